From an optimization exercise on the open Yosys and OpenROAD flow, aimed at small area and a short achievable clock period; shortcuts taken in it are not production practice. At most, simulation tests tie the RTL to the original design; equivalence was not proved. The runs stand in the order in which they began. Some may have run side by side, so a run need not build on the results above it, and the first need not be the original design. Not every run is shown, and edits may drop behaviour that the tests do not exercise. For runs 2, 7 and 8, only the layout was checked, not whether the RTL still works. No activity file was given, so power comes from the tool's default toggle rates.

===== constraint.sdc =====
create_clock -name core_clock -period 6.0 [get_ports {clk}]
set_input_delay 1.2000 -clock core_clock [delete_from_list [all_inputs] [get_ports {clk}]]
set_output_delay 1.2000 -clock core_clock [all_outputs]
set_load 0.01 [all_outputs]

===== design.v =====
package pipe_isa_pkg;
    localparam int xlen      = 64;   
    localparam int reg_idx_w = 5;    
    localparam int dw_offset = 3;    
    typedef logic [reg_idx_w-1:0] reg_idx_t;
    typedef enum logic [2:0] {
        ic_nop    = 3'd0,    
        ic_alu    = 3'd1,
        ic_load   = 3'd2,
        ic_store  = 3'd3,
        ic_branch = 3'd4
    } iclass_e;
    typedef enum logic [2:0] {
        alu_add = 3'd0,
        alu_sub = 3'd1,
        alu_and = 3'd2,
        alu_or  = 3'd3,
        alu_xor = 3'd4,
        alu_sll = 3'd5,
        alu_srl = 3'd6,
        alu_slt = 3'd7       
    } alu_op_e;
endpackage
package pipe_stage_pkg;
    localparam int xlen      = 64;
    localparam int reg_idx_w = 5;
    typedef struct packed {
        logic mem_read;
        logic mem_write;
        logic mem_to_reg;
        logic reg_write_en;
        logic branch;
    } stage_ctrl_t;
    typedef struct packed {
        stage_ctrl_t       ctrl;
        logic [2:0]        alu_op;      
        logic [xlen-1:0]   op_a;
        logic [xlen-1:0]   op_b;
        logic [xlen-1:0]   data;       
        logic [reg_idx_w-1:0] rd;
    } id_ex_t;
    typedef struct packed {
        stage_ctrl_t       ctrl;
        logic              z_flag;     
        logic [xlen-1:0]   alu_out;
        logic [xlen-1:0]   data;
        logic [reg_idx_w-1:0] rd;
    } ex_mem_t;
    typedef struct packed {
        logic              reg_write_en;
        logic [reg_idx_w-1:0] rd;
        logic [xlen-1:0]   value;
    } wb_t;
endpackage
module issue_stage
(
    input  logic            clk,
    input  logic            reset,
    input  pipe_isa_pkg::iclass_e         iclass,
    input  pipe_isa_pkg::alu_op_e         alu_op,
    input  logic [pipe_isa_pkg::xlen-1:0] op_a,
    input  logic [pipe_isa_pkg::xlen-1:0] op_b,
    input  logic [pipe_isa_pkg::xlen-1:0] store_data,
    input  pipe_isa_pkg::reg_idx_t        rd,
    output pipe_stage_pkg::id_ex_t          id_ex
);
    pipe_stage_pkg::stage_ctrl_t ctrl;       
    pipe_isa_pkg::alu_op_e     eff_op;     
    always_comb begin
        ctrl   = '0;
        eff_op = alu_op;
        case (iclass)
            pipe_isa_pkg::ic_alu: begin
                ctrl.reg_write_en = 1'b1;
            end
            pipe_isa_pkg::ic_load: begin
                ctrl.mem_read     = 1'b1;
                ctrl.mem_to_reg   = 1'b1;
                ctrl.reg_write_en = 1'b1;
                eff_op            = pipe_isa_pkg::alu_add;    
            end
            pipe_isa_pkg::ic_store: begin
                ctrl.mem_write = 1'b1;
                eff_op         = pipe_isa_pkg::alu_add;
            end
            pipe_isa_pkg::ic_branch: begin
                ctrl.branch = 1'b1;
                eff_op      = pipe_isa_pkg::alu_sub;          
            end
            default: begin
                ctrl = '0;                      
            end
        endcase
        if (rd == '0) begin
            ctrl.reg_write_en = 1'b0;           
        end
    end
    always_ff @(posedge clk or posedge reset) begin
        if (reset) begin
            id_ex <= '0;
        end else begin
            id_ex.ctrl   <= ctrl;
            id_ex.alu_op <= eff_op;
            id_ex.op_a   <= op_a;
            id_ex.op_b   <= op_b;
            id_ex.data   <= store_data;
            id_ex.rd     <= rd;
        end
    end
endmodule
module execute_stage
(
    input  pipe_stage_pkg::id_ex_t  id_ex,
    output pipe_stage_pkg::ex_mem_t ex_in
);
    localparam int shamt_w = $clog2(pipe_isa_pkg::xlen);
    logic [pipe_isa_pkg::xlen-1:0]    alu_res;
    logic [shamt_w-1:0] shamt;
    logic               lt;
    assign shamt = id_ex.op_b[shamt_w-1:0];
    assign lt    = $signed(id_ex.op_a) < $signed(id_ex.op_b);
    always_comb begin
        case (id_ex.alu_op)
            pipe_isa_pkg::alu_add: alu_res = id_ex.op_a + id_ex.op_b;
            pipe_isa_pkg::alu_sub: alu_res = id_ex.op_a - id_ex.op_b;
            pipe_isa_pkg::alu_and: alu_res = id_ex.op_a & id_ex.op_b;
            pipe_isa_pkg::alu_or:  alu_res = id_ex.op_a | id_ex.op_b;
            pipe_isa_pkg::alu_xor: alu_res = id_ex.op_a ^ id_ex.op_b;
            pipe_isa_pkg::alu_sll: alu_res = id_ex.op_a << shamt;
            pipe_isa_pkg::alu_srl: alu_res = id_ex.op_a >> shamt;     
            pipe_isa_pkg::alu_slt: alu_res = {{(pipe_isa_pkg::xlen-1){1'b0}}, lt};
            default: alu_res = '0;
        endcase
    end
    always_comb begin
        ex_in.ctrl    = id_ex.ctrl;
        ex_in.z_flag  = (alu_res == '0);     
        ex_in.alu_out = alu_res;
        ex_in.data    = id_ex.data;
        ex_in.rd      = id_ex.rd;
    end
endmodule
module ex_mem_reg
(
    input  logic    clk,
    input  logic    reset,
    input  pipe_stage_pkg::ex_mem_t ex_in,
    output pipe_stage_pkg::ex_mem_t ex_mem
);
    always_ff @(posedge clk or posedge reset) begin
        if (reset) begin
            ex_mem.ctrl    <= '0;     
            ex_mem.z_flag  <= 1'b0;
            ex_mem.alu_out <= '0;
            ex_mem.data    <= '0;
            ex_mem.rd      <= '0;
        end else begin
            ex_mem.ctrl.mem_read     <= ex_in.ctrl.mem_read;
            ex_mem.ctrl.mem_write    <= ex_in.ctrl.mem_write;
            ex_mem.ctrl.mem_to_reg   <= ex_in.ctrl.mem_to_reg;
            ex_mem.ctrl.reg_write_en <= ex_in.ctrl.reg_write_en;
            ex_mem.ctrl.branch       <= ex_in.ctrl.branch;
            ex_mem.z_flag            <= ex_in.z_flag;
            ex_mem.alu_out           <= ex_in.alu_out;     
            ex_mem.data              <= ex_in.data;
            ex_mem.rd                <= ex_in.rd;
        end
    end
endmodule
module mem_stage
#(
    parameter int dmem_depth = 16
)
(
    input  logic    clk,
    input  logic    reset,
    input  pipe_stage_pkg::ex_mem_t ex_mem,
    output pipe_stage_pkg::wb_t     wb,
    output logic    branch_taken
);
    localparam int addr_w = $clog2(dmem_depth);
    logic [pipe_isa_pkg::xlen-1:0]   dmem [dmem_depth];
    logic [addr_w-1:0] addr;           
    logic [pipe_isa_pkg::xlen-1:0]   load_value;
    logic [pipe_isa_pkg::xlen-1:0]   wb_value;
    logic              taken;
    assign addr = ex_mem.alu_out[pipe_isa_pkg::dw_offset +: addr_w];
    always_ff @(posedge clk) begin
        if (ex_mem.ctrl.mem_write) begin
            dmem[addr] <= ex_mem.data;
        end
    end
    assign load_value = ex_mem.ctrl.mem_read ? dmem[addr] : '0;     
    assign wb_value = ex_mem.ctrl.mem_to_reg ? load_value : ex_mem.alu_out;
    assign taken    = ex_mem.ctrl.branch & ex_mem.z_flag;     
    always_ff @(posedge clk or posedge reset) begin
        if (reset) begin
            wb           <= '0;
            branch_taken <= 1'b0;
        end else begin
            wb.reg_write_en <= ex_mem.ctrl.reg_write_en;
            wb.rd           <= ex_mem.rd;
            wb.value        <= wb_value;
            branch_taken    <= taken;
        end
    end
endmodule
module exec_pipe_top
#(
    parameter int dmem_depth = 16     
)
(
    input  logic            clk,
    input  logic            reset,
    input  pipe_isa_pkg::iclass_e         iclass,
    input  pipe_isa_pkg::alu_op_e         alu_op,
    input  logic [pipe_isa_pkg::xlen-1:0] op_a,
    input  logic [pipe_isa_pkg::xlen-1:0] op_b,
    input  logic [pipe_isa_pkg::xlen-1:0] store_data,
    input  pipe_isa_pkg::reg_idx_t        rd,
    output pipe_stage_pkg::wb_t             wb,
    output logic            branch_taken
);
    pipe_stage_pkg::id_ex_t  id_ex;      
    pipe_stage_pkg::ex_mem_t ex_in;      
    pipe_stage_pkg::ex_mem_t ex_mem;     
    issue_stage u_issue (
        .clk        (clk),
        .reset      (reset),
        .iclass     (iclass),
        .alu_op     (alu_op),
        .op_a       (op_a),
        .op_b       (op_b),
        .store_data (store_data),
        .rd         (rd),
        .id_ex      (id_ex)
    );
    execute_stage u_execute (
        .id_ex (id_ex),
        .ex_in (ex_in)
    );
    ex_mem_reg u_ex_mem (
        .clk    (clk),
        .reset  (reset),
        .ex_in  (ex_in),
        .ex_mem (ex_mem)
    );
    mem_stage #(
        .dmem_depth (dmem_depth)
    ) u_mem (
        .clk          (clk),
        .reset        (reset),
        .ex_mem       (ex_mem),
        .wb           (wb),
        .branch_taken (branch_taken)
    );
endmodule

===== config.mk =====
export PLATFORM = sky130hd
export DESIGN_NAME = exec_pipe_top
export DESIGN_NICKNAME = exec_pipe_top
export VERILOG_FILES = /design/flow/design.v
export SDC_FILE = /design/flow/constraint.sdc
export NUM_CORES = 4
export LEC_CHECK = 0
export CAP_MARGIN = 30
export CORE_MARGIN = 2
export CORE_UTILIZATION = 35
export SETUP_SLACK_MARGIN = 0.2
export SLEW_MARGIN = 20

===== run.sh =====
#!/bin/bash
# synth_recipe.tcl (not shown) runs the flow's synth.tcl, then flattens the netlist and writes it again
# the make line also repeats each setting of config.mk as NAME=value (left out here)
make -C /OpenROAD-flow-scripts/flow DESIGN_CONFIG=/design/flow/config.mk WORK_HOME=/design/flow/orfs CLKGATE_MAP_FILE= SYNTH_SCRIPT=/design/flow/synth_recipe.tcl finish

==> run summary, run 1 <==
Status: no timing/DRC/antenna violations
Post-synthesis mux area share: 18.12%
Routed vias: 51270
Post-synthesis sequential area ratio: 57.40%
Remaining DRCs: 0
Total CTS buffers: 150
Max Cap Violations: 0
Hold_sp: u_issue.id_ex[42]$_DFF_PP0_
Vias in the first global route: 49910
Netlist cell types: 96
Post-DP HPWL: 208.0 mm
Share of the clock period used by the worst path: 96.22%
Dominant synthesized flop cell: edfxtp_1
Flops & latches, synth: 1437
CP max FO: 124
Clk slew on worst S/H paths: 70 ps
Pre-CTS WS: -123.1 ps
Post-CTS Repair Setup Buffers: 0
1st-iter DRT viols: 6884
Asr flop ratio synth: 28.74%
Internal power: 19.26 mW
Hold_ws: 337.8 ps
Worst skew pair latency: 870 ps
Fin. max-slew vios: 0
Largest family of logic cells by synthesized area: multiplexers
Total grt overflow: 0
Final worst-path setup slack: 226.9 ps
Die H: 456.2 um
Vias per inst: 6.143
Global-route wire length before repair: 405.1 mm
Clock Tree Root: clkbuf_16
Area after DPL: 0.07972 mm^2
Layout Utilization: 42.02%
Nets: 5933
Static leakage: 30.46 nW
Total Power: 27.14 mW
Routed WL per cell: 35.11 um
FF-to-FF path depth: 14
Routed Wire Length: 293.0 mm
Sw frac: 29.01%
Global router's overall resource usage: 27.55%
Initial Utilization: 35.31%
CTS Hold Bufs: 0
Pre-antenna DRT Iters: 7
Row count: 165
Final setup violation count: 0
Crit Path Category: reg -> reg
Cells along the critical path: buf_12 > mux4_2 > a222oi_1 > buf_4 > mux2i_1 > a211oi_1 > nand4_1 > a211oi_1 > o21ai_0 > nand2_1 > nand4b_1 > nor4_1 > nand4b_1 > nor4b_2
CTS tree: built
Synth warn: 4
Port Buffers: 275
Syn_area_per_cell: 14.09 um^2
Mapped Area: 0.07158 mm^2
Logic pwr share: 21.0%
Layout Skew: 80.51 ps
Share of layout cells above drive strength 1: 22.91%
Worst Hold End: u_ex_mem.ex_mem[42]$_DFF_PP0_
Die area: 0.2082 mm^2
H-tree depth: 4
Startpoint types: register
Max incr delay on CP: 810 ps
F_max: 173.2 MHz
PwrDens: 318.5 mW/mm^2
CTS Buffer Depth: 3
Seq pwr share: 42.3%
NetSw: 7.871 mW
Compound-gate portion of the synthesized area: 10.28%
Pin count of the biggest net entering global routing: 136
R2r setup slk: 230 ps
Highest-delay cell along the critical path: a211oi_1
Worst slew pin tran: 1197 ps
RSZ-0062 raised after global routing: no
Worst reg2reg path startpoint: u_issue.id_ex[72]$_DFF_PP0_
Tmin final: 5773 ps
I/O pins: 276
Worst r2r dst: u_ex_mem.ex_mem[133]$_DFF_PP0_
Peak supply drop: 0.3014 mV
Fillers: 18560
Max_slew headroom: 20.17%
Fin. Hold Viols: 0
Hold Path Class: reg -> reg
Routed Antenna Nets: 0
Simple logic cell fraction of the synthesized area: 7.202%
Gpl congestion: 1.036
Synth Instances: 5081
WP data required: 6750 ps
Clock Power Share: 36.7%
Worst EP arrival: 6520 ps
XOR/XNOR share of the synthesized area: 0.2569%
Initial antenna violation count: 31
Core area: 0.2027 mm^2
Adder-cell share of the synthesized area: 3.443%
Post-synthesis net count: 5481
Fin area: 0.08520 mm^2
Critical Path Sink Type: register
Die width: 456.2 um
Number of synthesized flops with an enable pin: 1024
Area Overhead vs Synth: 19.02%
Worst Hold Path Cells: 0
Clock sink total: 1437
Max FFs per register: 1024
-- worst max-delay path by stage --
stage / startpoint / endpoint / slack, ps / cells past startpoint
2_1_floorplan: reset / u_ex_mem.ex_mem[0]$_DFF_PP0_ / -770 / 1
3_3_place_gp: u_issue.id_ex[143]$_DFF_PP0_ / u_ex_mem.ex_mem[133]$_DFF_PP0_ / -150 / 18
3_5_place_dp: u_issue.id_ex[143]$_DFF_PP0_ / u_ex_mem.ex_mem[133]$_DFF_PP0_ / -120 / 18
4_1_cts: u_issue.id_ex[143]$_DFF_PP0_ / u_ex_mem.ex_mem[133]$_DFF_PP0_ / 260 / 18
5_1_grt: u_issue.id_ex[72]$_DFF_PP0_ / u_ex_mem.ex_mem[133]$_DFF_PP0_ / 210 / 15
6_report: u_issue.id_ex[72]$_DFF_PP0_ / u_ex_mem.ex_mem[133]$_DFF_PP0_ / 230 / 14
-- cells in the final DEF, fill, tap and decap left out, types with 20 or more instances in the layout --
cell and count:
clkdlybuf4s50_1 275, nor2_1 284, and2_1 23, clkbuf_1 30, mux2_2 115, nand4_1 45
and3_1 26, nor4_1 39, buf_12 31, nand2b_1 31, a21o_1 23, nand2_1 285
o21a_1 23, a21oi_1 228, ha_1 190, o21ai_0 155, o221ai_1 29, edfxtp_1 1024
mux4_2 452, dfrtp_1 401, buf_4 351, inv_1 212, o211ai_1 60, mux2i_1 138
clkinv_2 28, o21bai_1 24, clkbuf_16 155, a221oi_1 25, a22oi_1 72, o31ai_1 37
a211oi_1 70, or3_1 26, xnor2_1 20, or4_1 23, nor3_1 74, a31oi_1 34
nand3_1 86, nor2b_1 31, o22ai_1 79
-- power by group through the flow --
stage	combinational [mW]	sequential [mW]	clock, mW
floorplan	3.19	11.4	0
global placement	5.60	11.7	0
detailed placement	5.57	11.7	0
CTS	5.60	11.5	10.2
global route	5.91	11.5	10.6
finish	5.70	11.5	9.96
-- area by class of cell --
cell class	count	area [um^2]	area share, %
timing repair buffer	663	6082	7.139
sequential	1437	41120	48.27
antenna	11	27.53	0.03231
inverter	218	823.3	0.9663
multi-input combinational	3063	28430	33.37
clock inverter	79	1145	1.344
clock buffer	202	4225	4.959
tap	2672	3343	3.924
-- worst max-delay path, delay by kind of cell (launching register included) --
| family | cells | cell delay, ps |
|---|---|---|
| and+or+nand+nor | 6 | 1530 |
| buffers and inverters | 2 | 710 |
| AOI/OAI and AO/OA | 4 | 1930 |
| DFF | 1 | 440 |
| muxes | 2 | 810 |
-- logic make-up (layout without fill, tap and decap cells) --
family	Yosys count	in the layout
AOI/OAI and AO/OA	1072	1072
and+or+nand+nor	1064	1064
DFF	1437	1437
xor gates and xnor gates	21	21
adders and majority gates	196	196
buffers and inverters	581	1162
other	0	11
muxes	710	710
-- cells in the mapped netlist, types with 37 or more instances --
cell | n | share of area [%]
a211oi_1 | 71 | 0.74
a21oi_1 | 229 | 1.6
a22oi_1 | 72 | 0.76
buf_1 | 59 | 0.31
buf_2 | 42 | 0.29
clkbuf_1 | 240 | 1.3
dfrtp_1 | 413 | 14
edfxtp_1 | 1024 | 43
ha_1 | 193 | 3.4
inv_1 | 215 | 1.1
mux2_2 | 115 | 1.8
mux2i_1 | 138 | 1.9
mux4_2 | 452 | 14
nand2_1 | 286 | 1.5
nand3_1 | 87 | 0.61
nand4_1 | 45 | 0.39
nor2_1 | 299 | 1.6
nor3_1 | 78 | 0.55
nor4_1 | 42 | 0.37
o211ai_1 | 60 | 0.63
o21ai_0 | 158 | 1.1
o22ai_1 | 79 | 0.69
o31ai_1 | 37 | 0.39
-- through the flow --
step | TNS [ps] | cells
after floorplan | -317020 | 5081
after global placement | -146.9 | 8046
after detailed placement | -123.1 | 8052
after CTS | 0 | 8333
after global routing | 0 | 8339
final | 0 | 8345
-- layer usage --
layer,vias up,share of wire [%],GRT usage (%)
li1,20990,-,-
met1,26870,40,36.76
met2,2843,46,42.90
met3,555,8.7,6.182
met4,16,5.1,12.57
met5,-,0.035,0
-- repair_timing --
action / CTS / global route
setup endpoints to repair: 1 / 1
pin swaps: 0 / 0
gates resized for setup: 4 / 11
==> run 2, diff against run 1 <==
==> design.v (replaced) <==
package pipe_isa_pkg;
    localparam int xlen      = 64;   
    localparam int reg_idx_w = 5;    
    localparam int dw_offset = 3;    
    typedef logic [reg_idx_w-1:0] reg_idx_t;
    typedef enum logic [2:0] {
        ic_nop    = 3'd0,    
        ic_alu    = 3'd1,
        ic_load   = 3'd2,
        ic_store  = 3'd3,
        ic_branch = 3'd4
    } iclass_e;
    typedef enum logic [2:0] {
        alu_add = 3'd0,
        alu_sub = 3'd1,
        alu_and = 3'd2,
        alu_or  = 3'd3,
        alu_xor = 3'd4,
        alu_sll = 3'd5,
        alu_srl = 3'd6,
        alu_slt = 3'd7       
    } alu_op_e;
endpackage
package pipe_stage_pkg;
    localparam int xlen      = 64;
    localparam int reg_idx_w = 5;
    localparam int addr_w    = 4;     
    typedef struct packed {
        logic                 reg_write_en;
        logic                 mem_write;
        logic                 mem_read;
        logic                 branch;
        logic                 sel_sum;     
        logic                 sel_shr;     
        logic                 sel_shl;     
        logic                 sel_slt;
        logic                 cin;         
        logic [3:0]           lut;         
        logic [xlen-1:0]      x;           
        logic [xlen-1:0]      y;           
        logic [addr_w-1:0]    addr;        
        logic [reg_idx_w-1:0] rd;
    } id_ex_t;
    typedef struct packed {
        logic                 reg_write_en;
        logic                 mem_write;
        logic                 mem_read;
        logic                 taken;
        logic [xlen-1:0]      value;       
        logic [addr_w-1:0]    addr;
        logic [reg_idx_w-1:0] rd;
    } ex_mem_t;
    typedef struct packed {
        logic              reg_write_en;
        logic [reg_idx_w-1:0] rd;
        logic [xlen-1:0]   value;
    } wb_t;
endpackage
module issue_stage
(
    input  logic            clk,
    input  logic            reset,
    input  pipe_isa_pkg::iclass_e         iclass,
    input  pipe_isa_pkg::alu_op_e         alu_op,
    input  logic [pipe_isa_pkg::xlen-1:0] op_a,
    input  logic [pipe_isa_pkg::xlen-1:0] op_b,
    input  logic [pipe_isa_pkg::xlen-1:0] store_data,
    input  pipe_isa_pkg::reg_idx_t        rd,
    output pipe_stage_pkg::id_ex_t        id_ex
);
    localparam int xlen = pipe_isa_pkg::xlen;
    logic is_alu, is_load, is_store, is_branch;
    logic op_sll, op_inv;
    logic [xlen-1:0] a_rev;
    logic [6:0]      ea;         
    assign is_alu    = (iclass == pipe_isa_pkg::ic_alu);
    assign is_load   = (iclass == pipe_isa_pkg::ic_load);
    assign is_store  = (iclass == pipe_isa_pkg::ic_store);
    assign is_branch = (iclass == pipe_isa_pkg::ic_branch);
    assign op_sll    = is_alu & (alu_op == pipe_isa_pkg::alu_sll);
    assign op_inv    = is_alu & ((alu_op == pipe_isa_pkg::alu_sub) | (alu_op == pipe_isa_pkg::alu_slt));
    assign ea        = op_a[6:0] + op_b[6:0];
    always_comb begin
        for (int i = 0; i < xlen; i++) a_rev[i] = op_a[xlen-1-i];
    end
    always_ff @(posedge clk or posedge reset) begin
        if (reset) begin
            id_ex.reg_write_en <= 1'b0;
            id_ex.mem_write    <= 1'b0;
            id_ex.branch       <= 1'b0;
        end else begin
            id_ex.reg_write_en <= (is_alu | is_load) & (rd != '0);
            id_ex.mem_write    <= is_store;
            id_ex.branch       <= is_branch;
        end
    end
    always_ff @(posedge clk) begin
        id_ex.mem_read <= is_load;
        id_ex.sel_sum  <= is_alu & ((alu_op == pipe_isa_pkg::alu_add) | (alu_op == pipe_isa_pkg::alu_sub));
        id_ex.sel_shr  <= is_alu & (alu_op == pipe_isa_pkg::alu_srl);
        id_ex.sel_shl  <= op_sll;
        id_ex.sel_slt  <= is_alu & (alu_op == pipe_isa_pkg::alu_slt);
        id_ex.cin      <= op_inv;
        id_ex.lut[3]   <= is_store | (is_alu & ((alu_op == pipe_isa_pkg::alu_and) | (alu_op == pipe_isa_pkg::alu_or)));
        id_ex.lut[2]   <= is_store | (is_alu & ((alu_op == pipe_isa_pkg::alu_or) | (alu_op == pipe_isa_pkg::alu_xor)));
        id_ex.lut[1]   <= is_alu & ((alu_op == pipe_isa_pkg::alu_or) | (alu_op == pipe_isa_pkg::alu_xor));
        id_ex.lut[0]   <= 1'b0;
        id_ex.x        <= is_store ? store_data : (op_sll ? a_rev : op_a);
        id_ex.y        <= op_inv ? ~op_b : op_b;
        id_ex.addr     <= ea[6:3];
        id_ex.rd       <= rd;
    end
endmodule
module execute_stage
(
    input  pipe_stage_pkg::id_ex_t  id_ex,
    output pipe_stage_pkg::ex_mem_t ex_in
);
    localparam int xlen = pipe_isa_pkg::xlen;
    logic [xlen:0]   sum_c;
    logic [xlen-1:0] sum, shr, shl, bitwise, alu_res;
    logic            lt;
    assign sum_c = {id_ex.x, 1'b1} + {id_ex.y, id_ex.cin};
    assign sum   = sum_c[xlen:1];
    assign lt = (id_ex.x[xlen-1] == id_ex.y[xlen-1]) ? id_ex.x[xlen-1] : sum[xlen-1];
    assign shr = id_ex.x >> id_ex.y[5:0];
    always_comb begin
        for (int i = 0; i < xlen; i++) begin
            shl[i]     = shr[xlen-1-i];
            bitwise[i] = id_ex.lut[{id_ex.x[i], id_ex.y[i]}];
        end
    end
    assign alu_res = ({xlen{id_ex.sel_sum}} & sum)
                   | ({xlen{id_ex.sel_shr}} & shr)
                   | ({xlen{id_ex.sel_shl}} & shl)
                   | {{(xlen-1){1'b0}}, id_ex.sel_slt & lt}
                   | bitwise;
    always_comb begin
        ex_in.reg_write_en = id_ex.reg_write_en;
        ex_in.mem_write    = id_ex.mem_write;
        ex_in.mem_read     = id_ex.mem_read;
        ex_in.taken        = id_ex.branch & (id_ex.x == id_ex.y);
        ex_in.value        = alu_res;
        ex_in.addr         = id_ex.addr;
        ex_in.rd           = id_ex.rd;
    end
endmodule
module ex_mem_reg
(
    input  logic    clk,
    input  logic    reset,
    input  pipe_stage_pkg::ex_mem_t ex_in,
    output pipe_stage_pkg::ex_mem_t ex_mem
);
    always_ff @(posedge clk or posedge reset) begin
        if (reset) begin
            ex_mem.reg_write_en <= 1'b0;
            ex_mem.mem_write    <= 1'b0;
            ex_mem.taken        <= 1'b0;
        end else begin
            ex_mem.reg_write_en <= ex_in.reg_write_en;
            ex_mem.mem_write    <= ex_in.mem_write;
            ex_mem.taken        <= ex_in.taken;
        end
    end
    always_ff @(posedge clk) begin
        ex_mem.mem_read <= ex_in.mem_read;
        ex_mem.value    <= ex_in.value;
        ex_mem.addr     <= ex_in.addr;
        ex_mem.rd       <= ex_in.rd;
    end
endmodule
module mem_stage
(
    input  logic    clk,
    input  logic    reset,
    input  pipe_stage_pkg::ex_mem_t ex_mem,
    output pipe_stage_pkg::wb_t     wb,
    output logic    branch_taken
);
    logic [pipe_isa_pkg::xlen-1:0] dmem [16];
    always_ff @(posedge clk) begin
        if (ex_mem.mem_write) begin
            dmem[ex_mem.addr] <= ex_mem.value;
        end
    end
    always_ff @(posedge clk or posedge reset) begin
        if (reset) begin
            wb.reg_write_en <= 1'b0;
            branch_taken    <= 1'b0;
        end else begin
            wb.reg_write_en <= ex_mem.reg_write_en;
            branch_taken    <= ex_mem.taken;
        end
    end
    always_ff @(posedge clk) begin
        wb.rd    <= ex_mem.rd;
        wb.value <= ex_mem.mem_read ? dmem[ex_mem.addr] : ex_mem.value;
    end
endmodule
module exec_pipe_top
#(
    parameter int dmem_depth = 16     
)
(
    input  logic            clk,
    input  logic            reset,
    input  pipe_isa_pkg::iclass_e         iclass,
    input  pipe_isa_pkg::alu_op_e         alu_op,
    input  logic [pipe_isa_pkg::xlen-1:0] op_a,
    input  logic [pipe_isa_pkg::xlen-1:0] op_b,
    input  logic [pipe_isa_pkg::xlen-1:0] store_data,
    input  pipe_isa_pkg::reg_idx_t        rd,
    output pipe_stage_pkg::wb_t             wb,
    output logic            branch_taken
);
    pipe_stage_pkg::id_ex_t  id_ex;      
    pipe_stage_pkg::ex_mem_t ex_in;      
    pipe_stage_pkg::ex_mem_t ex_mem;     
    issue_stage u_issue (
        .clk        (clk),
        .reset      (reset),
        .iclass     (iclass),
        .alu_op     (alu_op),
        .op_a       (op_a),
        .op_b       (op_b),
        .store_data (store_data),
        .rd         (rd),
        .id_ex      (id_ex)
    );
    execute_stage u_execute (
        .id_ex (id_ex),
        .ex_in (ex_in)
    );
    ex_mem_reg u_ex_mem (
        .clk    (clk),
        .reset  (reset),
        .ex_in  (ex_in),
        .ex_mem (ex_mem)
    );
    mem_stage u_mem (
        .clk          (clk),
        .reset        (reset),
        .ex_mem       (ex_mem),
        .wb           (wb),
        .branch_taken (branch_taken)
    );
endmodule
==> run 2 against run 1 <==
  * Via count fell by 31%
  * Worst hold slack got worse by 15 ps
  * Non-clock buffer count down 304
  * Worst setup slack better by 1300 ps
  * Cell area down 20%
  * Sequential share of layout area rose by 5.8 points
  * First-iteration DRC count is 39% lower
  * Clock power down 14%
  * Critical path depth shrank 4
  * Critical endpoint is now u_ex_mem.ex_mem[61]$_DFF_P_
==> run summary, run 2 <==
Status: no timing/DRC/antenna violations
Peak supply drop: 0.2987 mV (-0.89%)
Pin count of the biggest net entering global routing: 108 (-21%)
Synth warn: 4 (unchanged)
Fin. Hold Viols: 0 (unchanged)
Share of the clock period used by the worst path: 74.36% (-22 points)
Post-synthesis net count: 3920 (-28%)
Worst skew pair latency: 810 ps (-60 ps)
PwrDens: 337.3 mW/mm^2 (+5.9%)
Post-synth top area share: 53.27% (+10 points)
I/O pins: 276 (unchanged)
Max FFs per register: 1024 (unchanged)
Initial Utilization: 35.11% (-0.20 points)
Gpl congestion: 0.9958 (-3.9%)
Total Power: 22.93 mW (-16%)
Area Overhead vs Synth: 17.74%
Number of synthesized flops with an enable pin: 1024 (unchanged)
CP max FO: 37 (-70%)
Share of layout cells above drive strength 1: 20.48% (-2.4 points)
CTS tree: built
Core area: 0.1644 mm^2 (-19%)
H-tree depth: 4 (unchanged)
Die area: 0.1682 mm^2 (-19%)
Synth top cells by count: 1024 x edfxtp_1, 390 x mux4_2, 289 x dfxtp_1
Vias in the first global route: 34770 (-30%)
Vias per inst: 5.697 (-7.3%)
Remaining DRCs: 0 (unchanged)
Pre-antenna DRT Iters: 6 (-1)
Hold_ws: 323.2 ps (-14.55 ps)
Critical Path Sink Type: register
Post-DP HPWL: 116.4 mm (-44%)
CTS Buffer Depth: 3 (unchanged)
Total CTS buffers: 141 (-6.0%)
Global router's overall resource usage: 21.28% (-6.3 points)
Post-synthesis sequential area ratio: 63.64% (+6.2 points)
Mapped Area: 0.05773 mm^2 (-19%)
Routed Antenna Nets: 0 (unchanged)
Cell taking the most area after synthesis: edfxtp_1
Sum Neg Setup Slack: 0 ps (unchanged)
Post_cts resized: 0 (-4)
Syn_area_per_cell: 15.83 um^2 (+12%)
Static leakage: 23.62 nW (-22%)
Routed WL per cell: 29.23 um (-17%)
F_max: 224.1 MHz (+29%)
CTS Hold Bufs: 0 (unchanged)
Global-route wire length before repair: 257.6 mm (-36%)
Dominant synthesized flop cell: edfxtp_1
Total grt overflow: 0 (unchanged)
Clk slew on worst S/H paths: 60 ps (about the same)
RSZ-0062 raised after global routing: no
Tmin final: 4461 ps (-1312 ps)
Top-count cell post-synth: edfxtp_1
Synth area leaders: edfxtp_1 53%, mux4_2 15%, dfxtp_1 10%
Final setup violation count: 0 (unchanged)
Die width: 410.1 um (-10%)
Most common cell after layout, fill and taps aside: edfxtp_1
Die H: 410.1 um (-10%)
1st-iter DRT viols: 4180 (-39%)
Crit Path Category: reg -> reg
Startpoint types: register
Routed vias: 35380 (-31%)
Clock Tree Root: clkbuf_16
Routed Wire Length: 181.6 mm (-38%)
Port Buffers: 275 (unchanged)
Synth Instances: 3646 (-28%)
Initial antenna violation count: 5 (-84%)
Flops & latches, synth: 1321 (-8.1%)
Fin. max-slew vios: 0 (unchanged)
Max_slew headroom: 35.17% (+15 points)
Asr flop ratio synth: 0.6056% (-28 points)
Nets: 4175 (-30%)
R2r setup slk: 1540 ps (+1310 ps)
Netlist cell types: 73 (-24%)
Row count: 149 (-9.7%)
WP data required: 6680 ps (-70 ps)
Fillers: 14870 (-20%)
Worst EP arrival: 5140 ps (-1380 ps)
Commonest non-fill, non-tap cells in the layout: 1024 x edfxtp_1, 390 x mux4_2, 277 x dfxtp_1
Clock sink total: 1321 (-8.1%)
Max Cap Violations: 0 (unchanged)
Layout Skew: 49.97 ps (-30.54 ps)
Worst slew pin tran: 972.5 ps (-225.0 ps)
Post-CTS Repair Setup Buffers: 0 (unchanged)
Hold Path Class: reg -> reg
[run 2: cell count changes in the layout (fill, tap and decap cells not counted), sizes merged, moves of 65 or more]
| cell | delta |
|---|---|
| inv | -182 |
| dfrtp | -405 |
| mux4 | -65 |
| ha | -125 |
| nor2 | -149 |
| xnor2 | +76 |
| dfxtp | +289 |
| buf | -303 |
| a22oi | -72 |
| nand2 | -69 |
[run 2: metrics by stage]
step	instance area, um^2	util, %	std cells	worst slack [ps]
after floorplan	57750	-	3646	1393
after global placement	63270	38.48	5941	1742
after detailed placement	63350	38.53	5945	1635
after CTS	67910	41.30	6206	1601
after global routing	67960	41.33	6208	1411
final	67970	41.34	6211	1539
[run 2: layout make-up]
type / instances / area [um^2] / area share (%)
inverters: 30 / 113.9 / 0.1675
multi-input cells: 2048 / 20090 / 29.55
repair buffers: 359 / 3691 / 5.431
flip-flops and latches: 1321 / 36770 / 54.10
diodes: 3 / 7.507 / 0.01105
clock buffers: 190 / 3844 / 5.655
well taps: 2189 / 2739 / 4.030
clock inverters: 71 / 719.4 / 1.059
[run 2: cells by family after synthesis]
family,Yosys count,synth area share [%]
compound gates,670,7.048
xor+xnor,120,1.821
fa+ha+maj,69,1.509
buf+inv,277,1.836
flops,1321,63.64
mux,655,20.01
simple gates,534,4.140
[run 2: per-layer routing]
metal | share of wire, % | global-route usage, %
met5 | 0 | 0
met4 | 3.7 | 7.822
met3 | 7.8 | 3.870
met2 | 46 | 33.17
met1 | 42 | 29.74
[run 2: power by group]
group	switching [mW]	leakage, nW	internal, mW
sequential	0.557	13.0	10.2
clock	3.75	2.21	4.83
combinational	1.91	8.42	1.66
total	6.21	23.6	16.7
[run 2: final timing paths]
check | from | endpoint | cells past startpoint
worst max-delay path | u_issue.id_ex[11]$_DFF_P_ | u_ex_mem.ex_mem[61]$_DFF_P_ | 10
worst min-delay path | u_issue.id_ex[7]$_DFF_P_ | u_ex_mem.ex_mem[7]$_DFF_P_ | 0
worst max register to register | u_issue.id_ex[11]$_DFF_P_ | u_ex_mem.ex_mem[61]$_DFF_P_ | 10
worst min register to register | u_issue.id_ex[7]$_DFF_P_ | u_ex_mem.ex_mem[7]$_DFF_P_ | 0
max in group asynchronous | reset | u_issue.id_ex[148]$_DFF_PP0_ | 2
min in group asynchronous | reset | u_ex_mem.ex_mem[75]$_DFF_PP0_ | 2
[run 2: critical path, cell delays in order (launching register included)]
cell and delay, ps:
dfxtp_4 670, ha_1 400, and2_1 210, a221o_1 340
o211a_1 280, o41ai_1 690, a21oi_1 310, o31ai_1 750
a21oi_1 170, xor2_1 180, a221o_1 350
==> run 3, diff against run 2 <==
--- a/design.v
+++ b/design.v
@@ -26,4 +26,5 @@
     localparam int reg_idx_w = 5;
     localparam int addr_w    = 4;     
+    localparam int pre_lvls  = 2;     
     typedef struct packed {
         logic                 reg_write_en;
@@ -35,8 +36,11 @@
         logic                 sel_shl;     
         logic                 sel_slt;
+        logic                 sel_p;       
         logic                 cin;         
-        logic [3:0]           lut;         
-        logic [xlen-1:0]      x;           
-        logic [xlen-1:0]      y;           
+        logic                 sgn_diff;    
+        logic                 a_sgn;       
+        logic [3:0]           shamt_hi;    
+        logic [xlen-1:0]      p;           
+        logic [xlen-1:0]      g;           
         logic [addr_w-1:0]    addr;        
         logic [reg_idx_w-1:0] rd;
@@ -70,7 +74,10 @@
 );
     localparam int xlen = pipe_isa_pkg::xlen;
+    localparam int nlvl = pipe_stage_pkg::pre_lvls;
     logic is_alu, is_load, is_store, is_branch;
-    logic op_sll, op_inv;
-    logic [xlen-1:0] a_rev;
+    logic op_add, op_sub, op_and, op_or, op_xor, op_sll, op_srl, op_slt;
+    logic inv, shift;
+    logic [xlen-1:0] bb, pp, a_rev, sh_in, sh_lo, p_val;
+    logic [xlen-1:0] g0, g_pre;
     logic [6:0]      ea;         
     assign is_alu    = (iclass == pipe_isa_pkg::ic_alu);
@@ -78,9 +85,46 @@
     assign is_store  = (iclass == pipe_isa_pkg::ic_store);
     assign is_branch = (iclass == pipe_isa_pkg::ic_branch);
+    assign op_add    = is_alu & (alu_op == pipe_isa_pkg::alu_add);
+    assign op_sub    = is_alu & (alu_op == pipe_isa_pkg::alu_sub);
+    assign op_and    = is_alu & (alu_op == pipe_isa_pkg::alu_and);
+    assign op_or     = is_alu & (alu_op == pipe_isa_pkg::alu_or);
+    assign op_xor    = is_alu & (alu_op == pipe_isa_pkg::alu_xor);
     assign op_sll    = is_alu & (alu_op == pipe_isa_pkg::alu_sll);
-    assign op_inv    = is_alu & ((alu_op == pipe_isa_pkg::alu_sub) | (alu_op == pipe_isa_pkg::alu_slt));
+    assign op_srl    = is_alu & (alu_op == pipe_isa_pkg::alu_srl);
+    assign op_slt    = is_alu & (alu_op == pipe_isa_pkg::alu_slt);
+    assign inv       = op_sub | op_slt;
+    assign shift     = op_sll | op_srl;
     assign ea        = op_a[6:0] + op_b[6:0];
+    assign bb = inv ? ~op_b : op_b;
+    assign pp = op_a ^ bb;
+    assign g0 = (op_a & bb) | {{(xlen-1){1'b0}}, pp[0] & inv};     
+    always_comb begin : prefix
+        logic [xlen-1:0] g, p, gn, pn;
+        g = g0;
+        p = pp;
+        for (int l = 1; l <= nlvl; l++) begin
+            gn = g;
+            pn = p;
+            for (int i = (1 << (l - 1)); i < xlen; i++) begin
+                gn[i] = g[i] | (p[i] & g[i - (1 << (l - 1))]);
+                pn[i] = p[i] & p[i - (1 << (l - 1))];
+            end
+            g = gn;
+            p = pn;
+        end
+        g_pre = g;
+    end
     always_comb begin
         for (int i = 0; i < xlen; i++) a_rev[i] = op_a[xlen-1-i];
+    end
+    assign sh_in = op_sll ? a_rev : op_a;
+    assign sh_lo = sh_in >> op_b[1:0];
+    always_comb begin
+        if (is_store)    p_val = store_data;
+        else if (op_and) p_val = op_a & op_b;
+        else if (op_or)  p_val = op_a | op_b;
+        else if (op_xor) p_val = op_a ^ op_b;
+        else if (shift)  p_val = sh_lo;
+        else             p_val = pp;
     end
     always_ff @(posedge clk or posedge reset) begin
@@ -97,15 +141,15 @@
     always_ff @(posedge clk) begin
         id_ex.mem_read <= is_load;
-        id_ex.sel_sum  <= is_alu & ((alu_op == pipe_isa_pkg::alu_add) | (alu_op == pipe_isa_pkg::alu_sub));
-        id_ex.sel_shr  <= is_alu & (alu_op == pipe_isa_pkg::alu_srl);
+        id_ex.sel_sum  <= op_add | op_sub;
+        id_ex.sel_shr  <= op_srl;
         id_ex.sel_shl  <= op_sll;
-        id_ex.sel_slt  <= is_alu & (alu_op == pipe_isa_pkg::alu_slt);
-        id_ex.cin      <= op_inv;
-        id_ex.lut[3]   <= is_store | (is_alu & ((alu_op == pipe_isa_pkg::alu_and) | (alu_op == pipe_isa_pkg::alu_or)));
-        id_ex.lut[2]   <= is_store | (is_alu & ((alu_op == pipe_isa_pkg::alu_or) | (alu_op == pipe_isa_pkg::alu_xor)));
-        id_ex.lut[1]   <= is_alu & ((alu_op == pipe_isa_pkg::alu_or) | (alu_op == pipe_isa_pkg::alu_xor));
-        id_ex.lut[0]   <= 1'b0;
-        id_ex.x        <= is_store ? store_data : (op_sll ? a_rev : op_a);
-        id_ex.y        <= op_inv ? ~op_b : op_b;
+        id_ex.sel_slt  <= op_slt;
+        id_ex.sel_p    <= op_and | op_or | op_xor | is_store;
+        id_ex.cin      <= inv;
+        id_ex.sgn_diff <= op_a[xlen-1] ^ op_b[xlen-1];
+        id_ex.a_sgn    <= op_a[xlen-1];
+        id_ex.shamt_hi <= op_b[5:2];
+        id_ex.p        <= p_val;
+        id_ex.g        <= g_pre;
         id_ex.addr     <= ea[6:3];
         id_ex.rd       <= rd;
@@ -118,27 +162,52 @@
 );
     localparam int xlen = pipe_isa_pkg::xlen;
-    logic [xlen:0]   sum_c;
-    logic [xlen-1:0] sum, shr, shl, bitwise, alu_res;
+    localparam int nlvl = pipe_stage_pkg::pre_lvls;
+    localparam int span = 1 << nlvl;
+    logic [xlen-1:0] pgrp, gfull, carry, sum, shr, shl, alu_res;
     logic            lt;
-    assign sum_c = {id_ex.x, 1'b1} + {id_ex.y, id_ex.cin};
-    assign sum   = sum_c[xlen:1];
-    assign lt = (id_ex.x[xlen-1] == id_ex.y[xlen-1]) ? id_ex.x[xlen-1] : sum[xlen-1];
-    assign shr = id_ex.x >> id_ex.y[5:0];
+    function automatic logic [xlen-1:0] prefix_g(input logic [xlen-1:0] g_in,
+                                                 input logic [xlen-1:0] p_in,
+                                                 input int from);
+        logic [xlen-1:0] g, p, gn, pn;
+        g = g_in;
+        p = p_in;
+        for (int l = from + 1; l <= 6; l++) begin
+            gn = g;
+            pn = p;
+            for (int i = (1 << (l - 1)); i < xlen; i++) begin
+                gn[i] = g[i] | (p[i] & g[i - (1 << (l - 1))]);
+                pn[i] = p[i] & p[i - (1 << (l - 1))];
+            end
+            g = gn;
+            p = pn;
+        end
+        prefix_g = g;
+    endfunction
     always_comb begin
         for (int i = 0; i < xlen; i++) begin
-            shl[i]     = shr[xlen-1-i];
-            bitwise[i] = id_ex.lut[{id_ex.x[i], id_ex.y[i]}];
-        end
+            pgrp[i] = 1'b1;
+            for (int j = 0; j < span; j++) begin
+                if (i - j >= 0) pgrp[i] = pgrp[i] & id_ex.p[i-j];
+            end
+        end
+    end
+    assign gfull = prefix_g(id_ex.g, pgrp, nlvl);
+    assign carry = {gfull[xlen-2:0], id_ex.cin};
+    assign sum   = id_ex.p ^ carry;
+    assign lt = id_ex.sgn_diff ? id_ex.a_sgn : sum[xlen-1];
+    assign shr = id_ex.p >> {id_ex.shamt_hi, 2'b00};
+    always_comb begin
+        for (int i = 0; i < xlen; i++) shl[i] = shr[xlen-1-i];
     end
     assign alu_res = ({xlen{id_ex.sel_sum}} & sum)
                    | ({xlen{id_ex.sel_shr}} & shr)
                    | ({xlen{id_ex.sel_shl}} & shl)
-                   | {{(xlen-1){1'b0}}, id_ex.sel_slt & lt}
-                   | bitwise;
+                   | ({xlen{id_ex.sel_p}}   & id_ex.p)
+                   | {{(xlen-1){1'b0}}, id_ex.sel_slt & lt};
     always_comb begin
         ex_in.reg_write_en = id_ex.reg_write_en;
         ex_in.mem_write    = id_ex.mem_write;
         ex_in.mem_read     = id_ex.mem_read;
-        ex_in.taken        = id_ex.branch & (id_ex.x == id_ex.y);
+        ex_in.taken        = id_ex.branch & (id_ex.p == '0);     
         ex_in.value        = alu_res;
         ex_in.addr         = id_ex.addr;
@@ -180,7 +249,16 @@
 );
     logic [pipe_isa_pkg::xlen-1:0] dmem [16];
+    logic [15:0]                   rsel;      
+    logic [pipe_isa_pkg::xlen-1:0] rdata;
     always_ff @(posedge clk) begin
         if (ex_mem.mem_write) begin
             dmem[ex_mem.addr] <= ex_mem.value;
+        end
+    end
+    always_comb begin
+        rdata = '0;
+        for (int w = 0; w < 16; w++) begin
+            rsel[w] = ex_mem.mem_read & (ex_mem.addr == w);
+            rdata   = rdata | ({pipe_isa_pkg::xlen{rsel[w]}} & dmem[w]);
         end
     end
@@ -196,5 +274,5 @@
     always_ff @(posedge clk) begin
         wb.rd    <= ex_mem.rd;
-        wb.value <= ex_mem.mem_read ? dmem[ex_mem.addr] : ex_mem.value;
+        wb.value <= rdata | ex_mem.value;
     end
 endmodule
--- a/config.mk
+++ b/config.mk
@@ -6,7 +6,8 @@
 export NUM_CORES = 4
 export LEC_CHECK = 0
+export ABC_CLOCK_PERIOD_IN_PS = 2500
 export CAP_MARGIN = 30
 export CORE_MARGIN = 2
 export CORE_UTILIZATION = 35
-export SETUP_SLACK_MARGIN = 0.2
+export SETUP_SLACK_MARGIN = 3.5
 export SLEW_MARGIN = 20
==> run 3 against run 2 <==
  * Worst hold slack lost 8.3 ps
  * Synthesized area about the same
  * Sequential share of layout area is 2.5 points lower
  * Cell area grew 5.4%
  * Power shrank 3.1%
  * Fmax rose by 62%
  * Cell count grew 13%
  * Wire length rose by 14%
  * Utilization is 2.6 points higher
  * Critical path depth fell by 2
  * Largest power group unchanged
==> run summary, run 3 <==
Max FFs per register: 1024 (unchanged)
Clock sink total: 1324 (+0.23%)
Fin. Hold Viols: 0 (unchanged)
Synth Instances: 4327 (+19%)
Startpoint types: register
Total CTS buffers: 142 (+0.71%)
Dominant synthesized flop cell: edfxtp_1
Asr flop ratio synth: 0.6042% (-0.0014 points)
Top-count cell post-synth: edfxtp_1
Worst reg2reg path startpoint: u_issue.id_ex[23]$_DFF_P_
Pre-antenna DRT Iters: 9 (+3)
Post-Place Cells: 6578 (+11%)
Routed Wire Length: 206.6 mm (+14%)
Flops & latches, synth: 1324 (+0.23%)
Synth warn: 4 (unchanged)
Vias per inst: 5.945 (+4.4%)
Number of synthesized flops with an enable pin: 1024 (unchanged)
CTS Buffer Depth: 3 (unchanged)
Static leakage: 27.57 nW (+17%)
Synth area leaders: edfxtp_1 53%, dfxtp_1 10%, mux2i_1 4.5%
Crit Path Category: reg -> reg
Max_slew headroom: 37.83% (+2.7 points)
Final setup violation count: 0 (unchanged)
CTS Hold Bufs: 0 (unchanged)
Remaining DRCs: 0 (unchanged)
Global router's overall resource usage: 23.56% (+2.3 points)
Tmin final: 2751 ps (-1710 ps)
CP max FO: 3 (-92%)
1st-iter DRT viols: 5416 (+30%)
Max Cap Violations: 0 (unchanged)
Initial antenna violation count: 16 (+11)
Post-DP HPWL: 118.9 mm (+2.1%)
Pre-CTS WS: 1672 ps (+37.27 ps)
Syn_area_per_cell: 13.33 um^2 (-16%)
Share of layout cells above drive strength 1: 20.07% (-0.41 points)
PwrDens: 310.2 mW/mm^2 (-8.1%)
Worst skew pair latency: 770 ps (-40 ps)
Gpl congestion: 0.9641 (-3.2%)
Status: no timing/DRC/antenna violations
Critical Path Sink Type: register
Synth top cells by count: 1024 x edfxtp_1, 295 x a21oi_1, 292 x dfxtp_1
Die area: 0.1681 mm^2 (about the same)
CTS tree: built
Peak supply drop: 0.2132 mV (-29%)
Routed vias: 41830 (+18%)
Most common cell after layout, fill and taps aside: edfxtp_1
WP data required: 6610 ps (-70 ps)
Die H: 410.0 um (about the same)
Row count: 148 (-0.67%)
Post-synthesis sequential area ratio: 63.78% (+0.15 points)
Hold_sp: u_ex_mem.ex_mem[1]$_DFF_P_
Routed WL per cell: 29.36 um (+0.45%)
Core area: 0.1631 mm^2 (-0.78%)
Global-route wire length before repair: 289.9 mm (+13%)
Layout Skew: 36.75 ps (-13.22 ps)
H-tree depth: 4 (unchanged)
Port Buffers: 275 (unchanged)
Post-synthesis net count: 4722 (+20%)
CP Launch Point: u_issue.id_ex[23]$_DFF_P_
Post-synth top area share: 53.30% (about the same)
Clock Tree Root: clkbuf_16
Final worst-path setup slack: 3249 ps (+1710 ps)
Final Instance Count excl. Fillers: 7036 (+13%)
Routed Antenna Nets: 0 (unchanged)
Share of the clock period used by the worst path: 45.85% (-29 points)
Worst slew pin tran: 931.5 ps (-40.94 ps)
Sum Neg Setup Slack: 0 ps (unchanged)
Die width: 410.0 um (about the same)
Hold_ws: 314.9 ps (-8.307 ps)
RSZ-0062 raised after global routing: yes
Initial Utilization: 35.36% (+0.25 points)
Hold Path Class: reg -> reg
Netlist cell types: 87 (+19%)
Pin count of the biggest net entering global routing: 127 (+18%)
Commonest non-fill, non-tap cells in the layout: 1024 x edfxtp_1, 260 x a21oi_1, 230 x dfxtp_1
Total grt overflow: 0 (unchanged)
Fillers: 14660 (-1.5%)
Cell taking the most area after synthesis: edfxtp_1
Worst EP arrival: 3360 ps (-1780 ps)
F_max: 363.5 MHz (+62%)
Nets: 5140 (+23%)
Vias in the first global route: 40310 (+16%)
I/O pins: 276 (unchanged)
Area Overhead vs Synth: 24.13%
Fin. max-slew vios: 0 (unchanged)
R2r setup slk: 3250 ps (+1710 ps)
Clk slew on worst S/H paths: 60 ps (about the same)
Mapped Area: 0.05769 mm^2 (about the same)
## run 3: per-layer routing
metal / global-route usage, % / share of wire [%] / up-vias
met1: 30.86 / 39 / 21010
met5: 0 / 0.050 / -
li1: - / - / 17950
met3: 4.349 / 8.9 / 517
met4: 10.12 / 5.0 / 14
met2: 38.19 / 47 / 2336
## run 3: timing repair
| action | 4_1_cts | 5_1_grt |
|---|---|---|
| setup buffers | 120 | 54 |
| gates resized for setup | 620 | 245 |
| gates cloned | 17 | 7 |
| pin swaps | 58 | 81 |
| endpoints found under the setup margin | 830 | 276 |
## run 3: kinds of logic (layout without fill, tap and decap cells)
group                    Yosys count  in the layout  share of synthesized area, %
flip-flops                      1324           1324                         63.78
AO/OA/AOI/OAI                   1237           1237                         15.59
AND/OR/NAND/NOR                  685            687                         5.772
buffers and inverters            493           1022                         3.650
multiplexers                     289            289                         5.424
adder cells (fa/ha/maj)          190            190                         4.121
XOR/XNOR                         109            109                         1.655
other                              0              3                             0
## run 3: per-stage QoR
step / instance area, um^2 / power (mW) / utilization [%]
final: 71610 / 22.21 / 43.89
after floorplan: 58030 / 11.96 / -
after global placement: 63020 / 13.06 / 38.63
after detailed placement: 63200 / 13.09 / 38.74
after CTS: 70040 / 22.08 / 42.93
after global routing: 71600 / 22.86 / 43.89
## run 3: worst max-delay path, cell delays in order (launching register included)
cell and delay (ps):
dfxtp_1 350, nor3_1 290, o21ai_2 150, nand4_1 230, a2111oi_4 130, o41ai_4 520, o221ai_2 220, or3_1 340
a31o_2 340
## run 3: cell type report
type                            count  area, um^2  area share [%]
Antenna cell                        3       7.507         0.01048
Clock buffer                      199        4075           5.691
Clock inverter                     58       610.6          0.8527
Inverter                          191       762.0           1.064
Multi-Input combinational cell   2512       20660           28.85
Sequential cell                  1324       36950           51.60
Tap cell                         2175        2721           3.800
Timing Repair Buffer              572        5807           8.109
Timing Repair inverter              2       17.52         0.02446
## run 3: report_power, final
group          leakage [nW]  internal (mW)  total, mW  switching [mW]
clock                  2.28           5.22       8.80            3.59
combinational          11.5           1.05       2.59            1.55
sequential             13.8           10.3       10.8           0.549
total                  27.6           16.5       22.2            5.68
## run 3: path summary, 6_finish.rpt
check / endpoint / depth (start not counted)
min reg2reg: u_mem.wb[65]$_DFF_P_ / 0
min in group asynchronous: u_mem.wb[69]$_DFF_PP0_ / 2
max in group asynchronous: u_ex_mem.ex_mem[75]$_DFF_PP0_ / 2
min: u_mem.wb[65]$_DFF_P_ / 0
max: u_ex_mem.ex_mem[72]$_DFF_P_ / 8
max reg2reg: u_ex_mem.ex_mem[72]$_DFF_P_ / 8
==> run 4, diff against run 3 <==
--- a/design.v
+++ b/design.v
@@ -31,13 +31,11 @@
         logic                 mem_write;
         logic                 mem_read;
-        logic                 branch;
+        logic                 taken;       
         logic                 sel_sum;     
-        logic                 sel_shr;     
-        logic                 sel_shl;     
-        logic                 sel_slt;
-        logic                 sel_p;       
+        logic                 sel_sh;      
+        logic                 rev;         
         logic                 cin;         
-        logic                 sgn_diff;    
-        logic                 a_sgn;       
+        logic                 slt_one;     
+        logic                 slt_same;    
         logic [3:0]           shamt_hi;    
         logic [xlen-1:0]      p;           
@@ -51,4 +49,7 @@
         logic                 mem_read;
         logic                 taken;
+        logic                 rev;         
+        logic                 slt_bit;     
+        logic [1:0]           shamt_top;   
         logic [xlen-1:0]      value;       
         logic [addr_w-1:0]    addr;
@@ -77,6 +78,8 @@
     logic is_alu, is_load, is_store, is_branch;
     logic op_add, op_sub, op_and, op_or, op_xor, op_sll, op_srl, op_slt;
-    logic inv, shift;
-    logic [xlen-1:0] bb, pp, a_rev, sh_in, sh_lo, p_val;
+    logic shift;
+    logic inv_d, sll_d;          
+    logic [xlen-1:0] alu_val;
+    logic [xlen-1:0] bb, pp, ga, a_rev, sh_in, sh_lo, p_val;
     logic [xlen-1:0] g0, g_pre;
     logic [6:0]      ea;         
@@ -93,10 +96,12 @@
     assign op_srl    = is_alu & (alu_op == pipe_isa_pkg::alu_srl);
     assign op_slt    = is_alu & (alu_op == pipe_isa_pkg::alu_slt);
-    assign inv       = op_sub | op_slt;
+    assign inv_d     = (alu_op == pipe_isa_pkg::alu_sub) | (alu_op == pipe_isa_pkg::alu_slt);
+    assign sll_d     = (alu_op == pipe_isa_pkg::alu_sll);
     assign shift     = op_sll | op_srl;
     assign ea        = op_a[6:0] + op_b[6:0];
-    assign bb = inv ? ~op_b : op_b;
+    assign bb = op_b ^ {xlen{inv_d}};
     assign pp = op_a ^ bb;
-    assign g0 = (op_a & bb) | {{(xlen-1){1'b0}}, pp[0] & inv};     
+    assign ga = op_a & bb;
+    assign g0 = ga | {{(xlen-1){1'b0}}, pp[0] & inv_d};     
     always_comb begin : prefix
         logic [xlen-1:0] g, p, gn, pn;
@@ -118,23 +123,26 @@
         for (int i = 0; i < xlen; i++) a_rev[i] = op_a[xlen-1-i];
     end
-    assign sh_in = op_sll ? a_rev : op_a;
+    assign sh_in = sll_d ? a_rev : op_a;
     assign sh_lo = sh_in >> op_b[1:0];
     always_comb begin
-        if (is_store)    p_val = store_data;
-        else if (op_and) p_val = op_a & op_b;
-        else if (op_or)  p_val = op_a | op_b;
-        else if (op_xor) p_val = op_a ^ op_b;
-        else if (shift)  p_val = sh_lo;
-        else             p_val = pp;
+        case (alu_op)
+            pipe_isa_pkg::alu_and: alu_val = ga;
+            pipe_isa_pkg::alu_or:  alu_val = pp | ga;
+            pipe_isa_pkg::alu_xor: alu_val = pp;
+            pipe_isa_pkg::alu_sll,
+            pipe_isa_pkg::alu_srl: alu_val = sh_lo;
+            default:               alu_val = pp;
+        endcase
     end
+    assign p_val = is_store ? store_data : alu_val;
     always_ff @(posedge clk or posedge reset) begin
         if (reset) begin
             id_ex.reg_write_en <= 1'b0;
             id_ex.mem_write    <= 1'b0;
-            id_ex.branch       <= 1'b0;
+            id_ex.taken        <= 1'b0;
         end else begin
             id_ex.reg_write_en <= (is_alu | is_load) & (rd != '0);
             id_ex.mem_write    <= is_store;
-            id_ex.branch       <= is_branch;
+            id_ex.taken        <= is_branch & (op_a == op_b);     
         end
     end
@@ -142,12 +150,10 @@
         id_ex.mem_read <= is_load;
         id_ex.sel_sum  <= op_add | op_sub;
-        id_ex.sel_shr  <= op_srl;
-        id_ex.sel_shl  <= op_sll;
-        id_ex.sel_slt  <= op_slt;
-        id_ex.sel_p    <= op_and | op_or | op_xor | is_store;
-        id_ex.cin      <= inv;
-        id_ex.sgn_diff <= op_a[xlen-1] ^ op_b[xlen-1];
-        id_ex.a_sgn    <= op_a[xlen-1];
-        id_ex.shamt_hi <= op_b[5:2];
+        id_ex.sel_sh   <= shift | op_and | op_or | op_xor | is_store;
+        id_ex.rev      <= op_sll;
+        id_ex.cin      <= inv_d;
+        id_ex.slt_one  <= op_slt & op_a[xlen-1] & ~op_b[xlen-1];
+        id_ex.slt_same <= op_slt & (op_a[xlen-1] == op_b[xlen-1]);
+        id_ex.shamt_hi <= shift ? op_b[5:2] : 4'd0;
         id_ex.p        <= p_val;
         id_ex.g        <= g_pre;
@@ -164,5 +170,5 @@
     localparam int nlvl = pipe_stage_pkg::pre_lvls;
     localparam int span = 1 << nlvl;
-    logic [xlen-1:0] pgrp, gfull, carry, sum, shr, shl, alu_res;
+    logic [xlen-1:0] pgrp, gfull, carry, sum, shr, alu_res;
     logic            lt;
     function automatic logic [xlen-1:0] prefix_g(input logic [xlen-1:0] g_in,
@@ -195,19 +201,16 @@
     assign carry = {gfull[xlen-2:0], id_ex.cin};
     assign sum   = id_ex.p ^ carry;
-    assign lt = id_ex.sgn_diff ? id_ex.a_sgn : sum[xlen-1];
-    assign shr = id_ex.p >> {id_ex.shamt_hi, 2'b00};
-    always_comb begin
-        for (int i = 0; i < xlen; i++) shl[i] = shr[xlen-1-i];
-    end
+    assign lt = id_ex.slt_one | (id_ex.slt_same & ~carry[xlen-1]);
+    assign shr = id_ex.p >> {id_ex.shamt_hi[1:0], 2'b00};
     assign alu_res = ({xlen{id_ex.sel_sum}} & sum)
-                   | ({xlen{id_ex.sel_shr}} & shr)
-                   | ({xlen{id_ex.sel_shl}} & shl)
-                   | ({xlen{id_ex.sel_p}}   & id_ex.p)
-                   | {{(xlen-1){1'b0}}, id_ex.sel_slt & lt};
+                   | ({xlen{id_ex.sel_sh}}  & shr);
     always_comb begin
         ex_in.reg_write_en = id_ex.reg_write_en;
         ex_in.mem_write    = id_ex.mem_write;
         ex_in.mem_read     = id_ex.mem_read;
-        ex_in.taken        = id_ex.branch & (id_ex.p == '0);     
+        ex_in.taken        = id_ex.taken;
+        ex_in.rev          = id_ex.rev;
+        ex_in.slt_bit      = lt;
+        ex_in.shamt_top    = id_ex.shamt_hi[3:2];
         ex_in.value        = alu_res;
         ex_in.addr         = id_ex.addr;
@@ -234,5 +237,8 @@
     end
     always_ff @(posedge clk) begin
-        ex_mem.mem_read <= ex_in.mem_read;
+        ex_mem.mem_read  <= ex_in.mem_read;
+        ex_mem.rev       <= ex_in.rev;
+        ex_mem.slt_bit   <= ex_in.slt_bit;
+        ex_mem.shamt_top <= ex_in.shamt_top;
         ex_mem.value    <= ex_in.value;
         ex_mem.addr     <= ex_in.addr;
@@ -251,4 +257,5 @@
     logic [15:0]                   rsel;      
     logic [pipe_isa_pkg::xlen-1:0] rdata;
+    logic [pipe_isa_pkg::xlen-1:0] shifted, result;
     always_ff @(posedge clk) begin
         if (ex_mem.mem_write) begin
@@ -263,4 +270,10 @@
         end
     end
+    assign shifted = ex_mem.value >> {ex_mem.shamt_top, 4'b0000};
+    always_comb begin
+        for (int i = 0; i < pipe_isa_pkg::xlen; i++) begin
+            result[i] = ex_mem.rev ? shifted[pipe_isa_pkg::xlen-1-i] : shifted[i];
+        end
+    end
     always_ff @(posedge clk or posedge reset) begin
         if (reset) begin
@@ -274,5 +287,5 @@
     always_ff @(posedge clk) begin
         wb.rd    <= ex_mem.rd;
-        wb.value <= rdata | ex_mem.value;
+        wb.value <= rdata | result | {{(pipe_isa_pkg::xlen-1){1'b0}}, ex_mem.slt_bit};
     end
 endmodule
==> flow/run.sh (new file) <==
#!/bin/bash
# The standard ORFS layout (standard.sh, standard synthesis unchanged)
# with two changes to how the layout is made:
#  - port buffers are buf_2 cells instead of the default delay-buffer pick;
#  - timing repair may resize a cell to any footprint (MATCH_CELL_FOOTPRINT=0).
# All of make's output goes to flow_make.log here; ORFS keeps its per-step logs
# under orfs/logs.
set -uo pipefail
bash standard.sh MATCH_CELL_FOOTPRINT=0 \
    "BUFFER_PORTS_ARGS=-buffer_cell sky130_fd_sc_hd__buf_2" \
    finish > flow_make.log 2>&1
status=$?
tail -20 flow_make.log
exit $status
==> standard.sh (new file) <==
#!/bin/bash
# synth_recipe.tcl (not shown) runs the flow's synth.tcl, then flattens the netlist and writes it again
# the make line also repeats each setting of config.mk as NAME=value (left out here)
make -C /OpenROAD-flow-scripts/flow DESIGN_CONFIG=/design/flow/config.mk WORK_HOME=/design/flow/orfs CLKGATE_MAP_FILE= SYNTH_SCRIPT=/design/flow/synth_recipe.tcl "${@:-finish}"
--- a/config.mk
+++ b/config.mk
@@ -9,5 +9,7 @@
 export CAP_MARGIN = 30
 export CORE_MARGIN = 2
-export CORE_UTILIZATION = 35
+export CORE_UTILIZATION = 55
+export CTS_CLUSTER_DIAMETER = 100
+export CTS_CLUSTER_SIZE = 30
 export SETUP_SLACK_MARGIN = 3.5
 export SLEW_MARGIN = 20
removed: run.sh
==> run 4 against run 3 <==
  * Combinational power grew 18%
  * Highest routed layer unchanged
  * First-iteration DRC count increased by 18%
  * Fmax decreased by 0.63%
  * Synthesized area fell by 0.63%
  * Non-clock buffer count up 32
  * Critical path type is now in -> reg
  * Critical endpoint is now u_issue.id_ex[83]$_DFF_P_
  * Still clean on timing, DRC and antenna
  * Sequential share of layout area up 2.2 points
==> run summary, run 4 <==
Critical Path Sink Type: register
Static leakage: 26.04 nW (-5.6%)
Fin. Hold Viols: 0 (unchanged)
Clock sink total: 1326 (+0.15%)
Total grt overflow: 0 (unchanged)
Largest family of logic cells by synthesized area: compound AO/OA/AOI/OAI gates
Synth Instances: 4468 (+3.3%)
Tmin final: 2768 ps (+17.45 ps)
R2r setup slk: 3370 ps (+120 ps)
Gpl congestion: 1.079 (+12%)
Remaining DRCs: 0 (unchanged)
Hold_ws: 335.2 ps (+20.27 ps)
Routed WL per cell: 35.26 um (+20%)
Area Overhead vs Synth: 19.97%
Number of synthesized flops with an enable pin: 1024 (unchanged)
Flops & latches, synth: 1326 (+0.15%)
Syn_area_per_cell: 12.83 um^2 (-3.8%)
Max FFs per register: 1024 (unchanged)
Simple logic cell fraction of the synthesized area: 7.535% (+1.8 points)
Worst Hold End: u_ex_mem.ex_mem[78]$_DFF_P_
PwrDens: 268.2 mW/mm^2 (-14%)
Area after DPL: 0.06069 mm^2 (-4.0%)
Clk slew on worst S/H paths: 110 ps (+50 ps)
Hold_sp: u_issue.id_ex[148]$_DFF_P_
Top-count cell post-synth: edfxtp_1
Post-synthesis sequential area ratio: 64.26% (+0.47 points)
Commonest non-fill, non-tap cells in the layout: 1024 x edfxtp_1, 427 x nand2_1, 342 x a22oi_1
1st-iter DRT viols: 6392 (+18%)
Most common cell after layout, fill and taps aside: edfxtp_1
Status: no timing/DRC/antenna violations
Row count: 118 (-20%)
Port Buffers: 275 (unchanged)
CTS tree: built
Final Instance Count excl. Fillers: 6267 (-11%)
Share of layout cells above drive strength 1: 26.88% (+6.8 points)
Max Cap Violations: 0 (unchanged)
Peak supply drop: 0.2376 mV (+11%)
Crit Path Category: in -> reg
Routed Antenna Nets: 0 (unchanged)
Global-route wire length before repair: 304.4 mm (+5.0%)
Total CTS buffers: 53 (-63%)
Final setup violation count: 0 (unchanged)
Worst EP arrival: 3390 ps (+30 ps)
Global router's overall resource usage: 40.13% (+17 points)
Max_slew headroom: 32.52% (-5.3 points)
WP data required: 6630 ps (+20 ps)
F_max: 361.2 MHz (-0.63%)
Worst reg2reg path startpoint: u_issue.id_ex[24]$_DFF_P_
Initial antenna violation count: 11 (-5)
Post-synthesis net count: 4807 (+1.8%)
Share of the clock period used by the worst path: 46.14% (+0.29 points)
Layout Skew: 45.05 ps (+8.307 ps)
CP max FO: 8 (+5)
Cell taking the most area after synthesis: edfxtp_1
Nets: 5179 (+0.76%)
Synth warn: 4 (unchanged)
Compound-gate portion of the synthesized area: 14.85% (-0.74 points)
Post-synth top area share: 53.64% (+0.34 points)
Die area: 0.1068 mm^2 (-36%)
Vias per inst: 6.859 (+15%)
XOR/XNOR share of the synthesized area: 2.414% (+0.76 points)
Post-Place Cells: 5939 (-9.7%)
Startpoint types: primary input
I/O pins: 276 (unchanged)
Worst Hold Path Cells: 0 (unchanged)
Asr flop ratio synth: 0.6033% (-0.00091 points)
Vias in the first global route: 40450 (+0.35%)
Routed Wire Length: 221.0 mm (+7.0%)
Post-DP HPWL: 133.0 mm (+12%)
Initial Utilization: 55.39% (+20 points)
Synth top cells by count: 1024 x edfxtp_1, 437 x nand2_1, 342 x a22oi_1
CTS Hold Bufs: 0 (unchanged)
Clock Tree Root: clkbuf_16
Mapped Area: 0.05732 mm^2 (-0.63%)
Sum Neg Setup Slack: 0 ps (unchanged)
Hold Path Class: reg -> reg
Die width: 326.8 um (-20%)
Worst skew pair latency: 710 ps (-60 ps)
Fin area: 0.06877 mm^2 (-4.0%)
RSZ-0062 raised after global routing: yes
Dominant synthesized flop cell: edfxtp_1
Pre-antenna DRT Iters: 7 (-2)
Synth area leaders: edfxtp_1 54%, dfxtp_1 10%, a22oi_1 4.5%
Pin count of the biggest net entering global routing: 65 (-49%)
Post-synthesis mux area share: 4.891% (-0.53 points)
Core area: 0.1035 mm^2 (-37%)
Worst slew pin tran: 1010 ps (+78.45 ps)
FF-to-FF path depth: 10 (+2)
Die H: 326.8 um (-20%)
Worst r2r dst: u_ex_mem.ex_mem[69]$_DFF_P_
CTS Buffer Depth: 3 (unchanged)
Adder-cell share of the synthesized area: 2.925% (-1.2 points)
Fin. max-slew vios: 0 (unchanged)
Routed vias: 42980 (+2.8%)
Netlist cell types: 80 (-8.0%)
H-tree depth: 2 (-2)
[run 4: per-stage QoR]
step,utilization (%),power [mW],setup WS [ps]
floorplan,-,12.01,2828
detailed placement,58.64,13.06,1431
global placement,58.44,13.04,1444
global route,66.44,18.90,3195
CTS,64.01,17.96,3334
finish,66.45,18.44,3232
[run 4: what timing repair did]
item	in CTS	in global routing
endpoints found under the setup margin	480	255
cloned	23	0
setup buffers	146	54
gates resized for setup	499	421
pin swaps	116	146
[run 4: critical path: stages]
cell and delay (ps):
buf_16 130, buf_12 150, nor2b_4 140, nor2_4 130, buf_6 160, nand2_8 110
buf_12 200, buf_12 130, xnor2_4 140, ha_2 240, nand2b_1 90, a21oi_2 160
a221oi_2 50, nand2_1 110, o21ai_0 80, a21oi_1 160
[run 4: layout make-up]
| cell class | count | area [um^2] |
|---|---|---|
| antenna | 3 | 7.507 |
| clock buffer | 89 | 1483 |
| clock inverter | 10 | 193.9 |
| fill | 7460 | 34730 |
| inverter | 152 | 609.3 |
| multi-input combinational | 2703 | 22740 |
| sequential | 1326 | 36980 |
| tap | 1380 | 1727 |
| timing repair buffer | 604 | 5030 |
[run 4: worst max-delay path by stage]
stage,from,endpoint,cells after the start
6_report,alu_op[2],u_issue.id_ex[83]$_DFF_P_,16
5_1_grt,alu_op[2],u_issue.id_ex[83]$_DFF_P_,16
4_1_cts,alu_op[2],u_issue.id_ex[70]$_DFF_P_,15
3_5_place_dp,alu_op[2],u_issue.id_ex[77]$_DFF_P_,11
3_3_place_gp,alu_op[2],u_issue.id_ex[77]$_DFF_P_,11
2_1_floorplan,alu_op[2],u_issue.id_ex[135]$_DFF_P_,16
[run 4: layer usage]
metal | part of all wire (%) | wire length (um) | GRT usage, % | vias to the layer above
li1 | - | - | - | 17870
met1 | 36 | 78740 | 52.42 | 21280
met2 | 46 | 101600 | 63.41 | 3187
met3 | 11 | 23740 | 7.038 | 625
met4 | 7.6 | 16800 | 23.56 | 20
met5 | 0.058 | 129 | 0 | -
[run 4: logic make-up after synthesis]
logic type | after synthesis
flops | 1326
simple gates | 922
buf+inv | 449
xor+xnor | 158
fa+ha+maj | 134
compound gates | 1251
mux | 228
[run 4: power breakdown]
part	total [mW]	switching (mW)	leakage, nW	internal (mW)
clock	4.67	2.86	0.789	1.81
sequential	10.7	0.483	14.0	10.2
combinational	3.05	1.81	11.3	1.25
==> run 5, diff against run 4 <==
--- a/design.v
+++ b/design.v
@@ -26,10 +26,12 @@
     localparam int reg_idx_w = 5;
     localparam int addr_w    = 4;     
-    localparam int pre_lvls  = 2;     
+    localparam int blk       = 4;     
+    localparam int nblk      = xlen / blk;
     typedef struct packed {
         logic                 reg_write_en;
         logic                 mem_write;
         logic                 mem_read;
-        logic                 taken;       
+        logic                 branch;
+        logic [7:0]           eq_part;     
         logic                 sel_sum;     
         logic                 sel_sh;      
@@ -38,7 +40,8 @@
         logic                 slt_one;     
         logic                 slt_same;    
-        logic [3:0]           shamt_hi;    
+        logic [5:0]           shamt;       
         logic [xlen-1:0]      p;           
         logic [xlen-1:0]      g;           
+        logic [nblk-1:0]      bp;          
         logic [addr_w-1:0]    addr;        
         logic [reg_idx_w-1:0] rd;
@@ -52,4 +55,5 @@
         logic                 slt_bit;     
         logic [1:0]           shamt_top;   
+        logic [15:0]          rsel;        
         logic [xlen-1:0]      value;       
         logic [addr_w-1:0]    addr;
@@ -75,5 +79,6 @@
 );
     localparam int xlen = pipe_isa_pkg::xlen;
-    localparam int nlvl = pipe_stage_pkg::pre_lvls;
+    localparam int blk  = pipe_stage_pkg::blk;
+    localparam int nblk = pipe_stage_pkg::nblk;
     logic is_alu, is_load, is_store, is_branch;
     logic op_add, op_sub, op_and, op_or, op_xor, op_sll, op_srl, op_slt;
@@ -81,6 +86,7 @@
     logic inv_d, sll_d;          
     logic [xlen-1:0] alu_val;
-    logic [xlen-1:0] bb, pp, ga, a_rev, sh_in, sh_lo, p_val;
+    logic [xlen-1:0] bb, pp, ga, a_rev, sh_in, p_val;
     logic [xlen-1:0] g0, g_pre;
+    logic [nblk-1:0] bp_pre;
     logic [6:0]      ea;         
     assign is_alu    = (iclass == pipe_isa_pkg::ic_alu);
@@ -96,5 +102,5 @@
     assign op_srl    = is_alu & (alu_op == pipe_isa_pkg::alu_srl);
     assign op_slt    = is_alu & (alu_op == pipe_isa_pkg::alu_slt);
-    assign inv_d     = (alu_op == pipe_isa_pkg::alu_sub) | (alu_op == pipe_isa_pkg::alu_slt);
+    assign inv_d     = alu_op[0];
     assign sll_d     = (alu_op == pipe_isa_pkg::alu_sll);
     assign shift     = op_sll | op_srl;
@@ -105,18 +111,9 @@
     assign g0 = ga | {{(xlen-1){1'b0}}, pp[0] & inv_d};     
     always_comb begin : prefix
-        logic [xlen-1:0] g, p, gn, pn;
-        g = g0;
-        p = pp;
-        for (int l = 1; l <= nlvl; l++) begin
-            gn = g;
-            pn = p;
-            for (int i = (1 << (l - 1)); i < xlen; i++) begin
-                gn[i] = g[i] | (p[i] & g[i - (1 << (l - 1))]);
-                pn[i] = p[i] & p[i - (1 << (l - 1))];
-            end
-            g = gn;
-            p = pn;
+        for (int i = 0; i < xlen; i++) begin
+            g_pre[i] = g0[i - (i % blk)];
+            for (int k = i - (i % blk) + 1; k <= i; k++) g_pre[i] = g0[k] | (pp[k] & g_pre[i]);
         end
-        g_pre = g;
+        for (int k = 0; k < nblk; k++) bp_pre[k] = &pp[k*blk +: blk];
     end
     always_comb begin
@@ -124,12 +121,11 @@
     end
     assign sh_in = sll_d ? a_rev : op_a;
-    assign sh_lo = sh_in >> op_b[1:0];
     always_comb begin
         case (alu_op)
             pipe_isa_pkg::alu_and: alu_val = ga;
-            pipe_isa_pkg::alu_or:  alu_val = pp | ga;
+            pipe_isa_pkg::alu_or:  alu_val = op_a | op_b;
             pipe_isa_pkg::alu_xor: alu_val = pp;
             pipe_isa_pkg::alu_sll,
-            pipe_isa_pkg::alu_srl: alu_val = sh_lo;
+            pipe_isa_pkg::alu_srl: alu_val = sh_in;
             default:               alu_val = pp;
         endcase
@@ -140,9 +136,9 @@
             id_ex.reg_write_en <= 1'b0;
             id_ex.mem_write    <= 1'b0;
-            id_ex.taken        <= 1'b0;
+            id_ex.branch       <= 1'b0;
         end else begin
             id_ex.reg_write_en <= (is_alu | is_load) & (rd != '0);
             id_ex.mem_write    <= is_store;
-            id_ex.taken        <= is_branch & (op_a == op_b);     
+            id_ex.branch       <= is_branch;
         end
     end
@@ -155,9 +151,11 @@
         id_ex.slt_one  <= op_slt & op_a[xlen-1] & ~op_b[xlen-1];
         id_ex.slt_same <= op_slt & (op_a[xlen-1] == op_b[xlen-1]);
-        id_ex.shamt_hi <= shift ? op_b[5:2] : 4'd0;
+        id_ex.shamt    <= shift ? op_b[5:0] : 6'd0;
         id_ex.p        <= p_val;
         id_ex.g        <= g_pre;
+        id_ex.bp       <= bp_pre;
         id_ex.addr     <= ea[6:3];
         id_ex.rd       <= rd;
+        for (int k = 0; k < 8; k++) id_ex.eq_part[k] <= (op_a[8*k +: 8] == op_b[8*k +: 8]);
     end
 endmodule
@@ -168,39 +166,44 @@
 );
     localparam int xlen = pipe_isa_pkg::xlen;
-    localparam int nlvl = pipe_stage_pkg::pre_lvls;
-    localparam int span = 1 << nlvl;
-    logic [xlen-1:0] pgrp, gfull, carry, sum, shr, alu_res;
+    localparam int blk  = pipe_stage_pkg::blk;
+    localparam int nblk = pipe_stage_pkg::nblk;
+    logic [nblk-1:0] bcarry;     
+    logic [xlen-1:0] carry, sum, shr, alu_res;
     logic            lt;
-    function automatic logic [xlen-1:0] prefix_g(input logic [xlen-1:0] g_in,
-                                                 input logic [xlen-1:0] p_in,
-                                                 input int from);
-        logic [xlen-1:0] g, p, gn, pn;
-        g = g_in;
-        p = p_in;
-        for (int l = from + 1; l <= 6; l++) begin
+    always_comb begin : block_prefix
+        logic [nblk-1:0] g, p, gn, pn;
+        for (int k = 0; k < nblk; k++) g[k] = id_ex.g[k*blk + blk - 1];
+        p = id_ex.bp;
+        for (int d = 1; d < nblk; d = d * 2) begin
             gn = g;
             pn = p;
-            for (int i = (1 << (l - 1)); i < xlen; i++) begin
-                gn[i] = g[i] | (p[i] & g[i - (1 << (l - 1))]);
-                pn[i] = p[i] & p[i - (1 << (l - 1))];
+            for (int k = d; k < nblk; k++) begin
+                gn[k] = g[k] | (p[k] & g[k-d]);
+                pn[k] = p[k] & p[k-d];
             end
             g = gn;
             p = pn;
         end
-        prefix_g = g;
-    endfunction
-    always_comb begin
+        bcarry = g;
+    end
+    always_comb begin : bit_carry
+        logic pb;
         for (int i = 0; i < xlen; i++) begin
-            pgrp[i] = 1'b1;
-            for (int j = 0; j < span; j++) begin
-                if (i - j >= 0) pgrp[i] = pgrp[i] & id_ex.p[i-j];
+            if (i == 0) begin
+                carry[i] = id_ex.cin;
+            end else if (i % blk == 0) begin
+                carry[i] = bcarry[i/blk - 1];
+            end else if (i < blk) begin
+                carry[i] = id_ex.g[i-1];     
+            end else begin
+                pb = 1'b1;
+                for (int k = i - (i % blk); k < i; k++) pb = pb & id_ex.p[k];
+                carry[i] = id_ex.g[i-1] | (pb & bcarry[i/blk - 1]);
             end
         end
     end
-    assign gfull = prefix_g(id_ex.g, pgrp, nlvl);
-    assign carry = {gfull[xlen-2:0], id_ex.cin};
-    assign sum   = id_ex.p ^ carry;
+    assign sum = id_ex.p ^ carry;
     assign lt = id_ex.slt_one | (id_ex.slt_same & ~carry[xlen-1]);
-    assign shr = id_ex.p >> {id_ex.shamt_hi[1:0], 2'b00};
+    assign shr = id_ex.p >> id_ex.shamt[3:0];
     assign alu_res = ({xlen{id_ex.sel_sum}} & sum)
                    | ({xlen{id_ex.sel_sh}}  & shr);
@@ -209,10 +212,11 @@
         ex_in.mem_write    = id_ex.mem_write;
         ex_in.mem_read     = id_ex.mem_read;
-        ex_in.taken        = id_ex.taken;
+        ex_in.taken        = id_ex.branch & (&id_ex.eq_part);     
         ex_in.rev          = id_ex.rev;
         ex_in.slt_bit      = lt;
-        ex_in.shamt_top    = id_ex.shamt_hi[3:2];
+        ex_in.shamt_top    = id_ex.shamt[5:4];
         ex_in.value        = alu_res;
         ex_in.addr         = id_ex.addr;
+        for (int w = 0; w < 16; w++) ex_in.rsel[w] = id_ex.mem_read & (id_ex.addr == w);
         ex_in.rd           = id_ex.rd;
     end
@@ -241,4 +245,5 @@
         ex_mem.slt_bit   <= ex_in.slt_bit;
         ex_mem.shamt_top <= ex_in.shamt_top;
+        ex_mem.rsel      <= ex_in.rsel;
         ex_mem.value    <= ex_in.value;
         ex_mem.addr     <= ex_in.addr;
@@ -255,5 +260,4 @@
 );
     logic [pipe_isa_pkg::xlen-1:0] dmem [16];
-    logic [15:0]                   rsel;      
     logic [pipe_isa_pkg::xlen-1:0] rdata;
     logic [pipe_isa_pkg::xlen-1:0] shifted, result;
@@ -266,6 +270,5 @@
         rdata = '0;
         for (int w = 0; w < 16; w++) begin
-            rsel[w] = ex_mem.mem_read & (ex_mem.addr == w);
-            rdata   = rdata | ({pipe_isa_pkg::xlen{rsel[w]}} & dmem[w]);
+            rdata = rdata | ({pipe_isa_pkg::xlen{ex_mem.rsel[w]}} & dmem[w]);
         end
     end
==> run 5 against run 4 <==
  * Still clean on timing, DRC and antenna
  * Wire length shrank 15%
  * Register-to-register slack improved by 80 ps
  * Global-route usage down 4.9 points
  * Cell area fell by 10%
  * Critical path type is now reg -> reg
  * Highest routed layer unchanged
==> run summary, run 5 <==
Row count: 117 (-0.85%)
Simple logic cell fraction of the synthesized area: 4.385% (-3.1 points)
Compound-gate portion of the synthesized area: 14.88% (+0.033 points)
Static leakage: 24.04 nW (-7.7%)
Post-synthesis net count: 4275 (-11%)
Post-synthesis sequential area ratio: 67.02% (+2.8 points)
Max_slew headroom: 30.81% (-1.7 points)
Logic pwr share: 11.1% (-5.4 points)
Fillers: 7776 (+4.2%)
1st-iter DRT viols: 5364 (-16%)
FF-to-FF path depth: 4 (-6)
Mapped Area: 0.05613 mm^2 (-2.1%)
Routed WL per cell: 34.06 um (-3.4%)
Global router's overall resource usage: 35.24% (-4.9 points)
Final setup violation count: 0 (unchanged)
Initial antenna violation count: 10 (-1)
Share of layout cells above drive strength 1: 15.20% (-12 points)
PwrDens: 282.6 mW/mm^2 (+5.4%)
XOR/XNOR share of the synthesized area: 1.716% (-0.70 points)
Syn_area_per_cell: 14.31 um^2 (+12%)
Post-synth top area share: 54.78% (+1.1 points)
Most common cell after layout, fill and taps aside: edfxtp_1
Core area: 0.1014 mm^2 (-2.0%)
Area Overhead vs Synth: 9.906%
Routed Wire Length: 188.8 mm (-15%)
Tmin final: 2551 ps (-217.2 ps)
Total grt overflow: 0 (unchanged)
CTS tree: built
Final Instance Count excl. Fillers: 5542 (-12%)
Post-DP HPWL: 115.2 mm (-13%)
Post-synthesis mux area share: 5.956% (+1.1 points)
Port Buffers: 275 (unchanged)
H-tree depth: 2 (unchanged)
Status: no timing/DRC/antenna violations
Vias in the first global route: 36880 (-8.8%)
Layout Skew: 46.18 ps (+1.130 ps)
Asr flop ratio synth: 0.5861% (-0.017 points)
Commonest non-fill, non-tap cells in the layout: 1024 x edfxtp_1, 288 x dfxtp_1, 279 x mux2i_1
Hold Path Class: reg -> reg
Synth Instances: 3921 (-12%)
CTS Hold Bufs: 0 (unchanged)
Worst Hold Path Cells: 0 (unchanged)
Routed vias: 38000 (-12%)
Initial Utilization: 55.33% (-0.060 points)
Adder-cell share of the synthesized area: 3.321% (+0.40 points)
Nets: 4481 (-13%)
Max incr delay on CP: 680 ps (+440 ps)
Clock Tree Root: clkbuf_16
Largest family of logic cells by synthesized area: compound AO/OA/AOI/OAI gates
Share of the clock period used by the worst path: 42.52% (-3.6 points)
Peak supply drop: 0.2346 mV (-1.2%)
Highest-delay cell along the critical path: a222oi_1
Dominant synthesized flop cell: edfxtp_1
NetSw: 4.475 mW (-13%)
Gpl congestion: 0.9311 (-14%)
Synth area leaders: edfxtp_1 55%, dfxtp_1 12%, mux2i_1 5.0%
Die width: 323.5 um (-1.0%)
WP data required: 6530 ps (-100 ps)
Pre-antenna DRT Iters: 6 (-1)
RSZ-0062 raised after global routing: yes
Worst Hold End: u_ex_mem.ex_mem[90]$_DFF_P_
Cell taking the most area after synthesis: edfxtp_1
Total CTS buffers: 53 (unchanged)
Layout Utilization: 60.81% (-5.6 points)
Top-count cell post-synth: edfxtp_1
Critical Path Sink Type: register
R2r setup slk: 3450 ps (+80 ps)
Pin count of the biggest net entering global routing: 95 (+46%)
Hold_sp: u_issue.id_ex[158]$_SDFF_PN0_
Crit Path Category: reg -> reg
Worst EP arrival: 3090 ps (-300 ps)
Hold_ws: 334.4 ps (-0.8090 ps)
Worst reg2reg path startpoint: u_issue.id_ex[155]$_SDFF_PN0_
Fin. Hold Viols: 0 (unchanged)
Internal power: 12.96 mW (-2.5%)
Cells along the critical path: buf_6 > mux2_2 > a222oi_1 > inv_2
CP max FO: 49 (+41)
Clock sink total: 1365 (+2.9%)
Routed Antenna Nets: 0 (unchanged)
Startpoint types: register
Fin. max-slew vios: 0 (unchanged)
Sw frac: 25.67% (-2.2 points)
Synth top cells by count: 1024 x edfxtp_1, 333 x dfxtp_1, 280 x mux2i_1
Global-route wire length before repair: 264.0 mm (-13%)
Synth warn: 4 (unchanged)
Worst slew pin tran: 1027 ps (+16.97 ps)
Clk slew on worst S/H paths: 120 ps (about the same)
Total Power: 17.43 mW (-5.5%)
Clock Power Share: 26.6% (+1.3 points)
Worst r2r dst: u_ex_mem.ex_mem[12]$_DFF_P_
Max FFs per register: 1024 (unchanged)
Netlist cell types: 58 (-28%)
Flops & latches, synth: 1365 (+2.9%)
Max Cap Violations: 0 (unchanged)
Worst skew pair latency: 730 ps (+20 ps)
CTS Buffer Depth: 3 (unchanged)
Seq pwr share: 62.4% (+4.3 points)
Number of synthesized flops with an enable pin: 1024 (unchanged)
Post-Place Cells: 5404 (-9.0%)
Die H: 323.5 um (-1.0%)
F_max: 392.0 MHz (+8.5%)
Vias per inst: 6.857 (about the same)
Sum Neg Setup Slack: 0 ps (unchanged)
Die area: 0.1046 mm^2 (-2.1%)
Remaining DRCs: 0 (unchanged)
I/O pins: 276 (unchanged)
==> run 5: metal layers <==
metal,GRT usage (%),vias up,wire (um),share of wire [%]
li1,-,15960,-,-
met1,48.05,19400,73820,39
met5,0,-,27,0.014
met4,12.11,4,7431,3.9
met2,57.95,2326,89910,48
met3,5.303,314,17590,9.3
==> run 5: how the worst max path moves through the flow <==
stage                                   from                          end  slack, ps
3_5_place_dp                       alu_op[0]   u_issue.id_ex[115]$_DFF_P_       2130
6_report       u_issue.id_ex[155]$_SDFF_PN0_  u_ex_mem.ex_mem[12]$_DFF_P_       3450
5_1_grt        u_issue.id_ex[154]$_SDFF_PN0_  u_ex_mem.ex_mem[12]$_DFF_P_       3440
3_3_place_gp                       alu_op[0]   u_issue.id_ex[126]$_DFF_P_       2250
2_1_floorplan     u_ex_mem.ex_mem[5]$_DFF_P_  u_mem.dmem[11][0]$_DFFE_PP_       3010
4_1_cts        u_issue.id_ex[155]$_SDFF_PN0_  u_ex_mem.ex_mem[12]$_DFF_P_       3270
==> run 5: power groups by stage <==
stage | Combinational (mW) | Clock (mW) | Sequential, mW
floorplan | 1.08 | 0 | 10.9
global placement | 1.80 | 0 | 11.1
detailed placement | 1.83 | 0 | 11.1
CTS | 1.87 | 4.67 | 10.9
global route | 2.05 | 4.98 | 10.9
finish | 1.93 | 4.63 | 10.9
==> run 5: what timing repair did <==
action,4_1_cts,5_1_grt
setup endpoints to repair,584,115
hold endpoints to repair,0,0
gates cloned,1,4
pin swaps,11,5
resized for setup,79,29
setup buffers,16,15
==> run 5: logic make-up (layout without fill, tap and decap cells) <==
family / count (synthesis) / count (layout)
compound gates: 1075 / 1075
xor+xnor: 110 / 110
fa+ha+maj: 149 / 149
buf+inv: 398 / 646
flops: 1365 / 1365
mux: 327 / 327
other cells: 0 / 2
simple gates: 497 / 500
==> run 5: final cells by class <==
cell class              count  area, um^2  share of cell area [%]
flip-flops and latches   1365       37700                   61.12
clock buffers              91        1490                   2.416
multi-input cells        2161       17360                   28.14
repair buffers            409        2774                   4.497
inverters                 137       524.3                  0.8498
well taps                1368        1712                   2.775
diodes                      2       5.005                0.008113
clock inverters             9       125.1                  0.2028
==> run 5: stage by stage <==
step / setup WS, ps / area (um^2)
final: 3449 / 61690
after global routing: 3439 / 61690
after CTS: 3275 / 61400
after detailed placement: 2129 / 59380
after global placement: 2249 / 59260
after floorplan: 3012 / 56430
==> run 5: worst max-delay path: cells and delay by family (launching register included) <==
kind / cells / cell delay (ps)
compound gates: 1 / 680
buf+inv: 2 / 690
mux: 1 / 420
flops: 1 / 560
==> run 6, diff against run 5 <==
--- a/config.mk
+++ b/config.mk
@@ -12,4 +12,5 @@
 export CTS_CLUSTER_DIAMETER = 100
 export CTS_CLUSTER_SIZE = 30
-export SETUP_SLACK_MARGIN = 3.5
+export SETUP_SLACK_MARGIN = 3.6
 export SLEW_MARGIN = 20
+export TNS_END_PERCENT = 5
==> run 6 against run 5 <==
  * Worst hold slack got worse by 12 ps
  * Cell count decreased by 0.58%
  * Clock power increased by 0.9%
  * Critical path type is now reg -> out
  * Sequential power about the same
  * Synthesized cell count unchanged
  * Via count decreased by 1.3%
  * Worst setup slack got worse by 80 ps
  * Largest cell class unchanged
  * Sequential cell count unchanged
  * Still clean
  * Power about the same
  * Utilization decreased by 0.20 points
  * Combinational power decreased by 2%
  * Die area unchanged
==> run summary, run 6 <==
Fin area: 0.06149 mm^2 (-0.33%)
Hold_ws: 322.2 ps (-12.17 ps)
Vias per inst: 6.807 (-0.72%)
PwrDens: 283.8 mW/mm^2 (+0.41%)
Clock Tree Root: clkbuf_16
Crit Path Category: reg -> out
Die area: 0.1046 mm^2 (unchanged)
Layout Skew: 46.69 ps (+0.5076 ps)
Worst skew pair latency: 680 ps (-50 ps)
Peak supply drop: 0.2301 mV (-1.9%)
Pin count of the biggest net entering global routing: 74 (-22%)
Mapped Area: 0.05613 mm^2 (unchanged)
RSZ-0062 raised after global routing: yes
Initial antenna violation count: 8 (-2)
Critical Path Sink Type: primary output
CTS tree: built
Synth top cells by count: 1024 x edfxtp_1, 333 x dfxtp_1, 280 x mux2i_1
Die width: 323.5 um (unchanged)
Post-synthesis mux area share: 5.956% (unchanged)
Tmin final: 2632 ps (+80.34 ps)
Syn_area_per_cell: 14.31 um^2 (unchanged)
Max_slew headroom: 32.27% (+1.5 points)
Share of the clock period used by the worst path: 43.86% (+1.3 points)
Remaining DRCs: 0 (unchanged)
1st-iter DRT viols: 4812 (-10%)
Core area: 0.1014 mm^2 (unchanged)
Gpl congestion: 0.9142 (-1.8%)
Largest family of logic cells by synthesized area: compound AO/OA/AOI/OAI gates
Total grt overflow: 0 (unchanged)
Number of synthesized flops with an enable pin: 1024 (unchanged)
Max incr delay on CP: 540 ps (-140 ps)
Most common cell after layout, fill and taps aside: edfxtp_1
Layout Utilization: 60.61% (-0.20 points)
Routed Wire Length: 185.6 mm (-1.7%)
I/O pins: 276 (unchanged)
Port Buffers: 275 (unchanged)
Routed Antenna Nets: 0 (unchanged)
Share of layout cells above drive strength 1: 13.82% (-1.4 points)
Area after DPL: 0.05929 mm^2 (-0.14%)
Fin. max-slew vios: 0 (unchanged)
XOR/XNOR share of the synthesized area: 1.716% (unchanged)
Post-synthesis net count: 4275 (unchanged)
Post-synth top area share: 54.78% (unchanged)
Top-count cell post-synth: edfxtp_1
Routed WL per cell: 33.69 um (-1.1%)
Clk slew on worst S/H paths: 110 ps (about the same)
Cells along the critical path: buf_2
Synth area leaders: edfxtp_1 55%, dfxtp_1 12%, mux2i_1 5.0%
Max FFs per register: 1024 (unchanged)
Startpoint types: register
F_max: 380.0 MHz (-3.1%)
WP data required: 4800 ps (-1730 ps)
Adder-cell share of the synthesized area: 3.321% (unchanged)
Synth Instances: 3921 (unchanged)
Cell taking the most area after synthesis: edfxtp_1
H-tree depth: 2 (unchanged)
Simple logic cell fraction of the synthesized area: 4.385% (unchanged)
Static leakage: 23.93 nW (-0.47%)
Row count: 117 (unchanged)
Commonest non-fill, non-tap cells in the layout: 1024 x edfxtp_1, 304 x dfxtp_1, 280 x mux2i_1
Synth warn: 4 (unchanged)
Fin. Hold Viols: 0 (unchanged)
Max Cap Violations: 0 (unchanged)
Global-route wire length before repair: 260.3 mm (-1.4%)
CTS Buffer Depth: 3 (unchanged)
Highest-delay cell along the critical path: dfxtp_1
Sum Neg Setup Slack: 0 ps (unchanged)
Routed vias: 37510 (-1.3%)
Dominant synthesized flop cell: edfxtp_1
Clock sink total: 1365 (unchanged)
Status: no timing/DRC/antenna violations
Post-DP HPWL: 112.1 mm (-2.7%)
CTS Hold Bufs: 0 (unchanged)
Flops & latches, synth: 1365 (unchanged)
Post-synthesis sequential area ratio: 67.02% (unchanged)
Area Overhead vs Synth: 9.545%
Pre-antenna DRT Iters: 6 (unchanged)
Netlist cell types: 58 (unchanged)
Hold Path Class: reg -> reg
Compound-gate portion of the synthesized area: 14.88% (unchanged)
Die H: 323.5 um (unchanged)
Asr flop ratio synth: 0.5861% (unchanged)
Nets: 4451 (-0.67%)
Worst EP arrival: 1430 ps (-1660 ps)
Critical path's top delay family: flip-flops
Final setup violation count: 0 (unchanged)
Global router's overall resource usage: 34.80% (-0.45 points)
Total CTS buffers: 54 (+1.9%)
CP max FO: 1 (-98%)
Worst slew pin tran: 1016 ps (-10.95 ps)
Initial Utilization: 55.33% (unchanged)
Vias in the first global route: 36490 (-1.1%)
WP buf/inv: 1 (-1)
## run 6: cell counts after synthesis
Identical to the previous run, type by type.
## run 6: layout make-up
cell class | instances | area (um^2)
Clock buffer | 92 | 1536
Tap cell | 1368 | 1712
Clock inverter | 7 | 120.1
Timing Repair Buffer | 381 | 2621
Antenna cell | 2 | 5.005
Fill cell | 7741 | 39960
Inverter | 137 | 514.2
Sequential cell | 1365 | 37670
Multi-Input combinational cell | 2158 | 17310
## run 6: per-layer routing
layer | GRT usage, % | part of all wire, %
met4 | 11.96 | 4.0
met5 | 0 | 0.050
met3 | 5.009 | 9.1
met1 | 47.24 | 39
met2 | 57.63 | 48
## run 6: cells by family (layout without fill, tap and decap cells)
family          after synthesis  count (layout)
compound gates             1075            1075
xor+xnor                    110             110
fa+ha+maj                   149             149
buf+inv                     398             617
flops                      1365            1365
mux                         327             327
other cells                   0               2
simple gates                497             497
## run 6: final timing paths
| kind | from | to | slack, ps | cells past startpoint |
|---|---|---|---|---|
| setup / recovery | u_mem.wb[2]$_DFF_P_ | wb[2] | 3370 | 1 |
| hold / removal | u_issue.id_ex[1]$_DFF_P_ | u_ex_mem.ex_mem[1]$_DFF_P_ | 320 | 0 |
| setup reg to reg | u_ex_mem.ex_mem[5]$_DFF_P_ | u_mem.dmem[9][60]$_DFFE_PP_ | 3430 | 3 |
| hold reg to reg | u_issue.id_ex[1]$_DFF_P_ | u_ex_mem.ex_mem[1]$_DFF_P_ | 320 | 0 |
| max in group asynchronous | reset | u_mem.branch_taken$_DFF_PP0_ | 5270 | 2 |
| min in group asynchronous | reset | u_mem.wb[69]$_DFF_PP0_ | 460 | 2 |
## run 6: timing repair
item                                    in CTS  in global routing
resized for setup                           30                 35
pin swaps                                    3                  9
setup buffers                                3                 13
gates cloned                                 3                  0
endpoints found under the setup margin     488                367
## run 6: power by group
group	switching, mW	total (mW)	internal, mW	leakage (nW)
clock network	2.85	4.67	1.82	0.786
registers	0.431	10.9	10.5	14.2
logic	1.16	1.89	0.730	8.90
## run 6: stage by stage
stage          total power, mW  cells  setup slack, ps
3_3_place_gp             12.85   5382             2156
5_1_grt                  17.95   5508             3367
3_5_place_dp             12.90   5388             2280
6_report                 17.45   5510             3368
4_1_cts                  17.43   5493             3276
2_1_floorplan            11.98   3921             3007
==> run 7, diff against run 6 <==
--- a/design.v
+++ b/design.v
@@ -40,5 +40,5 @@
         logic                 slt_one;     
         logic                 slt_same;    
-        logic [5:0]           shamt;       
+        logic [3:0]           shamt_hi;    
         logic [xlen-1:0]      p;           
         logic [xlen-1:0]      g;           
@@ -86,5 +86,5 @@
     logic inv_d, sll_d;          
     logic [xlen-1:0] alu_val;
-    logic [xlen-1:0] bb, pp, ga, a_rev, sh_in, p_val;
+    logic [xlen-1:0] bb, pp, ga, a_rev, sh_in, sh_lo, p_val;
     logic [xlen-1:0] g0, g_pre;
     logic [nblk-1:0] bp_pre;
@@ -121,4 +121,5 @@
     end
     assign sh_in = sll_d ? a_rev : op_a;
+    assign sh_lo = sh_in >> op_b[1:0];
     always_comb begin
         case (alu_op)
@@ -127,5 +128,5 @@
             pipe_isa_pkg::alu_xor: alu_val = pp;
             pipe_isa_pkg::alu_sll,
-            pipe_isa_pkg::alu_srl: alu_val = sh_in;
+            pipe_isa_pkg::alu_srl: alu_val = sh_lo;
             default:               alu_val = pp;
         endcase
@@ -151,5 +152,5 @@
         id_ex.slt_one  <= op_slt & op_a[xlen-1] & ~op_b[xlen-1];
         id_ex.slt_same <= op_slt & (op_a[xlen-1] == op_b[xlen-1]);
-        id_ex.shamt    <= shift ? op_b[5:0] : 6'd0;
+        id_ex.shamt_hi <= shift ? op_b[5:2] : 4'd0;
         id_ex.p        <= p_val;
         id_ex.g        <= g_pre;
@@ -187,23 +188,33 @@
         bcarry = g;
     end
-    always_comb begin : bit_carry
-        logic pb;
+    always_comb begin : bit_sum
+        logic pb, c0, c1;
         for (int i = 0; i < xlen; i++) begin
             if (i == 0) begin
-                carry[i] = id_ex.cin;
-            end else if (i % blk == 0) begin
-                carry[i] = bcarry[i/blk - 1];
+                c0 = id_ex.cin;
+                c1 = id_ex.cin;
             end else if (i < blk) begin
-                carry[i] = id_ex.g[i-1];     
+                c0 = id_ex.g[i-1];     
+                c1 = id_ex.g[i-1];
+            end else if (i % blk == 0) begin
+                c0 = 1'b0;
+                c1 = 1'b1;
             end else begin
                 pb = 1'b1;
                 for (int k = i - (i % blk); k < i; k++) pb = pb & id_ex.p[k];
-                carry[i] = id_ex.g[i-1] | (pb & bcarry[i/blk - 1]);
+                c0 = id_ex.g[i-1];
+                c1 = id_ex.g[i-1] | pb;
+            end
+            if (i < blk) begin
+                carry[i] = c0;
+            end else begin
+                carry[i] = bcarry[i/blk - 1] ? c1 : c0;
             end
+            sum[i] = (i < blk) ? (id_ex.p[i] ^ c0)
+                   : (bcarry[i/blk - 1] ? (id_ex.p[i] ^ c1) : (id_ex.p[i] ^ c0));
         end
     end
-    assign sum = id_ex.p ^ carry;
     assign lt = id_ex.slt_one | (id_ex.slt_same & ~carry[xlen-1]);
-    assign shr = id_ex.p >> id_ex.shamt[3:0];
+    assign shr = id_ex.p >> {id_ex.shamt_hi[1:0], 2'b00};
     assign alu_res = ({xlen{id_ex.sel_sum}} & sum)
                    | ({xlen{id_ex.sel_sh}}  & shr);
@@ -215,5 +226,5 @@
         ex_in.rev          = id_ex.rev;
         ex_in.slt_bit      = lt;
-        ex_in.shamt_top    = id_ex.shamt[5:4];
+        ex_in.shamt_top    = id_ex.shamt_hi[3:2];
         ex_in.value        = alu_res;
         ex_in.addr         = id_ex.addr;
==> run 7 against run 6 <==
  * Still clean on timing, DRC and antenna
  * Synthesized area is 0.10% higher
  * Sequential share of layout area shrank 0.12 points
  * Clock skew is 18 ps lower
  * Cell area is 0.14% higher
  * Global-route usage up 1.3 points
  * First-iteration DRC count is 7.5% higher
  * Die area barely moved
  * Power is essentially flat
  * Combinational power is 6% lower
  * Critical path depth increased by 4
  * Fmax down 0.36%
  * Worst setup slack lost 9.4 ps
  * Critical endpoint is now u_mem.wb[29]$_DFF_P_
  * Largest power group unchanged
  * Highest routed layer unchanged
==> run summary, run 7 <==
Initial antenna violation count: 1 (-7)
Remaining DRCs: 0 (unchanged)
RSZ-0062 raised after global routing: yes
Startpoint types: register
Mapped Area: 0.05619 mm^2 (+0.10%)
Cells along the critical path: clkinvlp_4 > nor2_1 > buf_4 > a22o_1 > a211o_1
Multi-input gate area: 0.01734 mm^2 (+0.19%)
Port Buffers: 275 (unchanged)
CTS tree: built
Syn_area_per_cell: 13.83 um^2 (-3.4%)
Die area: 0.1047 mm^2 (about the same)
Share of the clock period used by the worst path: 44.02% (+0.16 points)
Top-count cell post-synth: edfxtp_1
Tmin final: 2641 ps (+9.440 ps)
Max FFs per register: 1024 (unchanged)
F_max: 378.6 MHz (-0.36%)
Area after DPL: 0.05929 mm^2 (unchanged)
Post-Place Cells: 5531 (+2.7%)
Post-synthesis sequential area ratio: 66.88% (-0.14 points)
Initial Utilization: 55.30% (about the same)
Netlist cell types: 61 (+5.2%)
Critical path's top delay family: buffers and inverters
Highest-delay cell along the critical path: dfxtp_2
Die H: 323.6 um (about the same)
Static leakage: 24.51 nW (+2.4%)
Layout Skew: 28.55 ps (-18.14 ps)
Share of layout cells above drive strength 1: 13.50% (-0.32 points)
Routed Antenna Nets: 0 (unchanged)
Fin. Hold Viols: 0 (unchanged)
Clock sink total: 1363 (-0.15%)
Max Cap Violations: 0 (unchanged)
Ant. Diodes: 0 (-2)
Area Overhead vs Synth: 9.585% (about the same)
Final setup violation count: 0 (unchanged)
Post-synthesis net count: 4402 (+3.0%)
Routed Wire Length: 191.4 mm (+3.1%)
Pre-antenna DRT Iters: 5 (-1)
Total grt overflow: 0 (unchanged)
Global-route wire length before repair: 268.7 mm (+3.2%)
Die width: 323.6 um (about the same)
Worst EP arrival: 3300 ps (+1870 ps)
Commonest non-fill, non-tap cells in the layout: 1024 x edfxtp_1, 310 x dfxtp_1, 271 x a221oi_1, 271 x buf_2, 247 x a21oi_1
Status: no timing/DRC/antenna violations
Synth area leaders: edfxtp_1 55%, dfxtp_1 12%, a221oi_1 4.2%
Hold Path Class: reg -> reg
Crit Path Category: reg -> reg
Global router's overall resource usage: 36.09% (+1.3 points)
WP buf/inv: 2 (+1)
Peak supply drop: 0.2191 mV (-4.8%)
Vias in the first global route: 36560 (+0.20%)
CP max FO: 17 (+16)
Synth warn: 4 (unchanged)
Sum Neg Setup Slack: 0 ps (unchanged)
Dominant synthesized flop cell: edfxtp_1
Clk slew on worst S/H paths: 110 ps (about the same)
Pin count of the biggest net entering global routing: 76 (+2.7%)
Synth top cells by count: 1024 x edfxtp_1, 331 x dfxtp_1, 271 x a221oi_1
Row count: 117 (unchanged)
Fin area: 0.06157 mm^2 (+0.14%)
1st-iter DRT viols: 5173 (+7.5%)
Most common cell after layout, fill and taps aside: edfxtp_1
Routed WL per cell: 33.83 um (+0.42%)
Critical Path Sink Type: register
Asr flop ratio synth: 0.5869% (+0.00086 points)
Nets: 4584 (+3.0%)
Final Instance Count excl. Fillers: 5658 (+2.7%)
H-tree depth: 2 (unchanged)
Fin. max-slew vios: 0 (unchanged)
Gpl congestion: 0.9120 (-0.24%)
Synth Instances: 4063 (+3.6%)
Max_slew headroom: 26.38% (-5.9 points)
Post-synth top area share: 54.73% (-0.055 points)
Worst skew pair latency: 710 ps (+30 ps)
CTS Hold Bufs: 0 (unchanged)
Routed vias: 38150 (+1.7%)
Worst slew pin tran: 1093 ps (+76.67 ps)
Cell taking the most area after synthesis: edfxtp_1
Core area: 0.1016 mm^2 (+0.14%)
Sequential cell area: 0.03765 mm^2 (about the same)
WP data required: 6660 ps (+1860 ps)
Flops & latches, synth: 1363 (-0.15%)
CTS Buffer Depth: 3 (unchanged)
I/O pins: 276 (unchanged)
PwrDens: 283.5 mW/mm^2 (about the same)
Total CTS buffers: 54 (unchanged)
Post-DP HPWL: 117.6 mm (+4.9%)
Vias per inst: 6.743 (-0.94%)
Fillers: 8116 (+4.8%)
Clock Tree Root: clkbuf_16
Max incr delay on CP: 760 ps (+220 ps)
Number of synthesized flops with an enable pin: 1024 (unchanged)
## run 7: cell types whose count changed in the layout (fill, tap and decap cells not counted), sizes merged, moves of 22 or more
cell    before  now
a22o       268  226
a221oi     209  271
nor2       160  135
mux2i      280  182
o21ai      100  122
xor2        69   98
nand2      106  202
a222oi      43    1
a21oi      111  250
nand2b      11   72
o22ai       64   28
a221o       40   18
xnor2       41   18
## run 7: cell type report
cell class	instances	share of cell area (%)
Clock buffer	90	2.449
Sequential cell	1363	61.15
Inverter	140	0.8738
Tap cell	1368	2.780
Timing Repair Buffer	391	4.268
Clock inverter	11	0.3170
Multi-Input combinational cell	2295	28.17
## run 7: path summary, 6_finish.rpt
| kind | slack [ps] | end | cells after the start | from |
|---|---|---|---|---|
| max | 3360 | u_mem.wb[29]$_DFF_P_ | 5 | u_ex_mem.ex_mem[89]$_DFF_P_ |
| min in group asynchronous | 440 | u_ex_mem.ex_mem[95]$_DFF_PP0_ | 2 | reset |
| min reg2reg | 320 | u_ex_mem.ex_mem[4]$_DFF_P_ | 0 | u_issue.id_ex[4]$_DFF_P_ |
| min | 320 | u_ex_mem.ex_mem[4]$_DFF_P_ | 0 | u_issue.id_ex[4]$_DFF_P_ |
| max reg2reg | 3360 | u_mem.wb[29]$_DFF_P_ | 5 | u_ex_mem.ex_mem[89]$_DFF_P_ |
| max in group asynchronous | 5290 | u_issue.id_ex[171]$_DFF_PP0_ | 2 | reset |
## run 7: layer usage
metal / wire (um) / up-vias / GRT usage (%)
li1: - / 16230 / -
met1: 75830 / 19360 / 48.86
met2: 90600 / 2224 / 59.05
met3: 16300 / 338 / 5.013
met4: 8694 / 2 / 14.74
met5: 13 / - / 0
## run 7: timing repair
action                                  4_1_cts  5_1_grt
gates resized for setup                      58       22
endpoints found under the setup margin      678      640
setup buffers                                12        9
pin swaps                                     5        6
gates cloned                                  5        0
## run 7: power by group
| group | internal [mW] | switching (mW) | total, mW | leakage (nW) |
|---|---|---|---|---|
| clock | 1.88 | 2.93 | 4.81 | 0.807 |
| sequential | 10.4 | 0.441 | 10.9 | 14.3 |
| combinational | 0.676 | 1.10 | 1.77 | 9.45 |
## run 7: logic make-up (layout without fill, tap and decap cells)
| kind of cell | count (synthesis) | in the layout | share of synthesized area (%) |
|---|---|---|---|
| flops | 1363 | 1363 | 66.88 |
| fa+ha+maj | 134 | 134 | 2.984 |
| compound gates | 1180 | 1180 | 15.44 |
| simple gates | 630 | 632 | 5.518 |
| buf+inv | 407 | 632 | 2.768 |
| mux | 233 | 233 | 4.605 |
| xor+xnor | 116 | 116 | 1.808 |
## run 7: per-stage QoR
stage	hold WS [ps]	worst slack, ps	utilization, %	total power, mW
3_5_place_dp	312.1	1809	58.36	12.77
3_3_place_gp	310.2	1819	58.25	12.76
4_1_cts	317.9	3261	60.44	17.43
2_1_floorplan	309.6	2992	-	11.89
5_1_grt	325.5	3292	60.60	17.93
6_report	323.5	3359	60.60	17.46
==> run 8, diff against run 7 <==
--- a/design.v
+++ b/design.v
@@ -40,5 +40,5 @@
         logic                 slt_one;     
         logic                 slt_same;    
-        logic [3:0]           shamt_hi;    
+        logic [5:0]           shamt;       
         logic [xlen-1:0]      p;           
         logic [xlen-1:0]      g;           
@@ -86,5 +86,5 @@
     logic inv_d, sll_d;          
     logic [xlen-1:0] alu_val;
-    logic [xlen-1:0] bb, pp, ga, a_rev, sh_in, sh_lo, p_val;
+    logic [xlen-1:0] bb, pp, ga, a_rev, sh_in, p_val;
     logic [xlen-1:0] g0, g_pre;
     logic [nblk-1:0] bp_pre;
@@ -121,5 +121,4 @@
     end
     assign sh_in = sll_d ? a_rev : op_a;
-    assign sh_lo = sh_in >> op_b[1:0];
     always_comb begin
         case (alu_op)
@@ -128,5 +127,5 @@
             pipe_isa_pkg::alu_xor: alu_val = pp;
             pipe_isa_pkg::alu_sll,
-            pipe_isa_pkg::alu_srl: alu_val = sh_lo;
+            pipe_isa_pkg::alu_srl: alu_val = sh_in;
             default:               alu_val = pp;
         endcase
@@ -152,5 +151,5 @@
         id_ex.slt_one  <= op_slt & op_a[xlen-1] & ~op_b[xlen-1];
         id_ex.slt_same <= op_slt & (op_a[xlen-1] == op_b[xlen-1]);
-        id_ex.shamt_hi <= shift ? op_b[5:2] : 4'd0;
+        id_ex.shamt    <= shift ? op_b[5:0] : 6'd0;
         id_ex.p        <= p_val;
         id_ex.g        <= g_pre;
@@ -216,5 +215,5 @@
     end
     assign lt = id_ex.slt_one | (id_ex.slt_same & ~carry[xlen-1]);
-    assign shr = id_ex.p >> {id_ex.shamt_hi[1:0], 2'b00};
+    assign shr = id_ex.p >> id_ex.shamt[3:0];
     assign alu_res = ({xlen{id_ex.sel_sum}} & sum)
                    | ({xlen{id_ex.sel_sh}}  & shr);
@@ -226,5 +225,5 @@
         ex_in.rev          = id_ex.rev;
         ex_in.slt_bit      = lt;
-        ex_in.shamt_top    = id_ex.shamt_hi[3:2];
+        ex_in.shamt_top    = id_ex.shamt[5:4];
         ex_in.value        = alu_res;
         ex_in.addr         = id_ex.addr;
==> run 8 against run 7 <==
  * Still clean
  * Clock power decreased by 3%
  * Worst setup slack lost 130 ps
  * Critical path depth did not move
  * First-iteration DRC count up 11%
  * Global-route usage decreased by 0.73 points
  * Highest routed layer unchanged
==> run summary, run 8 <==
Tmin final: 2776 ps (+134.9 ps)
Commonest non-fill, non-tap cells in the layout: 1024 x edfxtp_1, 307 x dfxtp_1, 273 x buf_2
Clock sink total: 1365 (+0.15%)
Row count: 117 (unchanged)
Sum Neg Setup Slack: 0 ps (unchanged)
Max incr delay on CP: 730 ps (-30 ps)
Netlist cell types: 79 (+30%)
Number of synthesized flops with an enable pin: 1024 (unchanged)
Fin area: 0.06175 mm^2 (+0.29%)
Highest-delay cell along the critical path: buf_4
Share of layout cells above drive strength 1: 15.56% (+2.1 points)
Post-synthesis sequential area ratio: 66.58% (-0.30 points)
Vias in the first global route: 36980 (+1.1%)
CTS Hold Bufs: 0 (unchanged)
Max_slew headroom: 29.30% (+2.9 points)
Pin count of the biggest net entering global routing: 76 (unchanged)
Cell taking the most area after synthesis: edfxtp_1
Layout Skew: 25.84 ps (-2.710 ps)
Internal power: 12.98 mW (about the same)
Fillers: 7906 (-2.6%)
Worst slew pin tran: 1060 ps (-32.21 ps)
Synth top cells by count: 1024 x edfxtp_1, 333 x dfxtp_1, 227 x a22o_1
Most common cell after layout, fill and taps aside: edfxtp_1
Routed Wire Length: 190.8 mm (-0.32%)
Synth Instances: 3931 (-3.2%)
Area after DPL: 0.05964 mm^2 (+0.60%)
Fin. max-slew vios: 0 (unchanged)
Worst skew pair latency: 700 ps (about the same)
Synth warn: 4 (unchanged)
Status: no timing/DRC/antenna violations
Routed WL per cell: 34.47 um (+1.9%)
Peak supply drop: 0.2192 mV (about the same)
Max Cap Violations: 0 (unchanged)
Logic pwr share: 10.7% (+0.6 points)
Worst EP arrival: 3300 ps (about the same)
Dominant synthesized flop cell: edfxtp_1
Share of the clock period used by the worst path: 46.27% (+2.2 points)
Mapped Area: 0.05650 mm^2 (+0.56%)
CTS Buffer Depth: 3 (unchanged)
Global-route wire length before repair: 269.7 mm (+0.37%)
Core area: 0.1019 mm^2 (+0.29%)
Initial Utilization: 55.45% (+0.15 points)
Clock Tree Root: clkbuf_16
1st-iter DRT viols: 5740 (+11%)
Asr flop ratio synth: 0.5861% (-0.00086 points)
WP buf/inv: 1 (-1)
Gpl congestion: 0.9106 (-0.15%)
I/O pins: 276 (unchanged)
Vias per inst: 6.904 (+2.4%)
Sw frac: 25.44% (-0.16 points)
Hold Path Class: reg -> reg
Synth area leaders: edfxtp_1 54%, dfxtp_1 12%, a22o_1 3.5%
Post-synth top area share: 54.43% (-0.30 points)
Flops & latches, synth: 1365 (+0.15%)
WP data required: 6530 ps (-130 ps)
Critical path's top delay family: buffers and inverters
Critical Path Sink Type: register
Routed vias: 38220 (+0.18%)
Seq pwr share: 62.6% (+0.3 points)
Global router's overall resource usage: 35.36% (-0.73 points)
Cells along the critical path: buf_4 > mux2_2 > nand2_1 > o21ai_0 > a221o_1
Syn_area_per_cell: 14.37 um^2 (+3.9%)
F_max: 360.2 MHz (-4.9%)
Initial antenna violation count: 13 (+12)
Final setup violation count: 0 (unchanged)
Post-synthesis net count: 4270 (-3.0%)
NetSw: 4.428 mW (-0.91%)
Clock Power Share: 26.7% (-0.9 points)
Die area: 0.1053 mm^2 (+0.55%)
Clk slew on worst S/H paths: 110 ps (about the same)
Die H: 324.5 um (+0.28%)
Total grt overflow: 0 (unchanged)
CP max FO: 48 (+31)
Fin. Hold Viols: 0 (unchanged)
Static leakage: 24.30 nW (-0.84%)
Startpoint types: register
Routed Antenna Nets: 0 (unchanged)
Top-count cell post-synth: edfxtp_1
CTS tree: built
PwrDens: 281.9 mW/mm^2 (-0.59%)
Area Overhead vs Synth: 9.290%
RSZ-0062 raised after global routing: yes
Max FFs per register: 1024 (unchanged)
Layout Utilization: 60.60% (about the same)
Port Buffers: 275 (unchanged)
Total CTS buffers: 53 (-1.9%)
Nets: 4459 (-2.7%)
Remaining DRCs: 0 (unchanged)
Post-DP HPWL: 118.0 mm (+0.32%)
Crit Path Category: reg -> reg
H-tree depth: 2 (unchanged)
Pre-antenna DRT Iters: 7 (+2)
Die width: 324.5 um (+0.28%)
[run 8: cell count changes after synthesis, sizes merged, moves of 17 or more]
cell    change
nand2      -17
a221oi     -62
nand2b     -59
a222oi     +33
clkbuf     -47
buf        +45
o21ai      +37
a221o      +21
nor2       -25
mux4       +39
a21oi     -174
o22ai      +37
[run 8: final cells by class]
| type | count | area, um^2 | share of cell area [%] |
|---|---|---|---|
| sequential | 1365 | 37660 | 61.00 |
| clock buffer | 92 | 1536 | 2.488 |
| antenna | 3 | 7.507 | 0.01216 |
| multi-input combinational | 2159 | 17510 | 28.35 |
| clock inverter | 8 | 92.59 | 0.1499 |
| timing repair buffer | 398 | 2679 | 4.338 |
| tap | 1368 | 1712 | 2.772 |
| inverter | 143 | 550.5 | 0.8916 |
[run 8: cell families (layout without fill, tap and decap cells)]
family          count (synthesis)  count (layout)  share of synthesized area, %
flops                        1365            1365                         66.58
mux                           270             270                         6.128
xor+xnor                      107             107                         1.659
other cells                     0               3                             0
simple gates                  538             539                         4.655
fa+ha+maj                     134             134                         2.968
buf+inv                       408             641                         2.850
compound gates               1109            1109                         15.16
[run 8: path summary, 6_finish.rpt]
| check | cells after the start | slack, ps | start | endpoint |
|---|---|---|---|---|
| max | 5 | 3220 | u_ex_mem.ex_mem[90]$_DFF_P_ | u_mem.wb[56]$_DFF_P_ |
| min | 0 | 340 | u_ex_mem.ex_mem[4]$_DFF_P_ | u_mem.wb[68]$_DFF_P_ |
| max reg2reg | 5 | 3220 | u_ex_mem.ex_mem[90]$_DFF_P_ | u_mem.wb[56]$_DFF_P_ |
| min reg2reg | 0 | 340 | u_ex_mem.ex_mem[4]$_DFF_P_ | u_mem.wb[68]$_DFF_P_ |
| max in group asynchronous | 2 | 5270 | reset | u_mem.branch_taken$_DFF_PP0_ |
| min in group asynchronous | 2 | 460 | reset | u_issue.id_ex[175]$_DFF_PP0_ |
[run 8: what timing repair did]
item | in CTS | in global routing
pin swaps | 2 | 1
setup buffers | 10 | 10
cloned | 4 | 0
setup endpoints to repair | 837 | 762
hold endpoints to repair | 0 | 0
gates resized for setup | 46 | 6
[run 8: stage by stage]
step                      std cells  hold WS [ps]  worst slack [ps]  total power [mW]
final                          5536         335.4              3224             17.40
after CTS                      5522         337.6              3155             17.38
after floorplan                3931         309.6              2999             11.98
after global routing           5533         342.7              3140             17.87
after global placement         5401         309.8              2380             12.84
after detailed placement       5408         312.1              2251             12.89
[run 8: metal layers]
layer	global-route usage, %	wire length (um)	part of all wire, %	vias up
li1	-	-	-	16010
met3	5.215	17850	9.4	378
met4	13.23	8154	4.3	4
met1	48.10	74220	39	19400
met2	57.99	90570	47	2435
met5	0	27	0.014	-
[run 8: power groups by stage]
stage / Sequential [mW] / Clock (mW) / Combinational (mW)
final: 10.9 / 4.65 / 1.86
after global routing: 10.9 / 4.97 / 1.97
after CTS: 10.9 / 4.68 / 1.82
after detailed placement: 11.1 / 0 / 1.79
after global placement: 11.1 / 0 / 1.76
after floorplan: 10.9 / 0 / 1.06
==> run 9, diff against run 8 <==
--- a/design.v
+++ b/design.v
@@ -187,31 +187,21 @@
         bcarry = g;
     end
-    always_comb begin : bit_sum
-        logic pb, c0, c1;
+    always_comb begin : bit_carry
+        logic pb;
         for (int i = 0; i < xlen; i++) begin
             if (i == 0) begin
-                c0 = id_ex.cin;
-                c1 = id_ex.cin;
-            end else if (i < blk) begin
-                c0 = id_ex.g[i-1];     
-                c1 = id_ex.g[i-1];
+                carry[i] = id_ex.cin;
             end else if (i % blk == 0) begin
-                c0 = 1'b0;
-                c1 = 1'b1;
+                carry[i] = bcarry[i/blk - 1];
+            end else if (i < blk) begin
+                carry[i] = id_ex.g[i-1];     
             end else begin
                 pb = 1'b1;
                 for (int k = i - (i % blk); k < i; k++) pb = pb & id_ex.p[k];
-                c0 = id_ex.g[i-1];
-                c1 = id_ex.g[i-1] | pb;
-            end
-            if (i < blk) begin
-                carry[i] = c0;
-            end else begin
-                carry[i] = bcarry[i/blk - 1] ? c1 : c0;
+                carry[i] = id_ex.g[i-1] | (pb & bcarry[i/blk - 1]);
             end
-            sum[i] = (i < blk) ? (id_ex.p[i] ^ c0)
-                   : (bcarry[i/blk - 1] ? (id_ex.p[i] ^ c1) : (id_ex.p[i] ^ c0));
         end
     end
+    assign sum = id_ex.p ^ carry;
     assign lt = id_ex.slt_one | (id_ex.slt_same & ~carry[xlen-1]);
     assign shr = id_ex.p >> id_ex.shamt[3:0];
--- a/config.mk
+++ b/config.mk
@@ -6,11 +6,9 @@
 export NUM_CORES = 4
 export LEC_CHECK = 0
-export ABC_CLOCK_PERIOD_IN_PS = 2500
 export CAP_MARGIN = 30
 export CORE_MARGIN = 2
 export CORE_UTILIZATION = 55
-export CTS_CLUSTER_DIAMETER = 100
-export CTS_CLUSTER_SIZE = 30
+export CTS_CLUSTER_DIAMETER = 80
+export CTS_CLUSTER_SIZE = 24
 export SETUP_SLACK_MARGIN = 3.6
 export SLEW_MARGIN = 20
-export TNS_END_PERCENT = 5
==> run 9 against run 8 <==
  * Power up 5.2%
  * Global-route usage up 0.35 points
  * Worst setup slack better by 350 ps
  * Still clean on timing, DRC and antenna
  * Critical path type unchanged
  * Count of clock-buffer cells in the layout up 25
  * Synthesized cell count down 0.25%
  * Sequential cell count unchanged
  * Sequential share of layout area down 0.82 points
  * Largest power group unchanged
  * Wire length down 0.76%
==> run summary, run 9 <==
Clock Tree Root: clkbuf_16
Crit Path Category: reg -> reg
H-tree depth: 3 (+1)
Status: no timing/DRC/antenna violations
Remaining DRCs: 0 (unchanged)
Layout Skew: 42.81 ps (+16.97 ps)
Gpl congestion: 0.9308 (+2.2%)
Netlist cell types: 58 (-27%)
1st-iter DRT viols: 5500 (-4.2%)
Commonest non-fill, non-tap cells in the layout: 1024 x edfxtp_1, 279 x mux2i_1, 270 x dfxtp_1
F_max: 412.7 MHz (+15%)
Number of synthesized flops with an enable pin: 1024 (unchanged)
Global router's overall resource usage: 35.71% (+0.35 points)
Critical Path Sink Type: register
Final setup violation count: 0 (unchanged)
CP max FO: 4 (-92%)
Initial Utilization: 55.33% (-0.12 points)
Asr flop ratio synth: 0.5861% (unchanged)
Fin. max-slew vios: 0 (unchanged)
Peak supply drop: 0.2280 mV (+4.0%)
Sequential cell area: 0.03774 mm^2 (+0.21%)
Static leakage: 24.41 nW (+0.45%)
Die area: 0.1046 mm^2 (-0.65%)
Syn_area_per_cell: 14.31 um^2 (-0.40%)
Worst skew pair latency: 690 ps (about the same)
Clock sink total: 1365 (unchanged)
Routed WL per cell: 33.98 um (-1.4%)
Synth Instances: 3921 (-0.25%)
Clk slew on worst S/H paths: 100 ps (about the same)
PwrDens: 291.9 mW/mm^2 (+3.5%)
Mapped Area: 0.05613 mm^2 (-0.65%)
Post-DP HPWL: 113.5 mm (-3.9%)
Synth warn: 4 (unchanged)
I/O pins: 276 (unchanged)
Core area: 0.1014 mm^2 (-0.43%)
Initial antenna violation count: 7 (-6)
Worst EP arrival: 2950 ps (-350 ps)
Share of the clock period used by the worst path: 40.39% (-5.9 points)
Flops & latches, synth: 1365 (unchanged)
Post-synthesis net count: 4275 (+0.12%)
Vias per inst: 6.878 (-0.38%)
Die H: 323.5 um (-0.32%)
Share of layout cells above drive strength 1: 16.44% (+0.89 points)
Worst slew pin tran: 1057 ps (-3.665 ps)
Pre-antenna DRT Iters: 6 (-1)
CTS Hold Bufs: 0 (unchanged)
Startpoint types: register
Dominant synthesized flop cell: edfxtp_1
CTS tree: built
Max FFs per register: 1024 (unchanged)
Max_slew headroom: 29.55% (+0.24 points)
Routed vias: 38330 (+0.28%)
Routed Wire Length: 189.4 mm (-0.76%)
CTS Buffer Depth: 3 (unchanged)
Top-count cell post-synth: edfxtp_1
Area Overhead vs Synth: 11.75%
Sum Neg Setup Slack: 0 ps (unchanged)
Fin. Hold Viols: 0 (unchanged)
Total CTS buffers: 70 (+32%)
Vias in the first global route: 37510 (+1.4%)
Nets: 4499 (+0.90%)
Port Buffers: 275 (unchanged)
Routed Antenna Nets: 0 (unchanged)
Pin count of the biggest net entering global routing: 82 (+7.9%)
RSZ-0062 raised after global routing: yes
Synth top cells by count: 1024 x edfxtp_1, 333 x dfxtp_1, 280 x mux2i_1
Hold_ws: 313.2 ps (-22.19 ps)
Most common cell after layout, fill and taps aside: edfxtp_1
Synth area leaders: edfxtp_1 55%, dfxtp_1 12%, mux2i_1 5.0%
Post-synth top area share: 54.78% (+0.36 points)
Tmin final: 2423 ps (-352.9 ps)
Max Cap Violations: 0 (unchanged)
Hold Path Class: reg -> reg
Post-synthesis sequential area ratio: 67.02% (+0.44 points)
WP data required: 6530 ps (about the same)
Die width: 323.5 um (-0.32%)
Global-route wire length before repair: 266.6 mm (-1.2%)
Cell taking the most area after synthesis: edfxtp_1
Fillers: 7676 (-2.9%)
Total grt overflow: 0 (unchanged)
Row count: 117 (unchanged)
Multi-input gate area: 0.01749 mm^2 (about the same)
==> run 9: changes by cell type after synthesis, sizes merged, moves of 14 or more <==
| cell | change |
|---|---|
| a21oi | +35 |
| a22o | +41 |
| buf | -25 |
| clkbuf | +21 |
| ha | +15 |
| mux2i | +113 |
| mux4 | -55 |
| nand2 | -79 |
| nor2 | +51 |
| o211ai | -14 |
| o21ai | -59 |
| xnor2 | +26 |
| xor2 | -23 |
==> run 9: path summary, 6_finish.rpt <==
check                           cells past startpoint                  startpoint  slack (ps)                       endpoint
worst max-delay path                                8   u_issue.id_ex[16]$_DFF_P_        3580    u_ex_mem.ex_mem[67]$_DFF_P_
worst min-delay path                                0  u_ex_mem.ex_mem[3]$_DFF_P_         310           u_mem.wb[67]$_DFF_P_
worst max register to register                      8   u_issue.id_ex[16]$_DFF_P_        3580    u_ex_mem.ex_mem[67]$_DFF_P_
worst min register to register                      0  u_ex_mem.ex_mem[3]$_DFF_P_         310           u_mem.wb[67]$_DFF_P_
max in group asynchronous                           2                       reset        5260  u_ex_mem.ex_mem[95]$_DFF_PP0_
min in group asynchronous                           2                       reset         480  u_ex_mem.ex_mem[93]$_DFF_PP0_
==> run 9: area by class of cell <==
class | instances | area share, %
tap | 1368 | 2.729
timing repair buffer | 411 | 4.877
clock inverter | 12 | 0.2773
sequential | 1365 | 60.17
inverter | 137 | 0.8358
clock buffer | 117 | 3.210
multi-input combinational | 2160 | 27.88
antenna | 3 | 0.01197
==> run 9: cell families after synthesis <==
logic type,after synthesis,synth area share [%]
muxes,327,5.956
xor gates and xnor gates,110,1.716
AOI/OAI and AO/OA,1075,14.88
DFF,1365,67.02
buffers and inverters,398,2.720
adders and majority gates,149,3.321
and+or+nand+nor,497,4.385
==> run 9: metrics by stage <==
step / instance area (um^2) / utilization [%] / worst slack, ps / power (mW) / instances
final: 62720 / 61.83 / 3577 / 18.31 / 5573
after global routing: 62710 / 61.82 / 3534 / 18.85 / 5570
after CTS: 62390 / 61.50 / 3529 / 18.28 / 5552
after detailed placement: 59350 / 58.50 / 2091 / 12.90 / 5398
after global placement: 59240 / 58.40 / 2216 / 12.86 / 5390
after floorplan: 56430 / - / 3012 / 11.99 / 3921
==> run 9: layer usage <==
layer	GRT usage, %	share of wire [%]
met1	47.99	38
met5	0	0.0069
met3	4.765	9.7
met2	59.44	48
met4	13.44	4.0
==> run 9: worst max-delay path, stage by stage, from the launching register on <==
cell,delay (ps)
dfxtp_4,370
a211o_1,350
a211o_4,320
o21ai_4,180
o21ai_4,110
buf_4,170
a211oi_1,240
xnor2_1,240
o2bb2ai_1,280
==> run 9: report_power, final <==
part | switching (mW) | internal (mW) | total [mW]
Combinational | 1.20 | 0.774 | 1.98
Clock | 3.03 | 2.42 | 5.45
Sequential | 0.416 | 10.5 | 10.9
==> run 9: timing repair <==
action                                  CTS  global route
endpoints found under the setup margin  790           298
pin swaps                                18            13
setup buffers                            22            13
resized for setup                       170            30
gates cloned                              3             2
==> run 10, diff against run 9 <==
--- a/config.mk
+++ b/config.mk
@@ -8,7 +8,8 @@
 export CAP_MARGIN = 30
 export CORE_MARGIN = 2
-export CORE_UTILIZATION = 55
+export CORE_UTILIZATION = 65
 export CTS_CLUSTER_DIAMETER = 80
 export CTS_CLUSTER_SIZE = 24
-export SETUP_SLACK_MARGIN = 3.6
+export PLACE_DENSITY = 0.72
+export SETUP_SLACK_MARGIN = 3.75
 export SLEW_MARGIN = 20
==> run 10 against run 9 <==
  * Non-clock buffer count up 12
  * Global-route usage up 4.1 points
  * First-iteration DRC count up 6.5%
  * Highest routed layer unchanged
  * Worst setup slack worse by 51 ps
  * Die area down 15%
  * Sequential power about the same
  * Worst hold slack better by 13 ps
  * Utilization up 12 points
  * Still clean on timing, DRC and antenna
  * Synthesized area unchanged
  * Cell count down 3.8%
  * Synthesized cell count unchanged
  * Clock skew down 7.7 ps
==> run summary, run 10 <==
Initial Utilization: 65.71% (+10 points)
WP data required: 6540 ps (about the same)
Vias in the first global route: 38100 (+1.6%)
Cells along the critical path: a211o_1 > a211o_1 > o21ai_2 > o21ai_4 > buf_6 > buf_4 > a41oi_2 > xnor2_1 > a221o_1
Dominant synthesized flop cell: edfxtp_1
Flops & latches, synth: 1365 (unchanged)
Syn_area_per_cell: 14.31 um^2 (unchanged)
Critical Path Sink Type: register
Asr flop ratio synth: 0.5861% (unchanged)
Post-synthesis sequential area ratio: 67.02% (unchanged)
XOR/XNOR share of the synthesized area: 1.716% (unchanged)
CP max FO: 3 (-1)
Synth warn: 4 (unchanged)
GR Layer Usage met2: 64.82% (+5.4 points)
Simple logic cell fraction of the synthesized area: 4.385% (unchanged)
Number of synthesized flops with an enable pin: 1024 (unchanged)
Grt met3 use: 6.913% (+2.1 points)
FF-to-FF path depth: 9 (+1)
Mapped Area: 0.05613 mm^2 (unchanged)
Pre-antenna DRT Iters: 10 (+4)
1st-iter DRT viols: 5856 (+6.5%)
Max_slew headroom: 35.19% (+5.6 points)
Routed vias: 39170 (+2.2%)
Adder-cell share of the synthesized area: 3.321% (unchanged)
Synth Instances: 3921 (unchanged)
Vias per inst: 7.308 (+6.3%)
Met1 usage: 52.97% (+5.0 points)
Remaining DRCs: 0 (unchanged)
Netlist cell types: 58 (unchanged)
RSZ-0062 raised after global routing: yes
Post-synthesis net count: 4275 (unchanged)
F_max: 404.2 MHz (-2.1%)
CTS Buffer Depth: 3 (unchanged)
Final setup violation count: 0 (unchanged)
Global router's overall resource usage: 39.86% (+4.1 points)
Nets: 4512 (+0.29%)
Final Instance Count excl. Fillers: 5360 (-3.8%)
Die area: 0.08872 mm^2 (-15%)
Worst reg2reg path startpoint: u_issue.id_ex[52]$_DFF_P_
Worst skew pair latency: 670 ps (-20 ps)
Routed WL per cell: 34.15 um (+0.50%)
Static leakage: 24.70 nW (+1.2%)
Routed Wire Length: 183.0 mm (-3.3%)
Share of the clock period used by the worst path: 41.24% (+0.85 points)
Grt peak-use layer: met2
Clk slew on worst S/H paths: 90 ps (about the same)
Worst slew pin tran: 970.8 ps (-86.01 ps)
Synth top cells by count: 1024 x edfxtp_1, 333 x dfxtp_1, 280 x mux2i_1
Share of layout cells above drive strength 1: 17.99% (+1.5 points)
Compound-gate portion of the synthesized area: 14.88% (unchanged)
Post-DP HPWL: 107.4 mm (-5.3%)
PwrDens: 291.1 mW/mm^2 (-0.27%)
Clock Tree Root: clkbuf_16
Total grt overflow: 0 (unchanged)
Hold Path Class: reg -> reg
Initial antenna violation count: 9 (+2)
Worst Setup EP: u_ex_mem.ex_mem[64]$_DFF_P_
Row count: 107 (-8.5%)
Core area: 0.08541 mm^2 (-16%)
Worst r2r dst: u_ex_mem.ex_mem[64]$_DFF_P_
Layout Skew: 35.13 ps (-7.678 ps)
H-tree depth: 3 (unchanged)
Max Cap Violations: 0 (unchanged)
Sum Neg Setup Slack: 0 ps (unchanged)
Fin. Hold Viols: 0 (unchanged)
Max FFs per register: 1024 (unchanged)
Area Overhead vs Synth: 12.74%
CTS tree: built
Clock sink total: 1365 (unchanged)
Most frequent CP cell: a211o_1
Worst Hold Path Cells: 0 (unchanged)
Global-route wire length before repair: 257.8 mm (-3.3%)
Gpl congestion: 0.9673 (+3.9%)
Cell taking the most area after synthesis: edfxtp_1
Crit Path Category: reg -> reg
Max incr delay on CP: 360 ps (about the same)
CTS Hold Bufs: 0 (unchanged)
Top-count cell post-synth: edfxtp_1
Startpoint types: register
Total CTS buffers: 70 (unchanged)
Worst EP arrival: 3020 ps (+70 ps)
Routed Antenna Nets: 0 (unchanged)
Die width: 297.9 um (-7.9%)
Post-Place Cells: 5164 (-4.3%)
Largest family of logic cells by synthesized area: compound AO/OA/AOI/OAI gates
Fin. max-slew vios: 0 (unchanged)
CP Launch Point: u_issue.id_ex[52]$_DFF_P_
R2r setup slk: 3530 ps (-50 ps)
Pin count of the biggest net entering global routing: 80 (-2.4%)
Peak supply drop: 0.1968 mV (-14%)
I/O pins: 276 (unchanged)
Post-synthesis mux area share: 5.956% (unchanged)
Post-synth top area share: 54.78% (unchanged)
Most common cell after layout, fill and taps aside: edfxtp_1
Synth area leaders: edfxtp_1 55%, dfxtp_1 12%, mux2i_1 5.0%
Status: no timing/DRC/antenna violations
Commonest non-fill, non-tap cells in the layout: 1024 x edfxtp_1, 272 x mux2i_1, 264 x a22o_1
Die H: 297.9 um (-7.9%)
Highest-delay cell along the critical path: dfxtp_4
Port Buffers: 275 (unchanged)
Tmin final: 2474 ps (+51.11 ps)
==> run 10: per-stage QoR <==
| stage | cell area, um^2 | util (%) | hold WS [ps] | setup slack [ps] | power, mW |
|---|---|---|---|---|---|
| CTS | 62450 | 73.11 | 329.8 | 3562 | 18.23 |
| detailed placement | 58930 | 69.00 | 311.8 | 2410 | 12.85 |
| finish | 63280 | 74.09 | 326.5 | 3526 | 18.42 |
| global route | 63280 | 74.08 | 343.6 | 3485 | 18.87 |
| global placement | 58900 | 68.96 | 309.5 | 2406 | 12.79 |
| floorplan | 56440 | - | 309.6 | 3073 | 11.99 |
==> run 10: area by class of cell <==
class / count / area (um^2)
well taps: 1144 / 1431
clock buffers: 113 / 1966
diodes: 2 / 5.005
clock inverters: 15 / 259.0
inverters: 137 / 526.8
fillers: 5368 / 22130
flip-flops and latches: 1365 / 37780
repair buffers: 423 / 3521
multi-input cells: 2161 / 17790
==> run 10: power by group <==
| part | switching (mW) | internal, mW |
|---|---|---|
| registers | 0.441 | 10.5 |
| logic | 1.22 | 0.864 |
| clock network | 3.00 | 2.43 |
==> run 10: cell families after synthesis <==
kind of cell,Yosys count
flops,1365
compound gates,1075
simple gates,497
buf+inv,398
mux,327
fa+ha+maj,149
xor+xnor,110
==> run 10: metal layers <==
layer | share of wire, % | wire length, um | up-vias
li1 | - | - | 16060
met3 | 13 | 22900 | 554
met1 | 35 | 63970 | 19280
met5 | 0.026 | 48 | -
met4 | 5.5 | 10110 | 8
met2 | 47 | 86010 | 3265
==> run 10: worst min path at each step <==
stage	slack, ps	to	from
6_report	330	u_ex_mem.ex_mem[90]$_DFF_P_	u_issue.id_ex[158]$_SDFF_PN0_
5_1_grt	340	u_ex_mem.ex_mem[89]$_DFF_P_	u_issue.id_ex[157]$_SDFF_PN0_
4_1_cts	330	u_ex_mem.ex_mem[90]$_DFF_P_	u_issue.id_ex[158]$_SDFF_PN0_
3_5_place_dp	310	u_ex_mem.ex_mem[90]$_DFF_P_	u_issue.id_ex[158]$_SDFF_PN0_
3_3_place_gp	310	u_mem.wb[65]$_DFF_P_	u_ex_mem.ex_mem[1]$_DFF_P_
2_1_floorplan	310	u_ex_mem.ex_mem[0]$_DFF_P_	u_issue.id_ex[0]$_DFF_P_
==> run 10: what timing repair did <==
item,4_1_cts,5_1_grt
setup buffers,29,22
gates resized for setup,224,120
endpoints found under the setup margin,773,372
pin swaps,38,47
gates cloned,7,7
==> run 10: critical path: cells and delay by family (launching register included) <==
| family | cells | cell delay, ps |
|---|---|---|
| flip-flops | 1 | 360 |
| AO/OA/AOI/OAI | 6 | 1590 |
| XOR/XNOR | 1 | 120 |
| buffers and inverters | 2 | 290 |
==> run 11, diff against run 10 <==
--- a/config.mk
+++ b/config.mk
@@ -6,5 +6,5 @@
 export NUM_CORES = 4
 export LEC_CHECK = 0
-export CAP_MARGIN = 30
+export CAP_MARGIN = 15
 export CORE_MARGIN = 2
 export CORE_UTILIZATION = 65
@@ -12,4 +12,4 @@
 export CTS_CLUSTER_SIZE = 24
 export PLACE_DENSITY = 0.72
-export SETUP_SLACK_MARGIN = 3.75
-export SLEW_MARGIN = 20
+export SETUP_SLACK_MARGIN = 3.6
+export SLEW_MARGIN = 10
==> run 11 against run 10 <==
  * First-iteration DRC count rose by 1.4%
  * Still clean
  * Synthesized area did not move
  * Combinational power fell by 7%
  * Global-route usage fell by 0.51 points
  * Register-to-register slack improved by 30 ps
  * Sequential share of layout area rose by 1.1 points
  * Utilization fell by 1.4 points
==> run summary, run 11 <==
Max Cap Violations: 0 (unchanged)
Total CTS buffers: 70 (unchanged)
Worst skew pair latency: 670 ps (about the same)
CTS Buffer Depth: 3 (unchanged)
Clk slew on worst S/H paths: 90 ps (about the same)
Synth top cells by count: 1024 x edfxtp_1, 333 x dfxtp_1, 280 x mux2i_1
Synth area leaders: edfxtp_1 55%, dfxtp_1 12%, mux2i_1 5.0%
Hold_ws: 332.0 ps (+5.511 ps)
Status: no timing/DRC/antenna violations
Clock sink total: 1365 (unchanged)
Mapped Area: 0.05613 mm^2 (unchanged)
Fin. Hold Viols: 0 (unchanged)
Asr flop ratio synth: 0.5861% (unchanged)
Final worst-path setup slack: 3555 ps (+29.01 ps)
F_max: 409.0 MHz (+1.2%)
Share of layout cells above drive strength 1: 15.60% (-2.4 points)
Startpoint types: register
Sum Neg Setup Slack: 0 ps (unchanged)
Total Power: 18.11 mW (-1.7%)
Die width: 297.9 um (unchanged)
Cells along the critical path: buf_8 > mux2_2 > nand2_1 > o21ai_0 > a221o_1
Dominant synthesized flop cell: edfxtp_1
Crit Path Category: reg -> reg
Nets: 4487 (-0.55%)
Pin count of the biggest net entering global routing: 73 (-8.8%)
Static leakage: 24.29 nW (-1.7%)
Initial antenna violation count: 7 (-2)
Area Overhead vs Synth: 10.58%
PwrDens: 291.7 mW/mm^2 (+0.22%)
Clock Power Share: 29.3% (-0.2 points)
Worst reg2reg path startpoint: u_ex_mem.ex_mem[90]$_DFF_P_
Number of synthesized flops with an enable pin: 1024 (unchanged)
Share of the clock period used by the worst path: 40.75% (-0.48 points)
Fin. max-slew vios: 0 (unchanged)
Gpl congestion: 0.9578 (-0.98%)
Multi-input gate area: 0.01742 mm^2 (-2.1%)
Port Buffers: 275 (unchanged)
Logic pwr share: 10.6% (-0.7 points)
Hold_sp: u_ex_mem.ex_mem[1]$_DFF_P_
Max incr delay on CP: 580 ps (+220 ps)
Clock Tree Root: clkbuf_16
Global-route wire length before repair: 254.7 mm (-1.2%)
Routed Antenna Nets: 0 (unchanged)
Sequential cell area: 0.03772 mm^2 (-0.17%)
WP buf/inv: 1 (-1)
Layout Utilization: 72.66% (-1.4 points)
Global router's overall resource usage: 39.35% (-0.51 points)
Pre-CTS WS: 2245 ps (-164.5 ps)
Commonest non-fill, non-tap cells in the layout: 1024 x edfxtp_1, 287 x dfxtp_1, 280 x mux2i_1
Max_slew headroom: 19.76% (-15 points)
Pre-antenna DRT Iters: 8 (-2)
Vias in the first global route: 37550 (-1.5%)
Most common cell after layout, fill and taps aside: edfxtp_1
Netlist cell types: 58 (unchanged)
Max FFs per register: 1024 (unchanged)
Die H: 297.9 um (unchanged)
Routed WL per cell: 33.58 um (-1.7%)
CTS Hold Bufs: 0 (unchanged)
R2r setup slk: 3550 ps (+30 ps)
Worst r2r dst: u_mem.wb[51]$_DFF_P_
Critical Path Sink Type: register
Layout Skew: 44.74 ps (+9.614 ps)
Worst slew pin tran: 1202 ps (+231.2 ps)
Critical path's top delay family: compound AO/OA/AOI/OAI gates
Worst Hold Path Cells: 0 (unchanged)
Post-DP HPWL: 107.6 mm (+0.20%)
Internal power: 13.56 mW (-1.5%)
1st-iter DRT viols: 5937 (+1.4%)
Die area: 0.08872 mm^2 (unchanged)
Cell taking the most area after synthesis: edfxtp_1
CP max FO: 40 (+37)
Remaining DRCs: 0 (unchanged)
Flops & latches, synth: 1365 (unchanged)
Synth Instances: 3921 (unchanged)
Top-count cell post-synth: edfxtp_1
Peak supply drop: 0.2378 mV (+21%)
I/O pins: 276 (unchanged)
Worst EP arrival: 2960 ps (-60 ps)
H-tree depth: 3 (unchanged)
Row count: 107 (unchanged)
Hold Path Class: reg -> reg
Tmin final: 2445 ps (-29.01 ps)
CTS tree: built
FF-to-FF path depth: 5 (-4)
Initial Utilization: 65.71% (unchanged)
Total grt overflow: 0 (unchanged)
Final setup violation count: 0 (unchanged)
Seq pwr share: 60.0% (+0.8 points)
Highest-delay cell along the critical path: dfxtp_4
Worst Hold End: u_mem.wb[65]$_DFF_P_
WP data required: 6520 ps (-20 ps)
Post-synthesis sequential area ratio: 67.02% (unchanged)
Routed Wire Length: 179.0 mm (-2.2%)
Sw frac: 25.12% (-0.18 points)
Synth warn: 4 (unchanged)
Routed vias: 38450 (-1.9%)
RSZ-0062 raised after global routing: yes
NetSw: 4.548 mW (-2.4%)
Vias per inst: 7.212 (-1.3%)
Fillers: 5590 (+4.1%)
Core area: 0.08541 mm^2 (unchanged)
Post-synthesis net count: 4275 (unchanged)
Post-synth top area share: 54.78% (unchanged)
Syn_area_per_cell: 14.31 um^2 (unchanged)
run 11: worst max path at each step:
| stage | cells past startpoint | end | from |
|---|---|---|---|
| after CTS | 9 | u_ex_mem.ex_mem[46]$_DFF_P_ | u_issue.id_ex[16]$_DFF_P_ |
| after global routing | 10 | u_ex_mem.ex_mem[70]$_DFF_P_ | u_issue.id_ex[52]$_DFF_P_ |
| after global placement | 6 | u_issue.id_ex[132]$_DFF_P_ | alu_op[2] |
| after floorplan | 2 | u_mem.dmem[11][0]$_DFFE_PP_ | u_ex_mem.ex_mem[5]$_DFF_P_ |
| final | 5 | u_mem.wb[51]$_DFF_P_ | u_ex_mem.ex_mem[90]$_DFF_P_ |
| after detailed placement | 6 | u_issue.id_ex[133]$_DFF_P_ | alu_op[2] |
run 11: timing repair:
item                       4_1_cts  5_1_grt
pin swaps                       16       18
resized for setup              108       44
gates cloned                     5        4
setup buffers                   17       11
setup endpoints to repair      558      309
run 11: power groups by stage:
stage / Sequential (mW) / Combinational, mW / Clock, mW
3_5_place_dp: 11.1 / 1.78 / 0
2_1_floorplan: 10.9 / 1.08 / 0
4_1_cts: 10.9 / 1.84 / 5.33
3_3_place_gp: 11.1 / 1.75 / 0
6_report: 10.9 / 1.93 / 5.31
5_1_grt: 10.9 / 2.04 / 5.65
run 11: metrics by stage:
step,std cells,instance area [um^2]
2_1_floorplan,3921,56430
3_3_place_gp,5168,58920
3_5_place_dp,5168,58920
4_1_cts,5315,61700
5_1_grt,5330,62060
6_report,5331,62060
run 11: layout make-up:
cell class	instances	share of cell area (%)
clock buffers	110	3.099
clock inverters	15	0.3750
well taps	1144	2.306
diodes	1	0.004032
multi-input cells	2161	28.07
repair buffers	398	4.526
inverters	137	0.8447
flip-flops and latches	1365	60.77
run 11: cell families (layout without fill, tap and decap cells):
family	after synthesis	after routing	share of synthesized area, %
muxes	327	327	5.956
DFF	1365	1365	67.02
xor gates and xnor gates	110	110	1.716
adders and majority gates	149	149	3.321
buffers and inverters	398	660	2.720
and+or+nand+nor	497	500	4.385
AOI/OAI and AO/OA	1075	1075	14.88
other	0	1	0
run 11: metal layers:
metal  vias to the layer above  routed length, um  global-route usage, %
met3                       506              22580                  6.694
met4                        10               8935                  16.93
met1                     18880              63490                  53.26
met5                         -                 51                      0
met2                      3055              83940                  63.52
li1                      15990                  -                      -
==> run 12, diff against run 11 <==
--- a/config.mk
+++ b/config.mk
@@ -6,5 +6,5 @@
 export NUM_CORES = 4
 export LEC_CHECK = 0
-export CAP_MARGIN = 15
+export CAP_MARGIN = 30
 export CORE_MARGIN = 2
 export CORE_UTILIZATION = 65
@@ -13,3 +13,3 @@
 export PLACE_DENSITY = 0.72
 export SETUP_SLACK_MARGIN = 3.6
-export SLEW_MARGIN = 10
+export SLEW_MARGIN = 20
==> run 12 against run 11 <==
  * Clock skew shrank 13 ps
  * Sequential cell count unchanged
  * First-iteration DRC count down 2.0%
==> run summary, run 12 <==
Status: no timing/DRC/antenna violations
Total CTS buffers: 70 (unchanged)
CTS tree: built
Post-synthesis net count: 4275 (unchanged)
CP max FO: 47 (+18%)
Fin. max-slew vios: 0 (unchanged)
Core area: 0.08541 mm^2 (unchanged)
Most common cell after layout, fill and taps aside: edfxtp_1
Netlist cell types: 58 (unchanged)
Pre-CTS WS: 2220 ps (-24.75 ps)
Routed vias: 38520 (+0.19%)
Initial Utilization: 65.71% (unchanged)
Sequential cell area: 0.03771 mm^2 (about the same)
Critical Path Sink Type: register
Highest-delay cell along the critical path: a222oi_1
H-tree depth: 3 (unchanged)
Area Overhead vs Synth: 10.46%
Share of the clock period used by the worst path: 40.16% (-0.60 points)
Sum Neg Setup Slack: 0 ps (unchanged)
Hold_ws: 330.1 ps (-1.940 ps)
CTS Buffer Depth: 3 (unchanged)
Remaining DRCs: 0 (unchanged)
Mapped Area: 0.05613 mm^2 (unchanged)
Synth area leaders: edfxtp_1 55%, dfxtp_1 12%, mux2i_1 5.0%
Cells along the critical path: buf_12 > mux2i_1 > mux2_2 > a222oi_1 > inv_1
Die area: 0.08872 mm^2 (unchanged)
Clock sink total: 1365 (unchanged)
Port Buffers: 275 (unchanged)
Clock Tree Root: clkbuf_16
Post-synthesis sequential area ratio: 67.02% (unchanged)
Final worst-path setup slack: 3591 ps (+35.81 ps)
Row count: 107 (unchanged)
Fin. Hold Viols: 0 (unchanged)
Synth Instances: 3921 (unchanged)
Startpoint types: register
Static leakage: 24.28 nW (about the same)
FF-to-FF path depth: 5 (unchanged)
Crit Path Category: reg -> reg
Clk slew on worst S/H paths: 100 ps (about the same)
Routed Wire Length: 178.2 mm (-0.44%)
Routed WL per cell: 33.41 um (-0.50%)
Vias in the first global route: 37710 (+0.45%)
F_max: 415.0 MHz (+1.5%)
Total grt overflow: 0 (unchanged)
Multi-input gate area: 0.01735 mm^2 (-0.45%)
Pin count of the biggest net entering global routing: 73 (unchanged)
Global-route wire length before repair: 254.8 mm (about the same)
1st-iter DRT viols: 5821 (-2.0%)
Cell taking the most area after synthesis: edfxtp_1
Number of synthesized flops with an enable pin: 1024 (unchanged)
Worst skew pair latency: 660 ps (about the same)
Fillers: 5595 (+0.089%)
Dominant synthesized flop cell: edfxtp_1
Nets: 4487 (unchanged)
Final Instance Count excl. Fillers: 5334 (+0.056%)
Global router's overall resource usage: 39.34% (about the same)
Post-Place Cells: 5174 (+0.12%)
Internal power: 13.52 mW (-0.30%)
Vias per inst: 7.221 (+0.13%)
Pre-antenna DRT Iters: 10 (+2)
Synth warn: 4 (unchanged)
Worst EP arrival: 2870 ps (-90 ps)
Flops & latches, synth: 1365 (unchanged)
Commonest non-fill, non-tap cells in the layout: 1024 x edfxtp_1, 288 x dfxtp_1, 280 x mux2i_1
NetSw: 4.557 mW (+0.20%)
Syn_area_per_cell: 14.31 um^2 (unchanged)
Seq pwr share: 60.1% (about the same)
Logic pwr share: 10.6% (about the same)
Max incr delay on CP: 550 ps (-30 ps)
RSZ-0062 raised after global routing: yes
Post-synth top area share: 54.78% (unchanged)
Asr flop ratio synth: 0.5861% (unchanged)
Tmin final: 2409 ps (-35.81 ps)
Layout Skew: 31.79 ps (-12.95 ps)
Die H: 297.9 um (unchanged)
WP data required: 6460 ps (-60 ps)
Max FFs per register: 1024 (unchanged)
Hold Path Class: reg -> reg
Gpl congestion: 0.9578 (unchanged)
Routed Antenna Nets: 0 (unchanged)
Max_slew headroom: 35.56% (+16 points)
PwrDens: 291.5 mW/mm^2 (about the same)
Worst Hold Path Cells: 0 (unchanged)
Clock Power Share: 29.3% (about the same)
Die width: 297.9 um (unchanged)
Final setup violation count: 0 (unchanged)
I/O pins: 276 (unchanged)
Peak supply drop: 0.2051 mV (-14%)
Initial antenna violation count: 3 (-4)
Max Cap Violations: 0 (unchanged)
Share of layout cells above drive strength 1: 15.37% (-0.23 points)
Synth top cells by count: 1024 x edfxtp_1, 333 x dfxtp_1, 280 x mux2i_1
R2r setup slk: 3590 ps (+40 ps)
CTS Hold Bufs: 0 (unchanged)
Worst slew pin tran: 965.3 ps (-236.7 ps)
Top-count cell post-synth: edfxtp_1
Post-DP HPWL: 108.2 mm (+0.53%)
Sw frac: 25.22% (+0.095 points)
-- run 12: cell counts after synthesis --
Identical to the previous run, type by type.
-- run 12: final timing paths --
path                                                end                           from
min in group asynchronous  u_issue.id_ex[176]$_DFF_PP0_                          reset
max in group asynchronous  u_issue.id_ex[173]$_DFF_PP0_                          reset
min                         u_ex_mem.ex_mem[92]$_DFF_P_     u_issue.id_ex[162]$_DFF_P_
min reg2reg                 u_ex_mem.ex_mem[92]$_DFF_P_     u_issue.id_ex[162]$_DFF_P_
max                         u_ex_mem.ex_mem[12]$_DFF_P_  u_issue.id_ex[153]$_SDFF_PN0_
max reg2reg                 u_ex_mem.ex_mem[12]$_DFF_P_  u_issue.id_ex[153]$_SDFF_PN0_
-- run 12: through the flow --
step / total power [mW] / util, % / area, um^2
finish: 18.07 / 72.59 / 62000
global placement: 12.80 / 68.99 / 58920
detailed placement: 12.86 / 69.09 / 59020
CTS: 18.00 / 72.31 / 61760
global route: 18.55 / 72.58 / 62000
floorplan: 11.99 / - / 56430
-- run 12: layout make-up --
class	count	share of cell area [%]
Tap cell	1144	2.309
Multi-Input combinational cell	2159	27.98
Timing Repair Buffer	400	4.595
Sequential cell	1365	60.83
Clock buffer	112	3.080
Clock inverter	16	0.3572
Inverter	137	0.8456
Antenna cell	1	0.004036
-- run 12: kinds of logic after synthesis --
logic type / count (synthesis) / share of synthesized area (%)
mux: 327 / 5.956
fa+ha+maj: 149 / 3.321
flops: 1365 / 67.02
compound gates: 1075 / 14.88
xor+xnor: 110 / 1.716
buf+inv: 398 / 2.720
simple gates: 497 / 4.385
-- run 12: power by group through the flow --
stage,registers [mW],logic (mW),clock network [mW]
floorplan,10.9,1.08,0
global placement,11.1,1.75,0
detailed placement,11.1,1.79,0
CTS,10.9,1.84,5.30
global route,10.9,2.02,5.63
finish,10.9,1.91,5.29
-- run 12: per-layer routing --
layer	global-route usage, %	vias up	routed length (um)
li1	-	15990	-
met3	6.578	452	22920
met1	53.18	18920	63120
met2	63.83	3152	83710
met4	16.57	4	8425
met5	0	-	31
-- run 12: critical path, delay by kind of cell (launching register included) --
family | cells | cell delay (ps)
mux | 2 | 470
buf+inv | 2 | 640
compound gates | 1 | 550
flops | 1 | 520
-- run 12: what timing repair did --
action,in CTS,in global routing
endpoints found under the setup margin,561,250
pin swaps,19,7
setup buffers,18,6
gates resized for setup,107,27
cloned,3,3
==> run 13, diff against run 12 <==
--- a/config.mk
+++ b/config.mk
@@ -8,8 +8,8 @@
 export CAP_MARGIN = 30
 export CORE_MARGIN = 2
-export CORE_UTILIZATION = 65
+export CORE_UTILIZATION = 72
 export CTS_CLUSTER_DIAMETER = 80
 export CTS_CLUSTER_SIZE = 24
-export PLACE_DENSITY = 0.72
+export PLACE_DENSITY = 0.8
 export SETUP_SLACK_MARGIN = 3.6
 export SLEW_MARGIN = 20
==> run 13 against run 12 <==
  * Clock skew up 5.5 ps
  * Sequential share of layout area up 0.12 points
  * Still clean on timing, DRC and antenna
  * Largest power group unchanged
  * First-iteration DRC count up 24%
  * Global-route usage up 5.6 points
==> run summary, run 13 <==
Dominant synthesized flop cell: edfxtp_1
Worst slew pin tran: 1045 ps (+79.79 ps)
Routed WL per cell: 35.33 um (+5.8%)
Worst EP arrival: 3040 ps (+170 ps)
Routed vias: 40320 (+4.7%)
Worst reg2reg path startpoint: u_ex_mem.ex_mem[89]$_DFF_P_
Fin. max-slew vios: 0 (unchanged)
Cells along the critical path: buf_6 > clkinvlp_4 > buf_4 > mux2i_1 > a211o_1
Die H: 283.2 um (-4.9%)
Vias per inst: 7.718 (+6.9%)
Share of layout cells above drive strength 1: 15.38% (about the same)
1st-iter DRT viols: 7247 (+24%)
Status: no timing/DRC/antenna violations
Global-route wire length before repair: 262.4 mm (+3.0%)
Pin count of the biggest net entering global routing: 75 (+2.7%)
Tmin final: 2494 ps (+84.33 ps)
Post-DP HPWL: 107.7 mm (-0.52%)
CTS Buffer Depth: 3 (unchanged)
XOR/XNOR share of the synthesized area: 1.716% (unchanged)
Flops & latches, synth: 1365 (unchanged)
Die area: 0.08021 mm^2 (-9.6%)
Layout Utilization: 80.05% (+7.5 points)
Synth top cells by count: 1024 x edfxtp_1, 333 x dfxtp_1, 280 x mux2i_1
F_max: 401.0 MHz (-3.4%)
Remaining DRCs: 0 (unchanged)
Initial Utilization: 72.57% (+6.9 points)
Simple logic cell fraction of the synthesized area: 4.385% (unchanged)
Startpoint types: register
Post-synthesis sequential area ratio: 67.02% (unchanged)
Share of the clock period used by the worst path: 41.56% (+1.4 points)
Port Buffers: 275 (unchanged)
Seq pwr share: 60.4% (+0.3 points)
H-tree depth: 3 (unchanged)
Routed Antenna Nets: 0 (unchanged)
Routed Wire Length: 184.6 mm (+3.6%)
Netlist cell types: 58 (unchanged)
Number of synthesized flops with an enable pin: 1024 (unchanged)
R2r setup slk: 3510 ps (-80 ps)
Final setup violation count: 0 (unchanged)
Asr flop ratio synth: 0.5861% (unchanged)
Gpl congestion: 0.9711 (+1.4%)
Synth warn: 4 (unchanged)
Pre-antenna DRT Iters: 7 (-3)
Clock Power Share: 29.1% (-0.2 points)
Sw frac: 25.20% (about the same)
Area after DPL: 0.05883 mm^2 (-0.31%)
Max incr delay on CP: 520 ps (-30 ps)
Worst Hold End: u_ex_mem.ex_mem[2]$_DFF_P_
Clk slew on worst S/H paths: 90 ps (about the same)
Max_slew headroom: 30.33% (-5.2 points)
Layout Skew: 37.31 ps (+5.512 ps)
Die width: 283.2 um (-4.9%)
WP data required: 6550 ps (+90 ps)
Compound-gate portion of the synthesized area: 14.88% (unchanged)
CP max FO: 50 (+6.4%)
Clock Tree Root: clkbuf_16
Max FFs per register: 1024 (unchanged)
Cell taking the most area after synthesis: edfxtp_1
Fin. Hold Viols: 0 (unchanged)
PwrDens: 291.9 mW/mm^2 (+0.12%)
CTS tree: built
Mapped Area: 0.05613 mm^2 (unchanged)
Adder-cell share of the synthesized area: 3.321% (unchanged)
NetSw: 4.554 mW (about the same)
Internal power: 13.52 mW (about the same)
Most common cell after layout, fill and taps aside: edfxtp_1
CTS Hold Bufs: 0 (unchanged)
Fin area: 0.06191 mm^2 (-0.14%)
Total grt overflow: 0 (unchanged)
Sum Neg Setup Slack: 0 ps (unchanged)
Synth area leaders: edfxtp_1 55%, dfxtp_1 12%, mux2i_1 5.0%
FF-to-FF path depth: 5 (unchanged)
Worst skew pair latency: 660 ps (about the same)
Global router's overall resource usage: 44.91% (+5.6 points)
Area Overhead vs Synth: 10.30%
Top-count cell post-synth: edfxtp_1
Vias in the first global route: 39340 (+4.3%)
Static leakage: 24.25 nW (-0.11%)
Critical Path Sink Type: register
Final Instance Count excl. Fillers: 5225 (-2.0%)
Crit Path Category: reg -> reg
Max Cap Violations: 0 (unchanged)
Commonest non-fill, non-tap cells in the layout: 1024 x edfxtp_1, 280 x mux2i_1, 274 x dfxtp_1
Final worst-path setup slack: 3506 ps (-84.33 ps)
Post-synthesis mux area share: 5.956% (unchanged)
I/O pins: 276 (unchanged)
Total CTS buffers: 68 (-2.9%)
Post-Place Cells: 5062 (-2.2%)
Clock sink total: 1365 (unchanged)
Core area: 0.07734 mm^2 (-9.5%)
Post-synth top area share: 54.78% (unchanged)
Syn_area_per_cell: 14.31 um^2 (unchanged)
Initial antenna violation count: 11 (+8)
Pre-CTS WS: 2083 ps (-137.1 ps)
Worst Hold Path Cells: 0 (unchanged)
Row count: 102 (-4.7%)
Nets: 4479 (-0.18%)
Highest-delay cell along the critical path: mux2i_1
Logic pwr share: 10.5% (about the same)
Hold_sp: u_issue.id_ex[2]$_DFF_P_
Worst r2r dst: u_mem.wb[0]$_DFF_P_
Largest family of logic cells by synthesized area: compound AO/OA/AOI/OAI gates
RSZ-0062 raised after global routing: yes
Synth Instances: 3921 (unchanged)
Post-synthesis net count: 4275 (unchanged)
Peak supply drop: 0.2408 mV (+17%)
Hold Path Class: reg -> reg
## run 13: changes by cell type in the layout (fill, tap and decap cells not counted), sizes merged
cell      previous run  this run
buf                395       383
clkbuf             117       125
clkinvlp             0         1
diode                1         5
inv                148       141
nand2b              12        13
## run 13: cells by family (layout without fill, tap and decap cells)
family	Yosys count	in the layout
AOI/OAI and AO/OA	1075	1075
xor gates and xnor gates	110	110
adders and majority gates	149	149
buffers and inverters	398	655
DFF	1365	1365
muxes	327	327
other	0	5
and+or+nand+nor	497	499
## run 13: power by group through the flow
stage	Combinational [mW]	Clock, mW	Sequential, mW
4_1_cts	1.80	5.20	10.9
6_report	1.89	5.26	10.9
2_1_floorplan	1.08	0	10.9
3_3_place_gp	1.70	0	11.1
5_1_grt	1.99	5.54	10.9
3_5_place_dp	1.73	0	11.1
## run 13: how the worst max path moves through the flow
stage                                     start                          end  slack, ps
floorplan            u_ex_mem.ex_mem[5]$_DFF_P_  u_mem.dmem[11][0]$_DFFE_PP_       3010
global placement                      alu_op[1]   u_issue.id_ex[150]$_DFF_P_       1910
detailed placement                    alu_op[1]    u_issue.id_ex[92]$_DFF_P_       2080
CTS                        u_mem.wb[11]$_DFF_P_                       wb[11]       3600
global route          u_issue.id_ex[16]$_DFF_P_  u_ex_mem.ex_mem[66]$_DFF_P_       3530
finish              u_ex_mem.ex_mem[89]$_DFF_P_          u_mem.wb[0]$_DFF_P_       3510
## run 13: cell type report
type                       instances  area (um^2)
antenna                            5        12.51
clock buffer                     115         1952
clock inverter                    10        125.1
fill                            4150        15430
inverter                         137        528.0
multi-input combinational       2160        17350
sequential                      1365        37740
tap                             1040         1301
timing repair buffer             393         2902
## run 13: metal layers
| metal | track usage (%) | vias up | wire (um) | part of all wire [%] |
|---|---|---|---|---|
| met1 | 56.94 | 19130 | 58900 | 32 |
| met3 | 11.10 | 953 | 28430 | 15 |
| met4 | 27.63 | 10 | 13740 | 7.4 |
| met2 | 70.43 | 4260 | 83480 | 45 |
| li1 | - | 15970 | - | - |
| met5 | 0 | - | 63 | 0.034 |
## run 13: timing repair
| item | CTS | global route |
|---|---|---|
| resized for setup | 145 | 37 |
| setup endpoints to repair | 661 | 380 |
| setup buffers | 14 | 10 |
| endpoints found under the hold margin | 0 | 0 |
| pin swaps | 11 | 4 |
| cloned | 4 | 3 |
## run 13: worst max-delay path, delay by kind of cell, from the launching register on
kind / cells / cell delay [ps]
multiplexers: 1 / 520
flip-flops: 1 / 350
AO/OA/AOI/OAI: 1 / 350
buffers and inverters: 3 / 1130
## run 13: per-stage QoR
| stage | hold slack, ps | power (mW) |
|---|---|---|
| after CTS | 333.7 | 17.89 |
| final | 332.8 | 18.07 |
| after global placement | 309.6 | 12.77 |
| after detailed placement | 315.0 | 12.83 |
| after global routing | 344.8 | 18.47 |
| after floorplan | 309.6 | 11.99 |
==> run 14, diff against run 13 <==
--- a/config.mk
+++ b/config.mk
@@ -8,8 +8,9 @@
 export CAP_MARGIN = 30
 export CORE_MARGIN = 2
-export CORE_UTILIZATION = 72
+export CORE_UTILIZATION = 65
 export CTS_CLUSTER_DIAMETER = 80
 export CTS_CLUSTER_SIZE = 24
-export PLACE_DENSITY = 0.8
+export GPL_ROUTABILITY_DRIVEN = 0
+export PLACE_DENSITY = 0.72
 export SETUP_SLACK_MARGIN = 3.6
 export SLEW_MARGIN = 20
==> run 14 against run 13 <==
  * Sequential cell count is the same
  * Wire length down 4.0%
  * Cell count grew 1.9%
  * Worst setup slack gained 76 ps
==> run summary, run 14 <==
Asr flop ratio synth: 0.5861% (unchanged)
Share of layout cells above drive strength 1: 15.41% (+0.031 points)
Most common cell after layout, fill and taps aside: edfxtp_1
Synth Instances: 3921 (unchanged)
Fin. max-slew vios: 0 (unchanged)
Max Used Layer: met5
Global router's overall resource usage: 38.98% (-5.9 points)
CP max FO: 1 (-98%)
Synth warn: 4 (unchanged)
Mapped Area: 0.05613 mm^2 (unchanged)
Worst skew pair latency: 660 ps (about the same)
Top-count cell post-synth: edfxtp_1
Max incr delay on CP: 430 ps (-90 ps)
Worst slew pin tran: 1025 ps (-19.73 ps)
Global-route wire length before repair: 252.8 mm (-3.7%)
Die H: 297.9 um (+5.2%)
Core area: 0.08541 mm^2 (+10%)
Fillers: 5542 (+34%)
Cells along the critical path: buf_6
PwrDens: 291.1 mW/mm^2 (-0.28%)
I/O pins: 276 (unchanged)
Post-synthesis net count: 4275 (unchanged)
CTS Hold Bufs: 0 (unchanged)
Sequential cell area: 0.03772 mm^2 (about the same)
Worst reg2reg path startpoint: u_issue.id_ex[52]$_DFF_P_
CTS tree: built
Post-synthesis sequential area ratio: 67.02% (unchanged)
Clock Tree Root: clkbuf_16
Routed WL per cell: 33.31 um (-5.7%)
Synth top cells by count: 1024 x edfxtp_1, 333 x dfxtp_1, 280 x mux2i_1
Max Cap Violations: 0 (unchanged)
Pre-CTS WS: 2429 ps (+346.2 ps)
Hold Path Class: reg -> reg
Initial antenna violation count: 2 (-9)
Port Buffers: 275 (unchanged)
Syn_area_per_cell: 14.31 um^2 (unchanged)
Total CTS buffers: 68 (unchanged)
Multi-input gate area: 0.01739 mm^2 (+0.19%)
Share of the clock period used by the worst path: 40.29% (-1.3 points)
Die area: 0.08872 mm^2 (+11%)
Routed Wire Length: 177.3 mm (-4.0%)
Initial Utilization: 65.71% (-6.9 points)
Max FFs per register: 1024 (unchanged)
Flops & latches, synth: 1365 (unchanged)
Pre-antenna DRT Iters: 7 (unchanged)
Layout Skew: 34.47 ps (-2.839 ps)
Netlist cell types: 58 (unchanged)
Area Overhead vs Synth: 10.30% (about the same)
Cell taking the most area after synthesis: edfxtp_1
Sum Neg Setup Slack: 0 ps (unchanged)
Final setup violation count: 0 (unchanged)
WP buf/inv: 1 (-2)
Remaining DRCs: 0 (unchanged)
Met1 WL: 63.25 mm (+7.4%)
Hold_sp: u_issue.id_ex[157]$_SDFF_PN0_
Critical path's top delay family: flip-flops
Total grt overflow: 0 (unchanged)
Synth area leaders: edfxtp_1 55%, dfxtp_1 12%, mux2i_1 5.0%
Clock sink total: 1365 (unchanged)
Tmin final: 2418 ps (-76.15 ps)
Clk slew on worst S/H paths: 100 ps (about the same)
Post-synth top area share: 54.78% (unchanged)
Commonest non-fill, non-tap cells in the layout: 1024 x edfxtp_1, 284 x dfxtp_1, 277 x mux2i_1
Highest-delay cell along the critical path: dfxtp_4
Met2 WL post-DR: 83.81 mm (+0.40%)
Row count: 107 (+4.9%)
Peak supply drop: 0.2306 mV (-4.2%)
Worst EP arrival: 1220 ps (-1820 ps)
H-tree depth: 3 (unchanged)
Post-DP HPWL: 106.5 mm (-1.1%)
CP Launch Point: u_mem.wb[0]$_DFF_P_
Routed vias: 38520 (-4.5%)
Hold_ws: 335.1 ps (+2.288 ps)
CTS Buffer Depth: 3 (unchanged)
Die width: 297.9 um (+5.2%)
Static leakage: 24.20 nW (-0.20%)
1st-iter DRT viols: 5697 (-21%)
Dominant synthesized flop cell: edfxtp_1
Fin. Hold Viols: 0 (unchanged)
Pin count of the biggest net entering global routing: 85 (+13%)
RSZ-0062 raised after global routing: yes
Routed Antenna Nets: 0 (unchanged)
Final worst-path setup slack: 3582 ps (+76.15 ps)
F_max: 413.6 MHz (+3.1%)
Vias in the first global route: 37560 (-4.5%)
Number of synthesized flops with an enable pin: 1024 (unchanged)
WP data required: 4800 ps (-1750 ps)
Vias per inst: 7.237 (-6.2%)
Crit Path Category: reg -> out
Critical Path Sink Type: primary output
Nets: 4477 (-0.045%)
Max_slew headroom: 30.92% (+0.59 points)
Met3 wire length: 22.02 mm (-23%)
Total Power: 18.02 mW (-0.28%)
Status: no timing/DRC/antenna violations
Startpoint types: register
## run 14: path summary, 6_finish.rpt
| check | end | cells past startpoint | slack (ps) |
|---|---|---|---|
| max | wb[0] | 1 | 3580 |
| min | u_ex_mem.ex_mem[89]$_DFF_P_ | 0 | 340 |
| max reg2reg | u_ex_mem.ex_mem[46]$_DFF_P_ | 10 | 3600 |
| min reg2reg | u_ex_mem.ex_mem[89]$_DFF_P_ | 0 | 340 |
| max in group asynchronous | u_ex_mem.ex_mem[96]$_DFF_PP0_ | 2 | 5210 |
| min in group asynchronous | u_mem.branch_taken$_DFF_PP0_ | 2 | 500 |
## run 14: timing repair
item | CTS | global route
gates cloned | 2 | 2
pin swaps | 18 | 11
hold endpoints to repair | 0 | 0
resized for setup | 120 | 25
endpoints found under the setup margin | 610 | 261
setup buffers | 10 | 8
## run 14: area by class of cell
| type | count | area share [%] |
|---|---|---|
| timing repair buffer | 393 | 4.448 |
| antenna | 1 | 0.004042 |
| clock inverter | 12 | 0.3153 |
| sequential | 1365 | 60.92 |
| inverter | 137 | 0.8569 |
| clock buffer | 113 | 3.056 |
| tap | 1144 | 2.312 |
| multi-input combinational | 2158 | 28.08 |
## run 14: kinds of logic after synthesis
family,count (synthesis),share of synthesized area (%)
adder cells (fa/ha/maj),149,3.321
flip-flops,1365,67.02
AND/OR/NAND/NOR,497,4.385
AO/OA/AOI/OAI,1075,14.88
multiplexers,327,5.956
XOR/XNOR,110,1.716
buffers and inverters,398,2.720
## run 14: per-layer routing
metal  global-route usage [%]  up-vias
li1                         -    15980
met1                    52.20    19040
met2                    63.30     3027
met3                    7.132      473
met4                    16.45        4
met5                        0        -
## run 14: per-stage QoR
stage               util (%)  cells  instance area (um^2)
floorplan                  -   3921                 56430
detailed placement     69.12   5173                 59040
CTS                    72.18   5310                 61650
global placement       69.01   5166                 58950
global route           72.48   5322                 61910
finish                 72.48   5323                 61910
## run 14: report_power, final
group / total, mW / leakage (nW) / switching, mW / internal [mW]
clock network: 5.24 / 0.988 / 2.96 / 2.28
logic: 1.92 / 8.96 / 1.17 / 0.749
registers: 10.9 / 14.3 / 0.402 / 10.5
==> run 15, diff against run 14 <==
==> flow/run.sh (replaced) <==
#!/bin/bash
# The standard ORFS layout (standard.sh, standard synthesis unchanged)
# with two changes to how the layout is made:
#  - port buffers are buf_1 cells instead of the default delay-buffer pick;
#  - timing repair may resize a cell to any footprint (MATCH_CELL_FOOTPRINT=0).
# All of make's output goes to flow_make.log here; ORFS keeps its per-step logs
# under orfs/logs.
set -uo pipefail
bash standard.sh MATCH_CELL_FOOTPRINT=0 \
    "BUFFER_PORTS_ARGS=-buffer_cell sky130_fd_sc_hd__buf_1" \
    finish > flow_make.log 2>&1
status=$?
tail -20 flow_make.log
exit $status
--- a/config.mk
+++ b/config.mk
@@ -9,7 +9,6 @@
 export CORE_MARGIN = 2
 export CORE_UTILIZATION = 65
-export CTS_CLUSTER_DIAMETER = 80
-export CTS_CLUSTER_SIZE = 24
-export GPL_ROUTABILITY_DRIVEN = 0
+export CTS_CLUSTER_DIAMETER = 90
+export CTS_CLUSTER_SIZE = 27
 export PLACE_DENSITY = 0.72
 export SETUP_SLACK_MARGIN = 3.6
==> run 15 against run 14 <==
  * Still clean on timing, DRC and antenna
  * Synthesized area did not move
  * Combinational power about the same
  * Die area stayed put
  * Clock skew up 20 ps
  * Synthesized cell count unchanged
  * Wire length rose by 1.5%
  * Clock power fell by 7.3%
  * Power down 1.9%
  * Sequential power hardly changed
  * Global-route usage up 0.58 points
  * Largest power group unchanged
  * Highest routed layer unchanged
==> run summary, run 15 <==
WP buf/inv: 1 (unchanged)
Synth Instances: 3921 (unchanged)
Post-synth top area share: 54.78% (unchanged)
Post-synthesis sequential area ratio: 67.02% (unchanged)
Remaining DRCs: 0 (unchanged)
Total Power: 17.67 mW (-1.9%)
Top-count cell post-synth: edfxtp_1
Grt met3 use: 7.905% (+0.77 points)
Critical path's top delay family: flip-flops
Flops & latches, synth: 1365 (unchanged)
Tmin final: 2448 ps (+30.90 ps)
Crit Path Category: reg -> out
Grt peak-use layer: met2
Cell taking the most area after synthesis: edfxtp_1
Asr flop ratio synth: 0.5861% (unchanged)
RSZ-0062 raised after global routing: yes
Hold Path Class: reg -> reg
Mapped Area: 0.05613 mm^2 (unchanged)
H-tree depth: 2 (-1)
Layout Skew: 54.08 ps (+19.61 ps)
Routed Wire Length: 179.9 mm (+1.5%)
Share of the clock period used by the worst path: 40.81% (+0.51 points)
Post-DP HPWL: 108.1 mm (+1.5%)
Worst skew pair latency: 710 ps (+50 ps)
Routed WL per cell: 33.87 um (+1.7%)
Max incr delay on CP: 430 ps (about the same)
Fin. Hold Viols: 0 (unchanged)
Area Overhead vs Synth: 9.864%
Clock Tree Root: clkbuf_16
Fin. max-slew vios: 0 (unchanged)
Global router's overall resource usage: 39.57% (+0.58 points)
Sum Neg Setup Slack: 0 ps (unchanged)
Worst reg2reg path startpoint: u_issue.id_ex[153]$_SDFF_PN0_
Number of synthesized flops with an enable pin: 1024 (unchanged)
Vias in the first global route: 37780 (+0.58%)
Nets: 4469 (-0.18%)
Peak supply drop: 0.2579 mV (+12%)
I/O pins: 276 (unchanged)
Synth warn: 4 (unchanged)
Clock sink total: 1365 (unchanged)
CP max FO: 1 (unchanged)
WP data required: 4800 ps (about the same)
Max_slew headroom: 34.20% (+3.3 points)
Die area: 0.08872 mm^2 (unchanged)
Max FFs per register: 1024 (unchanged)
Highest-delay cell along the critical path: dfxtp_4
Cells along the critical path: buf_6
Worst EP arrival: 1250 ps (+30 ps)
Pin count of the biggest net entering global routing: 74 (-13%)
CTS tree: built
Die width: 297.9 um (unchanged)
Total grt overflow: 0 (unchanged)
CTS Buffer Depth: 3 (unchanged)
Commonest non-fill, non-tap cells in the layout: 1024 x edfxtp_1, 280 x mux2i_1, 266 x a22o_1
Global-route wire length before repair: 256.6 mm (+1.5%)
1st-iter DRT viols: 6195 (+8.7%)
Met1 usage: 52.70% (+0.50 points)
Share of layout cells above drive strength 1: 10.97% (-4.4 points)
Row count: 107 (unchanged)
PwrDens: 286.6 mW/mm^2 (-1.5%)
Static leakage: 23.56 nW (-2.7%)
Routed vias: 38790 (+0.69%)
Synth top cells by count: 1024 x edfxtp_1, 333 x dfxtp_1, 280 x mux2i_1
CP Launch Point: u_mem.wb[15]$_DFF_P_
GR Layer Usage met2: 64.26% (+0.97 points)
Max Cap Violations: 0 (unchanged)
Vias per inst: 7.302 (+0.90%)
Total CTS buffers: 59 (-13%)
Startpoint types: register
Die H: 297.9 um (unchanged)
Critical Path Sink Type: primary output
Gpl congestion: 0.9524
Synth area leaders: edfxtp_1 55%, dfxtp_1 12%, mux2i_1 5.0%
Post-synthesis net count: 4275 (unchanged)
Most common cell after layout, fill and taps aside: edfxtp_1
Port Buffers: 275 (unchanged)
Status: no timing/DRC/antenna violations
Core area: 0.08541 mm^2 (unchanged)
Netlist cell types: 58 (unchanged)
Routed Antenna Nets: 0 (unchanged)
Dominant synthesized flop cell: edfxtp_1
Worst slew pin tran: 985.6 ps (-39.73 ps)
Clk slew on worst S/H paths: 110 ps (about the same)
Pre-antenna DRT Iters: 8 (+1)
Initial Utilization: 65.71% (unchanged)
Initial antenna violation count: 6 (+4)
Hold_sp: u_issue.id_ex[157]$_SDFF_PN0_
Final setup violation count: 0 (unchanged)
Syn_area_per_cell: 14.31 um^2 (unchanged)
F_max: 408.4 MHz (-1.3%)
[run 15: cell counts after synthesis]
No cell type changed its count.
[run 15: path summary, 6_finish.rpt]
| kind | to | slack, ps | cells after the start |
|---|---|---|---|
| max | wb[15] | 3550 | 1 |
| min reg2reg | u_ex_mem.ex_mem[89]$_DFF_P_ | 330 | 0 |
| min | u_ex_mem.ex_mem[89]$_DFF_P_ | 330 | 0 |
| max reg2reg | u_ex_mem.ex_mem[12]$_DFF_P_ | 3580 | 5 |
| min in group asynchronous | u_issue.id_ex[176]$_DFF_PP0_ | 450 | 2 |
| max in group asynchronous | u_ex_mem.ex_mem[95]$_DFF_PP0_ | 5270 | 2 |
[run 15: where the power goes]
part           switching (mW)  total [mW]  internal, mW
sequential              0.414        10.9          10.5
combinational            1.18        1.93         0.753
clock                    2.90        4.86          1.97
total                    4.49        17.7          13.2
[run 15: cells by family after synthesis]
| group | after synthesis | share of synthesized area (%) |
|---|---|---|
| and+or+nand+nor | 497 | 4.385 |
| muxes | 327 | 5.956 |
| adders and majority gates | 149 | 3.321 |
| xor gates and xnor gates | 110 | 1.716 |
| buffers and inverters | 398 | 2.720 |
| AOI/OAI and AO/OA | 1075 | 14.88 |
| DFF | 1365 | 67.02 |
[run 15: layout make-up]
type / instances / area, um^2
multi-input combinational: 2160 / 17410
clock inverter: 10 / 166.4
sequential: 1365 / 37770
inverter: 137 / 528.0
antenna: 2 / 5.005
timing repair buffer: 392 / 2688
clock buffer: 102 / 1669
tap: 1144 / 1431
fill: 5639 / 23750
[run 15: per-layer routing]
layer / up-vias / share of wire [%]
met1: 19090 / 35
met3: 516 / 13
met4: 6 / 5.0
met2: 3228 / 47
met5: - / 0.027
li1: 15950 / -
[run 15: repair_timing]
item,in CTS,in global routing
hold buffers,0,0
setup buffers,18,2
pin swaps,13,11
gates cloned,4,3
setup endpoints to repair,631,282
resized for setup,262,78
[run 15: worst register-to-register path, stage by stage, from the launching register on]
cell      delay (ps)
dfxtp_4          570
buf_16           260
mux2i_1          140
mux2_2           310
a222oi_1         640
inv_1            320
[run 15: per-stage QoR]
step                hold WS (ps)  area, um^2  utilization [%]  cells  worst slack (ps)
floorplan                  309.6       56430                -   3921              3012
global placement           309.5       58570            68.57   5167              2370
detailed placement         314.7       58630            68.64   5170              2291
CTS                        333.9       61320            71.80   5304              3537
global route               337.1       61660            72.19   5310              3540
finish                     331.7       61670            72.20   5312              3552
==> run 16, diff against run 15 <==
==> flow/run.sh (replaced) <==
#!/bin/bash
# The standard ORFS layout (standard.sh, standard synthesis unchanged)
# with two changes to how the layout is made:
#  - port buffers are buf_2 cells instead of the default delay-buffer pick;
#  - timing repair may resize a cell to any footprint (MATCH_CELL_FOOTPRINT=0).
# All of make's output goes to flow_make.log here; ORFS keeps its per-step logs
# under orfs/logs.
set -uo pipefail
bash standard.sh MATCH_CELL_FOOTPRINT=0 \
    "BUFFER_PORTS_ARGS=-buffer_cell sky130_fd_sc_hd__buf_2" \
    finish > flow_make.log 2>&1
status=$?
tail -20 flow_make.log
exit $status
--- a/config.mk
+++ b/config.mk
@@ -9,7 +9,7 @@
 export CORE_MARGIN = 2
 export CORE_UTILIZATION = 65
-export CTS_CLUSTER_DIAMETER = 90
-export CTS_CLUSTER_SIZE = 27
+export CTS_CLUSTER_DIAMETER = 80
+export CTS_CLUSTER_SIZE = 24
 export PLACE_DENSITY = 0.72
-export SETUP_SLACK_MARGIN = 3.6
+export SETUP_SLACK_MARGIN = 3.66
 export SLEW_MARGIN = 20
==> run 16 against run 15 <==
  * Still clean on timing, DRC and antenna
  * Sequential power is essentially flat
  * Clock power increased by 9.5%
  * Wire length rose by 0.42%
==> run summary, run 16 <==
Layout Skew: 38.26 ps (-15.82 ps)
Status: no timing/DRC/antenna violations
Fin. max-slew vios: 0 (unchanged)
Die H: 297.9 um (unchanged)
Gpl congestion: 0.9553 (+0.30%)
Compound-gate portion of the synthesized area: 14.88% (unchanged)
GR Layer Usage met2: 63.83% (-0.43 points)
Worst slew pin tran: 1000 ps (+14.32 ps)
Pin count of the biggest net entering global routing: 73 (-1.4%)
Cell taking the most area after synthesis: edfxtp_1
Worst skew pair latency: 660 ps (-50 ps)
Worst reg2reg path startpoint: u_issue.id_ex[52]$_DFF_P_
Startpoint types: register
Static leakage: 24.44 nW (+3.7%)
Max_slew headroom: 33.34% (-0.86 points)
Grt peak-use layer: met2
Adder-cell share of the synthesized area: 3.321% (unchanged)
Clk slew on worst S/H paths: 100 ps (about the same)
CP max FO: 3 (+2)
Initial antenna violation count: 8 (+2)
PwrDens: 290.6 mW/mm^2 (+1.4%)
Hold Path Class: reg -> reg
Asr flop ratio synth: 0.5861% (unchanged)
Total grt overflow: 0 (unchanged)
Post-synth top area share: 54.78% (unchanged)
Post-synthesis net count: 4275 (unchanged)
Worst EP arrival: 2970 ps (+1720 ps)
Clock Tree Root: clkbuf_16
Sum Neg Setup Slack: 0 ps (unchanged)
Remaining DRCs: 0 (unchanged)
FF-to-FF path depth: 10 (+5)
Commonest non-fill, non-tap cells in the layout: 1024 x edfxtp_1, 276 x mux2i_1, 270 x dfxtp_1
Hold_sp: u_ex_mem.ex_mem[4]$_DFF_P_
Synth top cells by count: 1024 x edfxtp_1, 333 x dfxtp_1, 280 x mux2i_1
Vias per inst: 7.244 (-0.80%)
Peak supply drop: 0.2718 mV (+5.4%)
Most common cell after layout, fill and taps aside: edfxtp_1
Routed WL per cell: 33.82 um (-0.14%)
Post-synthesis sequential area ratio: 67.02% (unchanged)
CTS Hold Bufs: 0 (unchanged)
F_max: 408.0 MHz (about the same)
Synth Instances: 3921 (unchanged)
Worst Hold End: u_mem.wb[68]$_DFF_P_
CTS tree: built
Max Cap Violations: 0 (unchanged)
Clock sink total: 1365 (unchanged)
WP data required: 6520 ps (+1720 ps)
Global router's overall resource usage: 39.46% (-0.11 points)
Crit Path Category: reg -> reg
Number of synthesized flops with an enable pin: 1024 (unchanged)
1st-iter DRT viols: 6059 (-2.2%)
Fin. Hold Viols: 0 (unchanged)
Mapped Area: 0.05613 mm^2 (unchanged)
R2r setup slk: 3550 ps (-30 ps)
Die width: 297.9 um (unchanged)
Vias in the first global route: 37580 (-0.52%)
Largest family of logic cells by synthesized area: compound AO/OA/AOI/OAI gates
Final setup violation count: 0 (unchanged)
Flops & latches, synth: 1365 (unchanged)
Fillers: 5461 (-3.2%)
I/O pins: 276 (unchanged)
Nets: 4492 (+0.51%)
Post-synthesis mux area share: 5.956% (unchanged)
Die area: 0.08872 mm^2 (unchanged)
Worst Hold Path Cells: 0 (unchanged)
Netlist cell types: 58 (unchanged)
Dominant synthesized flop cell: edfxtp_1
Grt met3 use: 6.600% (-1.3 points)
Routed vias: 38700 (-0.24%)
Area Overhead vs Synth: 11.41%
Port Buffers: 275 (unchanged)
Initial Utilization: 65.71% (unchanged)
Post-DP HPWL: 107.7 mm (-0.36%)
Simple logic cell fraction of the synthesized area: 4.385% (unchanged)
Total CTS buffers: 70 (+19%)
CTS Buffer Depth: 3 (unchanged)
Global-route wire length before repair: 255.4 mm (-0.47%)
Total Power: 18.17 mW (+2.8%)
Pre-antenna DRT Iters: 9 (+1)
Routed Antenna Nets: 0 (unchanged)
Top-count cell post-synth: edfxtp_1
Syn_area_per_cell: 14.31 um^2 (unchanged)
Synth warn: 4 (unchanged)
Worst r2r dst: u_ex_mem.ex_mem[46]$_DFF_P_
XOR/XNOR share of the synthesized area: 1.716% (unchanged)
Row count: 107 (unchanged)
Routed Wire Length: 180.7 mm (+0.42%)
Share of layout cells above drive strength 1: 16.28% (+5.3 points)
H-tree depth: 3 (+1)
Core area: 0.08541 mm^2 (unchanged)
Critical Path Sink Type: register
RSZ-0062 raised after global routing: yes
Synth area leaders: edfxtp_1 55%, dfxtp_1 12%, mux2i_1 5.0%
Met1 usage: 52.78% (+0.086 points)
Max FFs per register: 1024 (unchanged)
Tmin final: 2451 ps (+2.340 ps)
Share of the clock period used by the worst path: 40.85% (about the same)
[run 16: cell counts after synthesis]
No cell type changed its count.
[run 16: cells by family after synthesis]
| group | Yosys count |
|---|---|
| AOI/OAI and AO/OA | 1075 |
| and+or+nand+nor | 497 |
| adders and majority gates | 149 |
| buffers and inverters | 398 |
| muxes | 327 |
| xor gates and xnor gates | 110 |
| DFF | 1365 |
[run 16: where the power goes]
group | internal (mW) | total (mW) | switching, mW | leakage (nW)
combinational | 0.781 | 1.95 | 1.17 | 9.16
clock | 2.31 | 5.32 | 3.01 | 1.02
sequential | 10.5 | 10.9 | 0.431 | 14.3
[run 16: worst max-delay path by stage]
stage	slack, ps	to	cells after the start	startpoint
3_5_place_dp	2300	u_issue.id_ex[138]$_DFF_P_	8	alu_op[0]
3_3_place_gp	2410	u_issue.id_ex[152]$_DFF_P_	6	alu_op[2]
2_1_floorplan	3010	u_mem.dmem[11][0]$_DFFE_PP_	2	u_ex_mem.ex_mem[5]$_DFF_P_
4_1_cts	3510	u_ex_mem.ex_mem[54]$_DFF_P_	9	u_issue.id_ex[52]$_DFF_P_
5_1_grt	3530	u_ex_mem.ex_mem[54]$_DFF_P_	9	u_issue.id_ex[52]$_DFF_P_
6_report	3550	u_ex_mem.ex_mem[46]$_DFF_P_	10	u_issue.id_ex[52]$_DFF_P_
[run 16: stage by stage]
step                      cells  util [%]  area [um^2]  hold WS (ps)  setup WS [ps]
after floorplan            3921         -        56430         309.6           3012
after global placement     5159     68.95        58890         310.5           2415
after CTS                  5325     72.62        62030         308.9           3514
final                      5342     73.21        62530         303.7           3549
after global routing       5339     73.20        62520         313.7           3527
after detailed placement   5162     69.00        58930         312.1           2304
[run 16: final cells by class]
| type | instances | area, um^2 | share of cell area (%) |
|---|---|---|---|
| clock buffers | 115 | 1941 | 3.103 |
| diodes | 3 | 7.507 | 0.01201 |
| repair buffers | 405 | 3191 | 5.102 |
| flip-flops and latches | 1365 | 37750 | 60.36 |
| clock inverters | 14 | 207.7 | 0.3322 |
| well taps | 1144 | 1431 | 2.289 |
| multi-input cells | 2159 | 17480 | 27.96 |
| inverters | 137 | 524.3 | 0.8384 |
[run 16: worst max-delay path, stage by stage, from the launching register on]
cell	delay (ps)
dfxtp_4	360
a211o_1	350
a211o_4	320
o21ai_4	200
buf_6	120
inv_2	30
a21o_1	160
ha_1	200
nor2_2	120
xnor2_1	100
a22o_1	350
[run 16: routing by layer]
layer | vias to the layer above | routed length, um
met5 | - | 50
met4 | 8 | 9901
met3 | 561 | 21870
met2 | 3186 | 85350
met1 | 18920 | 63510
li1 | 16020 | -
[run 16: repair_timing]
action | in CTS | in global routing
setup buffers | 29 | 6
gates resized for setup | 153 | 58
pin swaps | 18 | 8
endpoints found under the setup margin | 733 | 297
gates cloned | 5 | 7
==> run 17, diff against run 16 <==
==> flow/run.sh (replaced) <==
#!/bin/bash
# The standard ORFS layout (standard.sh, standard synthesis unchanged)
# with two changes to how the layout is made:
#  - port buffers are buf_1 cells instead of the default delay-buffer pick;
#  - timing repair may resize a cell to any footprint (MATCH_CELL_FOOTPRINT=0).
# All of make's output goes to flow_make.log here; ORFS keeps its per-step logs
# under orfs/logs.
set -uo pipefail
bash standard.sh MATCH_CELL_FOOTPRINT=0 \
    "BUFFER_PORTS_ARGS=-buffer_cell sky130_fd_sc_hd__buf_1" \
    finish > flow_make.log 2>&1
status=$?
tail -20 flow_make.log
exit $status
--- a/config.mk
+++ b/config.mk
@@ -12,4 +12,4 @@
 export CTS_CLUSTER_SIZE = 24
 export PLACE_DENSITY = 0.72
-export SETUP_SLACK_MARGIN = 3.66
+export SETUP_SLACK_MARGIN = 3.6
 export SLEW_MARGIN = 20
==> run 17 against run 16 <==
  * Fmax increased by 0.20%
  * Highest routed layer unchanged
  * Clock skew decreased by 6.6 ps
  * Sequential cell count unchanged
  * Critical endpoint is now u_ex_mem.ex_mem[70]$_DFF_P_
  * Wire length barely moved
  * Count of clock-buffer cells in the layout down 5
==> run summary, run 17 <==
Routed Wire Length: 180.6 mm (about the same)
Global router's overall resource usage: 39.81% (+0.35 points)
Hold_sp: u_issue.id_ex[157]$_SDFF_PN0_
Global-route wire length before repair: 257.7 mm (+0.90%)
Crit Path Category: reg -> reg
Most common cell after layout, fill and taps aside: edfxtp_1
Share of layout cells above drive strength 1: 10.04% (-6.2 points)
Initial antenna violation count: 5 (-3)
FF-to-FF path depth: 10 (unchanged)
H-tree depth: 3 (unchanged)
Netlist cell types: 58 (unchanged)
Routed WL per cell: 33.89 um (+0.19%)
F_max: 408.8 MHz (+0.20%)
Hold Path Class: reg -> reg
Post-synthesis sequential area ratio: 67.02% (unchanged)
Static leakage: 23.59 nW (-3.5%)
Area Overhead vs Synth: 9.998%
Pin count of the biggest net entering global routing: 74 (+1.4%)
Routed Antenna Nets: 0 (unchanged)
Max Cap Violations: 0 (unchanged)
Worst Hold End: u_ex_mem.ex_mem[89]$_DFF_P_
Layout Skew: 31.68 ps (-6.583 ps)
Tmin final: 2446 ps (-4.780 ps)
Vias in the first global route: 37900 (+0.84%)
Worst EP arrival: 2980 ps (about the same)
CTS Buffer Depth: 3 (unchanged)
Commonest non-fill, non-tap cells in the layout: 1024 x edfxtp_1, 282 x dfxtp_1, 280 x mux2i_1
Multi-input gate area: 0.01739 mm^2 (-0.55%)
1st-iter DRT viols: 6213 (+2.5%)
Synth warn: 4 (unchanged)
CP max FO: 4 (+1)
Synth area leaders: edfxtp_1 55%, dfxtp_1 12%, mux2i_1 5.0%
Total CTS buffers: 70 (unchanged)
Synth top cells by count: 1024 x edfxtp_1, 333 x dfxtp_1, 280 x mux2i_1
CTS Hold Bufs: 0 (unchanged)
Asr flop ratio synth: 0.5861% (unchanged)
Mapped Area: 0.05613 mm^2 (unchanged)
Gpl congestion: 0.9524 (-0.30%)
Worst slew pin tran: 1024 ps (+23.77 ps)
Fin. max-slew vios: 0 (unchanged)
WP data required: 6530 ps (about the same)
Die width: 297.9 um (unchanged)
I/O pins: 276 (unchanged)
Row count: 107 (unchanged)
Synth Instances: 3921 (unchanged)
Nets: 4483 (-0.20%)
Die H: 297.9 um (unchanged)
Syn_area_per_cell: 14.31 um^2 (unchanged)
Worst Hold Path Cells: 0 (unchanged)
Fillers: 5625 (+3.0%)
Post-DP HPWL: 108.1 mm (+0.36%)
Pre-antenna DRT Iters: 8 (-1)
Post-synthesis net count: 4275 (unchanged)
Core area: 0.08541 mm^2 (unchanged)
Routed vias: 38900 (+0.53%)
Remaining DRCs: 0 (unchanged)
Cell taking the most area after synthesis: edfxtp_1
Port Buffers: 275 (unchanged)
RSZ-0062 raised after global routing: yes
Clock Tree Root: clkbuf_16
Top-count cell post-synth: edfxtp_1
Final setup violation count: 0 (unchanged)
CTS tree: built
Die area: 0.08872 mm^2 (unchanged)
Fin. Hold Viols: 0 (unchanged)
Total grt overflow: 0 (unchanged)
Number of synthesized flops with an enable pin: 1024 (unchanged)
PwrDens: 293.3 mW/mm^2 (+0.94%)
R2r setup slk: 3550 ps (about the same)
Worst reg2reg path startpoint: u_issue.id_ex[18]$_DFF_P_
Dominant synthesized flop cell: edfxtp_1
Peak supply drop: 0.2297 mV (-16%)
Startpoint types: register
Worst r2r dst: u_ex_mem.ex_mem[70]$_DFF_P_
Clock sink total: 1365 (unchanged)
Status: no timing/DRC/antenna violations
Post-synth top area share: 54.78% (unchanged)
Share of the clock period used by the worst path: 40.77% (-0.080 points)
Layout Utilization: 72.28% (-0.93 points)
Vias per inst: 7.300 (+0.78%)
Max_slew headroom: 31.66% (-1.7 points)
Initial Utilization: 65.71% (unchanged)
Sequential cell area: 0.03772 mm^2 (about the same)
Max FFs per register: 1024 (unchanged)
Worst skew pair latency: 660 ps (about the same)
Sum Neg Setup Slack: 0 ps (unchanged)
Flops & latches, synth: 1365 (unchanged)
Critical Path Sink Type: register
Clk slew on worst S/H paths: 100 ps (about the same)
==> run 17: cell counts after synthesis <==
Identical to the previous run, type by type.
==> run 17: worst max-delay path, stage by stage, from the launching register on <==
cell	delay, ps
dfxtp_1	360
a21oi_1	380
o21ai_1	240
a21oi_1	290
o21ai_4	130
a21o_1	190
a21o_1	160
ha_2	170
nor2_2	80
xnor2_1	80
a22o_1	250
==> run 17: worst max-delay path by stage <==
stage / depth (start not counted) / slack (ps) / to / startpoint
after floorplan: 2 / 3010 / u_mem.dmem[11][0]$_DFFE_PP_ / u_ex_mem.ex_mem[5]$_DFF_P_
after global placement: 8 / 2370 / u_issue.id_ex[93]$_DFF_P_ / alu_op[0]
after detailed placement: 8 / 2290 / u_issue.id_ex[152]$_DFF_P_ / alu_op[0]
after CTS: 9 / 3580 / u_ex_mem.ex_mem[46]$_DFF_P_ / u_issue.id_ex[16]$_DFF_P_
after global routing: 9 / 3520 / u_ex_mem.ex_mem[46]$_DFF_P_ / u_issue.id_ex[16]$_DFF_P_
final: 10 / 3550 / u_ex_mem.ex_mem[70]$_DFF_P_ / u_issue.id_ex[18]$_DFF_P_
==> run 17: cell type report <==
| type | instances | area share (%) |
|---|---|---|
| flip-flops and latches | 1365 | 61.10 |
| multi-input cells | 2160 | 28.16 |
| repair buffers | 395 | 4.100 |
| clock buffers | 110 | 3.115 |
| well taps | 1144 | 2.318 |
| inverters | 137 | 0.8552 |
| clock inverters | 17 | 0.3425 |
| diodes | 1 | 0.004053 |
==> run 17: power by group <==
group          internal (mW)  switching (mW)
sequential              10.5           0.411
clock                   2.31            3.03
combinational          0.725            1.18
total                   13.5            4.61
==> run 17: per-layer routing <==
metal	track usage, %	share of wire, %
met5	0	0.015
met4	18.59	5.5
met3	8.437	13
met2	63.73	46
met1	52.59	35
==> run 17: cell families (layout without fill, tap and decap cells) <==
logic type,after synthesis,count (layout),share of synthesized area (%)
simple gates,497,499,4.385
flops,1365,1365,67.02
compound gates,1075,1075,14.88
xor+xnor,110,110,1.716
other cells,0,1,0
buf+inv,398,659,2.720
mux,327,327,5.956
fa+ha+maj,149,149,3.321
==> run 17: timing repair <==
| action | in CTS | in global routing |
|---|---|---|
| gates resized for setup | 161 | 52 |
| pin swaps | 14 | 10 |
| hold endpoints to repair | 0 | 0 |
| setup buffers | 20 | 1 |
| endpoints found under the setup margin | 623 | 244 |
| gates cloned | 5 | 4 |
==> run 17: stage by stage <==
stage	cells	hold slack (ps)	instance area, um^2	total power [mW]	setup WS [ps]
after global placement	5167	309.5	58570	12.77	2370
after detailed placement	5170	314.7	58630	12.82	2291
final	5329	317.1	61740	18.11	3554
after floorplan	3921	309.6	56430	11.99	3012
after global routing	5328	334.0	61740	18.55	3524
after CTS	5322	321.1	61470	17.99	3580
==> run 18, diff against run 17 <==
==> flow/run.sh (replaced) <==
#!/bin/bash
# The standard ORFS layout (standard.sh, standard synthesis unchanged)
# with two changes to how the layout is made:
#  - port buffers are buf_2 cells instead of the default delay-buffer pick;
#  - timing repair may resize a cell to any footprint (MATCH_CELL_FOOTPRINT=0).
# All of make's output goes to flow_make.log here; ORFS keeps its per-step logs
# under orfs/logs.
set -uo pipefail
bash standard.sh MATCH_CELL_FOOTPRINT=0 \
    "BUFFER_PORTS_ARGS=-buffer_cell sky130_fd_sc_hd__buf_2" \
    finish > flow_make.log 2>&1
status=$?
tail -20 flow_make.log
exit $status
--- a/config.mk
+++ b/config.mk
@@ -14,2 +14,3 @@
 export SETUP_SLACK_MARGIN = 3.6
 export SLEW_MARGIN = 20
+export TNS_END_PERCENT = 20
==> run 18 against run 17 <==
  * Combinational power about the same
  * Worst hold slack gained 14 ps
  * Clock power hardly changed
  * First-iteration DRC count shrank 6.5%
  * Cell area rose by 0.21%
  * Largest power group unchanged
==> run summary, run 18 <==
RSZ-0062 raised after global routing: yes
Clock sink total: 1365 (unchanged)
Critical path's top delay family: flip-flops
Flops & latches, synth: 1365 (unchanged)
Hold Path Class: reg -> reg
Die width: 297.9 um (unchanged)
Vias in the first global route: 37310 (-1.6%)
F_max: 382.4 MHz (-6.5%)
Worst reg2reg path startpoint: u_ex_mem.ex_mem[5]$_DFF_P_
Tmin final: 2615 ps (+169.2 ps)
Syn_area_per_cell: 14.31 um^2 (unchanged)
Post-DP HPWL: 108.9 mm (+0.71%)
Row count: 107 (unchanged)
Post-synthesis net count: 4275 (unchanged)
Vias per inst: 7.230 (-0.96%)
CP Launch Point: u_mem.wb[13]$_DFF_P_
Final worst-path setup slack: 3385 ps (-169.2 ps)
Worst slew pin tran: 1079 ps (+54.91 ps)
Total grt overflow: 0 (unchanged)
Netlist cell types: 58 (unchanged)
Top-count cell post-synth: edfxtp_1
Final setup violation count: 0 (unchanged)
Routed WL per cell: 33.44 um (-1.3%)
Cell taking the most area after synthesis: edfxtp_1
CTS Hold Bufs: 0 (unchanged)
Clk slew on worst S/H paths: 100 ps (about the same)
Total CTS buffers: 70 (unchanged)
Total Power: 18.07 mW (-0.23%)
Die area: 0.08872 mm^2 (unchanged)
Startpoint types: register
Fin. max-slew vios: 0 (unchanged)
Core area: 0.08541 mm^2 (unchanged)
H-tree depth: 3 (unchanged)
Hold_ws: 331.6 ps (+14.48 ps)
Synth top cells by count: 1024 x edfxtp_1, 333 x dfxtp_1, 280 x mux2i_1
Synth area leaders: edfxtp_1 55%, dfxtp_1 12%, mux2i_1 5.0%
Max Cap Violations: 0 (unchanged)
Cells along the critical path: buf_2
Worst EP arrival: 1420 ps (-1560 ps)
Global router's overall resource usage: 39.29% (-0.52 points)
Global-route wire length before repair: 254.1 mm (-1.4%)
Number of synthesized flops with an enable pin: 1024 (unchanged)
Routed Wire Length: 178.7 mm (-1.0%)
Initial antenna violation count: 4 (-1)
Max FFs per register: 1024 (unchanged)
Port Buffers: 275 (unchanged)
Asr flop ratio synth: 0.5861% (unchanged)
CTS Buffer Depth: 3 (unchanged)
Mapped Area: 0.05613 mm^2 (unchanged)
Max_slew headroom: 28.09% (-3.6 points)
Clock Tree Root: clkbuf_16
PwrDens: 292.0 mW/mm^2 (-0.44%)
Most common cell after layout, fill and taps aside: edfxtp_1
Routed Antenna Nets: 0 (unchanged)
Status: no timing/DRC/antenna violations
Hold_sp: u_issue.id_ex[162]$_DFF_P_
Share of layout cells above drive strength 1: 14.77% (+4.7 points)
WP buf/inv: 1 (+1)
Initial Utilization: 65.71% (unchanged)
Static leakage: 24.30 nW (+3.0%)
I/O pins: 276 (unchanged)
Synth Instances: 3921 (unchanged)
Commonest non-fill, non-tap cells in the layout: 1024 x edfxtp_1, 303 x dfxtp_1, 279 x mux2i_1
Crit Path Category: reg -> out
Fin. Hold Viols: 0 (unchanged)
Remaining DRCs: 0 (unchanged)
WP data required: 4800 ps (-1730 ps)
Fillers: 5580 (-0.80%)
Routed vias: 38640 (-0.68%)
Area Overhead vs Synth: 10.23%
Dominant synthesized flop cell: edfxtp_1
Layout Skew: 38.02 ps (+6.342 ps)
1st-iter DRT viols: 5810 (-6.5%)
Pin count of the biggest net entering global routing: 73 (-1.4%)
Post-synth top area share: 54.78% (unchanged)
CTS tree: built
Gpl congestion: 0.9667 (+1.5%)
Peak supply drop: 0.2037 mV (-11%)
Highest-delay cell along the critical path: dfxtp_1
Area after DPL: 0.05897 mm^2 (+0.58%)
Synth warn: 4 (unchanged)
Worst skew pair latency: 670 ps (about the same)
Critical Path Sink Type: primary output
Nets: 4498 (+0.33%)
Fin area: 0.06187 mm^2 (+0.21%)
Die H: 297.9 um (unchanged)
Pre-CTS WS: 2189 ps (-102.6 ps)
Share of the clock period used by the worst path: 43.59% (+2.8 points)
Sum Neg Setup Slack: 0 ps (unchanged)
CP max FO: 1 (-3)
Max incr delay on CP: 540 ps (+160 ps)
Post-synthesis sequential area ratio: 67.02% (unchanged)
Pre-antenna DRT Iters: 7 (-1)
## run 18: cell counts after synthesis
Identical to the previous run, type by type.
## run 18: where the power goes
| group | leakage, nW | internal, mW | switching [mW] |
|---|---|---|---|
| combinational | 9.04 | 0.729 | 1.14 |
| sequential | 14.2 | 10.5 | 0.418 |
| clock | 1.02 | 2.30 | 3.02 |
## run 18: cells by family after synthesis
group / synth area share [%]
flip-flops: 67.02
AO/OA/AOI/OAI: 14.88
AND/OR/NAND/NOR: 4.385
buffers and inverters: 2.720
multiplexers: 5.956
adder cells (fa/ha/maj): 3.321
XOR/XNOR: 1.716
## run 18: metal layers
layer | global-route usage, % | wire length, um | up-vias
li1 | - | - | 16020
met1 | 51.98 | 63430 | 18980
met2 | 64.42 | 84230 | 3097
met3 | 8.321 | 22720 | 534
met4 | 14.88 | 8328 | 4
met5 | 0 | 27 | -
## run 18: final cells by class
type / count / area (um^2) / area share (%)
clock inverter: 14 / 209.0 / 0.3377
clock buffer: 113 / 1923 / 3.108
antenna: 1 / 2.502 / 0.004044
sequential: 1365 / 37670 / 60.88
timing repair buffer: 409 / 2810 / 4.542
multi-input combinational: 2161 / 17310 / 27.98
inverter: 137 / 514.2 / 0.8311
tap: 1144 / 1431 / 2.313
## run 18: worst paths after layout
check / endpoint / slack [ps] / cells past startpoint
setup / recovery: wb[13] / 3380 / 1
min in group asynchronous: u_issue.id_ex[176]$_DFF_PP0_ / 510 / 2
max in group asynchronous: u_issue.id_ex[173]$_DFF_PP0_ / 5210 / 2
setup reg to reg: u_mem.dmem[7][8]$_DFFE_PP_ / 3430 / 4
hold / removal: u_ex_mem.ex_mem[92]$_DFF_P_ / 330 / 0
hold reg to reg: u_ex_mem.ex_mem[92]$_DFF_P_ / 330 / 0
## run 18: per-stage QoR
step                std cells  util, %
CTS                      5311    71.88
floorplan                3921        -
global route             5343    72.44
detailed placement       5170    69.04
global placement         5162    68.87
finish                   5344    72.44
## run 18: what timing repair did
| item | in CTS | in global routing |
|---|---|---|
| gates resized for setup | 33 | 45 |
| setup endpoints to repair | 769 | 832 |
| cloned | 5 | 1 |
| pin swaps | 3 | 13 |
| setup buffers | 9 | 29 |
==> run 19, diff against run 18 <==
--- a/config.mk
+++ b/config.mk
@@ -14,3 +14,3 @@
 export SETUP_SLACK_MARGIN = 3.6
 export SLEW_MARGIN = 20
-export TNS_END_PERCENT = 20
+export TNS_END_PERCENT = 50
==> run 19 against run 18 <==
  * Still clean
  * Clock power hardly changed
  * First-iteration DRC count is 0.28% lower
  * Count of clock-buffer cells in the layout is 1 higher
==> run summary, run 19 <==
Fin. Hold Viols: 0 (unchanged)
Row count: 107 (unchanged)
Routed Wire Length: 179.2 mm (+0.29%)
Met3 wire length: 21.52 mm (-5.3%)
Global-route wire length before repair: 256.2 mm (+0.81%)
Die H: 297.9 um (unchanged)
Pre-CTS WS: 2262 ps (+73.30 ps)
Final worst-path setup slack: 3508 ps (+123.2 ps)
Core area: 0.08541 mm^2 (unchanged)
Number of synthesized flops with an enable pin: 1024 (unchanged)
Initial Utilization: 65.71% (unchanged)
WP data required: 4800 ps (about the same)
Max incr delay on CP: 460 ps (-80 ps)
CTS tree: built
Hold Path Class: reg -> reg
Die width: 297.9 um (unchanged)
Pin count of the biggest net entering global routing: 82 (+12%)
Met2 WL post-DR: 84.46 mm (+0.28%)
I/O pins: 276 (unchanged)
Cells along the critical path: buf_2
F_max: 401.3 MHz (+4.9%)
CTS Buffer Depth: 3 (unchanged)
WP buf/inv: 1 (unchanged)
Post-synthesis sequential area ratio: 67.02% (unchanged)
Critical path's top delay family: flip-flops
Dominant synthesized flop cell: edfxtp_1
Initial antenna violation count: 12 (+8)
Status: no timing/DRC/antenna violations
Commonest non-fill, non-tap cells in the layout: 1024 x edfxtp_1, 296 x dfxtp_1, 273 x mux2i_1
CTS Hold Bufs: 0 (unchanged)
Vias in the first global route: 37800 (+1.3%)
Pre-antenna DRT Iters: 14 (+7)
Fin area: 0.06195 mm^2 (+0.13%)
Highest-delay cell along the critical path: dfxtp_1
Remaining DRCs: 0 (unchanged)
RSZ-0062 raised after global routing: yes
Worst slew pin tran: 1036 ps (-43.02 ps)
Synth area leaders: edfxtp_1 55%, dfxtp_1 12%, mux2i_1 5.0%
Synth top cells by count: 1024 x edfxtp_1, 333 x dfxtp_1, 280 x mux2i_1
1st-iter DRT viols: 5794 (-0.28%)
Routed vias: 38660 (+0.070%)
Met1 WL: 64.28 mm (+1.3%)
Startpoint types: register
Sum Neg Setup Slack: 0 ps (unchanged)
Ant. Diodes: 0 (-1)
Fin. max-slew vios: 0 (unchanged)
Asr flop ratio synth: 0.5861% (unchanged)
Synth warn: 4 (unchanged)
Clock Tree Root: clkbuf_16
Fillers: 5526 (-0.97%)
Peak supply drop: 0.2141 mV (+5.1%)
Area Overhead vs Synth: 10.37%
Post-DP HPWL: 108.8 mm (about the same)
Tmin final: 2492 ps (-123.2 ps)
Static leakage: 24.28 nW (about the same)
Most common cell after layout, fill and taps aside: edfxtp_1
Nets: 4483 (-0.33%)
Gpl congestion: 0.9533 (-1.4%)
Final setup violation count: 0 (unchanged)
Routed Antenna Nets: 0 (unchanged)
Global router's overall resource usage: 39.56% (+0.27 points)
Port Buffers: 275 (unchanged)
Synth Instances: 3921 (unchanged)
Max Cap Violations: 0 (unchanged)
Syn_area_per_cell: 14.31 um^2 (unchanged)
Critical Path Sink Type: primary output
Top-count cell post-synth: edfxtp_1
CP max FO: 1 (unchanged)
Share of layout cells above drive strength 1: 14.91% (+0.14 points)
Post-synth top area share: 54.78% (unchanged)
Total grt overflow: 0 (unchanged)
Total CTS buffers: 69 (-1.4%)
Area after DPL: 0.05896 mm^2 (about the same)
Share of the clock period used by the worst path: 41.54% (-2.1 points)
Routed WL per cell: 33.64 um (+0.57%)
Layout Skew: 41.14 ps (+3.125 ps)
Flops & latches, synth: 1365 (unchanged)
Crit Path Category: reg -> out
Clock sink total: 1365 (unchanged)
Cell taking the most area after synthesis: edfxtp_1
Die area: 0.08872 mm^2 (unchanged)
Netlist cell types: 58 (unchanged)
Max Used Layer: met5
Vias per inst: 7.255 (+0.35%)
H-tree depth: 3 (unchanged)
PwrDens: 292.0 mW/mm^2 (about the same)
Worst EP arrival: 1290 ps (-130 ps)
Post-synthesis net count: 4275 (unchanged)
Max FFs per register: 1024 (unchanged)
Mapped Area: 0.05613 mm^2 (unchanged)
Max_slew headroom: 30.96% (+2.9 points)
Clk slew on worst S/H paths: 90 ps (about the same)
Worst skew pair latency: 660 ps (about the same)
run 19: cell type report:
cell class / count / area, um^2 / area share, %
repair buffers: 396 / 2811 / 4.538
clock inverters: 13 / 221.5 / 0.3575
clock buffers: 114 / 1917 / 3.094
multi-input cells: 2160 / 17360 / 28.03
flip-flops and latches: 1365 / 37690 / 60.84
well taps: 1144 / 1431 / 2.310
inverters: 137 / 518.0 / 0.8361
run 19: kinds of logic (layout without fill, tap and decap cells):
family / count (synthesis) / in the layout / share of synthesized area, %
AO/OA/AOI/OAI: 1075 / 1075 / 14.88
multiplexers: 327 / 327 / 5.956
flip-flops: 1365 / 1365 / 67.02
buffers and inverters: 398 / 660 / 2.720
AND/OR/NAND/NOR: 497 / 499 / 4.385
adder cells (fa/ha/maj): 149 / 149 / 3.321
XOR/XNOR: 110 / 110 / 1.716
run 19: worst paths after layout:
path	startpoint	to	slack [ps]	depth (start not counted)
max in group asynchronous	reset	u_mem.branch_taken$_DFF_PP0_	5170	2
setup / recovery	u_mem.wb[6]$_DFF_P_	wb[6]	3510	1
hold / removal	u_issue.id_ex[157]$_SDFF_PN0_	u_ex_mem.ex_mem[89]$_DFF_P_	330	0
hold reg to reg	u_issue.id_ex[157]$_SDFF_PN0_	u_ex_mem.ex_mem[89]$_DFF_P_	330	0
min in group asynchronous	reset	u_issue.id_ex[176]$_DFF_PP0_	520	2
setup reg to reg	u_ex_mem.ex_mem[85]$_DFF_P_	u_mem.wb[59]$_DFF_P_	3520	6
run 19: layer usage:
metal	GRT usage (%)	up-vias
met5	0	-
met4	17.40	8
met3	6.629	479
met2	64.12	3056
met1	53.22	19140
li1	-	15990
run 19: power by group:
group	leakage (nW)	switching (mW)	internal, mW	total, mW
clock	1.01	2.98	2.32	5.30
combinational	9.02	1.17	0.745	1.92
sequential	14.2	0.416	10.5	10.9
run 19: metrics by stage:
step / power (mW) / instances / utilization, % / hold slack [ps]
after CTS: 17.98 / 5311 / 72.07 / 330.1
after global routing: 18.52 / 5329 / 72.53 / 330.2
final: 18.09 / 5329 / 72.53 / 334.5
after floorplan: 11.98 / 3921 / - / 309.6
after detailed placement: 12.86 / 5169 / 69.03 / 312.7
after global placement: 12.80 / 5163 / 68.91 / 310.0
run 19: what timing repair did:
action                                  in CTS  in global routing
pin swaps                                    2                 24
cloned                                       5                  1
endpoints found under the setup margin     735                545
setup buffers                               10                 16
resized for setup                           60                 64

==> separate check: timing with driven ports <==
In the flow no input, the clock included, has a driving cell. The finished layouts below were timed again as built, in two steps. Step 1: set_driving_cell puts a clkbuf_16 on clk and a buf_2 on each other input, an assumption about the parent block. Step 2 moves the port delays by t, midway between the first and last clock arrival at a register: inputs arrive t later, outputs are due t later. That takes back most of the time a late clock gives input paths. Three values: ideal ports, drivers, drivers and shift; two values: the first two.
run	t, ns	setup WS [ns]	worst hold slack (ns)
run 1	0.925	0.227 / 0.227 / 0.227	0.338 / 0.338 / 0.338
run 2	0.868	1.539 / 1.539 / 1.539	0.323 / 0.323 / 0.323
run 3	0.821	3.249 / 3.249 / 2.688	0.315 / 0.315 / 0.315
run 4	0.766	3.232 / 3.078 / 2.312	0.335 / 0.335 / 0.335
run 5	0.775	3.449 / 3.405 / 2.630	0.334 / 0.334 / 0.334
run 6	0.736	3.368 / 3.295 / 2.842	0.322 / 0.322 / 0.322
run 7	0.777	3.359 / 3.279 / 2.502	0.323 / 0.323 / 0.323
run 8	0.760	3.224 / 3.224 / 2.724	0.335 / 0.335 / 0.335
run 9	0.738	3.577 / 3.494 / 2.755	0.313 / 0.313 / 0.313
run 10	0.726	3.526 / 3.503 / 2.863	0.327 / 0.327 / 0.327
run 11	0.720	3.555 / 3.517 / 2.865	0.332 / 0.332 / 0.332
run 12	0.717	3.591 / 3.522 / 2.859	0.330 / 0.330 / 0.330
run 13	0.719	3.506 / 3.505 / 2.863	0.333 / 0.333 / 0.333
run 14	0.718	3.582 / 3.509 / 2.889	0.335 / 0.335 / 0.335
run 15	0.752	3.552 / 3.481 / 2.845	0.332 / 0.332 / 0.332
run 16	0.716	3.549 / 3.483 / 2.834	0.304 / 0.304 / 0.304
run 17	0.717	3.554 / 3.492 / 2.911	0.317 / 0.317 / 0.317
run 18	0.722	3.385 / 3.311 / 2.777	0.332 / 0.332 / 0.332
run 19	0.718	3.508 / 3.431 / 2.820	0.334 / 0.334 / 0.334
After both steps every run listed still meets setup and hold. The setup slack of run 4, which loses most, moves by -0.154 ns with the drivers and by -0.920 ns with both steps.
